This design comes from an exercise in tuning for small area, a short achievable clock period and few clock cycles per item on the open sky130 flow, not from production work. RTL that was checked went through simulation tests only; none was proved equivalent to the original. Order is by start time. A run may have started before the one above it ended, and the first run may already hold edits. The series may have gaps, and a smaller design here may also do less where the tests do not look. No functional check of the RTL was part of runs 1 and 5. Power and IR drop assume default switching activity.

**design/flow/design.v**
```verilog
package bbp_pkg;
   localparam int MAX_INDEX_BITS_DEFAULT = 10;
   localparam int COUNT_WIDTH_DEFAULT    = 32;
   localparam int ADDR_WIDTH  = 32;
   localparam int FIELD_WIDTH = 32;
   localparam int INDEX_REG_WIDTH = 4;
   localparam int EFF_WIDTH   = 5;
   typedef logic [ADDR_WIDTH-1:0]      addr_type;
   typedef logic [FIELD_WIDTH-1:0]     field_type;
   typedef logic [INDEX_REG_WIDTH-1:0] index_reg_type;
   typedef logic [EFF_WIDTH-1:0]       eff_bits_type;
   typedef logic [1:0]                 ctr_type;
   localparam index_reg_type INDEX_BITS_RESET = index_reg_type'(12);
   localparam ctr_type CTR_MIN = 2'd0;
   localparam ctr_type CTR_MAX = 2'd3;
   typedef struct packed {
      logic fire;
      logic predicted;
      logic taken;
   } outcome_type;
endpackage
module bbp_counter_ram #(
   parameter int ADDR_BITS = bbp_pkg::MAX_INDEX_BITS_DEFAULT
) (
   input  logic             clock,
   input  logic             rd_en,
   input  logic [ADDR_BITS-1:0] rd_addr,
   output bbp_pkg::ctr_type rd_data,
   input  logic             wr_en,
   input  logic [ADDR_BITS-1:0] wr_addr,
   input  bbp_pkg::ctr_type wr_data
);
   localparam int DEPTH = 1 << ADDR_BITS;
   bbp_pkg::ctr_type mem [DEPTH];
   bbp_pkg::ctr_type rd_data_ff;
   always_ff @(posedge clock) begin
      if (wr_en) begin
         mem[wr_addr] <= wr_data;
      end
   end
   always_ff @(posedge clock) begin
      if (rd_en) begin
         rd_data_ff <= mem[rd_addr];
      end
   end
   assign rd_data = rd_data_ff;
endmodule
module bbp_stats #(
   parameter int COUNT_WIDTH = bbp_pkg::COUNT_WIDTH_DEFAULT
) (
   input  logic                   clock,
   input  logic                   reset,
   input  bbp_pkg::outcome_type   outcome,
   output logic [COUNT_WIDTH-1:0] branch_tally,
   output logic [COUNT_WIDTH-1:0] hit_taken_tally,
   output logic [COUNT_WIDTH-1:0] miss_taken_tally,
   output logic [COUNT_WIDTH-1:0] hit_not_taken_tally,
   output logic [COUNT_WIDTH-1:0] miss_not_taken_tally
);
   localparam logic [COUNT_WIDTH-1:0] COUNT_FULL = '1;
   localparam logic [COUNT_WIDTH-1:0] COUNT_ONE  = COUNT_WIDTH'(1);
   logic [COUNT_WIDTH-1:0] branch_ff, branch_in;
   logic [COUNT_WIDTH-1:0] hit_t_ff, hit_t_in;
   logic [COUNT_WIDTH-1:0] miss_t_ff, miss_t_in;
   logic [COUNT_WIDTH-1:0] hit_nt_ff, hit_nt_in;
   logic [COUNT_WIDTH-1:0] miss_nt_ff, miss_nt_in;
   function automatic logic [COUNT_WIDTH-1:0] sat_inc(input logic [COUNT_WIDTH-1:0] v);
      sat_inc = (v == COUNT_FULL) ? v : v + COUNT_ONE;
   endfunction
   always_comb begin
      branch_in  = branch_ff;
      hit_t_in   = hit_t_ff;
      miss_t_in  = miss_t_ff;
      hit_nt_in  = hit_nt_ff;
      miss_nt_in = miss_nt_ff;
      if (outcome.fire) begin
         branch_in = sat_inc(branch_ff);
         unique case ({outcome.predicted, outcome.taken})
            2'b11: hit_t_in   = sat_inc(hit_t_ff);
            2'b10: miss_t_in  = sat_inc(miss_t_ff);
            2'b01: miss_nt_in = sat_inc(miss_nt_ff);
            2'b00: hit_nt_in  = sat_inc(hit_nt_ff);
            default: branch_in = branch_ff;
         endcase
      end
   end
   always_ff @(posedge clock) begin
      if (reset) begin
         branch_ff  <= '0;
         hit_t_ff   <= '0;
         miss_t_ff  <= '0;
         hit_nt_ff  <= '0;
         miss_nt_ff <= '0;
      end else begin
         branch_ff  <= branch_in;
         hit_t_ff   <= hit_t_in;
         miss_t_ff  <= miss_t_in;
         hit_nt_ff  <= hit_nt_in;
         miss_nt_ff <= miss_nt_in;
      end
   end
   assign branch_tally         = branch_ff;
   assign hit_taken_tally      = hit_t_ff;
   assign miss_taken_tally     = miss_t_ff;
   assign hit_not_taken_tally  = hit_nt_ff;
   assign miss_not_taken_tally = miss_nt_ff;
endmodule
module bimodal_branch_predictor_unit #(
   parameter int MAX_INDEX_BITS = bbp_pkg::MAX_INDEX_BITS_DEFAULT,
   parameter int COUNT_WIDTH    = bbp_pkg::COUNT_WIDTH_DEFAULT
) (
   input  logic                   clock,
   input  logic                   reset,
   input  logic                   req_valid,
   output logic                   req_ready,
   input  bbp_pkg::addr_type      req_branch_address,
   input  logic                   req_taken,
   output logic                   rsp_valid,
   input  logic                   rsp_ready,
   output logic                   rsp_predicted_taken,
   output logic                   rsp_prediction_correct,
   output bbp_pkg::field_type     rsp_total_branches,
   output bbp_pkg::field_type     rsp_right_taken_count,
   output bbp_pkg::field_type     rsp_wrong_taken_count,
   output bbp_pkg::field_type     rsp_right_not_taken_count,
   output bbp_pkg::field_type     rsp_wrong_not_taken_count,
   input  logic                   csr_write_enable,
   input  bbp_pkg::index_reg_type csr_write_data
);
   typedef logic [MAX_INDEX_BITS-1:0] idx_type;
   localparam bbp_pkg::eff_bits_type EFF_MAX = bbp_pkg::eff_bits_type'(MAX_INDEX_BITS);
   localparam bbp_pkg::eff_bits_type EFF_MIN = bbp_pkg::eff_bits_type'(1);
   bbp_pkg::index_reg_type index_bits_ff;
   logic [MAX_INDEX_BITS:0] clr_ptr_ff;
   logic clearing;
   logic    s1_valid_ff;
   idx_type s1_idx_ff;
   logic    s1_taken_ff;
   logic    s1_fwd_ff;
   bbp_pkg::ctr_type s1_fwd_val_ff;
   logic rsp_valid_ff;
   logic rsp_pred_ff;
   logic rsp_correct_ff;
   bbp_pkg::eff_bits_type eff_bits;
   idx_type      mask;
   idx_type      req_idx;
   logic         out_free;
   logic         s1_fire;
   logic         accept;
   logic         fwd_in;
   bbp_pkg::ctr_type      rd_data;
   bbp_pkg::ctr_type      ctr_now;
   bbp_pkg::ctr_type      ctr_next;
   logic         pred;
   logic         wr_en;
   idx_type      wr_addr;
   bbp_pkg::ctr_type      wr_data;
   bbp_pkg::outcome_type  outcome;
   logic [COUNT_WIDTH-1:0] branch_tally;
   logic [COUNT_WIDTH-1:0] hit_taken_tally;
   logic [COUNT_WIDTH-1:0] miss_taken_tally;
   logic [COUNT_WIDTH-1:0] hit_not_taken_tally;
   logic [COUNT_WIDTH-1:0] miss_not_taken_tally;
   assign clearing = !clr_ptr_ff[MAX_INDEX_BITS];
   always_comb begin
      priority if (index_bits_ff == '0) begin
         eff_bits = EFF_MIN;
      end else if (bbp_pkg::eff_bits_type'(index_bits_ff) > EFF_MAX) begin
         eff_bits = EFF_MAX;
      end else begin
         eff_bits = bbp_pkg::eff_bits_type'(index_bits_ff);
      end
   end
   always_comb begin
      for (int i = 0; i < MAX_INDEX_BITS; i++) begin
         mask[i] = (bbp_pkg::eff_bits_type'(i) < eff_bits);
      end
   end
   assign req_idx  = req_branch_address[MAX_INDEX_BITS-1:0] & mask;
   assign out_free = !rsp_valid_ff || rsp_ready;
   assign s1_fire  = s1_valid_ff && out_free;
   assign req_ready = !clearing && (!s1_valid_ff || out_free);
   assign accept   = req_valid && req_ready;
   assign fwd_in   = s1_fire && (s1_idx_ff == req_idx);
   assign ctr_now = s1_fwd_ff ? s1_fwd_val_ff : rd_data;
   assign pred    = ctr_now[1];
   always_comb begin
      if (s1_taken_ff) begin
         ctr_next = (ctr_now == bbp_pkg::CTR_MAX) ? ctr_now : ctr_now + 2'd1;
      end else begin
         ctr_next = (ctr_now == bbp_pkg::CTR_MIN) ? ctr_now : ctr_now - 2'd1;
      end
   end
   assign wr_en   = clearing || s1_fire;
   assign wr_addr = clearing ? clr_ptr_ff[MAX_INDEX_BITS-1:0] : s1_idx_ff;
   assign wr_data = clearing ? bbp_pkg::CTR_MIN : ctr_next;
   bbp_counter_ram #(
      .ADDR_BITS(MAX_INDEX_BITS)
   ) u_ram (
      .clock   (clock),
      .rd_en   (accept),
      .rd_addr (req_idx),
      .rd_data (rd_data),
      .wr_en   (wr_en),
      .wr_addr (wr_addr),
      .wr_data (wr_data)
   );
   assign outcome.fire      = s1_fire;
   assign outcome.predicted = pred;
   assign outcome.taken     = s1_taken_ff;
   bbp_stats #(
      .COUNT_WIDTH(COUNT_WIDTH)
   ) u_stats (
      .clock                (clock),
      .reset                (reset),
      .outcome              (outcome),
      .branch_tally         (branch_tally),
      .hit_taken_tally      (hit_taken_tally),
      .miss_taken_tally     (miss_taken_tally),
      .hit_not_taken_tally  (hit_not_taken_tally),
      .miss_not_taken_tally (miss_not_taken_tally)
   );
   always_ff @(posedge clock) begin
      if (reset) begin
         index_bits_ff <= bbp_pkg::INDEX_BITS_RESET;
         clr_ptr_ff    <= '0;
         s1_valid_ff   <= 1'b0;
         rsp_valid_ff  <= 1'b0;
      end else begin
         if (csr_write_enable) begin
            index_bits_ff <= csr_write_data;
         end
         if (clearing) begin
            clr_ptr_ff <= clr_ptr_ff + 1'b1;
         end
         if (accept) begin
            s1_valid_ff <= 1'b1;
         end else if (s1_fire) begin
            s1_valid_ff <= 1'b0;
         end
         if (s1_fire) begin
            rsp_valid_ff <= 1'b1;
         end else if (rsp_ready) begin
            rsp_valid_ff <= 1'b0;
         end
      end
   end
   always_ff @(posedge clock) begin
      if (accept) begin
         s1_idx_ff     <= req_idx;
         s1_taken_ff   <= req_taken;
         s1_fwd_ff     <= fwd_in;
         s1_fwd_val_ff <= ctr_next;
      end
      if (s1_fire) begin
         rsp_pred_ff    <= pred;
         rsp_correct_ff <= (pred == s1_taken_ff);
      end
   end
   assign rsp_valid                 = rsp_valid_ff;
   assign rsp_predicted_taken       = rsp_pred_ff;
   assign rsp_prediction_correct    = rsp_correct_ff;
   assign rsp_total_branches        = branch_tally;
   assign rsp_right_taken_count     = hit_taken_tally;
   assign rsp_wrong_taken_count     = miss_taken_tally;
   assign rsp_right_not_taken_count = hit_not_taken_tally;
   assign rsp_wrong_not_taken_count = miss_not_taken_tally;
endmodule
```
**design/flow/run.sh**
```bash
#!/bin/bash
# synth_recipe.tcl (not shown) runs the flow's synth.tcl, then flattens the netlist and writes it again
# the make line also repeats each setting of config.mk as NAME=value (left out here)
make -C /OpenROAD-flow-scripts/flow DESIGN_CONFIG=/design/flow/config.mk WORK_HOME=/design/flow/orfs CLKGATE_MAP_FILE= SYNTH_SCRIPT=/design/flow/synth_recipe.tcl finish
```
**design/flow/config.mk**
```make
export PLATFORM = sky130hd
export DESIGN_NAME = bimodal_branch_predictor_unit
export DESIGN_NICKNAME = bimodal_branch_predictor_unit
export VERILOG_FILES = /design/flow/design.v
export SDC_FILE = /design/flow/constraint.sdc
export NUM_CORES = 4
export LEC_CHECK = 0
export CAP_MARGIN = 20
export CORE_MARGIN = 2
export CORE_UTILIZATION = 50
export PLACE_DENSITY = 0.6
export SLEW_MARGIN = 20
```
**design/flow/constraint.sdc**
```tcl
create_clock -name core_clock -period 5.0 [get_ports {clock}]
set_input_delay 1.0000 -clock core_clock [delete_from_list [all_inputs] [get_ports {clock}]]
set_output_delay 1.0000 -clock core_clock [all_outputs]
set_load 0.01 [all_outputs]
```
==> results of run 1 <==
[area by class of cell]
| type | count | area [µm²] |
|---|---|---|
| diodes | 9 | 22.5 |
| clock buffers | 291 | 5890 |
| clock inverters | 127 | 1160 |
| fillers | 14700 | 77700 |
| inverters | 41 | 191 |
| multi-input cells | 3551 | 25000 |
| flip-flops and latches | 2243 | 65600 |
| well taps | 2480 | 3100 |
| repair buffers | 612 | 6120 |
[worst min-delay path: stages (launching register included)]
cell     delay (ns)
dfxtp_1        0.33
o21ai_0        0.07
a21oi_1        0.06
[report_power, final]
part	switching (W)	internal (W)
clock network	0.00728	0.00913
registers	0.0000125	0.0202
logic	0.00149	0.000810
[metal layers]
layer | wire [µm] | vias up
li1 | - | 24600
met1 | 115000 | 30500
met5 | 75 | -
met3 | 32600 | 694
met2 | 134000 | 3652
met4 | 14200 | 6
[synth_stat cells (56+ instances only)]
library cell / count
a22oi_1: 69
nand4_1: 87
xor2_1: 104
xnor2_1: 56
nand2_1: 522
buf_2: 90
clkbuf_1: 267
o21ai_0: 62
a21oi_1: 128
buf_4: 56
nor2_1: 1301
nand3_1: 178
mux4_2: 362
dfxtp_1: 177
mux2i_1: 126
edfxtp_1: 2066
[metrics by stage]
step / hold WS [ns] / power [W] / utilization (%) / cell area, µm² / setup slack [ns]
3_5_place_dp: 0.499 / 0.0228 / 54.1 / 100000 / -0.0828
3_3_place_gp: 0.470 / 0.0228 / 54.1 / 100000 / -0.0503
2_1_floorplan: 0.482 / 0.0217 / - / 92700 / -0.712
5_1_grt: 0.537 / 0.0398 / 57.9 / 107000 / 0.314
6_report: 0.505 / 0.0389 / 57.9 / 107000 / 0.331
4_1_cts: 0.512 / 0.0390 / 57.9 / 107000 / 0.418
[placed cells by master (no fill, tap or decap), drive strengths merged, types with 49 or more instances in the layout]
cell           synthesis  final
nand4                 87     87
mux2i                126    126
clkdlybuf4s50          0    180
clkinv                 3     98
o21ai                 67     67
nand3                178    178
nor2                1303   1303
dfxtp                177    177
mux4                 362    362
nor3                  53     53
o22ai                 50     50
xnor2                 56     56
clkbuf               267    291
nand2                523    523
inv                   38     49
xor2                 104    104
a22oi                 69     69
edfxtp              2066   2066
a21oi                131    131
buf                  188    432
[flip-flops by register name, indices dropped and copies added, names as in the netlist, 4 cells and up]
register,count
index_bits_ff,4
u_stats.miss_nt_ff,32
u_stats.hit_t_ff,32
u_stats.hit_nt_ff,32
u_stats.branch_ff,32
u_ram.mem,2048
u_stats.miss_t_ff,32
clr_ptr_ff,11
s1_idx_ff,10
[logic make-up (layout without fill, tap and decap cells)]
group,after synthesis,in the layout
adders and majority gates,14,14
xor gates and xnor gates,160,160
buffers and inverters,496,1071
muxes,495,495
AOI/OAI and AO/OA,564,564
other,0,9
DFF,2243,2243
and+or+nand+nor,2318,2318
[worst min-delay path by stage]
stage                           from                     to  slack [ns]  cells after the start
2_1_floorplan            s1_valid_ff           rsp_valid_ff        0.48                      2
3_3_place_gp    u_stats.hit_nt_ff[6]   u_stats.hit_nt_ff[6]        0.47                      2
3_5_place_dp    u_stats.hit_nt_ff[6]   u_stats.hit_nt_ff[6]        0.50                      2
4_1_cts        u_stats.branch_ff[13]  u_stats.branch_ff[13]        0.51                      2
5_1_grt         u_stats.hit_nt_ff[9]   u_stats.hit_nt_ff[9]        0.54                      2
6_report       u_stats.branch_ff[13]  u_stats.branch_ff[13]        0.50                      2
==> run notes, run 1 <==
Skew-Pair Late Insertion Delay=0.89 ns; FP Rows=158; largest net degree at the start of global routing=148; Final Wtd Congestion=0.920; crit path max fanout=19; crit path capture=u_ram.rd_data_ff[0]; via density per instance=6.36; Seq/Total Area, Yosys=70.7%; buffer and inverter count on the worst path=1; worst path cell trace=o21a_1 -> o21ai_4 -> inv_1 -> nand3_1 -> o22ai_1 -> or4_1 -> o311ai_1 -> a32oi_1 -> a211oi_1; DP Cell Count=8927; met2 Track Usage GR=47.7%; clk buf depth=3; Sinks on Clock Net=2243; CP startpoint kind=register; post-layout min period=4.67 ns; clock transition at the registers of the reported paths=0.06 ns; IR drop worst, VDD=340 µV; slowest cell on the critical path=o21ai_4; reg2reg end=u_ram.rd_data_ff[0]; Residual DRC=0; Resize count post-CTS=0; via count of the routed design=59500; DR pass1 iterations=6; top cells by area, synth=edfxtp_1, mux4_2, nor2_1; post-synthesis mux area share=10.2%; Post-synth EDFFs=2066; cell depth of the worst setup path=9; Total GRT Usage=31.3%; Avg WL per Cell=31.7 µm; dominant cell type by area after synthesis=edfxtp_1; post-synth top area share=66.9%; setup bufs post-CTS=0; Root Buffer=clkbuf_16; Crit path max-delay family=compound AO/OA/AOI/OAI gates; RR Startpoint=index_bits_ff[2]; largest family of logic cells by synthesized area=simple AND/OR/NAND/NOR gates; Tcrit/Tclk final=93.4%; H-tree Lvls=4; simple-gate portion of the synthesized area=10.5%; area of the mapped netlist=92700 µm²; first-pass GRT wire length=418000 µm; Layout area overhead=15.5%; critical path arrival=5.26 ns; crit end category=register; crit-path max cell delay=0.78 ns; Final #Nets=6728; die height=435 µm; setup TNS=0 ns; DRT Wirelength=296000 µm; syn nets=6346; Async SR Flop Fraction=0%; share of post-route cells with drive strength above 1=17.4%; synth warn=3; critical path required time=5.59 ns; CTS hold repair buffers=0; RSZ-0062 raised after global routing=false; Max Freq=0.214 GHz; CORE AREA=185000 µm²; Max-Cap Viols=0; gr busiest metal=met2; Setup CP Type=register to register; PD cells=363 nW/µm²; final setup vio count=0; Inserted Clock Buffers=223; synthesized instance count=6290; Final Hold Vio Count=0; Pins Over Slew Limit=0; status=no timing/DRC/antenna violations; Initial Util=50.2%; Post-DRT Antenna Nets=0; M1 GR Usage=43.6%; initial DRC count=8379; Netlist cell types=86; # IOs=206; hpwl dp=185000 µm; Slew headroom=19.5%; final std cells w/o fill=9354; Yosys reg bits=2243; xor/xnor share of the synthesized area=1.51%; port buffer count=183; cell leakage power=34.8 nW; worst reg2reg path depth=9; vias in the first global route=57200; Critical Path Source=index_bits_ff[2]; Die W=435 µm; Worst Skew=0.0305 ns; r2r setup slk=0.33 ns; compound-cell area share of the yosys netlist=4.23%; Adder-Cell Fraction of Synth Area=0.189%; ys flop type=edfxtp_1; syn_area_per_cell=14.7 µm²; die area=189000 µm²; total global routing overflow=0; Worst-Margin Slew=1.21 ns; CTS tree=built; Worst Hold Class=register to register; GR Util met3=7.02%; initial antenna violation count=12
==> run 2: changes to the inputs <==
==> design/flow/design.v (replaced) <==
package bbp_pkg;
   localparam int MAX_INDEX_BITS_DEFAULT = 10;
   localparam int COUNT_WIDTH_DEFAULT    = 32;
   localparam int ADDR_WIDTH  = 32;
   localparam int FIELD_WIDTH = 32;
   localparam int INDEX_REG_WIDTH = 4;
   localparam int EFF_WIDTH   = 5;
   typedef logic [ADDR_WIDTH-1:0]      addr_type;
   typedef logic [FIELD_WIDTH-1:0]     field_type;
   typedef logic [INDEX_REG_WIDTH-1:0] index_reg_type;
   typedef logic [EFF_WIDTH-1:0]       eff_bits_type;
   typedef logic [1:0]                 ctr_type;
   localparam index_reg_type INDEX_BITS_RESET = index_reg_type'(12);
   localparam ctr_type CTR_MIN = 2'd0;
   localparam ctr_type CTR_MAX = 2'd3;
   typedef struct packed {
      logic fire;
      logic predicted;
      logic taken;
   } outcome_type;
endpackage
module bbp_counter_ram #(
   parameter int ROW_BITS = 5,
   parameter int COL_BITS = 5
) (
   input  logic                                clock,
   input  logic [(1<<COL_BITS)-1:0]            rd_col_oh,
   output logic [(1<<ROW_BITS)-1:0][1:0]       rd_rows,
   input  logic [(1<<ROW_BITS)-1:0]            wr_row_en,
   input  logic [(1<<COL_BITS)-1:0]            wr_col_en,
   input  bbp_pkg::ctr_type                    wr_data
);
   localparam int ROWS = 1 << ROW_BITS;
   localparam int COLS = 1 << COL_BITS;
   logic [ROWS-1:0][COLS-1:0][1:0] mem;
   for (genvar r = 0; r < ROWS; r++) begin : g_row
      for (genvar c = 0; c < COLS; c++) begin : g_col
         always_ff @(posedge clock) begin
            if (wr_row_en[r] && wr_col_en[c]) begin
               mem[r][c] <= wr_data;
            end
         end
      end
   end
   always_comb begin
      for (int r = 0; r < ROWS; r++) begin
         rd_rows[r] = '0;
         for (int c = 0; c < COLS; c++) begin
            rd_rows[r] = rd_rows[r] | ({2{rd_col_oh[c]}} & mem[r][c]);
         end
      end
   end
endmodule
module bbp_stats #(
   parameter int COUNT_WIDTH = bbp_pkg::COUNT_WIDTH_DEFAULT
) (
   input  logic                   clock,
   input  logic                   clear,
   input  logic                   count,
   input  logic                   predicted,
   input  logic                   taken,
   output logic [COUNT_WIDTH-1:0] branch_tally,
   output logic [COUNT_WIDTH-1:0] hit_taken_tally,
   output logic [COUNT_WIDTH-1:0] miss_taken_tally,
   output logic [COUNT_WIDTH-1:0] hit_not_taken_tally,
   output logic [COUNT_WIDTH-1:0] miss_not_taken_tally
);
   localparam logic [COUNT_WIDTH-1:0] COUNT_FULL = '1;
   function automatic logic [COUNT_WIDTH-1:0] sat_inc(input logic [COUNT_WIDTH-1:0] v);
      sat_inc = (v == COUNT_FULL) ? v : v + COUNT_WIDTH'(1);
   endfunction
   logic [COUNT_WIDTH-1:0] branch_ff, hit_t_ff, miss_t_ff, hit_nt_ff, miss_nt_ff;
   always_ff @(posedge clock) begin
      if (clear) begin
         branch_ff  <= '0;
         hit_t_ff   <= '0;
         miss_t_ff  <= '0;
         hit_nt_ff  <= '0;
         miss_nt_ff <= '0;
      end else if (count) begin
         branch_ff <= sat_inc(branch_ff);
         case ({predicted, taken})
            2'b11:   hit_t_ff   <= sat_inc(hit_t_ff);
            2'b10:   miss_t_ff  <= sat_inc(miss_t_ff);
            2'b01:   miss_nt_ff <= sat_inc(miss_nt_ff);
            default: hit_nt_ff  <= sat_inc(hit_nt_ff);
         endcase
      end
   end
   assign branch_tally         = branch_ff;
   assign hit_taken_tally      = hit_t_ff;
   assign miss_taken_tally     = miss_t_ff;
   assign hit_not_taken_tally  = hit_nt_ff;
   assign miss_not_taken_tally = miss_nt_ff;
endmodule
module bimodal_branch_predictor_unit #(
   parameter int MAX_INDEX_BITS = bbp_pkg::MAX_INDEX_BITS_DEFAULT,
   parameter int COUNT_WIDTH    = bbp_pkg::COUNT_WIDTH_DEFAULT
) (
   input  logic                   clock,
   input  logic                   reset,
   input  logic                   req_valid,
   output logic                   req_ready,
   input  bbp_pkg::addr_type      req_branch_address,
   input  logic                   req_taken,
   output logic                   rsp_valid,
   input  logic                   rsp_ready,
   output logic                   rsp_predicted_taken,
   output logic                   rsp_prediction_correct,
   output bbp_pkg::field_type     rsp_total_branches,
   output bbp_pkg::field_type     rsp_right_taken_count,
   output bbp_pkg::field_type     rsp_wrong_taken_count,
   output bbp_pkg::field_type     rsp_right_not_taken_count,
   output bbp_pkg::field_type     rsp_wrong_not_taken_count,
   input  logic                   csr_write_enable,
   input  bbp_pkg::index_reg_type csr_write_data
);
   localparam int COL_BITS = MAX_INDEX_BITS / 2;
   localparam int ROW_BITS = MAX_INDEX_BITS - COL_BITS;
   localparam int ROWS     = 1 << ROW_BITS;
   localparam int COLS     = 1 << COL_BITS;
   localparam int FIFO_AW  = 3;
   localparam int FIFO_D   = 1 << FIFO_AW;
   localparam int CAP      = FIFO_D;
   typedef logic [MAX_INDEX_BITS-1:0] idx_type;
   localparam bbp_pkg::eff_bits_type EFF_MAX = bbp_pkg::eff_bits_type'(MAX_INDEX_BITS);
   localparam bbp_pkg::eff_bits_type EFF_MIN = bbp_pkg::eff_bits_type'(1);
   bbp_pkg::index_reg_type index_bits_ff;
   logic                   clear_ff;
   logic                   ready_ff;
   logic [FIFO_AW:0]       inflight_ff;
   bbp_pkg::eff_bits_type eff_bits;
   idx_type               mask;
   idx_type               req_idx;
   logic                  accept;
   logic                  pop;
   logic [FIFO_AW:0]      inflight_next;
   always_comb begin
      priority if (index_bits_ff == '0) begin
         eff_bits = EFF_MIN;
      end else if (bbp_pkg::eff_bits_type'(index_bits_ff) > EFF_MAX) begin
         eff_bits = EFF_MAX;
      end else begin
         eff_bits = bbp_pkg::eff_bits_type'(index_bits_ff);
      end
   end
   always_comb begin
      for (int i = 0; i < MAX_INDEX_BITS; i++) begin
         mask[i] = (bbp_pkg::eff_bits_type'(i) < eff_bits);
      end
   end
   assign req_idx   = req_branch_address[MAX_INDEX_BITS-1:0] & mask;
   assign req_ready = ready_ff;
   assign accept    = req_valid && ready_ff;
   assign inflight_next = inflight_ff + (FIFO_AW+1)'(accept) - (FIFO_AW+1)'(pop);
   always_ff @(posedge clock) begin
      if (reset) begin
         index_bits_ff <= bbp_pkg::INDEX_BITS_RESET;
         inflight_ff   <= '0;
         ready_ff      <= 1'b1;
      end else begin
         if (csr_write_enable) begin
            index_bits_ff <= csr_write_data;
         end
         inflight_ff <= inflight_next;
         ready_ff    <= (inflight_next < (FIFO_AW+1)'(CAP));
      end
   end
   always_ff @(posedge clock) begin
      clear_ff <= reset;
   end
   logic             a_valid_ff;
   idx_type          a_idx_ff;
   logic             a_taken_ff;
   logic [COLS-1:0]  a_col_oh_ff;
   always_ff @(posedge clock) begin
      if (reset) begin
         a_valid_ff <= 1'b0;
      end else begin
         a_valid_ff <= accept;
      end
   end
   always_ff @(posedge clock) begin
      a_idx_ff   <= req_idx;
      a_taken_ff <= req_taken;
      for (int c = 0; c < COLS; c++) begin
         a_col_oh_ff[c] <= (req_idx[COL_BITS-1:0] == COL_BITS'(c));
      end
   end
   logic [ROWS-1:0][1:0] rd_rows;
   logic [ROWS-1:0]      wr_row_en;
   logic [COLS-1:0]      wr_col_en;
   bbp_pkg::ctr_type     wr_data;
   bbp_counter_ram #(
      .ROW_BITS (ROW_BITS),
      .COL_BITS (COL_BITS)
   ) u_ram (
      .clock     (clock),
      .rd_col_oh (a_col_oh_ff),
      .rd_rows   (rd_rows),
      .wr_row_en (wr_row_en),
      .wr_col_en (wr_col_en),
      .wr_data   (wr_data)
   );
   logic                 b_valid_ff;
   idx_type              b_idx_ff;
   logic                 b_taken_ff;
   logic [ROWS-1:0][1:0] b_rows_ff;
   logic                 w_valid_ff, w2_valid_ff;
   idx_type              w_idx_ff, w2_idx_ff;
   bbp_pkg::ctr_type     w_val_ff, w2_val_ff;
   bbp_pkg::ctr_type     ctr_raw, ctr_now, ctr_next;
   logic                 pred;
   always_ff @(posedge clock) begin
      if (reset) begin
         b_valid_ff <= 1'b0;
      end else begin
         b_valid_ff <= a_valid_ff;
      end
   end
   always_ff @(posedge clock) begin
      b_idx_ff   <= a_idx_ff;
      b_taken_ff <= a_taken_ff;
      b_rows_ff  <= rd_rows;
   end
   assign ctr_raw = b_rows_ff[b_idx_ff[MAX_INDEX_BITS-1:COL_BITS]];
   always_comb begin
      if (w_valid_ff && (w_idx_ff == b_idx_ff)) begin
         ctr_now = w_val_ff;
      end else if (w2_valid_ff && (w2_idx_ff == b_idx_ff)) begin
         ctr_now = w2_val_ff;
      end else begin
         ctr_now = ctr_raw;
      end
   end
   assign pred = ctr_now[1];
   always_comb begin
      if (b_taken_ff) begin
         ctr_next = (ctr_now == bbp_pkg::CTR_MAX) ? ctr_now : ctr_now + 2'd1;
      end else begin
         ctr_next = (ctr_now == bbp_pkg::CTR_MIN) ? ctr_now : ctr_now - 2'd1;
      end
   end
   always_ff @(posedge clock) begin
      if (reset) begin
         w_valid_ff  <= 1'b0;
         w2_valid_ff <= 1'b0;
      end else begin
         w_valid_ff  <= b_valid_ff;
         w2_valid_ff <= w_valid_ff;
      end
   end
   always_ff @(posedge clock) begin
      w_idx_ff  <= b_idx_ff;
      w_val_ff  <= ctr_next;
      w2_idx_ff <= w_idx_ff;
      w2_val_ff <= w_val_ff;
   end
   always_comb begin
      for (int r = 0; r < ROWS; r++) begin
         wr_row_en[r] = clear_ff ||
                        (w_valid_ff && (w_idx_ff[MAX_INDEX_BITS-1:COL_BITS] == ROW_BITS'(r)));
      end
      for (int c = 0; c < COLS; c++) begin
         wr_col_en[c] = clear_ff || (w_idx_ff[COL_BITS-1:0] == COL_BITS'(c));
      end
   end
   assign wr_data = clear_ff ? bbp_pkg::CTR_MIN : w_val_ff;
   logic [FIFO_D-1:0] fifo_pred_ff, fifo_taken_ff;
   logic [FIFO_AW:0]  wptr_ff, rptr_ff;
   logic              fifo_nonempty;
   logic              head_pred, head_taken;
   always_ff @(posedge clock) begin
      if (reset) begin
         wptr_ff <= '0;
         rptr_ff <= '0;
      end else begin
         if (b_valid_ff) begin
            wptr_ff <= wptr_ff + 1'b1;
         end
         if (pop) begin
            rptr_ff <= rptr_ff + 1'b1;
         end
      end
   end
   always_ff @(posedge clock) begin
      if (b_valid_ff) begin
         fifo_pred_ff[wptr_ff[FIFO_AW-1:0]]  <= pred;
         fifo_taken_ff[wptr_ff[FIFO_AW-1:0]] <= b_taken_ff;
      end
   end
   assign fifo_nonempty = (wptr_ff != rptr_ff);
   assign head_pred     = fifo_pred_ff[rptr_ff[FIFO_AW-1:0]];
   assign head_taken    = fifo_taken_ff[rptr_ff[FIFO_AW-1:0]];
   logic rsp_valid_ff, rsp_pred_ff, rsp_correct_ff;
   assign pop = fifo_nonempty && (!rsp_valid_ff || rsp_ready);
   always_ff @(posedge clock) begin
      if (reset) begin
         rsp_valid_ff <= 1'b0;
      end else begin
         rsp_valid_ff <= fifo_nonempty || (rsp_valid_ff && !rsp_ready);
      end
   end
   always_ff @(posedge clock) begin
      if (pop) begin
         rsp_pred_ff    <= head_pred;
         rsp_correct_ff <= (head_pred == head_taken);
      end
   end
   bbp_stats #(
      .COUNT_WIDTH(COUNT_WIDTH)
   ) u_stats (
      .clock                (clock),
      .clear                (clear_ff),
      .count                (pop),
      .predicted            (head_pred),
      .taken                (head_taken),
      .branch_tally         (rsp_total_branches),
      .hit_taken_tally      (rsp_right_taken_count),
      .miss_taken_tally     (rsp_wrong_taken_count),
      .hit_not_taken_tally  (rsp_right_not_taken_count),
      .miss_not_taken_tally (rsp_wrong_not_taken_count)
   );
   assign rsp_valid              = rsp_valid_ff;
   assign rsp_predicted_taken    = rsp_pred_ff;
   assign rsp_prediction_correct = rsp_correct_ff;
endmodule
==> run 2 against run 1 <==
Still clean. Global-route usage is 0.64 points higher. Flip-flop and latch count is 148 higher. Synthesized cell count is 1.4% higher. First-iteration DRC count is 20% higher. Total power is 21% higher. Design area is 2.4% lower. Critical path depth is 3 lower. Sequential power is 25% higher. Combinational power is 63% higher. Fmax is 26% higher. Non-clock buffer count is 242 lower. Critical path type unchanged. Critical endpoint is now fifo_pred_ff[0]. Largest cell class unchanged. Largest power group unchanged.
==> run notes, run 2 <==
CTS hold repair buffers=0 (unchanged); vias in the first global route=57300 (+0.024%); clock transition at the registers of the reported paths=0.06 ns (about the same); synth cell count leaders=edfxtp_1, nor2_1, a22oi_1, clkbuf_1, dfxtp_1; clk buf depth=3 (unchanged); largest net degree at the start of global routing=222 (+50%); FP Rows=156 (-1.3%); Async SR Flop Fraction=0% (unchanged); most frequent cells in the layout=edfxtp_1, nor2_1, a22oi_1; Netlist cell types=69 (-20%); setup TNS=0 ns (unchanged); via count of the routed design=60200 (+1.3%); synth warn=3 (unchanged); Top Registers=u_ram.mem: 2048 flops, b_rows_ff: 64 flops; DR pass1 iterations=6 (unchanged); Final #Nets=6554 (-2.6%); syn_area_per_cell=14.3 µm² (-2.9%); Avg WL per Cell=33.4 µm (+5.6%); Total GRT Usage=32.0% (+0.64 points); critical path arrival=4.28 ns (-0.98 ns); cell leakage power=35.0 nW (+0.64%); max FFs per register=2048 (unchanged); RSZ-0062 raised after global routing=false; setup bufs post-CTS=0 (unchanged); die height=431 µm (-0.74%); total global routing overflow=0 (unchanged); status=no timing/DRC/antenna violations; synthesized instance count=6379 (+1.4%); H-tree Lvls=4 (unchanged); Sinks on Clock Net=2391 (+6.6%); post-layout min period=3.71 ns (-0.962 ns); final setup vio count=0 (unchanged); Inserted Clock Buffers=233 (+4.5%); Final Hold Vio Count=0 (unchanged); Setup CP Type=register to register; CP startpoint kind=register; CTS tree=built; first-pass GRT wire length=423000 µm (+1.3%); post-synth top area share=67.9% (+1.0 points); share of post-route cells with drive strength above 1=10.5% (-6.9 points); Worst-Margin Slew=1.27 ns (+0.0642 ns); crit path max fanout=22 (+3); PD cells=450 nW/µm² (+24%); Seq/Total Area, Yosys=75.1% (+4.3 points); Residual DRC=0 (unchanged); Die W=431 µm (-0.74%); Resize count post-CTS=0 (unchanged); most numerous cell in the Yosys netlist=edfxtp_1; Max Freq=0.270 GHz (+26%); most common cell after layout, fill and taps aside=edfxtp_1; Yosys reg bits=2391 (+6.6%); filler instances=14300 (-2.6%); IR drop worst, VDD=335 µV (-1.6%); critical path required time=5.57 ns (-0.02 ns); Slew headroom=15.1% (-4.5 points); dominant cell type by area after synthesis=edfxtp_1; Post-DRT Antenna Nets=0 (unchanged); ys flop type=edfxtp_1; top cells by area, synth=edfxtp_1, dfxtp_1, a22oi_1; hpwl dp=168000 µm (-9.1%); Root Buffer=clkbuf_16; Biggest register=u_ram.mem; port buffer count=183 (unchanged); DP Cell Count=8624 (-3.4%); Initial Util=50.4% (+0.26 points); Pins Over Slew Limit=0 (unchanged); Max-Cap Viols=0 (unchanged); CORE AREA=181000 µm² (-2.0%); Layout area overhead=14.5%; # IOs=206 (unchanged); die area=186000 µm² (-1.5%); area of the mapped netlist=91300 µm² (-1.5%); syn nets=6441 (+1.5%); crit end category=register; Worst Hold Class=register to register; DRT Wirelength=303000 µm (+2.4%); Worst Skew=0.0669 ns (+0.0364 ns); initial antenna violation count=17 (+5); Post-synth EDFFs=2066 (unchanged); final std cells w/o fill=9072 (-3.0%); Final Wtd Congestion=0.845 (-8.2%); Tcrit/Tclk final=74.1% (-19 points); Skew-Pair Late Insertion Delay=0.89 ns (about the same); via density per instance=6.64 (+4.4%); initial DRC count=10000 (+20%)
[run 2: worst paths after layout]
check,from,to,slack [ns],depth (start not counted)
setup reg to reg,b_idx_ff[6],fifo_pred_ff[0],1.29,6
hold / removal,a_idx_ff[4],b_idx_ff[4],0.33,0
hold reg to reg,a_idx_ff[4],b_idx_ff[4],0.33,0
setup / recovery,b_idx_ff[6],fifo_pred_ff[0],1.29,6
[run 2: area by class of cell]
type                    count  area, µm²  share of cell area, %
clock inverters           135       1510                   1.44
inverters                  45        169                  0.162
well taps                2370       2970                   2.84
repair buffers            370       3510                   3.35
clock buffers             308       6440                   6.16
multi-input cells        3451      21300                   20.4
flip-flops and latches   2391      68700                   65.7
diodes                      2       5.00                0.00479
[run 2: where the power goes]
group | switching, W | internal, W
combinational | 0.00289 | 0.000856
clock | 0.00787 | 0.0103
sequential | 0.000806 | 0.0244
total | 0.0116 | 0.0355
[run 2: cell families after synthesis]
kind of cell | after synthesis | share of synthesized area [%]
AO/OA/AOI/OAI | 1219 | 10.1
XOR/XNOR | 149 | 1.43
adder cells (fa/ha/maj) | 22 | 0.304
buffers and inverters | 537 | 2.22
flip-flops | 2391 | 75.1
multiplexers | 53 | 0.818
AND/OR/NAND/NOR | 2008 | 10.1
[run 2: stage by stage]
stage	setup slack (ns)	hold slack [ns]	utilization [%]	cell area (µm²)	total power [W]
6_report	1.29	0.332	57.7	105000	0.0471
4_1_cts	1.32	0.333	57.7	104000	0.0470
3_5_place_dp	1.19	0.315	53.3	96500	0.0292
5_1_grt	0.979	0.336	57.7	105000	0.0482
3_3_place_gp	1.18	0.314	53.3	96500	0.0291
2_1_floorplan	-5.64	0.310	-	91400	0.0276
[run 2: per-layer routing]
metal	GRT usage, %	vias to the layer above	share of wire [%]
met1	46.2	30900	40
met2	48.9	3793	45
met3	6.60	563	12
li1	-	24900	-
met5	0	-	0.018
met4	9.90	8	3.3
[run 2: critical path, stage by stage, from the launching register on]
cell and delay (ns):
dfxtp_2 0.84, mux4_2 0.60, mux2i_1 0.46, nor2_1 0.10
or4_1 0.55, o21ai_1 0.65, o21ai_0 0.19
Testbench counts for the RTL of run 2, summed over its fixed seeds: cycles 35,580, items 32,000.
==> run 3: changes to the inputs <==
--- a/design/flow/config.mk
+++ b/design/flow/config.mk
@@ -7,6 +7,7 @@
 export LEC_CHECK = 0
 export CAP_MARGIN = 20
 export CORE_MARGIN = 2
-export CORE_UTILIZATION = 50
-export PLACE_DENSITY = 0.6
+export CORE_UTILIZATION = 65
+export PLACE_DENSITY = 0.72
+export SETUP_SLACK_MARGIN = 2.6
 export SLEW_MARGIN = 20
==> run 3 against run 2 <==
Still clean on timing, DRC and antenna. Clock power down 6%. Worst setup slack better by 0.84 ns. Non-clock buffer count up 200. Core utilization up 19 points. Routed wire length down 0.28%. Fmax up 29%. Die area down 23%. Register-to-register slack better by 0.84 ns. Via count up 5.1%. Critical endpoint is now u_stats.miss_t_ff[25]. Largest power group unchanged. Highest routed layer unchanged.
==> run notes, run 3 <==
status=no timing/DRC/antenna violations; Sinks on Clock Net=2391 (unchanged); Biggest register=u_ram.mem; most common cell after layout, fill and taps aside=edfxtp_1; initial DRC count=11500 (+14%); Setup CP Type=register to register; most frequent cells in the layout=edfxtp_1, nor2_1, a22oi_1; GR Util met3=11.2% (+4.6 points); Post-DRT Antenna Nets=0 (unchanged); worst reg2reg path depth=9 (+3); initial antenna violation count=19 (+2); via count of the routed design=63300 (+5.1%); syn nets=6441 (unchanged); # IOs=206 (unchanged); worst path cell trace=mux4_2 -> mux2i_4 -> buf_12 -> ha_4 -> nand2_4 -> or4_4 -> or4b_4 -> or3_1 -> nand2_1; Endpoint, Worst Hold=b_idx_ff[0]; buffer and inverter count on the worst path=1 (+1); hold_sp=a_idx_ff[0]; CP startpoint kind=register; DRT Wirelength=302000 µm (-0.28%); port buffer count=183 (unchanged); Residual DRC=0 (unchanged); synth warn=3 (unchanged); first-pass GRT wire length=416000 µm (-1.6%); Post-synth EDFFs=2066 (unchanged); Async SR Flop Fraction=0% (unchanged); H-tree Lvls=4 (unchanged); post-synth top area share=67.9% (unchanged); max FFs per register=2048 (unchanged); Slew headroom=26.5% (+11 points); Final Wtd Congestion=0.881 (+4.2%); total global routing overflow=0 (unchanged); Final Hold Vio Count=0 (unchanged); final setup vio count=0 (unchanged); Max Freq=0.349 GHz (+29%); CORE AREA=140000 µm² (-23%); crit-path max cell delay=0.55 ns (-0.29 ns); critical path required time=5.78 ns (+0.21 ns); Avg WL per Cell=34.4 µm (+3.0%); critical path arrival=3.65 ns (-0.63 ns); crit path max fanout=4 (-82%); vias in the first global route=58800 (+2.7%); die area=143000 µm² (-23%); Top Registers=u_ram.mem: 2048 flops, b_rows_ff: 64 flops; PD cells=435 nW/µm² (-3.5%); top cells by area, synth=edfxtp_1, dfxtp_1, a22oi_1; area of the mapped netlist=91300 µm² (unchanged); Die W=379 µm (-12%); slowest cell on the critical path=mux4_2; hpwl dp=156000 µm (-7.5%); Initial Util=65.4% (+15 points); Total GRT Usage=41.1% (+9.2 points); reg2reg end=u_stats.miss_t_ff[25]; setup TNS=0 ns (unchanged); RSZ-0062 raised after global routing=true; Pins Over Slew Limit=0 (unchanged); FP Rows=137 (-12%); CTS hold repair buffers=0 (unchanged); Critical Path Source=rptr_ff[0]; Netlist cell types=69 (unchanged); most numerous cell in the Yosys netlist=edfxtp_1; M1 GR Usage=56.3% (+10 points); met2 Track Usage GR=61.5% (+13 points); Final #Nets=6753 (+3.0%); final core utilization=76.8% (+19 points); syn_area_per_cell=14.3 µm² (unchanged); Inserted Clock Buffers=227 (-2.6%); post-layout min period=2.86 ns (-0.842 ns); crit end category=register; cell leakage power=36.9 nW (+5.3%); Root Buffer=clkbuf_16; Crit path max-delay family=simple AND/OR/NAND/NOR gates; Worst Hold Class=register to register; dominant cell type by area after synthesis=edfxtp_1; Tcrit/Tclk final=57.3% (-17 points); hold path depth=0 (unchanged); share of post-route cells with drive strength above 1=20.0% (+9.5 points); Layout area overhead=17.3%; Yosys reg bits=2391 (unchanged); clk buf depth=3 (unchanged); filler instances=8156 (-43%); synthesized instance count=6379 (unchanged); r2r setup slk=2.14 ns (+0.84 ns); Skew-Pair Late Insertion Delay=0.86 ns (-0.03 ns); DR pass1 iterations=9 (+3); gr busiest metal=met2; via density per instance=7.21 (+8.6%); RR Startpoint=rptr_ff[0]; synth cell count leaders=edfxtp_1, nor2_1, a22oi_1, clkbuf_1, dfxtp_1; Max-Cap Viols=0 (unchanged); clock transition at the registers of the reported paths=0.06 ns (about the same); ys flop type=edfxtp_1; largest net degree at the start of global routing=239 (+7.7%); Seq/Total Area, Yosys=75.1% (unchanged); Worst Skew=0.0380 ns (-0.0288 ns); CTS tree=built; Worst-Margin Slew=1.10 ns (-0.169 ns); die height=379 µm (-12%); IR drop worst, VDD=341 µV (+1.9%)
-- run 3: cells by family (layout without fill, tap and decap cells) --
group	count (synthesis)	in the layout	synth area share (%)
flip-flops	2391	2391	75.1
AND/OR/NAND/NOR	2008	2012	10.1
AO/OA/AOI/OAI	1219	1220	10.1
buffers and inverters	537	1045	2.22
XOR/XNOR	149	149	1.43
multiplexers	53	53	0.818
adder cells (fa/ha/maj)	22	22	0.304
other	0	12	0
-- run 3: report_power, final --
part | switching (W) | internal, W
clock network | 0.00742 | 0.00959
logic | 0.00314 | 0.00127
registers | 0.000799 | 0.0244
-- run 3: worst max path at each step --
stage | slack (ns) | to | depth (start not counted)
3_5_place_dp | 1.16 | u_stats.hit_nt_ff[31] | 8
2_1_floorplan | -5.64 | u_ram.mem[0] | 4
5_1_grt | 2.09 | u_stats.miss_nt_ff[25] | 10
6_report | 2.14 | u_stats.miss_t_ff[25] | 9
4_1_cts | 2.15 | u_stats.miss_t_ff[25] | 8
3_3_place_gp | 1.26 | u_stats.hit_nt_ff[29] | 8
-- run 3: layout make-up --
class                           instances  area, µm²  share of cell area, %
Antenna cell                           12       30.0                 0.0280
Clock inverter                        100        916                  0.855
Clock buffer                          330       6400                   5.98
Tap cell                             1876       2350                   2.19
Multi-Input combinational cell       3456      22900                   21.4
Timing Repair Buffer                  570       5300                   4.94
Sequential cell                      2391      69100                   64.5
Inverter                               45        188                  0.175
-- run 3: timing repair --
action                                  4_1_cts  5_1_grt
gates resized for setup                    1179      173
setup buffers                               141       74
gates cloned                                  3        6
endpoints found under the hold margin         0        0
endpoints found under the setup margin     3775     1833
pin swaps                                    88       95
-- run 3: stage by stage --
step           hold slack [ns]  area [µm²]  power, W  std cells  setup WS, ns
6_report                 0.325      107000    0.0466       8780          2.14
4_1_cts                  0.317      105000    0.0460       8688          2.15
3_5_place_dp             0.312       95900    0.0291       8114          1.16
3_3_place_gp             0.311       95800    0.0290       8111          1.26
5_1_grt                  0.325      107000    0.0476       8772          2.09
2_1_floorplan            0.310       91400    0.0276       6379         -5.64
-- run 3: layer usage --
layer / vias up / wire length (µm)
met1: 31400 / 102000
met4: 16 / 19000
met3: 1041 / 46700
li1: 25300 / -
met2: 5480 / 134000
met5: - / 121
==> run 4: changes to the inputs <==
--- a/design/flow/config.mk
+++ b/design/flow/config.mk
@@ -7,7 +7,7 @@
 export LEC_CHECK = 0
 export CAP_MARGIN = 20
 export CORE_MARGIN = 2
-export CORE_UTILIZATION = 65
-export PLACE_DENSITY = 0.72
+export CORE_UTILIZATION = 50
+export PLACE_DENSITY = 0.6
 export SETUP_SLACK_MARGIN = 2.6
 export SLEW_MARGIN = 20
==> run 4 against run 3 <==
Via count shrank 0.86%. Total power increased by 2.3%. First-iteration DRC count is 12% lower. Global-route usage is 7.7 points lower. Clock skew up 0.036 ns. Routed wire length grew 6.7%. Flip-flop and latch count unchanged. Worst setup slack better by 0.023 ns. Register-to-register slack better by 0.02 ns. Critical endpoint unchanged. Still clean on timing, DRC and antenna. Fmax up 0.82%.
==> run notes, run 4 <==
Top Registers=u_ram.mem: 2048 flops, b_rows_ff: 64 flops; hold path depth=0 (unchanged); Layout area overhead=19.6%; die height=431 µm (+14%); Pins Over Slew Limit=0 (unchanged); Tcrit/Tclk final=56.8% (-0.47 points); Die W=431 µm (+14%); Total GRT Usage=33.4% (-7.7 points); DP Cell Count=8624 (+6.3%); IR drop worst, VDD=339 µV (-0.40%); Avg WL per Cell=34.5 µm (+0.27%); Async SR Flop Fraction=0% (unchanged); RSZ-0062 raised after global routing=true; first-pass GRT wire length=442000 µm (+6.1%); total global routing overflow=0 (unchanged); Skew-Pair Late Insertion Delay=0.90 ns (+0.04 ns); via count of the routed design=62700 (-0.86%); initial antenna violation count=11 (-8); die area=186000 µm² (+30%); port buffer count=183 (unchanged); largest net degree at the start of global routing=222 (-7.1%); post-layout min period=2.84 ns (-0.0234 ns); PD cells=437 nW/µm² (+0.43%); synthesized instance count=6379 (unchanged); Final Hold Vio Count=0 (unchanged); most frequent cells in the layout=edfxtp_1, nor2_1, a22oi_1; Worst Hold Class=register to register; clk buf depth=3 (unchanged); Inserted Clock Buffers=233 (+2.6%); Final #Nets=6824 (+1.1%); critical path required time=5.80 ns (+0.02 ns); syn_area_per_cell=14.3 µm² (unchanged); CTS tree=built; status=no timing/DRC/antenna violations; ys flop type=edfxtp_1; DRT Wirelength=323000 µm (+6.7%); fin area=109000 µm² (+1.9%); Setup CP Type=register to register; reg2reg end=u_stats.miss_t_ff[25]; Worst-Margin Slew=1.11 ns (+0.00580 ns); CTS hold repair buffers=0 (unchanged); Netlist cell types=69 (unchanged); Sinks on Clock Net=2391 (unchanged); top cells by area, synth=edfxtp_1, dfxtp_1, a22oi_1; dominant cell type by area after synthesis=edfxtp_1; Endpoint, Worst Hold=b_idx_ff[4]; final core utilization=60.3% (-17 points); share of post-route cells with drive strength above 1=21.3% (+1.3 points); # IOs=206 (unchanged); setup TNS=0 ns (unchanged); Post-synth EDFFs=2066 (unchanged); CORE AREA=181000 µm² (+30%); Slew headroom=26.1% (-0.39 points); most common cell after layout, fill and taps aside=edfxtp_1; Max Freq=0.352 GHz (+0.82%); max FFs per register=2048 (unchanged); RR Startpoint=rptr_ff[0]; Root Buffer=clkbuf_16; Initial Util=50.4% (-15 points); via density per instance=6.71 (-6.8%); r2r setup slk=2.16 ns (+0.02 ns); Seq/Total Area, Yosys=75.1% (unchanged); synth cell count leaders=edfxtp_1, nor2_1, a22oi_1, clkbuf_1, dfxtp_1; final std cells w/o fill=9344 (+6.4%); hold_sp=a_idx_ff[4]; Max-Cap Viols=0 (unchanged); crit path max fanout=5 (+1); critical path arrival=3.64 ns (about the same); Post-DRT Antenna Nets=0 (unchanged); Final Wtd Congestion=0.845 (-4.1%); Worst Skew=0.0735 ns (+0.0355 ns); Residual DRC=0 (unchanged); CP startpoint kind=register; post-synth top area share=67.9% (unchanged); Yosys reg bits=2391 (unchanged); syn nets=6441 (unchanged); area of the mapped netlist=91300 µm² (unchanged); crit end category=register; synth warn=3 (unchanged); Biggest register=u_ram.mem; clock transition at the registers of the reported paths=0.06 ns (about the same); worst reg2reg path depth=8 (-1); H-tree Lvls=4 (unchanged); DR pass1 iterations=6 (-3); FP Rows=156 (+14%); initial DRC count=10100 (-12%); cell leakage power=37.5 nW (+1.6%); final setup vio count=0 (unchanged); hpwl dp=168000 µm (+8.1%); most numerous cell in the Yosys netlist=edfxtp_1; placed cell area=96500 µm² (+0.67%); vias in the first global route=59400 (+1.1%)
==> run 4: cell counts after synthesis <==
No cell type changed its count.
==> run 4: kinds of logic (layout without fill, tap and decap cells) <==
logic type | count (synthesis) | in the layout | share of synthesized area (%)
muxes | 53 | 53 | 0.818
and+or+nand+nor | 2008 | 2010 | 10.1
other | 0 | 4 | 0
xor gates and xnor gates | 149 | 149 | 1.43
adders and majority gates | 22 | 22 | 0.304
AOI/OAI and AO/OA | 1219 | 1221 | 10.1
buffers and inverters | 537 | 1124 | 2.22
DFF | 2391 | 2391 | 75.1
==> run 4: layer usage <==
| metal | up-vias | global-route usage (%) | share of wire [%] |
|---|---|---|---|
| li1 | 25500 | - | - |
| met1 | 32200 | 47.4 | 38 |
| met2 | 4266 | 50.9 | 45 |
| met3 | 786 | 7.37 | 12 |
| met4 | 8 | 12.2 | 4.5 |
| met5 | - | 0 | 0.015 |
==> run 4: area by class of cell <==
type	count	area, µm²
Clock inverter	135	1510
Inverter	45	183
Fill cell	13800	72000
Tap cell	2370	2970
Multi-Input combinational cell	3455	22900
Clock buffer	308	6440
Antenna cell	4	10.0
Timing Repair inverter	1	6.26
Timing Repair Buffer	635	6050
Sequential cell	2391	69100
==> run 4: critical path, cell delays in order, from the launching register on <==
cell	delay, ns
dfxtp_4	0.40
mux4_2	0.56
mux2i_4	0.25
ha_4	0.21
nand2_4	0.05
or4_4	0.44
or4b_4	0.50
or3_1	0.31
nand2_1	0.06
==> run 4: stage by stage <==
| stage | setup WS (ns) | hold WS, ns | power, W |
|---|---|---|---|
| global placement | 1.18 | 0.314 | 0.0291 |
| detailed placement | 1.19 | 0.315 | 0.0292 |
| finish | 2.16 | 0.333 | 0.0477 |
| CTS | 2.11 | 0.333 | 0.0474 |
| floorplan | -5.64 | 0.310 | 0.0276 |
| global route | 2.09 | 0.336 | 0.0487 |
==> run 4: worst max-delay path by stage <==
stage,start,end,slack (ns),cells after the start
2_1_floorplan,clear_ff,u_ram.mem[0],-5.64,4
6_report,rptr_ff[0],u_stats.miss_t_ff[25],2.16,8
4_1_cts,rptr_ff[0],u_stats.miss_t_ff[25],2.11,8
3_3_place_gp,rsp_ready,u_stats.hit_nt_ff[29],1.18,8
3_5_place_dp,rsp_ready,u_stats.hit_nt_ff[29],1.19,8
5_1_grt,rptr_ff[0],u_stats.miss_t_ff[25],2.09,8
==> run 4: what timing repair did <==
item,CTS,global route
setup buffers,211,56
setup endpoints to repair,3798,326
gates cloned,4,2
pin swaps,93,75
gates resized for setup,1309,146
==> run 4: where the power goes <==
part	switching [W]	total [W]	internal [W]
sequential	0.000803	0.0252	0.0244
combinational	0.00319	0.00434	0.00116
clock	0.00789	0.0181	0.0103
==> run 5: changes to the inputs <==
--- a/design/flow/design.v
+++ b/design/flow/design.v
@@ -173,6 +173,8 @@
    idx_type          a_idx_ff;
    logic             a_taken_ff;
    logic [COLS-1:0]  a_col_oh_ff;
+   logic             b_valid_ff, c_valid_ff, w_valid_ff;
+   idx_type          b_idx_ff, c_idx_ff, w_idx_ff;
    always_ff @(posedge clock) begin
       if (reset) begin
          a_valid_ff <= 1'b0;
@@ -202,15 +204,16 @@
       .wr_col_en (wr_col_en),
       .wr_data   (wr_data)
    );
-   logic                 b_valid_ff;
-   idx_type              b_idx_ff;
+   logic a_hit1, a_hit2, a_hit3;
+   assign a_hit1 = b_valid_ff && (b_idx_ff == a_idx_ff);
+   assign a_hit2 = c_valid_ff && (c_idx_ff == a_idx_ff);
+   assign a_hit3 = w_valid_ff && (w_idx_ff == a_idx_ff);
    logic                 b_taken_ff;
    logic [ROWS-1:0][1:0] b_rows_ff;
-   logic                 w_valid_ff, w2_valid_ff;
-   idx_type              w_idx_ff, w2_idx_ff;
+   logic [ROWS-1:0]      b_row_oh_ff;
+   logic                 b_hit1_ff, b_hit2_ff, b_hit3_ff;
    bbp_pkg::ctr_type     w_val_ff, w2_val_ff;
-   bbp_pkg::ctr_type     ctr_raw, ctr_now, ctr_next;
-   logic                 pred;
+   bbp_pkg::ctr_type     b_row_val, b_ctr;
    always_ff @(posedge clock) begin
       if (reset) begin
          b_valid_ff <= 1'b0;
@@ -222,20 +225,50 @@
       b_idx_ff   <= a_idx_ff;
       b_taken_ff <= a_taken_ff;
       b_rows_ff  <= rd_rows;
+      b_hit1_ff  <= a_hit1;
+      b_hit2_ff  <= a_hit2;
+      b_hit3_ff  <= a_hit3;
+      for (int r = 0; r < ROWS; r++) begin
+         b_row_oh_ff[r] <= (a_idx_ff[MAX_INDEX_BITS-1:COL_BITS] == ROW_BITS'(r));
+      end
+   end
+   always_comb begin
+      b_row_val = '0;
+      for (int r = 0; r < ROWS; r++) begin
+         b_row_val = b_row_val | ({2{b_row_oh_ff[r]}} & b_rows_ff[r]);
+      end
    end
-   assign ctr_raw = b_rows_ff[b_idx_ff[MAX_INDEX_BITS-1:COL_BITS]];
    always_comb begin
-      if (w_valid_ff && (w_idx_ff == b_idx_ff)) begin
-         ctr_now = w_val_ff;
-      end else if (w2_valid_ff && (w2_idx_ff == b_idx_ff)) begin
-         ctr_now = w2_val_ff;
+      if (b_hit2_ff) begin
+         b_ctr = w_val_ff;
+      end else if (b_hit3_ff) begin
+         b_ctr = w2_val_ff;
+      end else begin
+         b_ctr = b_row_val;
+      end
+   end
+   logic             c_taken_ff;
+   logic             c_hit1_ff;
+   bbp_pkg::ctr_type c_ctr_ff;
+   bbp_pkg::ctr_type ctr_now, ctr_next;
+   logic             pred;
+   always_ff @(posedge clock) begin
+      if (reset) begin
+         c_valid_ff <= 1'b0;
       end else begin
-         ctr_now = ctr_raw;
+         c_valid_ff <= b_valid_ff;
       end
    end
-   assign pred = ctr_now[1];
+   always_ff @(posedge clock) begin
+      c_idx_ff   <= b_idx_ff;
+      c_taken_ff <= b_taken_ff;
+      c_hit1_ff  <= b_hit1_ff;
+      c_ctr_ff   <= b_ctr;
+   end
+   assign ctr_now = c_hit1_ff ? w_val_ff : c_ctr_ff;
+   assign pred    = ctr_now[1];
    always_comb begin
-      if (b_taken_ff) begin
+      if (c_taken_ff) begin
          ctr_next = (ctr_now == bbp_pkg::CTR_MAX) ? ctr_now : ctr_now + 2'd1;
       end else begin
          ctr_next = (ctr_now == bbp_pkg::CTR_MIN) ? ctr_now : ctr_now - 2'd1;
@@ -243,17 +276,14 @@
    end
    always_ff @(posedge clock) begin
       if (reset) begin
-         w_valid_ff  <= 1'b0;
-         w2_valid_ff <= 1'b0;
+         w_valid_ff <= 1'b0;
       end else begin
-         w_valid_ff  <= b_valid_ff;
-         w2_valid_ff <= w_valid_ff;
+         w_valid_ff <= c_valid_ff;
       end
    end
    always_ff @(posedge clock) begin
-      w_idx_ff  <= b_idx_ff;
+      w_idx_ff  <= c_idx_ff;
       w_val_ff  <= ctr_next;
-      w2_idx_ff <= w_idx_ff;
       w2_val_ff <= w_val_ff;
    end
    always_comb begin
@@ -269,42 +299,55 @@
    logic [FIFO_D-1:0] fifo_pred_ff, fifo_taken_ff;
    logic [FIFO_AW:0]  wptr_ff, rptr_ff;
    logic              fifo_nonempty;
-   logic              head_pred, head_taken;
+   logic              fifo_pop;
    always_ff @(posedge clock) begin
       if (reset) begin
          wptr_ff <= '0;
          rptr_ff <= '0;
       end else begin
-         if (b_valid_ff) begin
+         if (c_valid_ff) begin
             wptr_ff <= wptr_ff + 1'b1;
          end
-         if (pop) begin
+         if (fifo_pop) begin
             rptr_ff <= rptr_ff + 1'b1;
          end
       end
    end
    always_ff @(posedge clock) begin
-      if (b_valid_ff) begin
+      if (c_valid_ff) begin
          fifo_pred_ff[wptr_ff[FIFO_AW-1:0]]  <= pred;
-         fifo_taken_ff[wptr_ff[FIFO_AW-1:0]] <= b_taken_ff;
+         fifo_taken_ff[wptr_ff[FIFO_AW-1:0]] <= c_taken_ff;
       end
    end
    assign fifo_nonempty = (wptr_ff != rptr_ff);
-   assign head_pred     = fifo_pred_ff[rptr_ff[FIFO_AW-1:0]];
-   assign head_taken    = fifo_taken_ff[rptr_ff[FIFO_AW-1:0]];
+   logic nx_valid_ff, nx_pred_ff, nx_taken_ff;
    logic rsp_valid_ff, rsp_pred_ff, rsp_correct_ff;
-   assign pop = fifo_nonempty && (!rsp_valid_ff || rsp_ready);
+   assign pop      = nx_valid_ff && (!rsp_valid_ff || rsp_ready);
+   assign fifo_pop = fifo_nonempty && (!nx_valid_ff || pop);
+   always_ff @(posedge clock) begin
+      if (reset) begin
+         nx_valid_ff <= 1'b0;
+      end else if (!nx_valid_ff || pop) begin
+         nx_valid_ff <= fifo_nonempty;
+      end
+   end
+   always_ff @(posedge clock) begin
+      if (!nx_valid_ff || pop) begin
+         nx_pred_ff  <= fifo_pred_ff[rptr_ff[FIFO_AW-1:0]];
+         nx_taken_ff <= fifo_taken_ff[rptr_ff[FIFO_AW-1:0]];
+      end
+   end
    always_ff @(posedge clock) begin
       if (reset) begin
          rsp_valid_ff <= 1'b0;
       end else begin
-         rsp_valid_ff <= fifo_nonempty || (rsp_valid_ff && !rsp_ready);
+         rsp_valid_ff <= nx_valid_ff || (rsp_valid_ff && !rsp_ready);
       end
    end
    always_ff @(posedge clock) begin
       if (pop) begin
-         rsp_pred_ff    <= head_pred;
-         rsp_correct_ff <= (head_pred == head_taken);
+         rsp_pred_ff    <= nx_pred_ff;
+         rsp_correct_ff <= (nx_pred_ff == nx_taken_ff);
       end
    end
    bbp_stats #(
@@ -313,8 +356,8 @@
       .clock                (clock),
       .clear                (clear_ff),
       .count                (pop),
-      .predicted            (head_pred),
-      .taken                (head_taken),
+      .predicted            (nx_pred_ff),
+      .taken                (nx_taken_ff),
       .branch_tally         (rsp_total_branches),
       .hit_taken_tally      (rsp_right_taken_count),
       .miss_taken_tally     (rsp_wrong_taken_count),
--- a/design/flow/config.mk
+++ b/design/flow/config.mk
@@ -9,5 +9,5 @@
 export CORE_MARGIN = 2
 export CORE_UTILIZATION = 50
 export PLACE_DENSITY = 0.6
-export SETUP_SLACK_MARGIN = 2.6
+export SETUP_SLACK_MARGIN = 2.8
 export SLEW_MARGIN = 20
==> run 5 against run 4 <==
Still clean. Hold slack worse by 0.0067 ns. Via count up 4.8%. Design area up 2.2%. Routed wire length up 6.0%. Count of clock-buffer cells in the layout up 56. Synthesized area up 1.2%. Non-clock buffer count up 121. Sequential power up 2%. Clock skew down 0.034 ns. Combinational power down 7.6%. Total power down 0.44%. First-iteration DRC count up 8.7%. Largest cell class unchanged. Highest routed layer unchanged.
==> run notes, run 5 <==
crit-path max cell delay=0.37 ns (-0.19 ns); Root Buffer=clkbuf_16; dominant cell type by area after synthesis=edfxtp_1; syn nets=6580 (+2.2%); share of post-route cells with drive strength above 1=22.3% (+1.0 points); Total GRT Usage=35.3% (+1.9 points); Flop pwr share=54.1% (+1.3 points); setup ws final=2.59 ns (+0.431 ns); Initial Util=50.4% (about the same); largest net degree at the start of global routing=231 (+4.1%); Final Wtd Congestion=0.904 (+7.0%); FP Rows=157 (+0.64%); final std cells w/o fill=9711 (+3.9%); Yosys reg bits=2433 (+1.8%); clock transition at the registers of the reported paths=0.06 ns (about the same); Async SR Flop Fraction=0% (unchanged); hpwl dp=167000 µm (-0.71%); first-pass GRT wire length=464000 µm (+5.1%); Post-DRT Antenna Nets=0 (unchanged); most numerous cell in the Yosys netlist=edfxtp_1; post-layout min period=2.41 ns (-0.431 ns); Die W=434 µm (+0.59%); Max-Cap Viols=0 (unchanged); post-synth top area share=67.2% (-0.74 points); setup TNS=0 ns (unchanged); Biggest register=u_ram.mem; final setup vio count=0 (unchanged); Pins Over Slew Limit=0 (unchanged); initial antenna violation count=26 (+15); IR drop worst, VDD=319 µV (-5.9%); synth cell count leaders=edfxtp_1, nor2_1, a22oi_1, clkbuf_1, dfxtp_1; cell leakage power=38.3 nW (+2.2%); initial DRC count=11000 (+8.7%); crit end category=primary output; most common cell after layout, fill and taps aside=edfxtp_1; Residual DRC=0 (unchanged); Crit path max-delay family=flip-flops; Worst Hold Class=register to register; top cells by area, synth=edfxtp_1, dfxtp_1, a22oi_1; most frequent cells in the layout=edfxtp_1, nor2_1, a22oi_1; # IOs=206 (unchanged); Post-synth EDFFs=2068 (+0.097%); die area=188000 µm² (+1.2%); die height=434 µm (+0.59%); synth warn=3 (unchanged); clk buf depth=3 (unchanged); CTS tree=built; Endpoint, Worst Hold=c_taken_ff; status=no timing/DRC/antenna violations; r2r setup slk=2.61 ns (+0.45 ns); RSZ-0062 raised after global routing=true; Placement Setup Slack=1.38 ns (+0.198 ns); ys flop type=edfxtp_1; vias in the first global route=61100 (+2.8%); slowest cell on the critical path=edfxtp_1; total global routing overflow=0 (unchanged); final core utilization=60.9% (+0.64 points); Setup CP Type=register to primary output; critical path arrival=1.41 ns (-2.23 ns); synthesized instance count=6519 (+2.2%); Final Hold Vio Count=0 (unchanged); logic gate share of total power=8.5% (-0.6 points); H-tree Lvls=4 (unchanged); DP Cell Count=8828 (+2.4%); Sw Ratio=24.7% (-0.25 points); DR pass1 iterations=6 (unchanged); max FFs per register=2048 (unchanged); Slew headroom=14.4% (-12 points); Netlist cell types=65 (-5.8%); Worst-Margin Slew=1.28 ns (+0.176 ns); buffer and inverter count on the worst path=1 (+1); worst reg2reg path depth=7 (-1); worst path cell trace=buf_2; reg2reg end=u_stats.miss_nt_ff[28]; Avg WL per Cell=35.2 µm (+2.0%); syn_area_per_cell=14.2 µm² (-0.97%); Tcrit/Tclk final=48.2% (-8.6 points); via count of the routed design=65700 (+4.8%); RR Startpoint=nx_pred_ff; Clock Power Share=37.4% (-0.7 points); PD cells=425 nW/µm² (-2.6%); CTS hold repair buffers=0 (unchanged); fin area=112000 µm² (+2.2%); Layout area overhead=20.8%; Seq/Total Area, Yosys=75.1% (about the same); Internal=0.0357 W (-0.10%); Top Registers=u_ram.mem: 2048 flops, b_rows_ff: 64 flops; net switching power=0.0117 W (-1.4%); Max Freq=0.415 GHz (+18%); Worst Skew=0.0392 ns (-0.0343 ns); CP startpoint kind=register; Inserted Clock Buffers=236 (+1.3%); crit path max fanout=1 (-4); hold path depth=0 (unchanged); placed cell area=97700 µm² (+1.2%); port buffer count=183 (unchanged); area of the mapped netlist=92400 µm² (+1.2%); Skew-Pair Late Insertion Delay=0.90 ns (about the same); Final #Nets=7077 (+3.7%); via density per instance=6.77 (+0.82%); CORE AREA=183000 µm² (+1.2%); hold_sp=b_taken_ff; DRT Wirelength=342000 µm (+6.0%); critical path required time=4.00 ns (-1.80 ns); Sinks on Clock Net=2433 (+1.8%)
==> run 5: cell count changes after synthesis, moves of 19 or more <==
cell	before	now
xnor2_1	118	38
or4_1	82	110
a21oi_1	87	191
dfxtp_1	325	365
xor2_1	31	12
or3_1	15	86
nand3_1	190	210
o21ai_0	26	84
clkbuf_1	399	424
nor2_1	1230	1167
a22oi_1	768	796
o31ai_1	10	49
==> run 5: final cells by class <==
class                           count  area, µm²
Antenna cell                       20       50.0
Clock buffer                      364       6880
Clock inverter                     85        787
Fill cell                       13900      71600
Inverter                           35        131
Multi-Input combinational cell   3554      22700
Sequential cell                  2433      70000
Tap cell                         2464       3080
Timing Repair Buffer              756       8010
==> run 5: power groups by stage <==
stage          combinational (W)  sequential (W)  clock [W]
2_1_floorplan            0.00188          0.0261          0
3_3_place_gp             0.00344          0.0261          0
3_5_place_dp             0.00349          0.0261          0
4_1_cts                  0.00378          0.0256     0.0178
5_1_grt                  0.00417          0.0258     0.0185
6_report                 0.00401          0.0257     0.0178
==> run 5: cell families (layout without fill, tap and decap cells) <==
group | count (synthesis) | in the layout | synth area share [%]
flops | 2433 | 2433 | 75.1
buf+inv | 537 | 1240 | 2.20
other cells | 0 | 20 | 0
compound gates | 1424 | 1428 | 11.2
mux | 42 | 42 | 0.550
simple gates | 2013 | 2014 | 10.2
fa+ha+maj | 20 | 20 | 0.276
xor+xnor | 50 | 50 | 0.474
==> run 5: worst max-delay path by stage <==
stage / end / from / depth (start not counted) / slack [ns]
after floorplan: u_ram.mem[0] / clear_ff / 4 / -5.64
after global placement: u_stats.miss_nt_ff[28] / rsp_ready / 7 / 1.43
after detailed placement: u_stats.miss_nt_ff[28] / rsp_ready / 7 / 1.38
after CTS: rsp_prediction_correct / rsp_correct_ff / 1 / 2.54
after global routing: u_stats.miss_nt_ff[28] / nx_pred_ff / 7 / 2.55
final: rsp_prediction_correct / rsp_correct_ff / 1 / 2.59
==> run 5: timing repair <==
item                       4_1_cts  5_1_grt
setup buffers                  289      105
gates cloned                    11        9
setup endpoints to repair     4178      788
pin swaps                       45       61
resized for setup             1314      211
==> run 5: per-stage QoR <==
step | hold WS, ns | power (W)
floorplan | 0.310 | 0.0280
global placement | 0.312 | 0.0295
detailed placement | 0.312 | 0.0296
CTS | 0.326 | 0.0472
global route | 0.333 | 0.0485
finish | 0.326 | 0.0475
==> run 5: per-layer routing <==
metal | track usage (%) | vias to the layer above | share of wire, %
met4 | 17.7 | 10 | 5.9
met5 | 0 | - | 0.023
met3 | 7.42 | 919 | 12
met1 | 48.1 | 33600 | 37
li1 | - | 26500 | -
met2 | 53.9 | 4713 | 45
==> run 6: changes to the inputs <==
--- a/design/flow/design.v
+++ b/design/flow/design.v
@@ -57,41 +57,35 @@
    input  logic                   clock,
    input  logic                   clear,
    input  logic                   count,
-   input  logic                   predicted,
-   input  logic                   taken,
+   input  logic [3:0]             cls,
    output logic [COUNT_WIDTH-1:0] branch_tally,
    output logic [COUNT_WIDTH-1:0] hit_taken_tally,
    output logic [COUNT_WIDTH-1:0] miss_taken_tally,
    output logic [COUNT_WIDTH-1:0] hit_not_taken_tally,
    output logic [COUNT_WIDTH-1:0] miss_not_taken_tally
 );
-   localparam logic [COUNT_WIDTH-1:0] COUNT_FULL = '1;
    function automatic logic [COUNT_WIDTH-1:0] sat_inc(input logic [COUNT_WIDTH-1:0] v);
-      sat_inc = (v == COUNT_FULL) ? v : v + COUNT_WIDTH'(1);
+      for (int i = 0; i < COUNT_WIDTH; i++) begin
+         sat_inc[i] = (&v) | (v[i] ^ (&(v | ~((COUNT_WIDTH'(1) << i) - 1))));
+      end
    endfunction
-   logic [COUNT_WIDTH-1:0] branch_ff, hit_t_ff, miss_t_ff, hit_nt_ff, miss_nt_ff;
-   always_ff @(posedge clock) begin
-      if (clear) begin
-         branch_ff  <= '0;
-         hit_t_ff   <= '0;
-         miss_t_ff  <= '0;
-         hit_nt_ff  <= '0;
-         miss_nt_ff <= '0;
-      end else if (count) begin
-         branch_ff <= sat_inc(branch_ff);
-         case ({predicted, taken})
-            2'b11:   hit_t_ff   <= sat_inc(hit_t_ff);
-            2'b10:   miss_t_ff  <= sat_inc(miss_t_ff);
-            2'b01:   miss_nt_ff <= sat_inc(miss_nt_ff);
-            default: hit_nt_ff  <= sat_inc(hit_nt_ff);
-         endcase
-      end
-   end
-   assign branch_tally         = branch_ff;
-   assign hit_taken_tally      = hit_t_ff;
-   assign miss_taken_tally     = miss_t_ff;
-   assign hit_not_taken_tally  = hit_nt_ff;
-   assign miss_not_taken_tally = miss_nt_ff;
+   logic [4:0][COUNT_WIDTH-1:0] tally_ff;
+   logic [4:0]                  bump;
+   assign bump = {1'b1, cls};
+   for (genvar k = 0; k < 5; k++) begin : g_tally
+      always_ff @(posedge clock) begin
+         if (clear) begin
+            tally_ff[k] <= '0;
+         end else if (count && bump[k]) begin
+            tally_ff[k] <= sat_inc(tally_ff[k]);
+         end
+      end
+   end
+   assign branch_tally         = tally_ff[4];
+   assign hit_taken_tally      = tally_ff[3];
+   assign miss_taken_tally     = tally_ff[2];
+   assign miss_not_taken_tally = tally_ff[1];
+   assign hit_not_taken_tally  = tally_ff[0];
 endmodule
 module bimodal_branch_predictor_unit #(
    parameter int MAX_INDEX_BITS = bbp_pkg::MAX_INDEX_BITS_DEFAULT,
@@ -320,7 +314,11 @@
       end
    end
    assign fifo_nonempty = (wptr_ff != rptr_ff);
-   logic nx_valid_ff, nx_pred_ff, nx_taken_ff;
+   assign head_pred     = fifo_pred_ff[rptr_ff[FIFO_AW-1:0]];
+   assign head_taken    = fifo_taken_ff[rptr_ff[FIFO_AW-1:0]];
+   logic       nx_valid_ff, nx_pred_ff;
+   logic [3:0] nx_cls_ff;
+   logic       head_pred, head_taken;
    logic rsp_valid_ff, rsp_pred_ff, rsp_correct_ff;
    assign pop      = nx_valid_ff && (!rsp_valid_ff || rsp_ready);
    assign fifo_pop = fifo_nonempty && (!nx_valid_ff || pop);
@@ -333,8 +331,9 @@
    end
    always_ff @(posedge clock) begin
       if (!nx_valid_ff || pop) begin
-         nx_pred_ff  <= fifo_pred_ff[rptr_ff[FIFO_AW-1:0]];
-         nx_taken_ff <= fifo_taken_ff[rptr_ff[FIFO_AW-1:0]];
+         nx_pred_ff <= head_pred;
+         nx_cls_ff  <= {head_pred && head_taken, head_pred && !head_taken,
+                        !head_pred && head_taken, !head_pred && !head_taken};
       end
    end
    always_ff @(posedge clock) begin
@@ -347,7 +346,7 @@
    always_ff @(posedge clock) begin
       if (pop) begin
          rsp_pred_ff    <= nx_pred_ff;
-         rsp_correct_ff <= (nx_pred_ff == nx_taken_ff);
+         rsp_correct_ff <= nx_cls_ff[3] || nx_cls_ff[0];
       end
    end
    bbp_stats #(
@@ -356,8 +355,7 @@
       .clock                (clock),
       .clear                (clear_ff),
       .count                (pop),
-      .predicted            (nx_pred_ff),
-      .taken                (nx_taken_ff),
+      .cls                  (nx_cls_ff),
       .branch_tally         (rsp_total_branches),
       .hit_taken_tally      (rsp_right_taken_count),
       .miss_taken_tally     (rsp_wrong_taken_count),
--- a/design/flow/config.mk
+++ b/design/flow/config.mk
@@ -7,7 +7,7 @@
 export LEC_CHECK = 0
 export CAP_MARGIN = 20
 export CORE_MARGIN = 2
-export CORE_UTILIZATION = 50
-export PLACE_DENSITY = 0.6
-export SETUP_SLACK_MARGIN = 2.8
+export CORE_UTILIZATION = 65
+export PLACE_DENSITY = 0.72
+export SETUP_SLACK_MARGIN = 2.9
 export SLEW_MARGIN = 20
==> run 6 against run 5 <==
Synthesized area decreased by 0.38%. Synthesized cell count decreased by 2.5%. Non-clock buffer count increased by 3. Fmax increased by 0.95%. Flip-flop and latch count increased by 3. Via count increased by 0.97%. Die area decreased by 23%. Critical path type unchanged. Global-route usage increased by 9.4 points. Critical path depth unchanged. Hold slack improved by 0.028 ns. Still clean on timing, DRC and antenna. First-iteration DRC count increased by 12%.
==> run notes, run 6 <==
Yosys reg bits=2436 (+0.12%); Tcrit/Tclk final=47.7% (-0.45 points); setup TNS=0 ns (unchanged); CTS hold repair buffers=0 (unchanged); ys flop type=edfxtp_1; hpwl dp=161000 µm (-3.9%); syn_area_per_cell=14.5 µm² (+2.1%); DP Cell Count=8090 (-8.4%); worst path cell trace=buf_6; Async SR Flop Fraction=0% (unchanged); top cells by area, synth=edfxtp_1, dfxtp_1, a22oi_1; Pins Over Slew Limit=0 (unchanged); initial DRC count=12300 (+12%); critical path required time=4.00 ns (about the same); dominant cell type by area after synthesis=edfxtp_1; Sinks on Clock Net=2436 (+0.12%); Worst-Margin Slew=1.23 ns (-0.0490 ns); Setup CP Type=register to primary output; Post-synth EDFFs=2071 (+0.15%); filler instances=7851 (-43%); crit-path max cell delay=0.39 ns (+0.02 ns); RSZ-0062 raised after global routing=true; most numerous cell in the Yosys netlist=edfxtp_1; final std cells w/o fill=8971 (-7.6%); post-synthesis mux area share=0.352% (-0.20 points); Slew headroom=17.4% (+3.0 points); Max Freq=0.419 GHz (+0.95%); hold path depth=0 (unchanged); DR pass1 iterations=14 (+8); via count of the routed design=66400 (+0.97%); most common cell after layout, fill and taps aside=edfxtp_1; r2r setup slk=2.72 ns (+0.11 ns); vias in the first global route=62200 (+1.9%); placed cell area=96500 µm² (-1.2%); reg2reg end=u_ram.mem[1154]; Initial Util=65.3% (+15 points); post-layout min period=2.39 ns (-0.0227 ns); share of post-route cells with drive strength above 1=22.7% (+0.37 points); status=no timing/DRC/antenna violations; synthesized instance count=6359 (-2.5%); simple-gate portion of the synthesized area=9.32% (-0.85 points); fin area=110000 µm² (-1.5%); synth warn=3 (unchanged); H-tree Lvls=4 (unchanged); largest family of logic cells by synthesized area=compound AO/OA/AOI/OAI gates; register area=70000 µm² (about the same); max FFs per register=2048 (unchanged); crit path max fanout=1 (unchanged); syn nets=6436 (-2.2%); Max-Cap Viols=0 (unchanged); Final #Nets=6932 (-2.0%); # IOs=206 (unchanged); IR drop worst, VDD=360 µV (+13%); Layout area overhead=19.4%; most frequent cells in the layout=edfxtp_1, nor2_1, a22oi_1; RR Startpoint=w_idx_ff[6]; port buffer count=183 (unchanged); Crit path max-delay family=flip-flops; Final Wtd Congestion=0.918 (+1.6%); synth cell count leaders=edfxtp_1, nor2_1, a22oi_1, clkbuf_1, dfxtp_1; die height=380 µm (-12%); Top Registers=u_ram.mem: 2048 flops, u_stats.tally_ff: 160 flops, b_rows_ff: 64 flops; FP Rows=138 (-12%); Netlist cell types=82 (+26%); Skew-Pair Late Insertion Delay=0.89 ns (about the same); slowest cell on the critical path=edfxtp_1; CTS tree=built; DRT Wirelength=331000 µm (-3.1%); xor/xnor share of the synthesized area=0.951% (+0.48 points); Avg WL per Cell=36.9 µm (+4.9%); hold_sp=c_idx_ff[6]; clk buf depth=3 (unchanged); post-synth top area share=67.6% (+0.36 points); final setup vio count=0 (unchanged); cell leakage power=38.7 nW (+1.1%); Die W=380 µm (-12%); Worst Hold Class=register to register; CORE AREA=141000 µm² (-23%); Post-DRT Antenna Nets=0 (unchanged); clock transition at the registers of the reported paths=0.06 ns (about the same); Biggest register=u_ram.mem; Adder-Cell Fraction of Synth Area=0.495% (+0.22 points); critical path arrival=1.39 ns (-0.02 ns); initial antenna violation count=22 (-15%); crit end category=primary output; CP startpoint kind=register; Root Buffer=clkbuf_16; Inserted Clock Buffers=229 (-3.0%); footprint of the multi-input gates=21900 µm² (-3.4%); total global routing overflow=0 (unchanged); PD cells=431 nW/µm² (+1.4%); compound-cell area share of the yosys netlist=11.1% (-0.091 points); Worst Skew=0.0486 ns (+0.00943 ns); total power draw=0.0474 W (-0.15%); Seq/Total Area, Yosys=75.5% (+0.39 points); buffer and inverter count on the worst path=1 (unchanged); Residual DRC=0 (unchanged); first-pass GRT wire length=453000 µm (-2.4%); Total GRT Usage=44.7% (+9.4 points); die area=145000 µm² (-23%); largest net degree at the start of global routing=227 (-1.7%); Final Hold Vio Count=0 (unchanged); area of the mapped netlist=92100 µm² (-0.38%); worst reg2reg path depth=6 (-1); via density per instance=7.40 (+9.3%); Endpoint, Worst Hold=w_idx_ff[6]
## run 6: final cells by class
type	instances	share of cell area, %
sequential	2436	63.7
multi-input combinational	3394	20.0
timing repair buffer	759	7.34
clock buffer	339	5.96
tap	1890	2.15
clock inverter	93	0.747
inverter	34	0.119
antenna	25	0.0569
timing repair inverter	1	0.00683
## run 6: logic make-up after synthesis
| logic type | Yosys count |
|---|---|
| AO/OA/AOI/OAI | 1362 |
| buffers and inverters | 535 |
| XOR/XNOR | 100 |
| flip-flops | 2436 |
| multiplexers | 26 |
| AND/OR/NAND/NOR | 1864 |
| adder cells (fa/ha/maj) | 36 |
## run 6: worst max-delay path by stage
stage / startpoint / to / slack (ns) / depth (start not counted)
2_1_floorplan: clear_ff / u_ram.mem[0] / -5.71 / 5
3_3_place_gp: rsp_ready / inflight_ff[2] / 1.52 / 12
3_5_place_dp: rsp_ready / u_stats.tally_ff[126] / 1.55 / 6
4_1_cts: rsp_pred_ff / rsp_predicted_taken / 2.57 / 1
5_1_grt: rsp_correct_ff / rsp_prediction_correct / 2.57 / 1
6_report: rsp_pred_ff / rsp_predicted_taken / 2.61 / 1
## run 6: routing by layer
metal  track usage (%)  up-vias  wire (µm)
met5                 0        -        160
met4              28.4       18      26300
met1              58.2    32500     105000
met2              64.2     6502     142000
li1                  -    25800          -
met3              16.1     1513      57700
## run 6: stage by stage
| stage | hold WS, ns | util, % | worst slack, ns |
|---|---|---|---|
| after floorplan | 0.310 | - | -5.71 |
| after global placement | 0.315 | 68.3 | 1.52 |
| after detailed placement | 0.318 | 68.4 | 1.55 |
| after CTS | 0.333 | 77.0 | 2.57 |
| after global routing | 0.359 | 77.9 | 2.57 |
| final | 0.354 | 77.9 | 2.61 |
## run 6: timing repair
| action | in CTS | in global routing |
|---|---|---|
| endpoints found under the setup margin | 4467 | 2334 |
| gates cloned | 7 | 3 |
| hold endpoints to repair | 0 | 0 |
| pin swaps | 32 | 22 |
| gates resized for setup | 1286 | 166 |
| setup buffers | 336 | 78 |
## run 6: power by group
group,switching (W),internal [W],leakage [nW]
Clock,0.00757,0.00966,3.63
Combinational,0.00320,0.00114,12.0
Sequential,0.000880,0.0249,23.1
Testbench counts for the RTL of run 6, summed over its fixed seeds: cycles 35,595, items 32,000.
==> run 7: changes to the inputs <==
--- a/design/flow/config.mk
+++ b/design/flow/config.mk
@@ -8,6 +8,8 @@
 export CAP_MARGIN = 20
 export CORE_MARGIN = 2
 export CORE_UTILIZATION = 65
+export CTS_CLUSTER_DIAMETER = 60
+export CTS_CLUSTER_SIZE = 30
 export PLACE_DENSITY = 0.72
 export SETUP_SLACK_MARGIN = 2.9
 export SLEW_MARGIN = 20
==> run 7 against run 6 <==
Total power fell by 7.4%. Highest routed layer unchanged. Clock skew rose by 0.017 ns. Largest cell class unchanged. Sequential power barely moved.
==> run notes, run 7 <==
Setup CP Type=register to primary output; CTS hold repair buffers=0 (unchanged); Async SR Flop Fraction=0% (unchanged); synth cell count leaders=edfxtp_1, nor2_1, a22oi_1, clkbuf_1, dfxtp_1; hpwl dp=161000 µm (unchanged); crit end category=primary output; Max Freq=0.427 GHz (+2.0%); vias in the first global route=61100 (-1.8%); die height=380 µm (unchanged); status=no timing/DRC/antenna violations; post-synth top area share=67.6% (unchanged); first-pass GRT wire length=448000 µm (-1.2%); syn nets=6436 (unchanged); RR Startpoint=a_col_oh_ff[17]; most frequent cells in the layout=edfxtp_1, nor2_1, a22oi_1; setup TNS=0 ns (unchanged); FP Rows=138 (unchanged); largest net degree at the start of global routing=227 (unchanged); die area=145000 µm² (unchanged); Endpoint, Worst Hold=c_taken_ff; Yosys reg bits=2436 (unchanged); CTS tree=built; top cells by area, synth=edfxtp_1, dfxtp_1, a22oi_1; Worst Hold Class=register to register; crit-path max cell delay=0.39 ns (about the same); Residual DRC=0 (unchanged); H-tree Lvls=4 (unchanged); max FFs per register=2048 (unchanged); dominant cell type by area after synthesis=edfxtp_1; PD cells=408 nW/µm² (-5.4%); DRT Wirelength=328000 µm (-1.1%); RSZ-0062 raised after global routing=true; Worst Skew=0.0652 ns (+0.0166 ns); worst path cell trace=buf_6; Layout area overhead=16.9%; Avg WL per Cell=37.2 µm (+0.77%); Max-Cap Viols=0 (unchanged); Tcrit/Tclk final=46.8% (-0.92 points); Die W=380 µm (unchanged); clk buf depth=3 (unchanged); DR pass1 iterations=7 (-7); Inserted Clock Buffers=142 (-38%); r2r setup slk=2.85 ns (+0.13 ns); cell leakage power=37.6 nW (-2.9%); initial DRC count=12700 (+3.3%); Final #Nets=6853 (-1.1%); critical path arrival=1.34 ns (-0.05 ns); post-layout min period=2.34 ns (-0.0458 ns); Initial Util=65.3% (unchanged); placed cell area=96500 µm² (unchanged); area of the mapped netlist=92100 µm² (unchanged); Root Buffer=clkbuf_16; total global routing overflow=0 (unchanged); Final Wtd Congestion=0.918 (unchanged); synthesized instance count=6359 (unchanged); share of post-route cells with drive strength above 1=21.4% (-1.3 points); Crit path max-delay family=flip-flops; ys flop type=edfxtp_1; Slew headroom=24.0% (+6.6 points); critical path required time=4.00 ns (about the same); port buffer count=183 (unchanged); most numerous cell in the Yosys netlist=edfxtp_1; Final Hold Vio Count=0 (unchanged); most common cell after layout, fill and taps aside=edfxtp_1; Netlist cell types=82 (unchanged); buffer and inverter count on the worst path=1 (unchanged); final setup vio count=0 (unchanged); CP startpoint kind=register; IR drop worst, VDD=387 µV (+7.6%); Critical Path Source=rsp_pred_ff; # IOs=206 (unchanged); Pins Over Slew Limit=0 (unchanged); Post-DRT Antenna Nets=0 (unchanged); via density per instance=7.39 (-0.12%); Biggest register=u_ram.mem; Top Registers=u_ram.mem: 2048 flops, u_stats.tally_ff: 160 flops, b_rows_ff: 64 flops; hold path depth=0 (unchanged); syn_area_per_cell=14.5 µm² (unchanged); Total GRT Usage=44.2% (-0.55 points); Sinks on Clock Net=2436 (unchanged); fin area=108000 µm² (-2.1%); hold_sp=b_taken_ff; Skew-Pair Late Insertion Delay=0.84 ns (-0.05 ns); Seq/Total Area, Yosys=75.5% (unchanged); reg2reg end=b_rows_ff[42]; synth warn=3 (unchanged); worst reg2reg path depth=6 (unchanged); slowest cell on the critical path=edfxtp_1; Worst-Margin Slew=1.14 ns (-0.0985 ns); crit path max fanout=1 (unchanged); CORE AREA=141000 µm² (unchanged); Post-synth EDFFs=2071 (unchanged); initial antenna violation count=19 (-14%); clock transition at the registers of the reported paths=0.09 ns (+0.03 ns); via count of the routed design=65000 (-2.0%)
[run 7: how the worst max path moves through the flow]
| stage | endpoint | depth (start not counted) | slack (ns) |
|---|---|---|---|
| 5_1_grt | rsp_predicted_taken | 1 | 2.62 |
| 3_3_place_gp | inflight_ff[2] | 12 | 1.52 |
| 6_report | rsp_predicted_taken | 1 | 2.66 |
| 2_1_floorplan | u_ram.mem[0] | 5 | -5.71 |
| 4_1_cts | rsp_predicted_taken | 1 | 2.64 |
| 3_5_place_dp | u_stats.tally_ff[126] | 6 | 1.55 |
[run 7: metrics by stage]
step                instances  setup slack (ns)  total power (W)  hold slack, ns  utilization [%]
finish                   8804              2.66           0.0439           0.338             76.3
global route             8791              2.62           0.0447           0.345             76.3
CTS                      8702              2.64           0.0433           0.334             75.4
detailed placement       8090              1.55           0.0297           0.318             68.4
global placement         8084              1.52           0.0296           0.315             68.3
floorplan                6359             -5.71           0.0281           0.310                -
[run 7: kinds of logic (layout without fill, tap and decap cells)]
kind of cell | Yosys count | count (layout) | synth area share [%]
fa+ha+maj | 36 | 36 | 0.495
simple gates | 1864 | 1868 | 9.32
flops | 2436 | 2436 | 75.5
compound gates | 1362 | 1364 | 11.1
mux | 26 | 26 | 0.352
other cells | 0 | 18 | 0
xor+xnor | 100 | 100 | 0.951
buf+inv | 535 | 1066 | 2.26
[run 7: worst reg2reg max path: stages, from the launching register on]
cell and delay, ns:
dfxtp_4 0.38, buf_12 0.21, buf_12 0.27, a22o_1 0.22, a221oi_1 0.25, nand3_1 0.13, or4_4 0.55
[run 7: cell type report]
cell class / instances / area [µm²]
Clock inverter: 97 / 1210
Timing Repair Buffer: 767 / 8120
Tap cell: 1890 / 2360
Clock buffer: 167 / 3980
Multi-Input combinational cell: 3394 / 21800
Antenna cell: 18 / 45.0
Inverter: 34 / 131
Fill cell: 8121 / 33500
Sequential cell: 2436 / 70000
Timing Repair inverter: 1 / 7.51
[run 7: layer usage]
metal	global-route usage (%)	vias up	wire length [µm]
li1	-	25500	-
met1	57.8	32100	104000
met2	63.7	6026	141000
met3	15.4	1441	57000
met4	27.8	10	25800
met5	0.463	-	124
[run 7: repair_timing]
| action | in CTS | in global routing |
|---|---|---|
| cloned | 7 | 5 |
| endpoints found under the hold margin | 0 | 0 |
| setup buffers | 341 | 79 |
| pin swaps | 34 | 26 |
| gates resized for setup | 1258 | 122 |
| endpoints found under the setup margin | 4465 | 1965 |
[run 7: where the power goes]
part	internal, W	switching (W)
clock network	0.00644	0.00732
logic	0.00115	0.00319
registers	0.0249	0.000878
total	0.0325	0.0114
==> run 8: changes to the inputs <==
--- a/design/flow/design.v
+++ b/design/flow/design.v
@@ -204,7 +204,6 @@
    assign a_hit3 = w_valid_ff && (w_idx_ff == a_idx_ff);
    logic                 b_taken_ff;
    logic [ROWS-1:0][1:0] b_rows_ff;
-   logic [ROWS-1:0]      b_row_oh_ff;
    logic                 b_hit1_ff, b_hit2_ff, b_hit3_ff;
    bbp_pkg::ctr_type     w_val_ff, w2_val_ff;
    bbp_pkg::ctr_type     b_row_val, b_ctr;
@@ -222,16 +221,8 @@
       b_hit1_ff  <= a_hit1;
       b_hit2_ff  <= a_hit2;
       b_hit3_ff  <= a_hit3;
-      for (int r = 0; r < ROWS; r++) begin
-         b_row_oh_ff[r] <= (a_idx_ff[MAX_INDEX_BITS-1:COL_BITS] == ROW_BITS'(r));
-      end
-   end
-   always_comb begin
-      b_row_val = '0;
-      for (int r = 0; r < ROWS; r++) begin
-         b_row_val = b_row_val | ({2{b_row_oh_ff[r]}} & b_rows_ff[r]);
-      end
    end
+   assign b_row_val = b_rows_ff[b_idx_ff[MAX_INDEX_BITS-1:COL_BITS]];
    always_comb begin
       if (b_hit2_ff) begin
          b_ctr = w_val_ff;
@@ -276,8 +267,14 @@
       end
    end
    always_ff @(posedge clock) begin
+      if (reset) begin
+         w_val_ff <= bbp_pkg::CTR_MIN;
+      end else begin
+         w_val_ff <= ctr_next;
+      end
+   end
+   always_ff @(posedge clock) begin
       w_idx_ff  <= c_idx_ff;
-      w_val_ff  <= ctr_next;
       w2_val_ff <= w_val_ff;
    end
    always_comb begin
@@ -289,7 +286,7 @@
          wr_col_en[c] = clear_ff || (w_idx_ff[COL_BITS-1:0] == COL_BITS'(c));
       end
    end
-   assign wr_data = clear_ff ? bbp_pkg::CTR_MIN : w_val_ff;
+   assign wr_data = w_val_ff;
    logic [FIFO_D-1:0] fifo_pred_ff, fifo_taken_ff;
    logic [FIFO_AW:0]  wptr_ff, rptr_ff;
    logic              fifo_nonempty;
==> design/flow/flow/run.sh (new file) <==
#!/bin/bash
set -euo pipefail
export CTS_ARGS="-sink_clustering_enable -repair_clock_nets -sink_clustering_size 30 -sink_clustering_max_diameter 60 -dont_use_dummy_load"
bash standard.sh > standard.log 2>&1
==> design/flow/standard.sh (new file) <==
#!/bin/bash
# synth_recipe.tcl (not shown) runs the flow's synth.tcl, then flattens the netlist and writes it again
# the make line also repeats each setting of config.mk as NAME=value (left out here)
make -C /OpenROAD-flow-scripts/flow DESIGN_CONFIG=/design/flow/config.mk WORK_HOME=/design/flow/orfs CLKGATE_MAP_FILE= SYNTH_SCRIPT=/design/flow/synth_recipe.tcl "${@:-finish}"
--- a/design/flow/config.mk
+++ b/design/flow/config.mk
@@ -11,5 +11,5 @@
 export CTS_CLUSTER_DIAMETER = 60
 export CTS_CLUSTER_SIZE = 30
 export PLACE_DENSITY = 0.72
-export SETUP_SLACK_MARGIN = 2.9
+export SETUP_SLACK_MARGIN = 2.8
 export SLEW_MARGIN = 20
removed: design/flow/run.sh
==> run 8 against run 7 <==
Flip-flop and latch count down 32. Clock skew down 0.0038 ns. Global-route usage down 1.8 points. Register-to-register slack worse by 0.19 ns. First-iteration DRC count down 4.8%. Core utilization down 2.1 points. Clock power down 19%. Sequential power down 2%. Total power down 8.0%. Synthesized area down 0.76%. Largest cell class unchanged. Largest power group unchanged.
==> run notes, run 8 <==
Tcrit/Tclk final=46.8% (-0.049 points); syn_area_per_cell=14.5 µm² (-0.18%); Worst Skew=0.0615 ns (-0.00376 ns); Seq/Total Area, Yosys=75.4% (-0.12 points); critical path arrival=3.00 ns (+1.66 ns); FP Rows=137 (-0.72%); cell leakage power=35.8 nW (-5.0%); # IOs=206 (unchanged); RSZ-0062 raised after global routing=true; Inserted Clock Buffers=143 (+0.70%); Initial Util=65.5% (+0.22 points); max FFs per register=2048 (unchanged); Placement Setup Slack=1.37 ns (-0.171 ns); initial DRC count=12100 (-4.8%); Max-Cap Viols=0 (unchanged); CTS tree=built; final std cells w/o fill=8509 (-3.4%); die height=379 µm (-0.38%); Max Freq=0.428 GHz (+0.10%); Skew-Pair Late Insertion Delay=0.84 ns (about the same); Setup CP Type=register to register; Top Registers=u_ram.mem: 2048 flops, u_stats.tally_ff: 160 flops, b_rows_ff: 64 flops; clk buf depth=3 (unchanged); ys flop type=edfxtp_1; hpwl dp=155000 µm (-3.4%); r2r setup slk=2.66 ns (-0.19 ns); Total GRT Usage=42.4% (-1.8 points); Avg WL per Cell=36.5 µm (-2.0%); IR drop worst, VDD=325 µV (-16%); Final Hold Vio Count=0 (unchanged); Post-synth EDFFs=2071 (unchanged); most common cell after layout, fill and taps aside=edfxtp_1; DR pass1 iterations=6 (-1); Layout area overhead=13.3%; Root Buffer=clkbuf_16; Pins Over Slew Limit=0 (unchanged); most numerous cell in the Yosys netlist=edfxtp_1; crit path max fanout=7 (+6); crit end category=register; die area=144000 µm² (-0.75%); Sinks on Clock Net=2404 (-1.3%); synthesized instance count=6322 (-0.58%); post-layout min period=2.34 ns (-0.00245 ns); total global routing overflow=0 (unchanged); hold slack final=0.338 ns (+0.0000820 ns); status=no timing/DRC/antenna violations; Residual DRC=0 (unchanged); largest net degree at the start of global routing=245 (+7.9%); CTS hold repair buffers=0 (unchanged); via count of the routed design=62600 (-3.7%); critical path required time=5.67 ns (+1.67 ns); final setup vio count=0 (unchanged); setup TNS=0 ns (unchanged); Post-DRT Antenna Nets=0 (unchanged); initial antenna violation count=14 (-5); synth warn=3 (unchanged); dominant cell type by area after synthesis=edfxtp_1; Worst-Margin Slew=1.08 ns (-0.0520 ns); area of the mapped netlist=91400 µm² (-0.76%); top cells by area, synth=edfxtp_1, dfxtp_1, a22oi_1; Async SR Flop Fraction=0% (unchanged); vias in the first global route=58700 (-3.9%); syn nets=6399 (-0.57%); Netlist cell types=63 (-23%); setup ws final=2.66 ns (+0.00245 ns); Worst Hold Class=register to register; port buffer count=183 (unchanged); post-synth top area share=68.1% (+0.52 points); PD cells=390 nW/µm² (-4.3%); clock transition at the registers of the reported paths=0.09 ns (about the same); Final #Nets=6696 (-2.3%); share of post-route cells with drive strength above 1=17.6% (-3.8 points); first-pass GRT wire length=423000 µm (-5.4%); CP startpoint kind=register; total power draw=0.0404 W (-8.0%); Yosys reg bits=2404 (-1.3%); Die W=379 µm (-0.38%); most frequent cells in the layout=edfxtp_1, nor2_1, a22oi_1; DRT Wirelength=310000 µm (-5.3%); Biggest register=u_ram.mem; Final Wtd Congestion=0.868 (-5.5%); Slew headroom=27.7% (+3.7 points); synth cell count leaders=edfxtp_1, nor2_1, a22oi_1, clkbuf_1, dfxtp_1; CORE AREA=140000 µm² (-1.1%); via density per instance=7.36 (-0.38%); DP Cell Count=8037 (-0.66%); H-tree Lvls=4 (unchanged)
[run 8: cell count changes in the layout (fill, tap and decap cells not counted), sizes merged, moves of 23 or more]
cell    previous run  this run
buf              745       633
inv               78        29
clkinv            34         0
nor2            1171      1137
dfxtp            365       333
clkbuf           170       143
a22oi            792       769
[run 8: worst paths after layout]
| check | from | end | depth (start not counted) |
|---|---|---|---|
| worst max register to register | b_idx_ff[6] | c_ctr_ff[1] | 5 |
| worst min-delay path | b_hit1_ff | c_hit1_ff | 0 |
| worst max-delay path | b_idx_ff[6] | c_ctr_ff[1] | 5 |
| worst min register to register | b_hit1_ff | c_hit1_ff | 0 |
[run 8: routing by layer]
| layer | GRT usage, % | part of all wire [%] | wire length, µm | vias to the layer above |
|---|---|---|---|---|
| met5 | 0 | 0.029 | 90 | - |
| met3 | 11.7 | 16 | 48700 | 1124 |
| met1 | 56.8 | 33 | 102000 | 31000 |
| li1 | - | - | - | 25000 |
| met2 | 62.7 | 44 | 137000 | 5410 |
| met4 | 24.8 | 7.3 | 22600 | 14 |
[run 8: timing repair]
action	4_1_cts	5_1_grt
cloned	2	4
setup endpoints to repair	2421	871
setup buffers	239	68
gates resized for setup	1204	79
pin swaps	20	14
[run 8: cell type report]
class / instances / area [µm²]
diodes: 16 / 40.0
repair buffers: 654 / 6620
clock buffers: 143 / 3580
multi-input cells: 3385 / 21400
well taps: 1876 / 2350
repair inverters: 1 / 7.51
inverters: 30 / 116
fillers: 8758 / 36000
flip-flops and latches: 2404 / 69400
[run 8: kinds of logic (layout without fill, tap and decap cells)]
family,Yosys count,in the layout,synth area share [%]
adder cells (fa/ha/maj),35,35,0.488
XOR/XNOR,104,104,0.997
multiplexers,48,48,0.734
flip-flops,2404,2404,75.4
AND/OR/NAND/NOR,1847,1848,9.20
AO/OA/AOI/OAI,1349,1350,11.0
buffers and inverters,535,828,2.22
other,0,16,0
[run 8: stage by stage]
stage | area (µm²) | utilization [%]
detailed placement | 95700 | 68.6
floorplan | 91400 | -
global route | 103000 | 74.2
CTS | 102000 | 73.5
finish | 103000 | 74.2
global placement | 95700 | 68.6
[run 8: power breakdown]
part / internal (W) / switching (W) / leakage (nW)
clock: 0.00508 / 0.00615 / 1.76
sequential: 0.0244 / 0.000834 / 22.8
combinational: 0.000989 / 0.00289 / 11.2
total: 0.0305 / 0.00988 / 35.8
[run 8: worst max-delay path: stages (launching register included)]
cell       delay (ns)
dfxtp_4          0.54
buf_4            0.31
mux2i_1          0.74
o21ai_0          0.23
a21oi_1          0.27
a2111oi_2        0.09
Testbench counts for the RTL of run 8, summed over its fixed seeds: cycles 35,595, items 32,000.
==> run 9: changes to the inputs <==
--- a/design/flow/config.mk
+++ b/design/flow/config.mk
@@ -11,5 +11,5 @@
 export CTS_CLUSTER_DIAMETER = 60
 export CTS_CLUSTER_SIZE = 30
 export PLACE_DENSITY = 0.72
-export SETUP_SLACK_MARGIN = 2.8
+export SETUP_SLACK_MARGIN = 3.0
 export SLEW_MARGIN = 20
==> run 9 against run 8 <==
Combinational power is 9.3% higher. Flip-flop and latch count unchanged. Routed wire length increased by 6.2%. Non-clock buffer count grew 131. Worst setup slack improved by 0.013 ns. Sequential power about the same. Hold slack better by 0.0026 ns. Cell count grew 1.6%. Clock power about the same. Core utilization up 2.1 points. Critical path depth down 4. Critical path type is now register to primary output. Synthesized cell count did not move.
==> run notes, run 9 <==
status=no timing/DRC/antenna violations; Layout area overhead=16.6%; initial antenna violation count=19 (+5); Crit path max-delay family=flip-flops; first-pass GRT wire length=442000 µm (+4.3%); port buffer count=183 (unchanged); share of post-route cells with drive strength above 1=22.1% (+4.5 points); H-tree Lvls=4 (unchanged); # IOs=206 (unchanged); CP startpoint kind=register; clk buf depth=3 (unchanged); Worst Hold Class=register to register; filler instances=8187 (-6.5%); Routed met3 length=55200 µm (+13%); most common cell after layout, fill and taps aside=edfxtp_1; Die W=379 µm (unchanged); Initial Util=65.5% (unchanged); Tcrit/Tclk final=46.5% (-0.26 points); Final Wtd Congestion=0.868 (unchanged); max FFs per register=2048 (unchanged); total global routing overflow=0 (unchanged); initial DRC count=12400 (+2.5%); RSZ-0062 raised after global routing=true; synth warn=3 (unchanged); Max-Cap Viols=0 (unchanged); hpwl dp=155000 µm (unchanged); die area=144000 µm² (unchanged); Netlist cell types=63 (unchanged); Sinks on Clock Net=2404 (unchanged); fin area=106000 µm² (+2.9%); CORE AREA=140000 µm² (unchanged); ys flop type=edfxtp_1; Yosys reg bits=2404 (unchanged); Met2 Routed Length=142000 µm (+4.1%); worst path cell trace=buf_2; Pins Over Slew Limit=0 (unchanged); CTS tree=built; post-layout min period=2.33 ns (-0.0131 ns); placed cell area=95700 µm² (unchanged); die height=379 µm (unchanged); IR drop worst, VDD=327 µV (+0.54%); vias in the first global route=60000 (+2.2%); Residual DRC=0 (unchanged); post-synth top area share=68.1% (unchanged); Setup CP Type=register to primary output; most frequent cells in the layout=edfxtp_1, nor2_1, a22oi_1; final std cells w/o fill=8643 (+1.6%); cell leakage power=37.0 nW (+3.4%); Final Hold Vio Count=0 (unchanged); Inserted Clock Buffers=143 (unchanged); DR pass1 iterations=8 (+2); Biggest register=u_ram.mem; clock transition at the registers of the reported paths=0.09 ns (about the same); Worst-Margin Slew=1.06 ns (-0.0266 ns); RR Startpoint=b_idx_ff[6]; final setup vio count=0 (unchanged); via count of the routed design=65100 (+4.0%); largest net degree at the start of global routing=245 (unchanged); DP Cell Count=8037 (unchanged); hold_sp=b_hit1_ff; Root Buffer=clkbuf_16; Skew-Pair Late Insertion Delay=0.84 ns (about the same); hold slack final=0.340 ns (+0.00264 ns); met1 WL=104000 µm (+1.5%); top cells by area, synth=edfxtp_1, dfxtp_1, a22oi_1; slowest cell on the critical path=edfxtp_1; Top Registers=u_ram.mem: 2048 flops, u_stats.tally_ff: 160 flops, b_rows_ff: 64 flops; critical path required time=4.00 ns (-1.67 ns); CTS hold repair buffers=0 (unchanged); FP Rows=137 (unchanged); crit-path max cell delay=0.37 ns (-0.37 ns); Post-synth EDFFs=2071 (unchanged); Total GRT Usage=44.5% (+2.1 points); synthesized instance count=6322 (unchanged); Slew headroom=29.5% (+1.8 points); Avg WL per Cell=38.2 µm (+4.6%); syn_area_per_cell=14.5 µm² (unchanged); dominant cell type by area after synthesis=edfxtp_1; total power draw=0.0408 W (+1.0%); max layer used=met5; syn nets=6399 (unchanged); Max Freq=0.430 GHz (+0.56%); Async SR Flop Fraction=0% (unchanged); PD cells=383 nW/µm² (-1.8%); Final #Nets=6829 (+2.0%); synth cell count leaders=edfxtp_1, nor2_1, a22oi_1, clkbuf_1, dfxtp_1; Seq/Total Area, Yosys=75.4% (unchanged); area of the mapped netlist=91400 µm² (unchanged); critical path arrival=1.33 ns (-1.67 ns); via density per instance=7.54 (+2.4%); most numerous cell in the Yosys netlist=edfxtp_1; crit path max fanout=1 (-6); Worst Skew=0.0614 ns (-0.0000871 ns); Critical Path Source=rsp_pred_ff; buffer and inverter count on the worst path=1 (unchanged); crit end category=primary output; DRT Wirelength=330000 µm (+6.2%); Post-DRT Antenna Nets=0 (unchanged)
## run 9: per-layer routing
metal  vias up  GRT usage [%]
met1     31900           58.3
met2      6319           64.9
met3      1556           14.2
li1      25300              -
met5         -          0.515
met4        14           27.9
## run 9: cell families after synthesis
group	count (synthesis)	share of synthesized area (%)
and+or+nand+nor	1847	9.20
buffers and inverters	535	2.22
xor gates and xnor gates	104	0.997
muxes	48	0.734
AOI/OAI and AO/OA	1349	11.0
DFF	2404	75.4
adders and majority gates	35	0.488
## run 9: cell type report
class                   count  area (µm²)  area share, %
repair inverters            1        7.51        0.00705
repair buffers            785        8480           7.97
multi-input cells        3387       22500           21.2
flip-flops and latches   2404       69400           65.2
diodes                     17        42.5         0.0400
inverters                  30         119          0.112
well taps                1876        2350           2.20
clock buffers             143        3580           3.36
## run 9: worst paths after layout
path,cells after the start,slack [ns],to
setup / recovery,1,2.67,rsp_predicted_taken
hold / removal,0,0.34,c_hit1_ff
setup reg to reg,5,2.81,c_ctr_ff[1]
hold reg to reg,0,0.34,c_hit1_ff
## run 9: per-stage QoR
| stage | TNS (ns) | setup slack (ns) | util, % |
|---|---|---|---|
| 2_1_floorplan | -70.78 | -0.153 | - |
| 3_3_place_gp | 0 | 1.42 | 68.6 |
| 3_5_place_dp | 0 | 1.37 | 68.6 |
| 4_1_cts | 0 | 2.67 | 74.7 |
| 5_1_grt | 0 | 2.63 | 76.3 |
| 6_report | 0 | 2.67 | 76.3 |
## run 9: report_power, final
part           switching, W  internal, W
sequential         0.000836       0.0244
combinational       0.00308      0.00116
clock               0.00620      0.00508
total                0.0101       0.0307
## run 9: repair_timing
item	4_1_cts	5_1_grt
pin swaps	39	86
resized for setup	1346	301
setup buffers	332	94
cloned	10	10
endpoints found under the setup margin	2703	1924
==> run 10: changes to the inputs <==
--- a/design/flow/config.mk
+++ b/design/flow/config.mk
@@ -11,5 +11,5 @@
 export CTS_CLUSTER_DIAMETER = 60
 export CTS_CLUSTER_SIZE = 30
 export PLACE_DENSITY = 0.72
-export SETUP_SLACK_MARGIN = 3.0
+export SETUP_SLACK_MARGIN = 2.7
 export SLEW_MARGIN = 20
==> run 10 against run 9 <==
Combinational power fell by 13%. Register-to-register slack got worse by 0.13 ns. Via count fell by 5.5%. Hold slack got worse by 0.0036 ns. Critical path depth rose by 4. Sequential share of layout area rose by 3.1 points. Flip-flop and latch count did not move. Non-clock buffer count fell by 252. Total power fell by 1.5%.
==> run notes, run 10 <==
crit end category=register; synth cell count leaders=edfxtp_1, nor2_1, a22oi_1, clkbuf_1, dfxtp_1; Yosys reg bits=2404 (unchanged); Slew headroom=20.3% (-9.3 points); hold_sp=b_taken_ff; via density per instance=7.35 (-2.5%); IR drop worst, VDD=328 µV (+0.45%); clk buf depth=3 (unchanged); most common cell after layout, fill and taps aside=edfxtp_1; ys flop type=edfxtp_1; Biggest register=u_ram.mem; hold slack final=0.337 ns (-0.00363 ns); CORE AREA=140000 µm² (unchanged); Post-synth EDFFs=2071 (unchanged); synth warn=3 (unchanged); RR Startpoint=a_col_oh_ff[0]; most numerous cell in the Yosys netlist=edfxtp_1; placed cell area=95700 µm² (unchanged); final setup vio count=0 (unchanged); Placement Setup Slack=1.37 ns (unchanged); Critical Path Source=a_col_oh_ff[0]; port buffer count=183 (unchanged); Final Wtd Congestion=0.868 (unchanged); Setup CP Type=register to register; die height=379 µm (unchanged); Total GRT Usage=40.7% (-3.7 points); die area=144000 µm² (unchanged); Residual DRC=0 (unchanged); most frequent cells in the layout=edfxtp_1, nor2_1, a22oi_1; syn_area_per_cell=14.5 µm² (unchanged); dominant cell type by area after synthesis=edfxtp_1; Initial Util=65.5% (unchanged); final core utilization=72.8% (-3.5 points); Worst-Margin Slew=1.20 ns (+0.139 ns); initial DRC count=11500 (-7.2%); total global routing overflow=0 (unchanged); filler instances=9059 (+11%); FP Rows=137 (unchanged); Layout area overhead=11.2%; worst path cell trace=buf_6 -> a22o_1 -> a221oi_1 -> nand3_1 -> or4_1; Final #Nets=6572 (-3.8%); initial antenna violation count=8 (-11); largest net degree at the start of global routing=245 (unchanged); # IOs=206 (unchanged); Avg WL per Cell=35.4 µm (-7.3%); Sinks on Clock Net=2404 (unchanged); register area=69300 µm² (about the same); area of the mapped netlist=91400 µm² (unchanged); DR pass1 iterations=6 (-2); post-synth top area share=68.1% (unchanged); post-layout min period=2.32 ns (-0.00198 ns); syn nets=6399 (unchanged); clock transition at the registers of the reported paths=0.07 ns (-0.02 ns); Die W=379 µm (unchanged); Pins Over Slew Limit=0 (unchanged); DRT Wirelength=296000 µm (-10%); CP startpoint kind=register; share of post-route cells with drive strength above 1=15.7% (-6.5 points); crit-path max cell delay=0.65 ns (+0.28 ns); Inserted Clock Buffers=143 (unchanged); H-tree Lvls=4 (unchanged); Netlist cell types=63 (unchanged); Worst Hold Class=register to register; PD cells=395 nW/µm² (+3.2%); Seq/Total Area, Yosys=75.4% (unchanged); CTS tree=built; slowest cell on the critical path=or4_1; Max Freq=0.430 GHz (about the same); Tcrit/Tclk final=46.5% (about the same); status=no timing/DRC/antenna violations; first-pass GRT wire length=410000 µm (-7.1%); Max-Cap Viols=0 (unchanged); buffer and inverter count on the worst path=1 (unchanged); Worst Skew=0.0619 ns (+0.000512 ns); Final Hold Vio Count=0 (unchanged); Async SR Flop Fraction=0% (unchanged); fin area=102000 µm² (-4.6%); via count of the routed design=61600 (-5.5%); footprint of the multi-input gates=21200 µm² (-5.9%); crit path max fanout=26 (+25); critical path required time=5.62 ns (+1.62 ns); Root Buffer=clkbuf_16; RSZ-0062 raised after global routing=true; hpwl dp=155000 µm (unchanged); setup ws final=2.68 ns (+0.00198 ns); CTS hold repair buffers=0 (unchanged); max FFs per register=2048 (unchanged); Crit path max-delay family=simple AND/OR/NAND/NOR gates; Post-DRT Antenna Nets=0 (unchanged); Skew-Pair Late Insertion Delay=0.84 ns (about the same); critical path arrival=2.94 ns (+1.61 ns); vias in the first global route=57800 (-3.8%); top cells by area, synth=edfxtp_1, dfxtp_1, a22oi_1; cell leakage power=34.9 nW (-5.7%); Top Registers=u_ram.mem: 2048 flops, u_stats.tally_ff: 160 flops, b_rows_ff: 64 flops; synthesized instance count=6322 (unchanged); setup TNS=0 ns (unchanged)
[run 10: cell counts after synthesis]
Identical to the previous run, type by type.
[run 10: cells by family (layout without fill, tap and decap cells)]
group / Yosys count / count (layout) / share of synthesized area [%]
compound gates: 1349 / 1349 / 11.0
xor+xnor: 104 / 104 / 0.997
fa+ha+maj: 35 / 35 / 0.488
buf+inv: 535 / 706 / 2.22
flops: 2404 / 2404 / 75.4
mux: 48 / 48 / 0.734
other cells: 0 / 11 / 0
simple gates: 1847 / 1847 / 9.20
[run 10: final cells by class]
type	count	area share (%)
Tap cell	1876	2.31
Clock buffer	143	3.52
Sequential cell	2404	68.3
Antenna cell	11	0.0271
Multi-Input combinational cell	3383	20.9
Inverter	30	0.111
Timing Repair Buffer	533	4.88
[run 10: repair_timing]
item | CTS | global route
endpoints found under the setup margin | 2385 | 362
pin swaps | 18 | 2
cloned | 0 | 0
setup buffers | 163 | 26
gates resized for setup | 1092 | 42
[run 10: path summary, 6_finish.rpt]
path / to / cells past startpoint / slack, ns
worst max-delay path: b_rows_ff[16] / 5 / 2.68
worst min-delay path: c_taken_ff / 0 / 0.34
worst max register to register: b_rows_ff[16] / 5 / 2.68
worst min register to register: c_taken_ff / 0 / 0.34
[run 10: per-layer routing]
layer	GRT usage [%]	wire, µm	share of wire [%]	vias to the layer above
met4	20.0	18200	6.1	4
met5	0	21	0.0071	-
met3	9.78	43800	15	944
met1	55.4	101000	34	30600
li1	-	-	-	24800
met2	62.4	133000	45	5298
[run 10: through the flow]
stage,std cells,total power [W]
finish,8380,0.0402
global route,8370,0.0410
CTS,8343,0.0399
detailed placement,8037,0.0291
global placement,8036,0.0290
floorplan,6322,0.0274
[run 10: power breakdown]
group	internal, W	switching [W]
clock	0.00508	0.00611
combinational	0.000917	0.00276
sequential	0.0244	0.000861
total	0.0304	0.00973
==> run 11: changes to the inputs <==
--- a/design/flow/config.mk
+++ b/design/flow/config.mk
@@ -11,5 +11,5 @@
 export CTS_CLUSTER_DIAMETER = 60
 export CTS_CLUSTER_SIZE = 30
 export PLACE_DENSITY = 0.72
-export SETUP_SLACK_MARGIN = 2.7
+export SETUP_SLACK_MARGIN = 2.6
 export SLEW_MARGIN = 20
==> run 11 against run 10 <==
Cell count is 1.0% lower. Hold slack better by 0.00092 ns. Combinational power is 2% lower. Clock skew is 0.0017 ns lower.
==> run notes, run 11 <==
status=no timing/DRC/antenna violations; die area=144000 µm² (unchanged); initial antenna violation count=8 (unchanged); Async SR Flop Fraction=0% (unchanged); crit end category=register; synth cell count leaders=edfxtp_1, nor2_1, a22oi_1, clkbuf_1, dfxtp_1; Seq/Total Area, Yosys=75.4% (unchanged); cell leakage power=34.1 nW (-2.0%); final setup vio count=0 (unchanged); Residual DRC=0 (unchanged); DRT Wirelength=290000 µm (-2.2%); Worst-Margin Slew=1.23 ns (+0.0374 ns); Die W=379 µm (unchanged); synthesized instance count=6322 (unchanged); first-pass GRT wire length=401000 µm (-2.3%); placed cell area=95700 µm² (unchanged); Netlist cell types=63 (unchanged); setup TNS=0 ns (unchanged); hpwl dp=155000 µm (unchanged); Critical Path Source=w_idx_ff[2]; Final Hold Vio Count=0 (unchanged); reg2reg end=u_ram.mem[1821]; most common cell after layout, fill and taps aside=edfxtp_1; final core utilization=72.0% (-0.76 points); worst reg2reg path depth=4 (-1); max FFs per register=2048 (unchanged); area of the mapped netlist=91400 µm² (unchanged); critical path required time=5.49 ns (-0.13 ns); critical path arrival=2.93 ns (about the same); Inserted Clock Buffers=143 (unchanged); post-synth top area share=68.1% (unchanged); Max Freq=0.411 GHz (-4.6%); Max-Cap Viols=0 (unchanged); largest net degree at the start of global routing=245 (unchanged); share of post-route cells with drive strength above 1=14.1% (-1.6 points); Total GRT Usage=39.6% (-1.1 points); vias in the first global route=56900 (-1.4%); clk buf depth=3 (unchanged); CORE AREA=140000 µm² (unchanged); RR Startpoint=w_idx_ff[2]; via count of the routed design=60500 (-1.7%); Final Wtd Congestion=0.868 (unchanged); H-tree Lvls=4 (unchanged); CP startpoint kind=register; die height=379 µm (unchanged); Skew-Pair Late Insertion Delay=0.83 ns (about the same); post-layout min period=2.44 ns (+0.112 ns); Setup CP Type=register to register; dominant cell type by area after synthesis=edfxtp_1; clock transition at the registers of the reported paths=0.09 ns (+0.02 ns); r2r setup slk=2.56 ns (-0.11 ns); syn nets=6399 (unchanged); Layout area overhead=10.0%; total global routing overflow=0 (unchanged); Final #Nets=6489 (-1.3%); synth warn=3 (unchanged); Initial Util=65.5% (unchanged); RSZ-0062 raised after global routing=true; Sinks on Clock Net=2404 (unchanged); initial DRC count=10900 (-4.8%); syn_area_per_cell=14.5 µm² (unchanged); fin area=101000 µm² (-1.0%); Biggest register=u_ram.mem; crit path capture=u_ram.mem[1821]; Worst Hold Class=register to register; Root Buffer=clkbuf_16; most numerous cell in the Yosys netlist=edfxtp_1; ys flop type=edfxtp_1; PD cells=399 nW/µm² (+0.84%); Post-synth EDFFs=2071 (unchanged); Pins Over Slew Limit=0 (unchanged); top cells by area, synth=edfxtp_1, dfxtp_1, a22oi_1; most frequent cells in the layout=edfxtp_1, nor2_1, a22oi_1; DR pass1 iterations=6 (unchanged); Top Registers=u_ram.mem: 2048 flops, u_stats.tally_ff: 160 flops, b_rows_ff: 64 flops; hold_sp=b_taken_ff; via density per instance=7.30 (-0.70%); Worst Skew=0.0602 ns (-0.00170 ns); total power draw=0.0401 W (-0.21%); IR drop worst, VDD=327 µV (-0.26%); FP Rows=137 (unchanged); crit path max fanout=32 (+23%); CTS tree=built; Avg WL per Cell=35.0 µm (-1.2%); Post-DRT Antenna Nets=0 (unchanged); Slew headroom=17.8% (-2.5 points); port buffer count=183 (unchanged); # IOs=206 (unchanged); Tcrit/Tclk final=48.7% (+2.2 points); Yosys reg bits=2404 (unchanged)
==> run 11: critical path: stages (launching register included) <==
cell	delay, ns
dfxtp_1	0.43
and3_1	0.36
a21oi_4	0.16
buf_4	0.95
nor2_1	0.23
==> run 11: final cells by class <==
cell class | instances | area (µm²)
Sequential cell | 2404 | 69300
Fill cell | 9195 | 39000
Multi-Input combinational cell | 3383 | 21100
Timing Repair Buffer | 450 | 4060
Clock buffer | 143 | 3580
Tap cell | 1876 | 2350
Inverter | 30 | 113
Antenna cell | 7 | 17.5
==> run 11: kinds of logic (layout without fill, tap and decap cells) <==
group / Yosys count / count (layout) / synth area share [%]
other cells: 0 / 7 / 0
compound gates: 1349 / 1349 / 11.0
mux: 48 / 48 / 0.734
flops: 2404 / 2404 / 75.4
buf+inv: 535 / 623 / 2.22
simple gates: 1847 / 1847 / 9.20
xor+xnor: 104 / 104 / 0.997
fa+ha+maj: 35 / 35 / 0.488
==> run 11: what timing repair did <==
| action | 4_1_cts | 5_1_grt |
|---|---|---|
| hold buffers | 0 | 0 |
| pin swaps | 16 | 3 |
| setup buffers | 80 | 26 |
| setup endpoints to repair | 2353 | 379 |
| gates resized for setup | 807 | 24 |
==> run 11: per-layer routing <==
layer	track usage (%)	vias to the layer above	share of wire, %
li1	-	24600	-
met1	54.5	30200	35
met2	60.5	4770	45
met3	9.03	918	14
met4	19.4	10	6.1
met5	0	-	0.022
==> run 11: how the worst min path moves through the flow <==
stage	slack [ns]	end	cells past startpoint
3_5_place_dp	0.32	c_hit1_ff	0
6_report	0.34	c_taken_ff	0
5_1_grt	0.34	c_hit1_ff	0
2_1_floorplan	0.31	b_taken_ff	0
3_3_place_gp	0.31	c_taken_ff	0
4_1_cts	0.34	c_hit1_ff	0
==> run 11: where the power goes <==
group          total, W  internal, W  leakage, nW  switching, W
sequential       0.0253       0.0244         22.8      0.000871
combinational   0.00359     0.000871         9.61       0.00272
clock            0.0112      0.00508         1.76       0.00610
==> run 11: per-stage QoR <==
step                      hold WS [ns]  cells  setup WS [ns]
after floorplan                  0.310   6322         -0.153
after CTS                        0.338   8260           2.59
final                            0.338   8293           2.56
after detailed placement         0.317   8037           1.37
after global placement           0.311   8036           1.42
after global routing             0.342   8286           2.56
==> run 12: changes to the inputs <==
--- a/design/flow/config.mk
+++ b/design/flow/config.mk
@@ -7,9 +7,9 @@
 export LEC_CHECK = 0
 export CAP_MARGIN = 20
 export CORE_MARGIN = 2
-export CORE_UTILIZATION = 65
+export CORE_UTILIZATION = 70
 export CTS_CLUSTER_DIAMETER = 60
 export CTS_CLUSTER_SIZE = 30
-export PLACE_DENSITY = 0.72
-export SETUP_SLACK_MARGIN = 2.6
+export PLACE_DENSITY = 0.78
+export SETUP_SLACK_MARGIN = 2.8
 export SLEW_MARGIN = 20
==> run 12 against run 11 <==
Critical path type is now register to primary output. Flip-flop and latch count unchanged. Total power grew 0.75%. Clock power about the same. Still clean. Sequential power hardly changed. Synthesized area stayed put. Routed wire length up 8.6%. Design area up 2.9%. Via count up 7.2%. Die area decreased by 7.1%. Largest power group unchanged.
==> run notes, run 12 <==
hold slack final=0.330 ns (-0.00734 ns); DR pass1 iterations=10 (+4); final std cells w/o fill=8388 (+1.1%); Placement Setup Slack=1.41 ns (+0.0341 ns); Async SR Flop Fraction=0% (unchanged); H-tree Lvls=4 (unchanged); die area=133000 µm² (-7.1%); Pins Over Slew Limit=0 (unchanged); Final Wtd Congestion=0.890 (+2.6%); Max-Cap Viols=0 (unchanged); worst path cell trace=buf_2; via density per instance=7.73 (+5.9%); Final #Nets=6696 (+3.2%); die height=365 µm (-3.6%); ys flop type=edfxtp_1; vias in the first global route=59800 (+5.0%); area of the mapped netlist=91400 µm² (unchanged); synthesized instance count=6322 (unchanged); post-synth top area share=68.1% (unchanged); Netlist cell types=63 (unchanged); first-pass GRT wire length=426000 µm (+6.3%); Initial Util=70.6% (+5.1 points); Residual DRC=0 (unchanged); crit end category=primary output; total power draw=0.0404 W (+0.75%); largest net degree at the start of global routing=236 (-3.7%); Critical Path Source=rsp_pred_ff; crit-path max cell delay=0.42 ns (-0.53 ns); RR Startpoint=w_idx_ff[0]; CORE AREA=129000 µm² (-7.2%); Sinks on Clock Net=2404 (unchanged); total global routing overflow=0 (unchanged); footprint of the multi-input gates=21400 µm² (+1.2%); DP Cell Count=7894 (-1.8%); cell leakage power=35.7 nW (+4.7%); Post-synth EDFFs=2071 (unchanged); initial DRC count=14600 (+34%); initial antenna violation count=25 (+17); CTS hold repair buffers=0 (unchanged); filler instances=6889 (-25%); FP Rows=132 (-3.6%); most common cell after layout, fill and taps aside=edfxtp_1; IR drop worst, VDD=417 µV (+27%); synth warn=3 (unchanged); share of post-route cells with drive strength above 1=17.8% (+3.7 points); final core utilization=79.9% (+7.8 points); Tcrit/Tclk final=47.3% (-1.5 points); PD cells=390 nW/µm² (-2.1%); Top Registers=u_ram.mem: 2048 flops, u_stats.tally_ff: 160 flops, b_rows_ff: 64 flops; Seq/Total Area, Yosys=75.4% (unchanged); Biggest register=u_ram.mem; synth cell count leaders=edfxtp_1, nor2_1, a22oi_1, clkbuf_1, dfxtp_1; Yosys reg bits=2404 (unchanged); critical path arrival=1.36 ns (-1.57 ns); Worst-Margin Slew=1.10 ns (-0.135 ns); setup ws final=2.64 ns (+0.0730 ns); most numerous cell in the Yosys netlist=edfxtp_1; hold_sp=b_taken_ff; syn_area_per_cell=14.5 µm² (unchanged); via count of the routed design=64800 (+7.2%); post-layout min period=2.36 ns (-0.0730 ns); CTS tree=built; port buffer count=183 (unchanged); Skew-Pair Late Insertion Delay=0.84 ns (about the same); Total GRT Usage=46.0% (+6.3 points); RSZ-0062 raised after global routing=true; dominant cell type by area after synthesis=edfxtp_1; Slew headroom=26.5% (+8.8 points); max FFs per register=2048 (unchanged); CP startpoint kind=register; Worst Skew=0.0768 ns (+0.0166 ns); Setup CP Type=register to primary output; Inserted Clock Buffers=142 (-0.70%); Max Freq=0.423 GHz (+3.1%); final setup vio count=0 (unchanged); # IOs=206 (unchanged); register area=69400 µm² (+0.16%); crit path max fanout=1 (-97%); Die W=365 µm (-3.6%); Worst Hold Class=register to register; slowest cell on the critical path=edfxtp_1; Post-DRT Antenna Nets=0 (unchanged); DRT Wirelength=315000 µm (+8.6%); Root Buffer=clkbuf_16; critical path required time=4.00 ns (-1.49 ns); Avg WL per Cell=37.5 µm (+7.4%); Crit path max-delay family=flip-flops; top cells by area, synth=edfxtp_1, dfxtp_1, a22oi_1; syn nets=6399 (unchanged); buffer and inverter count on the worst path=1 (unchanged); hpwl dp=153000 µm (-1.4%); Layout area overhead=13.2%; Final Hold Vio Count=0 (unchanged); clk buf depth=3 (unchanged); clock transition at the registers of the reported paths=0.07 ns (-0.02 ns); most frequent cells in the layout=edfxtp_1, nor2_1, a22oi_1; status=no timing/DRC/antenna violations
run 12: cell count changes in the layout (fill, tap and decap cells not counted), sizes merged:
| cell | previous run | this run |
|---|---|---|
| buf | 357 | 634 |
| clkdlybuf4s15 | 74 | 1 |
| diode | 7 | 29 |
| clkinvlp | 0 | 2 |
| bufbuf | 0 | 1 |
| dlygate4sd2 | 0 | 1 |
| dlymetal6s2s | 1 | 0 |
| inv | 30 | 29 |
| nand2 | 104 | 105 |
run 12: kinds of logic (layout without fill, tap and decap cells):
family	count (synthesis)	after routing	share of synthesized area, %
muxes	48	48	0.734
adders and majority gates	35	35	0.488
xor gates and xnor gates	104	104	0.997
buffers and inverters	535	829	2.22
other	0	29	0
AOI/OAI and AO/OA	1349	1349	11.0
and+or+nand+nor	1847	1848	9.20
DFF	2404	2404	75.4
run 12: power breakdown:
| group | switching, W | internal (W) | total, W |
|---|---|---|---|
| logic | 0.00291 | 0.000975 | 0.00388 |
| registers | 0.000861 | 0.0244 | 0.0253 |
| clock network | 0.00614 | 0.00505 | 0.0112 |
| total | 0.00991 | 0.0305 | 0.0404 |
run 12: cell type report:
type,count,area share (%)
antenna,29,0.0702
clock buffer,142,3.44
inverter,30,0.113
multi-input combinational,3384,20.7
sequential,2404,67.1
tap,1742,2.11
timing repair buffer,656,6.50
timing repair inverter,1,0.00726
run 12: path summary, 6_finish.rpt:
| check | end | slack, ns | cells past startpoint |
|---|---|---|---|
| setup / recovery | rsp_predicted_taken | 2.64 | 1 |
| hold / removal | c_taken_ff | 0.33 | 0 |
| hold reg to reg | c_taken_ff | 0.33 | 0 |
| setup reg to reg | u_ram.mem[737] | 2.66 | 5 |
run 12: what timing repair did:
action                                  in CTS  in global routing
setup buffers                              235                 83
gates cloned                                 2                  3
resized for setup                         1197                 86
pin swaps                                   19                 14
endpoints found under the setup margin    2419               1266
run 12: metal layers:
| metal | part of all wire [%] | track usage (%) | vias to the layer above | routed length (µm) |
|---|---|---|---|---|
| li1 | - | - | 25000 | - |
| met1 | 30 | 60.7 | 31300 | 95200 |
| met2 | 43 | 66.0 | 6926 | 134000 |
| met3 | 19 | 15.1 | 1613 | 58800 |
| met4 | 8.5 | 30.3 | 12 | 26700 |
| met5 | 0.026 | 0 | - | 83 |
run 12: metrics by stage:
stage	area [µm²]	TNS, ns
global placement	95400	0
detailed placement	95500	0
CTS	102000	0
floorplan	91400	-70.78
finish	103000	0
global route	103000	0
==> run 13: changes to the inputs <==
==> design/flow/config.mk (replaced) <==
export PLATFORM = sky130hd
export DESIGN_NAME = bimodal_branch_predictor_unit
export DESIGN_NICKNAME = bimodal_branch_predictor_unit
export VERILOG_FILES = /design/flow/design.v
export SDC_FILE = /design/flow/constraint.sdc
export NUM_CORES = 4
export LEC_CHECK = 0
export CAP_MARGIN = 5
export CORE_MARGIN = 2
export CORE_UTILIZATION = 65
export CTS_CLUSTER_DIAMETER = 60
export CTS_CLUSTER_SIZE = 30
export PLACE_DENSITY = 0.72
export SETUP_SLACK_MARGIN = 2.8
export SLEW_MARGIN = 5
==> run 13 against run 12 <==
Non-clock buffer count increased by 7. Worst setup slack better by 0.071 ns. Critical path type unchanged. Highest routed layer unchanged. Critical endpoint unchanged. Largest cell class unchanged. First-iteration DRC count decreased by 20%. Total power down 0.15%. Core utilization down 5.7 points. Critical path depth stayed put. Routed wire length decreased by 1.7%. Via count down 3.0%.
==> run notes, run 13 <==
Routed met3 length=49800 µm (-15%); initial DRC count=11700 (-20%); CORE AREA=140000 µm² (+7.8%); Seq/Total Area, Yosys=75.4% (unchanged); Total GRT Usage=42.4% (-3.6 points); critical path required time=4.00 ns (about the same); clock transition at the registers of the reported paths=0.06 ns (about the same); Max-Cap Viols=0 (unchanged); Async SR Flop Fraction=0% (unchanged); cell leakage power=35.8 nW (+0.11%); max layer used=met5; Die W=379 µm (+3.7%); Clock Power Share=27.7% (about the same); dominant cell type by area after synthesis=edfxtp_1; Critical Path Source=rsp_pred_ff; post-layout min period=2.29 ns (-0.0715 ns); DR pass1 iterations=7 (-3); area of the mapped netlist=91400 µm² (unchanged); PD cells=389 nW/µm² (-0.26%); Root Buffer=clkbuf_16; Final Hold Vio Count=0 (unchanged); Netlist cell types=63 (unchanged); Final #Nets=6705 (+0.13%); Sinks on Clock Net=2404 (unchanged); Final Wtd Congestion=0.868 (-2.5%); synthesized instance count=6322 (unchanged); share of post-route cells with drive strength above 1=17.7% (-0.14 points); CTS tree=built; clk buf depth=3 (unchanged); post-synth top area share=68.1% (unchanged); net switching power=0.00981 W (-1.1%); port buffer count=183 (unchanged); # IOs=206 (unchanged); Residual DRC=0 (unchanged); worst path cell trace=buf_6; Initial Util=65.5% (-5.1 points); Skew-Pair Late Insertion Delay=0.83 ns (about the same); CP startpoint kind=register; die height=379 µm (+3.7%); ys flop type=edfxtp_1; Top Registers=u_ram.mem: 2048 flops, u_stats.tally_ff: 160 flops, b_rows_ff: 64 flops; largest net degree at the start of global routing=245 (+3.8%); FP Rows=137 (+3.8%); Post-synth EDFFs=2071 (unchanged); crit end category=primary output; Met2 Routed Length=136000 µm (+1.7%); worst reg2reg path depth=5 (unchanged); most numerous cell in the Yosys netlist=edfxtp_1; initial antenna violation count=16 (-36%); via count of the routed design=62900 (-3.0%); buffer and inverter count on the worst path=1 (unchanged); vias in the first global route=58500 (-2.1%); Tcrit/Tclk final=45.8% (-1.4 points); met1 WL=101000 µm (+5.8%); Crit path max-delay family=flip-flops; Max Freq=0.436 GHz (+3.1%); top cells by area, synth=edfxtp_1, dfxtp_1, a22oi_1; status=no timing/DRC/antenna violations; cell depth of the worst setup path=1 (unchanged); Inserted Clock Buffers=143 (+0.70%); setup ws final=2.71 ns (+0.0715 ns); H-tree Lvls=4 (unchanged); hold path depth=0 (unchanged); total global routing overflow=0 (unchanged); RR Startpoint=a_col_oh_ff[31]; final setup vio count=0 (unchanged); crit path max fanout=1 (unchanged); IR drop worst, VDD=368 µV (-12%); hold_sp=b_taken_ff; die area=144000 µm² (+7.6%); RSZ-0062 raised after global routing=true; Avg WL per Cell=36.4 µm (-3.2%); synth warn=3 (unchanged); hpwl dp=155000 µm (+1.3%); slowest cell on the critical path=edfxtp_1; logic gate share of total power=9.7% (about the same); Yosys reg bits=2404 (unchanged); via density per instance=7.39 (-4.4%); Flop pwr share=62.6% (about the same); Worst Hold Class=register to register; Internal=0.0305 W (+0.14%); syn nets=6399 (unchanged); synth cell count leaders=edfxtp_1, nor2_1, a22oi_1, clkbuf_1, dfxtp_1; Pins Over Slew Limit=0 (unchanged); Worst-Margin Slew=1.10 ns (+0.00252 ns); Slew headroom=26.6% (+0.062 points); most frequent cells in the layout=edfxtp_1, nor2_1, a22oi_1; critical path arrival=1.29 ns (-0.07 ns); max FFs per register=2048 (unchanged); Biggest register=u_ram.mem; Sw Ratio=24.3% (-0.22 points); crit-path max cell delay=0.38 ns (-0.04 ns); Post-DRT Antenna Nets=0 (unchanged); DRT Wirelength=310000 µm (-1.7%); first-pass GRT wire length=424000 µm (-0.58%); syn_area_per_cell=14.5 µm² (unchanged); Layout area overhead=13.3%; Worst Skew=0.0551 ns (-0.0217 ns); Placement Setup Slack=1.37 ns (-0.0349 ns); total power draw=0.0403 W (-0.15%); Setup CP Type=register to primary output; most common cell after layout, fill and taps aside=edfxtp_1
## run 13: path summary, 6_finish.rpt
check / end / slack (ns)
min reg2reg: c_taken_ff / 0.34
max reg2reg: b_rows_ff[25] / 2.73
min: c_taken_ff / 0.34
max: rsp_predicted_taken / 2.71
## run 13: worst register-to-register path, cell delays in order (launching register included)
cell and delay (ns):
dfxtp_4 0.50, buf_4 0.36, a22o_1 0.28, a221oi_1 0.27, nand3_1 0.15, or4_1 0.53
## run 13: what timing repair did
action                     4_1_cts  5_1_grt
setup buffers                  230       87
resized for setup             1206       69
setup endpoints to repair     2422      732
cloned                           2        4
hold buffers                     0        0
pin swaps                       21       12
## run 13: kinds of logic after synthesis
family,share of synthesized area [%]
fa+ha+maj,0.488
buf+inv,2.22
compound gates,11.0
mux,0.734
xor+xnor,0.997
simple gates,9.20
flops,75.4
## run 13: area by class of cell
cell class,instances,area [µm²]
Fill cell,8691,36000
Antenna cell,14,35.0
Clock buffer,143,3580
Timing Repair Buffer,663,6680
Multi-Input combinational cell,3385,21400
Inverter,30,116
Sequential cell,2404,69400
Timing Repair inverter,1,7.51
Tap cell,1876,2350
## run 13: through the flow
| stage | instances | TNS (ns) | hold WS, ns | util [%] | instance area, µm² |
|---|---|---|---|---|---|
| after floorplan | 6322 | -70.78 | 0.310 | - | 91400 |
| after global placement | 8036 | 0 | 0.311 | 68.6 | 95700 |
| after detailed placement | 8036 | 0 | 0.318 | 68.6 | 95700 |
| after CTS | 8411 | 0 | 0.336 | 73.4 | 102000 |
| after global routing | 8504 | 0 | 0.349 | 74.2 | 103000 |
| final | 8516 | 0 | 0.335 | 74.2 | 104000 |
## run 13: routing by layer
layer / vias to the layer above / GRT usage (%)
li1: 25100 / -
met1: 31100 / 56.7
met2: 5581 / 62.7
met3: 1150 / 12.2
met4: 20 / 24.3
met5: - / 0.446
## run 13: power groups by stage
stage | clock [W] | sequential, W | combinational (W)
after global routing | 0.0117 | 0.0254 | 0.00405
after CTS | 0.0111 | 0.0252 | 0.00364
after detailed placement | 0 | 0.0257 | 0.00337
after floorplan | 0 | 0.0260 | 0.00143
final | 0.0112 | 0.0253 | 0.00390
after global placement | 0 | 0.0257 | 0.00331
==> run 14: changes to the inputs <==
==> design/flow/flow/run.sh (replaced) <==
#!/bin/bash
set -euo pipefail
export CTS_ARGS="-sink_clustering_enable -repair_clock_nets -sink_clustering_size 24 -sink_clustering_max_diameter 50 -dont_use_dummy_load"
bash standard.sh > standard.log 2>&1
==> design/flow/config.mk (replaced) <==
export PLATFORM = sky130hd
export DESIGN_NAME = bimodal_branch_predictor_unit
export DESIGN_NICKNAME = bimodal_branch_predictor_unit
export VERILOG_FILES = /design/flow/design.v
export SDC_FILE = /design/flow/constraint.sdc
export NUM_CORES = 4
export LEC_CHECK = 0
export CAP_MARGIN = 20
export CORE_MARGIN = 2
export CORE_UTILIZATION = 65
export CTS_CLUSTER_DIAMETER = 50
export CTS_CLUSTER_SIZE = 24
export PLACE_DENSITY = 0.72
export SETUP_SLACK_MARGIN = 2.8
export SLEW_MARGIN = 20
==> run 14 against run 13 <==
Design area up 0.59%. Non-clock buffer count down 8. Routed wire length about the same. Highest routed layer unchanged. Core utilization up 0.44 points. Total power up 2.8%. Worst setup slack worse by 0.0050 ns. Critical path type unchanged. Largest cell class unchanged. Cell count up 0.11%. Global-route usage down 0.14 points.
==> run notes, run 14 <==
buffer and inverter count on the worst path=1 (unchanged); port buffer count=183 (unchanged); placed cell area=95700 µm² (about the same); Max Freq=0.435 GHz (-0.22%); clk buf depth=3 (unchanged); CTS hold repair buffers=0 (unchanged); Netlist cell types=63 (unchanged); initial antenna violation count=15 (-1); die area=144000 µm² (unchanged); die height=379 µm (unchanged); FP Rows=137 (unchanged); Sinks on Clock Net=2404 (unchanged); Inserted Clock Buffers=170 (+19%); filler instances=8642 (-0.56%); Worst-Margin Slew=1.15 ns (+0.0483 ns); Post-synth EDFFs=2071 (unchanged); Post-DRT Antenna Nets=0 (unchanged); Skew-Pair Late Insertion Delay=0.85 ns (+0.02 ns); synth cell count leaders=edfxtp_1, nor2_1, a22oi_1, clkbuf_1, dfxtp_1; max FFs per register=2048 (unchanged); Seq/Total Area, Yosys=75.4% (unchanged); hpwl dp=155000 µm (about the same); Setup CP Type=register to primary output; first-pass GRT wire length=423000 µm (-0.15%); Avg WL per Cell=36.3 µm (about the same); status=no timing/DRC/antenna violations; Biggest register=u_ram.mem; critical path arrival=1.30 ns (about the same); Top Registers=u_ram.mem: 2048 flops, u_stats.tally_ff: 160 flops, b_rows_ff: 64 flops; register area=69300 µm² (about the same); vias in the first global route=58900 (+0.59%); largest net degree at the start of global routing=245 (unchanged); synth warn=3 (unchanged); footprint of the multi-input gates=21400 µm² (+0.12%); post-synth top area share=68.1% (unchanged); Slew headroom=23.4% (-3.2 points); final setup vio count=0 (unchanged); crit end category=primary output; Max-Cap Viols=0 (unchanged); crit-path max cell delay=0.35 ns (-0.03 ns); CORE AREA=140000 µm² (unchanged); most frequent cells in the layout=edfxtp_1, nor2_1, a22oi_1; Async SR Flop Fraction=0% (unchanged); syn_area_per_cell=14.5 µm² (unchanged); via count of the routed design=62800 (-0.10%); clock transition at the registers of the reported paths=0.08 ns (+0.02 ns); Crit path max-delay family=flip-flops; share of post-route cells with drive strength above 1=17.9% (+0.24 points); CP startpoint kind=register; area of the mapped netlist=91400 µm² (unchanged); syn nets=6399 (unchanged); Total GRT Usage=42.2% (-0.14 points); IR drop worst, VDD=380 µV (+3.2%); most common cell after layout, fill and taps aside=edfxtp_1; Final Hold Vio Count=0 (unchanged); dominant cell type by area after synthesis=edfxtp_1; Tcrit/Tclk final=45.9% (+0.10 points); Layout area overhead=14.0%; Initial Util=65.5% (unchanged); setup ws final=2.70 ns (-0.00505 ns); Die W=379 µm (unchanged); Placement Setup Slack=1.37 ns (+0.000750 ns); Worst Skew=0.0757 ns (+0.0206 ns); Worst Hold Class=register to register; Final #Nets=6722 (+0.25%); post-layout min period=2.30 ns (+0.00505 ns); Pins Over Slew Limit=0 (unchanged); synthesized instance count=6322 (unchanged); DR pass1 iterations=12 (+5); crit path max fanout=1 (unchanged); cell leakage power=36.1 nW (+0.88%); slowest cell on the critical path=edfxtp_1; total global routing overflow=0 (unchanged); worst path cell trace=buf_2; CTS tree=built; Residual DRC=0 (unchanged); ys flop type=edfxtp_1; Root Buffer=clkbuf_16; hold slack final=0.311 ns (-0.0238 ns); # IOs=206 (unchanged); Yosys reg bits=2404 (unchanged); RSZ-0062 raised after global routing=true; DRT Wirelength=310000 µm (about the same); PD cells=398 nW/µm² (+2.2%); fin area=104000 µm² (+0.59%); initial DRC count=12100 (+3.8%); top cells by area, synth=edfxtp_1, dfxtp_1, a22oi_1; via density per instance=7.37 (-0.21%); H-tree Lvls=4 (unchanged); most numerous cell in the Yosys netlist=edfxtp_1; Final Wtd Congestion=0.868 (unchanged); critical path required time=4.00 ns (about the same)
## run 14: cell type report
cell class	count	share of cell area, %
well taps	1876	2.25
multi-input cells	3384	20.6
clock buffers	170	4.09
flip-flops and latches	2404	66.6
repair buffers	655	6.36
diodes	6	0.0144
inverters	30	0.108
## run 14: logic make-up after synthesis
logic type	after synthesis	synth area share [%]
flops	2404	75.4
xor+xnor	104	0.997
simple gates	1847	9.20
compound gates	1349	11.0
buf+inv	535	2.22
mux	48	0.734
fa+ha+maj	35	0.488
## run 14: report_power, final
group	switching [W]	internal (W)	leakage, nW
clock	0.00631	0.00599	2.09
sequential	0.000836	0.0244	22.8
combinational	0.00289	0.000991	11.2
total	0.0100	0.0314	36.1
## run 14: metrics by stage
step | cells | TNS (ns) | power [W] | util, %
after floorplan | 6322 | -70.78 | 0.0274 | -
after global placement | 8036 | 0 | 0.0290 | 68.6
after detailed placement | 8037 | 0 | 0.0291 | 68.6
after CTS | 8427 | 0 | 0.0411 | 73.8
after global routing | 8521 | 0 | 0.0423 | 74.6
final | 8525 | 0 | 0.0414 | 74.6
## run 14: final timing paths
kind | cells after the start | startpoint | slack, ns | to
setup reg to reg | 4 | w_idx_ff[9] | 2.72 | u_ram.mem[1012]
hold / removal | 0 | b_taken_ff | 0.31 | c_taken_ff
setup / recovery | 1 | rsp_pred_ff | 2.70 | rsp_predicted_taken
hold reg to reg | 0 | b_taken_ff | 0.31 | c_taken_ff
## run 14: layer usage
| metal | GRT usage, % | wire length (µm) | up-vias |
|---|---|---|---|
| met2 | 63.3 | 137000 | 5489 |
| met4 | 23.8 | 23000 | 12 |
| li1 | - | - | 25100 |
| met1 | 56.9 | 101000 | 31100 |
| met5 | 0.137 | 74 | - |
| met3 | 11.0 | 48700 | 1158 |
## run 14: what timing repair did
action,4_1_cts,5_1_grt
gates resized for setup,1201,81
setup buffers,218,90
setup endpoints to repair,2423,894
hold endpoints to repair,0,0
cloned,2,2
pin swaps,19,20
==> run 15: changes to the inputs <==
==> design/flow/flow/run.sh (replaced) <==
#!/bin/bash
set -euo pipefail
export CTS_ARGS="-sink_clustering_enable -repair_clock_nets -sink_clustering_size 20 -sink_clustering_max_diameter 40 -dont_use_dummy_load"
bash standard.sh > standard.log 2>&1
--- a/design/flow/config.mk
+++ b/design/flow/config.mk
@@ -8,8 +8,8 @@
 export CAP_MARGIN = 20
 export CORE_MARGIN = 2
 export CORE_UTILIZATION = 65
-export CTS_CLUSTER_DIAMETER = 50
-export CTS_CLUSTER_SIZE = 24
+export CTS_CLUSTER_DIAMETER = 40
+export CTS_CLUSTER_SIZE = 20
 export PLACE_DENSITY = 0.72
 export SETUP_SLACK_MARGIN = 2.8
 export SLEW_MARGIN = 20
==> run 15 against run 14 <==
Clock skew fell by 0.016 ns. Flip-flop and latch count did not move. Die area did not move. Global-route usage rose by 0.34 points. Core utilization rose by 2.0 points. First-iteration DRC count fell by 1.8%. Design area rose by 2.7%. Non-clock buffer count did not move. Fmax fell by 4.0%. Via count rose by 2.0%. Critical endpoint unchanged. Largest power group unchanged.
==> run notes, run 15 <==
status=no timing/DRC/antenna violations; crit-path max cell delay=0.38 ns (+0.03 ns); Async SR Flop Fraction=0% (unchanged); synth cell count leaders=edfxtp_1, nor2_1, a22oi_1, clkbuf_1, dfxtp_1; # IOs=206 (unchanged); worst reg2reg path depth=5 (+1); total global routing overflow=0 (unchanged); DR pass1 iterations=8 (-4); Yosys reg bits=2404 (unchanged); Worst-Margin Slew=1.30 ns (+0.146 ns); hold path depth=0 (unchanged); Inserted Clock Buffers=278 (+64%); Total GRT Usage=42.6% (+0.34 points); Critical Path Source=rsp_pred_ff; Max-Cap Viols=0 (unchanged); initial antenna violation count=17 (+2); Seq/Total Area, Yosys=75.4% (unchanged); via density per instance=7.41 (+0.55%); DRT Wirelength=315000 µm (+1.6%); Worst Skew=0.0594 ns (-0.0163 ns); Worst Hold Class=register to register; via count of the routed design=64100 (+2.0%); buffer and inverter count on the worst path=1 (unchanged); worst path cell trace=buf_6; most frequent cells in the layout=edfxtp_1, nor2_1, a22oi_1; Layout area overhead=17.0%; port buffer count=183 (unchanged); Root Buffer=clkbuf_16; first-pass GRT wire length=427000 µm (+0.86%); Final Hold Vio Count=0 (unchanged); slowest cell on the critical path=edfxtp_1; Skew-Pair Late Insertion Delay=0.93 ns (+0.08 ns); Tcrit/Tclk final=47.8% (+1.9 points); RSZ-0062 raised after global routing=true; hold_sp=b_hit1_ff; area of the mapped netlist=91400 µm² (unchanged); FP Rows=137 (unchanged); dominant cell type by area after synthesis=edfxtp_1; Final #Nets=6832 (+1.6%); RR Startpoint=a_col_oh_ff[25]; setup TNS=0 ns (unchanged); clock transition at the registers of the reported paths=0.06 ns (-0.02 ns); syn nets=6399 (unchanged); Initial Util=65.5% (unchanged); Avg WL per Cell=36.4 µm (+0.24%); most numerous cell in the Yosys netlist=edfxtp_1; ys flop type=edfxtp_1; hpwl dp=155000 µm (unchanged); Setup CP Type=register to primary output; crit path max fanout=1 (unchanged); cell leakage power=37.4 nW (+3.6%); Slew headroom=13.6% (-9.7 points); filler instances=8219 (-4.9%); H-tree Lvls=5 (+1); Post-synth EDFFs=2071 (unchanged); die area=144000 µm² (unchanged); critical path arrival=1.39 ns (+0.09 ns); CTS hold repair buffers=0 (unchanged); Biggest register=u_ram.mem; post-synth top area share=68.1% (unchanged); share of post-route cells with drive strength above 1=19.2% (+1.2 points); syn_area_per_cell=14.5 µm² (unchanged); Final Wtd Congestion=0.868 (unchanged); Netlist cell types=63 (unchanged); top cells by area, synth=edfxtp_1, dfxtp_1, a22oi_1; final setup vio count=0 (unchanged); vias in the first global route=59800 (+1.5%); CP startpoint kind=register; synth warn=3 (unchanged); Top Registers=u_ram.mem: 2048 flops, u_stats.tally_ff: 160 flops, b_rows_ff: 64 flops; Sinks on Clock Net=2404 (unchanged); CORE AREA=140000 µm² (unchanged); cell depth of the worst setup path=1 (unchanged); clk buf depth=4 (+1); Residual DRC=0 (unchanged); synthesized instance count=6322 (unchanged); die height=379 µm (unchanged); Pins Over Slew Limit=0 (unchanged); Crit path max-delay family=flip-flops; critical path required time=4.00 ns (about the same); initial DRC count=11900 (-1.8%); max FFs per register=2048 (unchanged); CTS tree=built; largest net degree at the start of global routing=245 (unchanged); Max Freq=0.418 GHz (-4.0%); Die W=379 µm (unchanged); crit end category=primary output; post-layout min period=2.39 ns (+0.0954 ns); most common cell after layout, fill and taps aside=edfxtp_1; PD cells=431 nW/µm² (+8.3%); hold slack final=0.331 ns (+0.0193 ns); IR drop worst, VDD=432 µV (+14%); Post-DRT Antenna Nets=0 (unchanged)
-- run 15: cell types whose count changed in the layout (fill, tap and decap cells not counted), moves of 3 or more --
| cell | previous run | this run |
|---|---|---|
| buf_4 | 357 | 354 |
| buf_8 | 7 | 10 |
| clkbuf_16 | 170 | 278 |
| buf_12 | 52 | 57 |
| buf_2 | 4 | 1 |
| dfxtp_2 | 112 | 105 |
| nand2_2 | 1 | 4 |
| dfxtp_4 | 94 | 101 |
| diode_2 | 6 | 15 |
-- run 15: layer usage --
| metal | vias to the layer above | wire (µm) | GRT usage (%) | share of wire (%) |
|---|---|---|---|---|
| met5 | - | 99 | 0 | 0.031 |
| met4 | 14 | 23000 | 24.8 | 7.3 |
| met3 | 1275 | 50200 | 12.2 | 16 |
| met2 | 5821 | 138000 | 63.3 | 44 |
| met1 | 31700 | 103000 | 56.7 | 33 |
| li1 | 25300 | - | - | - |
-- run 15: stage by stage --
step	util [%]	cells	worst slack, ns	power, W	cell area [µm²]
final	76.6	8644	2.61	0.0461	107000
after global routing	76.6	8631	2.56	0.0470	107000
after CTS	75.8	8540	2.57	0.0457	106000
after detailed placement	68.6	8037	1.37	0.0291	95700
after global placement	68.6	8036	1.42	0.0290	95700
after floorplan	-	6322	-0.153	0.0274	91400
-- run 15: repair_timing --
action	4_1_cts	5_1_grt
setup buffers	224	86
setup endpoints to repair	2419	939
hold endpoints to repair	0	0
cloned	1	3
pin swaps	18	24
resized for setup	1208	73
-- run 15: final cells by class --
class | count | area [µm²] | area share (%)
timing repair inverter | 1 | 7.51 | 0.00702
sequential | 2404 | 69400 | 64.9
inverter | 30 | 116 | 0.109
clock buffer | 278 | 6960 | 6.51
antenna | 15 | 37.5 | 0.0351
multi-input combinational | 3385 | 21400 | 20.0
timing repair buffer | 655 | 6690 | 6.26
tap | 1876 | 2350 | 2.20
-- run 15: kinds of logic (layout without fill, tap and decap cells) --
group           after synthesis  count (layout)  synth area share, %
compound gates             1349            1350                 11.0
xor+xnor                    104             104                0.997
fa+ha+maj                    35              35                0.488
buf+inv                     535             964                 2.22
flops                      2404            2404                 75.4
mux                          48              48                0.734
other cells                   0              15                    0
simple gates               1847            1848                 9.20
-- run 15: worst paths after layout --
kind                               to  slack, ns
setup / recovery  rsp_predicted_taken       2.61
hold / removal              c_hit1_ff       0.33
setup reg to reg        b_rows_ff[32]       2.72
hold reg to reg             c_hit1_ff       0.33
-- run 15: power breakdown --
part	internal [W]	switching [W]	leakage, nW	total (W)
combinational	0.000993	0.00289	11.2	0.00388
sequential	0.0245	0.000849	22.8	0.0253
clock	0.00972	0.00714	3.43	0.0169
==> run 16: changes to the inputs <==
==> design/flow/flow/run.sh (replaced) <==
#!/bin/bash
set -euo pipefail
export CTS_ARGS="-sink_clustering_enable -repair_clock_nets -sink_clustering_size 36 -sink_clustering_max_diameter 60 -dont_use_dummy_load"
bash standard.sh > standard.log 2>&1
--- a/design/flow/config.mk
+++ b/design/flow/config.mk
@@ -8,8 +8,8 @@
 export CAP_MARGIN = 20
 export CORE_MARGIN = 2
 export CORE_UTILIZATION = 65
-export CTS_CLUSTER_DIAMETER = 40
-export CTS_CLUSTER_SIZE = 20
+export CTS_CLUSTER_DIAMETER = 60
+export CTS_CLUSTER_SIZE = 36
 export PLACE_DENSITY = 0.72
 export SETUP_SLACK_MARGIN = 2.8
 export SLEW_MARGIN = 20
==> run 16 against run 15 <==
Cell count shrank 1.6%. Sequential power is essentially flat. Still clean. Routed wire length shrank 1.5%. Critical endpoint unchanged. Combinational power is essentially flat. Die area is the same. Via count shrank 1.6%. Hold slack gained 0.0073 ns. Critical path depth is the same. Register-to-register slack is essentially flat. Largest power group unchanged.
==> run notes, run 16 <==
total global routing overflow=0 (unchanged); PD cells=390 nW/µm² (-9.5%); fin area=103000 µm² (-3.2%); cell leakage power=35.8 nW (-4.4%); critical path required time=4.00 ns (about the same); xor/xnor share of the synthesized area=0.997% (unchanged); crit-path max cell delay=0.35 ns (-0.03 ns); logic gate share of total power=9.6% (+1.2 points); buffer and inverter count on the worst path=1 (unchanged); CTS tree=built; Clock Power Share=27.8% (-8.8 points); synth cell count leaders=edfxtp_1, nor2_1, a22oi_1, clkbuf_1, dfxtp_1; Seq/Total Area, Yosys=75.4% (unchanged); Layout area overhead=13.3%; compound-cell area share of the yosys netlist=11.0% (unchanged); placed cell area=95700 µm² (unchanged); port buffer count=183 (unchanged); RR Startpoint=b_idx_ff[6]; first-pass GRT wire length=424000 µm (-0.69%); Post-synth EDFFs=2071 (unchanged); Crit path max-delay family=flip-flops; clock transition at the registers of the reported paths=0.09 ns (+0.03 ns); max FFs per register=2048 (unchanged); Worst Skew=0.0574 ns (-0.00199 ns); Skew-Pair Late Insertion Delay=0.84 ns (-0.09 ns); CORE AREA=140000 µm² (unchanged); RSZ-0062 raised after global routing=true; Avg WL per Cell=36.5 µm (about the same); critical path arrival=1.30 ns (-0.09 ns); Final Hold Vio Count=0 (unchanged); Yosys reg bits=2404 (unchanged); Initial Util=65.5% (unchanged); r2r setup slk=2.73 ns (about the same); most common cell after layout, fill and taps aside=edfxtp_1; DP Cell Count=8037 (unchanged); # IOs=206 (unchanged); synth warn=3 (unchanged); Flop pwr share=62.5% (+7.5 points); net switching power=0.00988 W (-9.2%); vias in the first global route=58700 (-1.8%); Final Wtd Congestion=0.868 (unchanged); Root Buffer=clkbuf_16; post-layout min period=2.30 ns (-0.0929 ns); IR drop worst, VDD=327 µV (-24%); die area=144000 µm² (unchanged); post-synthesis mux area share=0.734% (unchanged); Total GRT Usage=42.4% (-0.22 points); CTS hold repair buffers=0 (unchanged); top cells by area, synth=edfxtp_1, dfxtp_1, a22oi_1; synthesized instance count=6322 (unchanged); Endpoint, Worst Hold=c_hit1_ff; Tcrit/Tclk final=46.0% (-1.9 points); initial antenna violation count=13 (-4); Die W=379 µm (unchanged); via density per instance=7.41 (about the same); most frequent cells in the layout=edfxtp_1, nor2_1, a22oi_1; syn_area_per_cell=14.5 µm² (unchanged); ys flop type=edfxtp_1; Max-Cap Viols=0 (unchanged); worst reg2reg path depth=5 (unchanged); Post-DRT Antenna Nets=0 (unchanged); worst path cell trace=buf_2; largest net degree at the start of global routing=245 (unchanged); post-synth top area share=68.1% (unchanged); initial DRC count=12100 (+1.8%); Internal=0.0305 W (-13%); area of the mapped netlist=91400 µm² (unchanged); Residual DRC=0 (unchanged); clk buf depth=3 (-1); Top Registers=u_ram.mem: 2048 flops, u_stats.tally_ff: 160 flops, b_rows_ff: 64 flops; most numerous cell in the Yosys netlist=edfxtp_1; crit path max fanout=1 (unchanged); die height=379 µm (unchanged); Sw Ratio=24.5% (+0.85 points); final setup vio count=0 (unchanged); Adder-Cell Fraction of Synth Area=0.488% (unchanged); Netlist cell types=63 (unchanged); Biggest register=u_ram.mem; hold path depth=0 (unchanged); CP startpoint kind=register; largest family of logic cells by synthesized area=compound AO/OA/AOI/OAI gates; reg2reg end=c_ctr_ff[1]; DR pass1 iterations=6 (-2); DRT Wirelength=310000 µm (-1.5%); hpwl dp=155000 µm (unchanged); status=no timing/DRC/antenna violations; share of post-route cells with drive strength above 1=17.6% (-1.6 points); Inserted Clock Buffers=143 (-49%); dominant cell type by area after synthesis=edfxtp_1; hold_sp=b_hit1_ff; Async SR Flop Fraction=0% (unchanged); hold slack final=0.338 ns (+0.00732 ns); Slew headroom=30.6% (+17 points); Sinks on Clock Net=2404 (unchanged); Max Freq=0.435 GHz (+4.0%); slowest cell on the critical path=edfxtp_1; Pins Over Slew Limit=0 (unchanged); total power draw=0.0404 W (-12%); Final #Nets=6696 (-2.0%); Worst Hold Class=register to register; crit end category=primary output; Worst-Margin Slew=1.04 ns (-0.254 ns); syn nets=6399 (unchanged); Setup CP Type=register to primary output; final std cells w/o fill=8507 (-1.6%); H-tree Lvls=4 (-1); via count of the routed design=63000 (-1.6%); FP Rows=137 (unchanged); simple-gate portion of the synthesized area=9.20% (unchanged)
## run 16: layout make-up
class | count | area, µm²
Multi-Input combinational cell | 3385 | 21400
Sequential cell | 2404 | 69400
Antenna cell | 14 | 35.0
Fill cell | 8763 | 36000
Timing Repair Buffer | 654 | 6620
Timing Repair inverter | 1 | 7.51
Inverter | 30 | 116
Clock buffer | 143 | 3580
Tap cell | 1876 | 2350
## run 16: logic make-up after synthesis
logic type	count (synthesis)
mux	48
compound gates	1349
flops	2404
xor+xnor	104
buf+inv	535
simple gates	1847
fa+ha+maj	35
## run 16: through the flow
| step | setup WS, ns | TNS (ns) | utilization [%] |
|---|---|---|---|
| floorplan | -0.153 | -70.78 | - |
| global placement | 1.42 | 0 | 68.6 |
| detailed placement | 1.37 | 0 | 68.6 |
| CTS | 2.67 | 0 | 73.5 |
| global route | 2.64 | 0 | 74.2 |
| finish | 2.70 | 0 | 74.2 |
## run 16: repair_timing
action | 4_1_cts | 5_1_grt
endpoints found under the setup margin | 2421 | 920
pin swaps | 20 | 14
cloned | 2 | 4
resized for setup | 1204 | 79
setup buffers | 239 | 68
endpoints found under the hold margin | 0 | 0
## run 16: power groups by stage
stage | registers, W | logic [W] | clock network (W)
2_1_floorplan | 0.0260 | 0.00143 | 0
3_3_place_gp | 0.0257 | 0.00331 | 0
3_5_place_dp | 0.0257 | 0.00338 | 0
4_1_cts | 0.0252 | 0.00364 | 0.0111
5_1_grt | 0.0254 | 0.00403 | 0.0118
6_report | 0.0253 | 0.00388 | 0.0112
## run 16: worst max path at each step
stage | from | endpoint | slack [ns] | depth (start not counted)
floorplan | w_val_ff[1] | fifo_pred_ff[1] | -0.15 | 3
detailed placement | rsp_ready | u_stats.tally_ff[73] | 1.37 | 7
CTS | rsp_correct_ff | rsp_prediction_correct | 2.67 | 1
finish | rsp_pred_ff | rsp_predicted_taken | 2.70 | 1
global placement | rsp_ready | u_stats.tally_ff[87] | 1.42 | 7
global route | u_stats.tally_ff[64] | u_stats.tally_ff[87] | 2.64 | 8
## run 16: per-layer routing
metal / global-route usage, % / up-vias / share of wire, %
met5: 0 / - / 0.027
met4: 24.7 / 14 / 7.2
met3: 11.8 / 1181 / 16
met2: 62.6 / 5576 / 44
met1: 56.9 / 31200 / 33
li1: - / 25000 / -

==> port drivers added, routing unchanged <==
How much do the figures lean on ideal ports? The routed layouts below were timed once more, with nothing changed but the port constraints. Step 1 sets driving cells, clkbuf_16 on the clock port and buf_2 on the other inputs (assumed; they add their load-dependent delay and slew). Step 2 adds t to the input delays and takes it off the output delays; t is the mean of the earliest and latest rising clock arrival at the registers after step 1. Input paths then give back, and output paths get back, about the clock's delay inside the block. a / b / c = ideal / step 1 / step 2; a / b = the first two.
run | t, ns | setup slack, ns | hold slack, ns | slew at the worst register clock pin (ns)
run 1 | 0.956 | 0.331 / 0.331 / -0.212 | 0.505 / 0.505 / 0.505 | 0.07 / 0.07
run 2 | 0.948 | 1.293 / 1.293 / 1.169 | 0.332 / 0.332 / 0.332 | 0.07 / 0.07
run 3 | 0.920 | 2.136 / 2.136 / 1.552 | 0.325 / 0.325 / 0.325 | 0.07 / 0.07
run 4 | 0.948 | 2.159 / 2.159 / 1.360 | 0.333 / 0.333 / 0.333 | 0.07 / 0.07
run 5 | 0.974 | 2.590 / 2.496 / 1.924 | 0.326 / 0.326 / 0.326 | 0.07 / 0.07
run 6 | 0.941 | 2.613 / 2.534 / 1.995 | 0.354 / 0.354 / 0.354 | 0.08 / 0.08
run 7 | 0.888 | 2.659 / 2.581 / 2.085 | 0.338 / 0.338 / 0.338 | 0.11 / 0.11
run 8 | 0.895 | 2.661 / 2.612 / 2.048 | 0.338 / 0.338 / 0.338 | 0.11 / 0.11
run 9 | 0.887 | 2.674 / 2.594 / 2.206 | 0.340 / 0.340 / 0.340 | 0.11 / 0.11
run 10 | 0.887 | 2.676 / 2.624 / 2.006 | 0.337 / 0.337 / 0.337 | 0.11 / 0.11
run 11 | 0.879 | 2.564 / 2.555 / 2.070 | 0.338 / 0.338 / 0.338 | 0.11 / 0.11
run 12 | 0.873 | 2.637 / 2.560 / 1.978 | 0.330 / 0.330 / 0.330 | 0.11 / 0.11
run 13 | 0.873 | 2.709 / 2.630 / 2.056 | 0.335 / 0.335 / 0.335 | 0.11 / 0.11
run 14 | 0.893 | 2.704 / 2.624 / 2.000 | 0.311 / 0.311 / 0.311 | 0.09 / 0.09
run 15 | 0.970 | 2.608 / 2.529 / 2.017 | 0.331 / 0.331 / 0.331 | 0.08 / 0.08
run 16 | 0.897 | 2.701 / 2.612 / 2.048 | 0.338 / 0.338 / 0.338 | 0.11 / 0.11
Met with ideal ports but missed after step 2: setup timing in run 1. The setup slack of run 4, which loses most, moves by 0.000 ns with the drivers and by -0.799 ns with both steps.
